This design comes from an exercise in tuning for small area on the open sky130 flow, not from production work.
Only simulation tests tie the RTL to the original design; equivalence was not proved.
Order is by start time. A run may have started before the one above it ended, and the first run may already hold edits.
The series may have gaps, and a smaller design here may also do less where the tests do not look.

`flow/run.sh`:
```
#!/bin/bash
# synth_recipe.tcl (not shown) runs the flow's synth.tcl, then flattens the netlist and writes it again
# the make line also repeats each setting of config.mk as NAME=value (left out here)
make -C /OpenROAD-flow-scripts/flow DESIGN_CONFIG=/design/flow/config.mk WORK_HOME=/design/flow/orfs CLKGATE_MAP_FILE= SYNTH_SCRIPT=/design/flow/synth_recipe.tcl finish
```
`flow/config.mk`:
```
export PLATFORM = sky130hd
export DESIGN_NAME = procesador_multiciclo
export DESIGN_NICKNAME = procesador_multiciclo
export VERILOG_FILES = /design/flow/design.v
export SDC_FILE = /design/flow/constraint.sdc
export NUM_CORES = 4
export LEC_CHECK = 0
export CAP_MARGIN = 20
export CORE_MARGIN = 2
export CORE_UTILIZATION = 40
export SLEW_MARGIN = 20
```
`flow/constraint.sdc`:
```
create_clock -name core_clock -period 6.5 [get_ports {clk}]
set_input_delay 1.3000 -clock core_clock [delete_from_list [all_inputs] [get_ports {clk}]]
set_output_delay 1.3000 -clock core_clock [all_outputs]
set_load 0.01 [all_outputs]
```
`flow/design.v`:
```
package procesador_multiciclo_pkg;
   typedef enum logic [2:0] {FETCH, DECODE, EXEC, MEMACC, WB, HALT} state_t;
   typedef enum logic [2:0] {ALU_ADD, ALU_SUB, ALU_AND, ALU_OR, ALU_SLT} alu_op_t;
   localparam logic [5:0] OP_RTYPE = 6'h00;
   localparam logic [5:0] OP_ADDI  = 6'h08;
   localparam logic [5:0] OP_LW    = 6'h23;
   localparam logic [5:0] OP_SW    = 6'h2B;
   localparam logic [5:0] OP_BEQ   = 6'h04;
   localparam logic [5:0] OP_J     = 6'h02;
   localparam logic [5:0] FN_ADD = 6'h20;
   localparam logic [5:0] FN_SUB = 6'h22;
   localparam logic [5:0] FN_AND = 6'h24;
   localparam logic [5:0] FN_OR  = 6'h25;
   localparam logic [5:0] FN_SLT = 6'h2A;
   function automatic logic es_legal(input logic [5:0] op, input logic [5:0] fn);
      case (op)
         OP_RTYPE: es_legal = (fn == FN_ADD) || (fn == FN_SUB) || (fn == FN_AND) ||
                              (fn == FN_OR)  || (fn == FN_SLT);
         OP_ADDI, OP_LW, OP_SW, OP_BEQ, OP_J: es_legal = 1'b1;
         default: es_legal = 1'b0;
      endcase
   endfunction
endpackage
module banco_reg_param #(
   parameter int DW = 32
) (
   input  logic          clk,
   input  logic          rst_n,
   input  logic [4:0]    ra1,
   input  logic [4:0]    ra2,
   output logic [DW-1:0] rd1,
   output logic [DW-1:0] rd2,
   input  logic          we,
   input  logic [4:0]    wa,
   input  logic [DW-1:0] wd
);
   logic [31:0][DW-1:0] regs;
   always_ff @(posedge clk or negedge rst_n) begin
      if (!rst_n)                 regs     <= '0;
      else if (we && wa != 5'd0)  regs[wa] <= wd;
   end
   assign rd1 = (ra1 == 5'd0) ? '0 : regs[ra1];
   assign rd2 = (ra2 == 5'd0) ? '0 : regs[ra2];
endmodule
module procesador_multiciclo #(
   parameter int            DW       = 32,
   parameter int            AW       = 8,
   parameter logic [AW-1:0] RESET_PC = '0
) (
   input  logic          clk,
   input  logic          rst_n,
   output logic          mem_req,
   output logic          mem_we,
   output logic [AW-1:0] mem_addr,
   output logic [DW-1:0] mem_wdata,
   input  logic [DW-1:0] mem_rdata,
   input  logic          mem_ack,
   output logic          halted,
   output logic [AW-1:0] pc_dbg
);
   procesador_multiciclo_pkg::state_t        state, state_nx;
   logic          run;
   logic [AW-1:0] pc, target, jt;
   logic [31:0]   ir;
   logic [DW-1:0] a, b, aluout, mdr;
   logic [DW-1:0] rd1, rd2, simm, opb, alu_y;
   procesador_multiciclo_pkg::alu_op_t       aop;
   wire [5:0]  op  = ir[31:26];
   wire [4:0]  rs  = ir[25:21];
   wire [4:0]  rt  = ir[20:16];
   wire [4:0]  rd  = ir[15:11];
   wire [15:0] imm = ir[15:0];
   assign simm = {{(DW-16){imm[15]}}, imm};
   banco_reg_param #(.DW(DW)) u_rf (
      .clk   (clk),
      .rst_n (rst_n),
      .ra1   (rs),
      .ra2   (rt),
      .rd1   (rd1),
      .rd2   (rd2),
      .we    (state == procesador_multiciclo_pkg::WB),
      .wa    ((op == procesador_multiciclo_pkg::OP_RTYPE) ? rd : rt),
      .wd    ((op == procesador_multiciclo_pkg::OP_LW) ? mdr : aluout)
   );
   always_comb begin
      aop = procesador_multiciclo_pkg::ALU_ADD;
      if (op == procesador_multiciclo_pkg::OP_RTYPE) begin
         case (imm[5:0])
            procesador_multiciclo_pkg::FN_SUB:  aop = procesador_multiciclo_pkg::ALU_SUB;
            procesador_multiciclo_pkg::FN_AND:  aop = procesador_multiciclo_pkg::ALU_AND;
            procesador_multiciclo_pkg::FN_OR:   aop = procesador_multiciclo_pkg::ALU_OR;
            procesador_multiciclo_pkg::FN_SLT:  aop = procesador_multiciclo_pkg::ALU_SLT;
            default: aop = procesador_multiciclo_pkg::ALU_ADD;
         endcase
      end
      opb = (op == procesador_multiciclo_pkg::OP_RTYPE) ? b : simm;
      case (aop)
         procesador_multiciclo_pkg::ALU_SUB: alu_y = a - opb;
         procesador_multiciclo_pkg::ALU_AND: alu_y = a & opb;
         procesador_multiciclo_pkg::ALU_OR:  alu_y = a | opb;
         procesador_multiciclo_pkg::ALU_SLT: alu_y = {{(DW-1){1'b0}}, ($signed(a) < $signed(opb))};
         default: alu_y = a + opb;
      endcase
   end
   generate
      if (AW > 28) begin : g_jt_hi
         assign jt = {pc[AW-1:28], ir[25:0], 2'b00};
      end else begin : g_jt_lo
         assign jt = {ir[AW-3:0], 2'b00};
      end
   endgenerate
   always_comb begin
      state_nx = state;
      case (state)
         procesador_multiciclo_pkg::FETCH:  if (run && mem_ack) state_nx = procesador_multiciclo_pkg::DECODE;
         procesador_multiciclo_pkg::DECODE: state_nx = procesador_multiciclo_pkg::es_legal(op, imm[5:0]) ? procesador_multiciclo_pkg::EXEC : procesador_multiciclo_pkg::HALT;
         procesador_multiciclo_pkg::EXEC: begin
            case (op)
               procesador_multiciclo_pkg::OP_BEQ, procesador_multiciclo_pkg::OP_J: state_nx = procesador_multiciclo_pkg::FETCH;
               procesador_multiciclo_pkg::OP_LW, procesador_multiciclo_pkg::OP_SW: state_nx = procesador_multiciclo_pkg::MEMACC;
               default:      state_nx = procesador_multiciclo_pkg::WB;
            endcase
         end
         procesador_multiciclo_pkg::MEMACC: if (mem_ack) state_nx = (op == procesador_multiciclo_pkg::OP_SW) ? procesador_multiciclo_pkg::FETCH : procesador_multiciclo_pkg::WB;
         procesador_multiciclo_pkg::WB:     state_nx = procesador_multiciclo_pkg::FETCH;
         procesador_multiciclo_pkg::HALT:   state_nx = procesador_multiciclo_pkg::HALT;
         default: state_nx = procesador_multiciclo_pkg::FETCH;
      endcase
   end
   always_comb begin
      mem_req   = 1'b0;
      mem_we    = 1'b0;
      mem_addr  = '0;
      mem_wdata = '0;
      if (run && state == procesador_multiciclo_pkg::FETCH) begin
         mem_req  = 1'b1;
         mem_addr = pc;
      end else if (run && state == procesador_multiciclo_pkg::MEMACC) begin
         mem_req  = 1'b1;
         mem_addr = AW'(aluout);
         if (op == procesador_multiciclo_pkg::OP_SW) begin
            mem_we    = 1'b1;
            mem_wdata = b;
         end
      end
   end
   always_ff @(posedge clk or negedge rst_n) begin
      if (!rst_n) begin
         state  <= procesador_multiciclo_pkg::FETCH;
         run    <= 1'b0;
         pc     <= RESET_PC;
         target <= '0;
         ir     <= '0;
         a      <= '0;
         b      <= '0;
         aluout <= '0;
         mdr    <= '0;
      end else begin
         run   <= 1'b1;
         state <= state_nx;
         case (state)
            procesador_multiciclo_pkg::FETCH: if (run && mem_ack) begin
               ir <= mem_rdata[31:0];
               pc <= pc + AW'(4);
            end
            procesador_multiciclo_pkg::DECODE: begin
               a      <= rd1;
               b      <= rd2;
               target <= pc + AW'(simm << 2);
            end
            procesador_multiciclo_pkg::EXEC: begin
               aluout <= alu_y;
               if (op == procesador_multiciclo_pkg::OP_BEQ && a == b) pc <= target;
               if (op == procesador_multiciclo_pkg::OP_J)             pc <= jt;
            end
            procesador_multiciclo_pkg::MEMACC: if (mem_ack && op == procesador_multiciclo_pkg::OP_LW) mdr <= mem_rdata;
            default: ;
         endcase
      end
   end
   assign halted = (state == procesador_multiciclo_pkg::HALT);
   assign pc_dbg = pc;
endmodule
```
==> summary.txt, run 1 <==
Clock sinks - 1204
Final Max Slew Viols - 0
Crit path top cell by count - nor3_2
Antenna violations before repair - 6
Number of synthesized flops with an enable pin - 0
Placed cell count - 8030
# hold bufs at CTS - 0
CP startpoint kind - flip-flop
Final cell count without fillers - 8281
Most common cell after layout, fill and taps aside - dfrtp_1
Mapped Avg Cell Area - 10.5 um2
CTS buffer count - 135
Register area share after synthesis - 0.459
Routed wire length - 223000 um
Drt pass-1 iters - 8
Syn Std Cell Area - 65600 um2
RSZ-0062 raised after global routing - no
# DRC - 0
Critical path required time - 7120 ps
Final Core Density - 0.448
Post-route cell area - 72900 um2
Largest stage delay, worst path - 950 ps
Post-DP HPWL - 132000 um
Fillers - 15000
DIE AREA - 167000 um2
Fin crit share - 0.785
# rows - 148
Post-DP Area - 68200 um2
Gr usage total - 0.266
Synthesis warning total - 2
Drt wl/cell - 26.9 um
Max Buffers Root-to-Sink - 3
Synth Register Bits - 1204
Setup CP Type - flip-flop to flip-flop
GPL Wtd Cong - 0.952
Port buffer count - 85
CP Buf/Inv Count - 1
DRT antenna net count - 0
Critical path, cell by cell - nor3_2, and2_2, buf_4, nor3_1, o21a_1, ha_1, or4_1, nor3_2, nand3_4, nand2_1, o21ai_1
Crit path max-delay family - simple AND/OR/NAND/NOR gates
Vias per std cell - 6.07
Most frequent cells in the layout - dfrtp_1 (1193), a21oi_1 (925), nor2_1 (830)
Yosys cell types - 80
Nets@finish - 6140
Via count - 50300
Total gr overflow - 0
Area growth syn-to-layout - 11.1%
Run status - complete, no violations
Worst Tran Pin Value - 1180 ps
FF+latch area - 30200 um2
TritonCTS clock tree - built
Multi-input combinational cell area - 32900 um2
Post-Syn Instances - 6274
CP Data Arrival Time - 5730 ps
Core area - 163000 um2
Root buf cell - clkbuf_16
MaxCap Viol Count - 0
I/O pin cnt - 86
Layout Skew - 39.7 ps
Final setup viols - 0
Clock Latency Late Sink - 800 ps
Hold Vio Cnt, Final - 0
CTS H-Tree Depth - 4
Vias in the first global route - 50000
Resized cells post-CTS - 0
Die height - 409 um
Initial drt markers - 5355
Post-synth top flop - dfrtp_1
Crit end category - flip-flop
Clk slew on worst S/H paths - 60 ps
Critical Path Fanout Max - 64
Total negative setup slack - 0 ps
Die W - 409 um
Setup Fix Bufs, Post-CTS - 0
Slew headroom - 0.216
Asr flop ratio synth - 1.00
Max Freq - 196 MHz
Starting Density - 0.403
Largest net degree at the start of global routing - 164
CP max stage cell - nand3_4
Hold WC Path Type - flip-flop to flip-flop
Tmin final - 5100 ps
First-pass GRT wire length - 333000 um
Share of cells above drive strength 1 - 0.168
## final timing paths
kind / slack, ps / from / end / depth (start not counted)
worst max-delay path: 1400 / ir[26]$_DFFE_PN0P_ / u_rf.regs[262]$_DFFE_PN0P_ / 11
worst min-delay path: 400 / u_rf.regs[20]$_DFFE_PN0P_ / u_rf.regs[20]$_DFFE_PN0P_ / 0
worst max register to register: 1400 / ir[26]$_DFFE_PN0P_ / u_rf.regs[262]$_DFFE_PN0P_ / 11
worst min register to register: 400 / u_rf.regs[20]$_DFFE_PN0P_ / u_rf.regs[20]$_DFFE_PN0P_ / 0
max in group asynchronous: 4360 / rst_n / u_rf.regs[199]$_DFFE_PN0P_ / 2
min in group asynchronous: 520 / rst_n / u_rf.regs[540]$_DFFE_PN0P_ / 1
## registers in the layout, indices dropped and copies added (netlist names)
signal / count
b: 32
a: 32
target: 8
pc: 8
u_rf.regs: 1024
mdr: 32
run: 1
aluout: 32
state: 3
ir: 32
## logic make-up after synthesis
family,count (synthesis),synth area share
AO/OA/AOI/OAI,1782,0.151
AND/OR/NAND/NOR,1547,0.0976
flip-flops,1204,0.459
multiplexers,845,0.217
buffers and inverters,733,0.0463
adder cells (fa/ha/maj),108,0.0209
XOR/XNOR,54,0.00721
other,1,0.0000571
## worst reg2reg max path, delay by kind of cell, from the launching register on
family	cells	cell delay, ps
DFF	1	410
buffers and inverters	1	440
adders and majority gates	1	210
and+or+nand+nor	7	3570
AOI/OAI and AO/OA	2	320
## through the flow
stage                     hold slack [ps]  worst slack, ps
after floorplan                       440             2170
after global placement                380             1550
after detailed placement              386             1470
after CTS                             398             1370
after global routing                  415             1070
final                                 399             1400
## cell type report
cell class / count / share of cell area
clock buffer: 198 / 0.0548
multi-input combinational: 4337 / 0.451
antenna: 2 / 0.0000686
tap: 2175 / 0.0373
timing repair buffer: 210 / 0.0292
sequential: 1204 / 0.414
clock inverter: 46 / 0.00825
inverter: 109 / 0.00561
## routing by layer
| metal | GRT usage | up-vias | part of all wire |
|---|---|---|---|
| met5 | 0 | - | 0.000099 |
| met2 | 0.413 | 2072 | 0.46 |
| met4 | 0.109 | 4 | 0.041 |
| li1 | - | 22200 | - |
| met3 | 0.0548 | 487 | 0.083 |
| met1 | 0.362 | 25500 | 0.42 |
## Yosys cell counts, types with 105 or more instances
library cell	number	area (um2)
dfrtp_1	1204	30100
a21oi_1	925	4630
nor2_1	833	3130
nand2_1	476	1790
mux4_2	451	10200
clkbuf_1	379	1420
o21ai_1	330	1650
mux2i_1	264	2640
o21ai_0	160	801
buf_2	139	696
mux2_2	130	1460
inv_1	108	405
ha_1	105	1310
Power of run 1 is not shown: the default activity estimate is doubtful for this run.
==> run 2, diff against run 1 <==
==> flow/design.v (replaced) <==
package procesador_multiciclo_pkg;
   localparam logic [2:0] S_CLR    = 3'd0;
   localparam logic [2:0] S_FETCH  = 3'd1;
   localparam logic [2:0] S_ALIGN1 = 3'd2;
   localparam logic [2:0] S_EX1    = 3'd3;
   localparam logic [2:0] S_MEM    = 3'd4;
   localparam logic [2:0] S_ALIGN2 = 3'd5;
   localparam logic [2:0] S_EX2    = 3'd6;
   localparam logic [2:0] S_HALT   = 3'd7;
   localparam logic [3:0] C_ADD  = 4'd0;
   localparam logic [3:0] C_SUB  = 4'd1;
   localparam logic [3:0] C_AND  = 4'd2;
   localparam logic [3:0] C_OR   = 4'd3;
   localparam logic [3:0] C_SLT  = 4'd4;
   localparam logic [3:0] C_ADDI = 4'd5;
   localparam logic [3:0] C_LW   = 4'd6;
   localparam logic [3:0] C_SW   = 4'd7;
   localparam logic [3:0] C_BEQ  = 4'd8;
   localparam logic [3:0] C_J    = 4'd9;
   localparam logic [3:0] C_ILL  = 4'd10;
   localparam logic [5:0] OP_RTYPE = 6'h00;
   localparam logic [5:0] OP_ADDI  = 6'h08;
   localparam logic [5:0] OP_LW    = 6'h23;
   localparam logic [5:0] OP_SW    = 6'h2B;
   localparam logic [5:0] OP_BEQ   = 6'h04;
   localparam logic [5:0] OP_J     = 6'h02;
   localparam logic [5:0] FN_ADD = 6'h20;
   localparam logic [5:0] FN_SUB = 6'h22;
   localparam logic [5:0] FN_AND = 6'h24;
   localparam logic [5:0] FN_OR  = 6'h25;
   localparam logic [5:0] FN_SLT = 6'h2A;
   function automatic logic [3:0] decode(input logic [5:0] op, input logic [5:0] fn);
      case (op)
         OP_RTYPE: begin
            case (fn)
               FN_ADD:  decode = C_ADD;
               FN_SUB:  decode = C_SUB;
               FN_AND:  decode = C_AND;
               FN_OR:   decode = C_OR;
               FN_SLT:  decode = C_SLT;
               default: decode = C_ILL;
            endcase
         end
         OP_ADDI: decode = C_ADDI;
         OP_LW:   decode = C_LW;
         OP_SW:   decode = C_SW;
         OP_BEQ:  decode = C_BEQ;
         OP_J:    decode = C_J;
         default: decode = C_ILL;
      endcase
   endfunction
endpackage
module banco_reg_param #(
   parameter int DW = 32
) (
   input  logic          clk,
   input  logic [4:0]    ra1,
   input  logic [4:0]    ra2,
   output logic          rd1,
   output logic          rd2,
   input  logic [31:1]   we,
   input  logic          wd
);
   logic [31:0] lsb;
   assign lsb[0] = 1'b0;
   for (genvar r = 1; r < 32; r++) begin : g_reg
      logic [DW-1:0] q;
      always_ff @(posedge clk) q <= {we[r] ? wd : q[0], q[DW-1:1]};
      assign lsb[r] = q[0];
   end
   assign rd1 = lsb[ra1];
   assign rd2 = lsb[ra2];
endmodule
module procesador_multiciclo #(
   parameter int            DW       = 32,
   parameter int            AW       = 8,
   parameter logic [AW-1:0] RESET_PC = '0
) (
   input  logic          clk,
   input  logic          rst_n,
   output logic          mem_req,
   output logic          mem_we,
   output logic [AW-1:0] mem_addr,
   output logic [DW-1:0] mem_wdata,
   input  logic [DW-1:0] mem_rdata,
   input  logic          mem_ack,
   output logic          halted,
   output logic [AW-1:0] pc_dbg
);
   logic [2:0]    state, state_nx;
   logic [3:0]    cls;
   logic [4:0]    cnt;           
   logic [AW-3:0] pcw;           
   logic          pc_c;          
   logic [AW-1:0] addr;          
   logic [31:0]   dr;            
   logic [4:0]    rsq, rtq;      
   logic          c;             
   logic          f;             
   wire ex1   = (state == procesador_multiciclo_pkg::S_EX1);
   wire ex2   = (state == procesador_multiciclo_pkg::S_EX2);
   wire last  = (cnt == 5'd31);
   wire first = (cnt == 5'd0);
   wire is_r   = (cls == procesador_multiciclo_pkg::C_ADD) || (cls == procesador_multiciclo_pkg::C_SUB) || (cls == procesador_multiciclo_pkg::C_AND) ||
                 (cls == procesador_multiciclo_pkg::C_OR)  || (cls == procesador_multiciclo_pkg::C_SLT);
   wire is_imm = (cls == procesador_multiciclo_pkg::C_ADDI) || (cls == procesador_multiciclo_pkg::C_LW) || (cls == procesador_multiciclo_pkg::C_SW);
   wire inv    = (cls == procesador_multiciclo_pkg::C_SUB) || (cls == procesador_multiciclo_pkg::C_SLT) || (cls == procesador_multiciclo_pkg::C_BEQ);
   wire w1     = (cls == procesador_multiciclo_pkg::C_ADD) || (cls == procesador_multiciclo_pkg::C_SUB) || (cls == procesador_multiciclo_pkg::C_AND) ||
                 (cls == procesador_multiciclo_pkg::C_OR)  || (cls == procesador_multiciclo_pkg::C_ADDI);
   wire two    = (cls == procesador_multiciclo_pkg::C_SLT) || (cls == procesador_multiciclo_pkg::C_BEQ);   
   logic        ra, rb, wbit, wen;
   logic [4:0]  wa;
   logic [31:1] we;
   assign wa = is_r ? dr[15:11] : rtq;
   always_comb begin
      for (int r = 1; r < 32; r++)
         we[r] = (state == procesador_multiciclo_pkg::S_CLR) || (wen && wa == 5'(r));
   end
   banco_reg_param #(.DW(DW)) u_rf (
      .clk (clk),
      .ra1 (rsq),
      .ra2 (rtq),
      .rd1 (ra),
      .rd2 (rb),
      .we  (we),
      .wd  (wbit)
   );
   wire opb  = is_imm ? dr[0] : rb;
   wire opbx = opb ^ inv;
   wire cin  = first ? inv : c;
   wire sum  = ra ^ opbx ^ cin;
   wire cout = (ra & opbx) | (ra & cin) | (opbx & cin);
   always_comb begin
      wen  = 1'b0;
      wbit = 1'b0;
      if (ex1) begin
         wen = w1;
         case (cls)
            procesador_multiciclo_pkg::C_AND:   wbit = ra & rb;
            procesador_multiciclo_pkg::C_OR:    wbit = ra | rb;
            default: wbit = sum;
         endcase
      end else if (ex2) begin
         wen  = (cls == procesador_multiciclo_pkg::C_LW) || (cls == procesador_multiciclo_pkg::C_SLT);
         wbit = (cls == procesador_multiciclo_pkg::C_LW) ? dr[0] : (f & first);
      end
   end
   wire pc_upd = (cnt < 5'd6) && ((ex1 && cls != procesador_multiciclo_pkg::C_BEQ) || (ex2 && cls == procesador_multiciclo_pkg::C_BEQ));
   wire pc_add = ex2 & f & dr[0];
   wire pc_ci  = first | pc_c;
   wire pc_nb  = (cls == procesador_multiciclo_pkg::C_J) ? dr[0] : (pcw[0] ^ pc_add ^ pc_ci);
   wire fetch_now = last && ((state == procesador_multiciclo_pkg::S_CLR) ||
                             (ex1 && !two && cls != procesador_multiciclo_pkg::C_LW && cls != procesador_multiciclo_pkg::C_SW && cls != procesador_multiciclo_pkg::C_ILL) ||
                             ex2);
   wire fetching  = fetch_now || (state == procesador_multiciclo_pkg::S_FETCH);
   wire got_instr = fetching && mem_ack;
   assign mem_req   = fetching || (state == procesador_multiciclo_pkg::S_MEM);
   assign mem_we    = (state == procesador_multiciclo_pkg::S_MEM) && (cls == procesador_multiciclo_pkg::C_SW);
   assign mem_addr  = (state == procesador_multiciclo_pkg::S_MEM) ? addr : {pcw, 2'b00};
   assign mem_wdata = dr;
   assign halted    = (state == procesador_multiciclo_pkg::S_HALT);
   assign pc_dbg    = {pcw, 2'b00};
   always_comb begin
      state_nx = state;
      case (state)
         procesador_multiciclo_pkg::S_CLR:    if (last) state_nx = mem_ack ? procesador_multiciclo_pkg::S_EX1 : procesador_multiciclo_pkg::S_FETCH;
         procesador_multiciclo_pkg::S_FETCH:  if (mem_ack) state_nx = last ? procesador_multiciclo_pkg::S_EX1 : procesador_multiciclo_pkg::S_ALIGN1;
         procesador_multiciclo_pkg::S_ALIGN1: if (last) state_nx = procesador_multiciclo_pkg::S_EX1;
         procesador_multiciclo_pkg::S_EX1: begin
            if (cls == procesador_multiciclo_pkg::C_LW) begin
               if (cnt == 5'd7) state_nx = procesador_multiciclo_pkg::S_MEM;
            end else if (cls == procesador_multiciclo_pkg::C_ILL) begin
               if (cnt == 5'd5) state_nx = procesador_multiciclo_pkg::S_HALT;
            end else if (last) begin
               if (cls == procesador_multiciclo_pkg::C_SW) state_nx = procesador_multiciclo_pkg::S_MEM;
               else if (two)    state_nx = procesador_multiciclo_pkg::S_EX2;
               else             state_nx = mem_ack ? procesador_multiciclo_pkg::S_EX1 : procesador_multiciclo_pkg::S_FETCH;
            end
         end
         procesador_multiciclo_pkg::S_MEM: if (mem_ack) begin
            if (cls == procesador_multiciclo_pkg::C_SW) state_nx = procesador_multiciclo_pkg::S_FETCH;
            else             state_nx = last ? procesador_multiciclo_pkg::S_EX2 : procesador_multiciclo_pkg::S_ALIGN2;
         end
         procesador_multiciclo_pkg::S_ALIGN2: if (last) state_nx = procesador_multiciclo_pkg::S_EX2;
         procesador_multiciclo_pkg::S_EX2:    if (last) state_nx = mem_ack ? procesador_multiciclo_pkg::S_EX1 : procesador_multiciclo_pkg::S_FETCH;
         default:  state_nx = procesador_multiciclo_pkg::S_HALT;
      endcase
   end
   wire dr_ld = got_instr || ((state == procesador_multiciclo_pkg::S_MEM) && mem_ack && cls == procesador_multiciclo_pkg::C_LW);
   wire dr_sh = (ex1 && (cls == procesador_multiciclo_pkg::C_SW || ((cls == procesador_multiciclo_pkg::C_ADDI || cls == procesador_multiciclo_pkg::C_LW || cls == procesador_multiciclo_pkg::C_J) && cnt < 5'd15))) ||
                (ex2 && (cls == procesador_multiciclo_pkg::C_LW || cls == procesador_multiciclo_pkg::C_BEQ));
   always_ff @(posedge clk or negedge rst_n) begin
      if (!rst_n) begin
         state <= procesador_multiciclo_pkg::S_CLR;
         cnt   <= '0;
         pcw   <= RESET_PC[AW-1:2];
      end else begin
         state <= state_nx;
         cnt   <= cnt + 5'd1;
         if (pc_upd) pcw <= {pc_nb, pcw[AW-3:1]};
      end
   end
   always_ff @(posedge clk) begin
      if (dr_ld)      dr <= mem_rdata;
      else if (dr_sh) dr <= {rb, dr[31:1]};
      if (got_instr) begin
         cls <= procesador_multiciclo_pkg::decode(mem_rdata[31:26], mem_rdata[5:0]);
         rsq <= mem_rdata[25:21];
         rtq <= mem_rdata[20:16];
      end
      if (ex1 && cnt < 5'd8) addr <= {sum, addr[AW-1:1]};
      if (pc_upd) pc_c <= (pcw[0] & pc_add) | (pcw[0] & pc_ci) | (pc_add & pc_ci);
      if (ex1) begin
         c <= cout;
         if (cls == procesador_multiciclo_pkg::C_SLT) f <= (ra ^ rb) ? ra : sum;
         else              f <= (first | f) & ~sum;
      end
   end
endmodule
==> run 2 against run 1 <==
Net effect:
- still clean on timing, DRC and antenna
- non-clock buffer count fell by 121
- via count fell by 79%
- register-to-register slack improved by 810 ps
- routed wire length fell by 83%
- sequential cell count fell by 141
- count of clock-buffer cells in the layout fell by 70
- cell count fell by 70%
- worst hold slack got worse by 87 ps
- core utilization rose by 3.3 points
- critical path type is now flip-flop to primary output
- critical endpoint is now mem_req
==> summary.txt, run 2 <==
Clock Latency Late Sink - 630 ps (-170 ps)
Synth top area cells - dfxtp_1 (80%), edfxtp_1 (6.9%), mux2_2 (3.5%), dfrtp_1 (1.4%), mux4_2 (0.99%)
Commonest cells in the netlist - dfxtp_1 (992), mux2_2 (78), edfxtp_1 (57)
Clk slew on worst S/H paths - 60 ps (about the same)
Setup CP Type - flip-flop to primary output
Final Core Density - 0.481 (+0.0333)
Die height - 254 um (-38%)
Area growth syn-to-layout - 19.0%
CP max stage cell - clkdlybuf4s50_1
TritonCTS clock tree - built
Largest regs - u_rf.g.q x992, dr x32, addr x8
CP Data Arrival Time - 3090 ps (-2640 ps)
Most common cell in the netlist - dfxtp_1
Max Buffers Root-to-Sink - 3 (unchanged)
Total gr overflow - 0 (unchanged)
DIE AREA - 64400 um2 (-62%)
First-pass GRT wire length - 58800 um (-82%)
Hold Vio Cnt, Final - 0 (unchanged)
Number of synthesized flops with an enable pin - 57 (+57)
CP startpoint kind - flip-flop
Final setup viols - 0 (unchanged)
Gr usage total - 0.118 (-0.147)
Area leader, netlist - dfxtp_1
GPL Wtd Cong - 0.771 (-19%)
Drt pass-1 iters - 4 (-4)
I/O pin cnt - 86 (unchanged)
Slew headroom - 0.403 (+0.187)
Port buffer count - 83 (-2.4%)
Total negative setup slack - 0 ps (unchanged)
FF+latch area - 21900 um2 (-27%)
Yosys cell types - 68 (-15%)
Mapped Avg Cell Area - 17.2 um2 (+64%)
# hold bufs at CTS - 0 (unchanged)
Largest register FFs - 992 (-3.1%)
Layout Skew - 18.4 ps (-21.3 ps)
Fin crit share - 0.675 (-0.110)
Reg with most FFs - u_rf.g.q
Resized cells post-CTS - 0 (unchanged)
Largest stage delay, worst path - 630 ps (-320 ps)
Nets@finish - 1645 (-73%)
Initial drt markers - 405 (-92%)
MaxCap Viol Count - 0 (unchanged)
Asr flop ratio synth - 0.0132 (-0.987)
Routed wire length - 36800 um (-83%)
Multi-input combinational cell area - 2800 um2 (-92%)
Synthesis warning total - 2 (unchanged)
CTS buffer count - 91 (-33%)
Fillers - 5192 (-65%)
Clock sinks - 1063 (-12%)
Crit path top cell by count - ha_1
Critical path, cell by cell - ha_1, and3_1, ha_1, o21ai_0, a221oi_1, clkdlybuf4s50_1
Max Freq - 228 MHz (+16%)
Via count - 10300 (-79%)
Die W - 254 um (-38%)
Most frequent cells in the layout - dfxtp_1 (992), clkbuf_16 (91), clkdlybuf4s50_1 (83)
Post-synth top flop - dfxtp_1
DRT antenna net count - 0 (unchanged)
Tmin final - 4390 ps (-716 ps)
Drt wl/cell - 14.6 um (-46%)
CTS H-Tree Depth - 3 (-1)
Largest net degree at the start of global routing - 34 (-79%)
Root buf cell - clkbuf_16
Run status - complete, no violations
RSZ-0062 raised after global routing - no
Starting Density - 0.404 (+0.00122)
Hold Slack - 312 ps (-87.1 ps)
Post-Syn Instances - 1454 (-77%)
# rows - 91 (-39%)
Crit end category - primary output
Reg2reg setup slack - 2210 ps (+810 ps)
Core area - 61700 um2 (-62%)
Worst Tran Pin Value - 892 ps (-285 ps)
Critical path required time - 5200 ps (-1920 ps)
Area share of the largest cell type after synthesis - 0.796 (+0.337)
Post-DP HPWL - 22000 um (-83%)
Critical Path Fanout Max - 12 (-81%)
Hold WC Path Type - flip-flop to flip-flop
Vias in the first global route - 10700 (-79%)
Syn Std Cell Area - 25000 um2 (-62%)
Setup Fix Bufs, Post-CTS - 0 (unchanged)
Synth Register Bits - 1063 (-12%)
Antenna violations before repair - 2 (-4)
# DRC - 0 (unchanged)
Share of cells above drive strength 1 - 0.151 (-0.0171)
Register area share after synthesis - 0.878 (+0.419)
Final Max Slew Viols - 0 (unchanged)
Most common cell after layout, fill and taps aside - dfxtp_1
Vias per std cell - 4.11 (-32%)
-- run 2: cell count changes in the layout (fill, tap and decap cells not counted), moves of 327 or more --
cell	previous run	this run
a21oi_1	925	14
dfrtp_1	1193	14
dfxtp_1	0	992
mux4_2	451	11
nand2_1	473	27
nor2_1	830	23
o21ai_1	330	3
-- run 2: worst max-delay path, delay by kind of cell, from the launching register on --
family | cells | cell delay [ps]
fa+ha+maj | 2 | 650
buf+inv | 1 | 630
compound gates | 2 | 580
flops | 1 | 420
simple gates | 1 | 170
-- run 2: kinds of logic (layout without fill, tap and decap cells) --
logic type / after synthesis / count (layout) / synth area share
compound gates: 99 / 99 / 0.0244
xor+xnor: 2 / 2 / 0.000702
fa+ha+maj: 10 / 10 / 0.00542
buf+inv: 53 / 275 / 0.0116
flops: 1063 / 1063 / 0.878
mux: 109 / 109 / 0.0538
other cells: 1 / 5 / 0.000150
simple gates: 117 / 117 / 0.0255
-- run 2: routing by layer --
metal  global-route usage  vias up  wire length, um
met1                0.163     4979            18500
met5                    0        -                0
li1                     -     5125                -
met2                0.177      158            15700
met4               0.0444        0              989
met3               0.0342       83             1570
-- run 2: path summary, 6_finish.rpt --
check,from,to,cells after the start
worst max register to register,rtq[1]$_DFFE_PP_,u_rf.g_reg[15].q[31]$_DFF_P_,13
min in group asynchronous,rst_n,pcw[1]$_DFFE_PN0P_,1
max in group asynchronous,rst_n,cnt[1]$_DFF_PN0_,1
worst min register to register,u_rf.g_reg[16].q[27]$_DFF_P_,u_rf.g_reg[16].q[26]$_DFF_P_,0
worst min-delay path,u_rf.g_reg[16].q[27]$_DFF_P_,u_rf.g_reg[16].q[26]$_DFF_P_,0
worst max-delay path,cnt[0]$_DFF_PN0_,mem_req,6
-- run 2: stage by stage --
| stage | setup WS, ps | instance area, um2 | instances |
|---|---|---|---|
| floorplan | 2980 | 25000 | 1455 |
| finish | 2110 | 29700 | 2517 |
| detailed placement | 2200 | 26700 | 2344 |
| CTS | 2050 | 29600 | 2512 |
| global route | 1970 | 29700 | 2514 |
| global placement | 2340 | 26700 | 2343 |
-- run 2: area by class of cell --
type | instances | area share
multi-input cells | 339 | 0.0941
clock inverters | 40 | 0.0118
diodes | 3 | 0.000253
inverters | 18 | 0.00227
clock buffers | 128 | 0.0874
well taps | 837 | 0.0353
flip-flops and latches | 1063 | 0.738
repair buffers | 89 | 0.0308
Power of run 2 is not shown: the default activity estimate is doubtful for this run.
==> run 3, diff against run 2 <==
--- a/flow/config.mk
+++ b/flow/config.mk
@@ -8,4 +8,5 @@
 export CAP_MARGIN = 20
 export CORE_MARGIN = 2
-export CORE_UTILIZATION = 40
+export CORE_UTILIZATION = 65
+export CTS_BUF_LIST = sky130_fd_sc_hd__clkbuf_4
 export SLEW_MARGIN = 20
==> run 3 against run 2 <==
Net effect:
- still clean
- critical path depth increased by 6
- cell count down 5.2%
- clock skew is 44 ps higher
- non-clock buffer count fell by 2
==> summary.txt, run 3 <==
Run status - complete, no violations
Vias in the first global route - 12000 (+12%)
MaxCap Viol Count - 0 (unchanged)
Gr usage total - 0.212 (+0.0931)
Drt pass-1 iters - 5 (+1)
Routed wire length - 40300 um (+9.6%)
Post-Syn Instances - 1454 (unchanged)
Setup CP Type - flip-flop to flip-flop
CP Data Arrival Time - 5350 ps (+2260 ps)
Post-synth top flop - dfxtp_1
Final Max Slew Viols - 0 (unchanged)
Port buffer count - 83 (unchanged)
CP Buf/Inv Count - 1 (unchanged)
Worst Tran Pin Value - 972 ps (+80.1 ps)
Total negative setup slack - 0 ps (unchanged)
Hold WC Path Type - flip-flop to flip-flop
Post-DP HPWL - 21800 um (-0.67%)
TritonCTS clock tree - built
Fin crit share - 0.702 (+0.0269)
Area growth syn-to-layout - 16.6%
CP startpoint kind - flip-flop
Core area - 37800 um2 (-39%)
Resized cells post-CTS - 0 (unchanged)
Mapped Avg Cell Area - 17.2 um2 (unchanged)
Area leader, netlist - dfxtp_1
Syn Std Cell Area - 25000 um2 (unchanged)
GPL Wtd Cong - 0.867 (+12%)
Nets@finish - 1773 (+7.8%)
Cell depth of the worst setup path - 12 (+6)
Synth top area cells - dfxtp_1 (80%), edfxtp_1 (6.9%), mux2_2 (3.5%), dfrtp_1 (1.4%), mux4_2 (0.99%)
Largest net degree at the start of global routing - 34 (unchanged)
Hold Vio Cnt, Final - 0 (unchanged)
Synthesis warning total - 2 (unchanged)
DRT antenna net count - 0 (unchanged)
# rows - 71 (-22%)
R2r worst-path depth - 12 (-1)
First-pass GRT wire length - 63200 um (+7.5%)
Max Freq - 219 MHz (-3.8%)
# DRC - 0 (unchanged)
Commonest cells in the netlist - dfxtp_1 (992), mux2_2 (78), edfxtp_1 (57)
Layout Skew - 61.9 ps (+43.5 ps)
Via count - 11100 (+7.4%)
Vias per std cell - 4.66 (+13%)
Most common cell in the netlist - dfxtp_1
Die height - 200 um (-21%)
Reg2reg setup slack - 1940 ps (-270 ps)
Register area share after synthesis - 0.878 (unchanged)
Crit path top cell by count - mux2_2
Critical path required time - 7290 ps (+2090 ps)
I/O pin cnt - 86 (unchanged)
Number of synthesized flops with an enable pin - 57 (unchanged)
Clock Latency Late Sink - 910 ps (+280 ps)
Largest stage delay, worst path - 710 ps (+80 ps)
Root buf cell - clkbuf_4
Tmin final - 4560 ps (+175 ps)
Largest register FFs - 992 (unchanged)
Share of cells above drive strength 1 - 0.238 (+0.0871)
# hold bufs at CTS - 0 (unchanged)
Crit path max-delay family - compound AO/OA/AOI/OAI gates
RSZ-0062 raised after global routing - no
Crit end category - flip-flop
Critical Path Fanout Max - 31 (+19)
Antenna violations before repair - 10 (+8)
Most common cell after layout, fill and taps aside - dfxtp_1
Area share of the largest cell type after synthesis - 0.796 (unchanged)
Most frequent cells in the layout - dfxtp_1 (992), clkbuf_4 (318), clkdlybuf4s50_1 (83)
Total gr overflow - 0 (unchanged)
Max Buffers Root-to-Sink - 3 (unchanged)
CP max stage cell - nor4bb_2
DIE AREA - 40000 um2 (-38%)
CTS buffer count - 221 (+140%)
Clock sinks - 1063 (unchanged)
Initial drt markers - 467 (+15%)
Drt wl/cell - 16.9 um (+16%)
CTS H-Tree Depth - 4 (+1)
Die W - 200 um (-21%)
Worst Hold Depth - 0 (unchanged)
Largest regs - u_rf.g.q x992, dr x32, addr x8
Clk slew on worst S/H paths - 70 ps (about the same)
Slew headroom - 0.349 (-0.0537)
Critical path, cell by cell - mux2_2, a221oi_1, a2111oi_0, nor4bb_2, nand4b_1, a221o_1, fa_1, a21oi_1, a311o_1, o311ai_2, buf_4, mux2_2
Synth Register Bits - 1063 (unchanged)
Reg with most FFs - u_rf.g.q
Final setup viols - 0 (unchanged)
Setup Fix Bufs, Post-CTS - 0 (unchanged)
Asr flop ratio synth - 0.0132 (unchanged)
Yosys cell types - 68 (unchanged)
Starting Density - 0.661 (+0.257)
==> run 3: cell types whose count changed in the layout (fill, tap and decap cells not counted), sizes merged <==
cell and change:
buf -2, bufinv +4, clkbuf +190, clkinv +4, diode -2, inv +1
==> run 3: cells by family after synthesis <==
group	count (synthesis)	share of synthesized area
AND/OR/NAND/NOR	117	0.0255
other	1	0.000150
flip-flops	1063	0.878
XOR/XNOR	2	0.000702
multiplexers	109	0.0538
adder cells (fa/ha/maj)	10	0.00542
AO/OA/AOI/OAI	99	0.0244
buffers and inverters	53	0.0116
==> run 3: worst paths after layout <==
| path | from | end |
|---|---|---|
| min reg2reg | u_rf.g_reg[20].q[29]$_DFF_P_ | u_rf.g_reg[20].q[28]$_DFF_P_ |
| max reg2reg | rtq[1]$_DFFE_PP_ | u_rf.g_reg[5].q[31]$_DFF_P_ |
| min in group asynchronous | rst_n | pcw[4]$_DFFE_PN0P_ |
| min | u_rf.g_reg[20].q[29]$_DFF_P_ | u_rf.g_reg[20].q[28]$_DFF_P_ |
| max in group asynchronous | rst_n | state[0]$_DFFE_PN0P_ |
| max | rtq[1]$_DFFE_PP_ | u_rf.g_reg[5].q[31]$_DFF_P_ |
==> run 3: layout make-up <==
| cell class | instances | area, um2 |
|---|---|---|
| Antenna cell | 1 | 2.50 |
| Clock buffer | 318 | 2390 |
| Clock inverter | 49 | 388 |
| Fill cell | 2072 | 8650 |
| Inverter | 18 | 67.6 |
| Multi-Input combinational cell | 339 | 2800 |
| Sequential cell | 1063 | 21900 |
| Tap cell | 511 | 639 |
| Timing Repair Buffer | 87 | 901 |
==> run 3: metrics by stage <==
| stage | hold slack, ps | utilization | area, um2 | setup WS, ps | instances |
|---|---|---|---|---|---|
| CTS | 256 | 0.769 | 29000 | 1610 | 2383 |
| global route | 288 | 0.771 | 29100 | 1720 | 2386 |
| finish | 280 | 0.771 | 29100 | 1940 | 2386 |
| global placement | 310 | 0.695 | 26300 | 1820 | 2016 |
| detailed placement | 312 | 0.695 | 26300 | 1690 | 2016 |
| floorplan | 310 | - | 25000 | 2980 | 1455 |
==> run 3: per-layer routing <==
layer  part of all wire  wire length [um]  vias to the layer above  track usage
met4              0.020               793                        4       0.0971
met5            0.00062                25                        -            0
li1                   -                 -                     5471            -
met3              0.039              1580                       59       0.0665
met1               0.45             18100                     5353        0.264
met2               0.49             19800                      225        0.339
==> run 3: worst register-to-register path, cell delays in order, from the launching register on <==
cell and delay [ps]:
edfxtp_1 670, mux2_2 410, a221oi_1 310, a2111oi_0 130, nor4bb_2 710, nand4b_1 190, a221o_1 380, fa_1 580
a21oi_1 60, a311o_1 350, o311ai_2 90, buf_4 350, mux2_2 250
Power of run 3 is not shown: the default activity estimate is doubtful for this run.
==> run 4, diff against run 3 <==
--- a/flow/config.mk
+++ b/flow/config.mk
@@ -8,5 +8,5 @@
 export CAP_MARGIN = 20
 export CORE_MARGIN = 2
-export CORE_UTILIZATION = 65
+export CORE_UTILIZATION = 40
 export CTS_BUF_LIST = sky130_fd_sc_hd__clkbuf_4
 export SLEW_MARGIN = 20
==> run 4 against run 3 <==
Net effect:
- design area is 2.1% higher
- sequential share of layout area shrank 1.6 points
- core utilization shrank 29 points
- sequential cell count unchanged
- worst hold slack better by 3.9 ps
- die area rose by 61%
==> summary.txt, run 4 <==
Clock sinks - 1063 (unchanged)
Die height - 254 um (+27%)
Post-synth top flop - dfxtp_1
CTS H-Tree Depth - 4 (unchanged)
Asr flop ratio synth - 0.0132 (unchanged)
Final Core Density - 0.482 (-0.289)
Fillers - 5297 (+160%)
Drt pass-1 iters - 4 (-1)
Setup Fix Bufs, Post-CTS - 0 (unchanged)
Vias in the first global route - 11900 (-1.0%)
Hold WC Path Type - flip-flop to flip-flop
TritonCTS clock tree - built
Via count - 11100 (+0.12%)
Number of synthesized flops with an enable pin - 57 (unchanged)
Core area - 61700 um2 (+63%)
Total gr overflow - 0 (unchanged)
Total negative setup slack - 0 ps (unchanged)
DRT antenna net count - 0 (unchanged)
Area leader, netlist - dfxtp_1
DIE AREA - 64400 um2 (+61%)
FF+latch area - 21900 um2 (unchanged)
Max Buffers Root-to-Sink - 3 (unchanged)
Nets@finish - 1782 (+0.51%)
Starting Density - 0.404 (-0.257)
Final Max Slew Viols - 0 (unchanged)
Yosys cell types - 68 (unchanged)
Multi-input combinational cell area - 2800 um2 (unchanged)
Clk slew on worst S/H paths - 70 ps (about the same)
Fin crit share - 0.728 (+0.0261)
Drt wl/cell - 13.7 um (-19%)
Syn Std Cell Area - 25000 um2 (unchanged)
Vias per std cell - 4.04 (-13%)
Reg2reg setup slack - 2170 ps (+230 ps)
Synth top area cells - dfxtp_1 (80%), edfxtp_1 (6.9%), mux2_2 (3.5%), dfrtp_1 (1.4%), mux4_2 (0.99%)
RSZ-0062 raised after global routing - no
Post-Syn Instances - 1454 (unchanged)
Critical path required time - 5200 ps (-2090 ps)
Worst Tran Pin Value - 908 ps (-63.8 ps)
Reg with most FFs - u_rf.g.q
First-pass GRT wire length - 61100 um (-3.4%)
Max Freq - 211 MHz (-3.6%)
Root buf cell - clkbuf_4
Die W - 254 um (+27%)
I/O pin cnt - 86 (unchanged)
Crit end category - primary output
Synth Register Bits - 1063 (unchanged)
CTS buffer count - 228 (+3.2%)
Slew headroom - 0.392 (+0.0427)
MaxCap Viol Count - 0 (unchanged)
Register area share after synthesis - 0.878 (unchanged)
# rows - 91 (+28%)
Resized cells post-CTS - 0 (unchanged)
# DRC - 0 (unchanged)
Mapped Avg Cell Area - 17.2 um2 (unchanged)
CP Data Arrival Time - 3430 ps (-1920 ps)
Share of cells above drive strength 1 - 0.247 (+0.00912)
CP startpoint kind - flip-flop
Most frequent cells in the layout - dfxtp_1 (992), clkbuf_4 (345), clkdlybuf4s50_1 (83)
Setup CP Type - flip-flop to primary output
Final setup viols - 0 (unchanged)
Largest register FFs - 992 (unchanged)
Largest regs - u_rf.g.q x992, dr x32, addr x8
Most common cell after layout, fill and taps aside - dfxtp_1
Run status - complete, no violations
Pre-CTS setup slack - 2200 ps (+517 ps)
Clock Latency Late Sink - 1010 ps (+100 ps)
Gr usage total - 0.124 (-0.0879)
Antenna violations before repair - 4 (-6)
Initial drt markers - 437 (-6.4%)
Most common cell in the netlist - dfxtp_1
# hold bufs at CTS - 0 (unchanged)
Area growth syn-to-layout - 19.1%
Critical Path Fanout Max - 12 (-61%)
Port buffer count - 83 (unchanged)
Largest net degree at the start of global routing - 34 (unchanged)
Commonest cells in the netlist - dfxtp_1 (992), mux2_2 (78), edfxtp_1 (57)
GPL Wtd Cong - 0.771 (-11%)
Synthesis warning total - 2 (unchanged)
Tmin final - 4730 ps (+170 ps)
Post-DP HPWL - 22000 um (+0.67%)
Hold Vio Cnt, Final - 0 (unchanged)
Worst setup margin - 1770 ps (-170 ps)
Routed wire length - 37700 um (-6.5%)
Layout Skew - 53.8 ps (-8.11 ps)
Area share of the largest cell type after synthesis - 0.796 (unchanged)
run 4: cell counts after synthesis:
No cell type changed its count.
run 4: path summary, 6_finish.rpt:
kind	start	end	cells past startpoint
min in group asynchronous	rst_n	pcw[1]$_DFFE_PN0P_	1
setup / recovery	cnt[0]$_DFF_PN0_	mem_req	6
hold reg to reg	u_rf.g_reg[31].q[8]$_DFF_P_	u_rf.g_reg[31].q[7]$_DFF_P_	0
hold / removal	u_rf.g_reg[31].q[8]$_DFF_P_	u_rf.g_reg[31].q[7]$_DFF_P_	0
setup reg to reg	rtq[0]$_DFFE_PP_	u_rf.g_reg[14].q[31]$_DFF_P_	13
max in group asynchronous	rst_n	state[2]$_DFFE_PN0P_	1
run 4: cells by family after synthesis:
logic type | synth area share
multiplexers | 0.0538
AND/OR/NAND/NOR | 0.0255
other | 0.000150
AO/OA/AOI/OAI | 0.0244
adder cells (fa/ha/maj) | 0.00542
flip-flops | 0.878
XOR/XNOR | 0.000702
buffers and inverters | 0.0116
run 4: critical path, cell delays in order (launching register included):
cell             delay, ps
dfrtp_1                420
ha_1                   240
and3_1                 170
ha_1                   410
o21ai_0                160
a221oi_1               410
clkdlybuf4s50_1        630
run 4: per-stage QoR:
stage	instances	area (um2)	hold slack (ps)
4_1_cts	2741	29600	266
3_5_place_dp	2344	26700	312
6_report	2751	29700	284
2_1_floorplan	1455	25000	310
5_1_grt	2749	29700	276
3_3_place_gp	2343	26700	310
run 4: final cells by class:
class | count | share of cell area
Sequential cell | 1063 | 0.737
Inverter | 18 | 0.00227
Timing Repair Buffer | 89 | 0.0307
Multi-Input combinational cell | 339 | 0.0940
Clock inverter | 52 | 0.0125
Antenna cell | 8 | 0.000673
Tap cell | 837 | 0.0352
Clock buffer | 345 | 0.0871
run 4: layer usage:
layer  vias to the layer above  global-route usage  part of all wire
li1                       5553                   -                 -
met1                      5308               0.159              0.49
met2                       196               0.180              0.44
met3                        68              0.0421             0.043
met4                         0              0.0739             0.025
met5                         -                   0                 0
Power of run 4 is not shown: the default activity estimate is doubtful for this run.
==> run 5, diff against run 4 <==
--- a/flow/config.mk
+++ b/flow/config.mk
@@ -9,4 +9,5 @@
 export CORE_MARGIN = 2
 export CORE_UTILIZATION = 40
-export CTS_BUF_LIST = sky130_fd_sc_hd__clkbuf_4
+export CTS_CLUSTER_DIAMETER = 50
+export CTS_CLUSTER_SIZE = 40
 export SLEW_MARGIN = 20
==> run 5 against run 4 <==
Net effect:
- synthesized area stayed put
- register-to-register slack about the same
- still clean on timing, DRC and antenna
- worst hold slack better by 20 ps
- clock skew is 13 ps lower
==> summary.txt, run 5 <==
Drt pass-1 iters - 4 (unchanged)
First-pass GRT wire length - 56400 um (-7.6%)
MaxCap Viol Count - 0 (unchanged)
Gr usage total - 0.112 (-0.0114)
Hold Vio Cnt, Final - 0 (unchanged)
Root buf cell - clkbuf_16
Area leader, netlist - dfxtp_1
Max Freq - 231 MHz (+9.3%)
Worst Hold Depth - 0 (unchanged)
TritonCTS clock tree - built
Reg with most FFs - u_rf.g.q
Nets@finish - 1606 (-9.9%)
Max Buffers Root-to-Sink - 3 (unchanged)
CTS H-Tree Depth - 2 (-2)
Worst Hold Path EP - u_rf.g_reg[30].q[1]$_DFF_P_
Synth Register Bits - 1063 (unchanged)
Largest regs - u_rf.g.q x992, dr x32, addr x8
DRT antenna net count - 0 (unchanged)
Number of synthesized flops with an enable pin - 57 (unchanged)
Final Max Slew Viols - 0 (unchanged)
Post-Syn Instances - 1454 (unchanged)
Via count - 10000 (-9.8%)
Layout Skew - 40.6 ps (-13.2 ps)
Clock sinks - 1063 (unchanged)
Fin crit share - 0.666 (-0.0617)
Routed wire length - 35500 um (-5.9%)
CP startpoint kind - flip-flop
Initial drt markers - 535 (+22%)
Clk slew on worst S/H paths - 120 ps (+50 ps)
Asr flop ratio synth - 0.0132 (unchanged)
Met3 Track Usage GR - 0.0243 (-0.0178)
Clock Latency Late Sink - 630 ps (-380 ps)
Largest net degree at the start of global routing - 41 (+21%)
Share of cells above drive strength 1 - 0.126 (-0.121)
# DRC - 0 (unchanged)
Register area share after synthesis - 0.878 (unchanged)
CTS buffer count - 52 (-77%)
Drt wl/cell - 14.5 um (+5.9%)
GPL Wtd Cong - 0.771 (unchanged)
Final setup viols - 0 (unchanged)
Total negative setup slack - 0 ps (unchanged)
Critical path required time - 5200 ps (about the same)
Commonest cells in the netlist - dfxtp_1 (992), mux2_2 (78), edfxtp_1 (57)
Hold_sp - u_rf.g_reg[30].q[2]$_DFF_P_
Most common cell after layout, fill and taps aside - dfxtp_1
Critical Path Fanout Max - 12 (unchanged)
M2 GR Usage - 0.168 (-0.0121)
Post-synth top flop - dfxtp_1
Vias in the first global route - 10100 (-15%)
Tmin final - 4330 ps (-401 ps)
R2r worst-path depth - 13 (unchanged)
Hold WC Path Type - flip-flop to flip-flop
Synthesis warning total - 2 (unchanged)
Most frequent cells in the layout - dfxtp_1 (992), clkdlybuf4s50_1 (83), mux2_2 (78)
Setup CP Type - flip-flop to primary output
Most used routing layer - met2
Largest register FFs - 992 (unchanged)
Die height - 254 um (unchanged)
Post-route cell area - 28900 um2 (-2.8%)
Vias per std cell - 4.11 (+1.6%)
Reg2reg setup slack - 2170 ps (about the same)
Most common cell in the netlist - dfxtp_1
Core area - 61700 um2 (unchanged)
Slew headroom - 0.415 (+0.0236)
# rows - 91 (unchanged)
Crit end category - primary output
Run status - complete, no violations
Mapped Avg Cell Area - 17.2 um2 (unchanged)
Post-DP Area - 26700 um2 (unchanged)
Total gr overflow - 0 (unchanged)
Pre-CTS setup slack - 2200 ps (unchanged)
Area share of the largest cell type after synthesis - 0.796 (unchanged)
Yosys cell types - 68 (unchanged)
Worst r2r src - rtq[1]$_DFFE_PP_
DIE AREA - 64400 um2 (unchanged)
Resized cells post-CTS - 0 (unchanged)
Starting Density - 0.404 (unchanged)
Area growth syn-to-layout - 15.8%
Syn Std Cell Area - 25000 um2 (unchanged)
# hold bufs at CTS - 0 (unchanged)
Reg-to-reg endpoint - u_rf.g_reg[10].q[31]$_DFF_P_
Die W - 254 um (unchanged)
RSZ-0062 raised after global routing - no
I/O pin cnt - 86 (unchanged)
Antenna violations before repair - 2 (-2)
GRT met1 Usage - 0.161 (+0.00243)
Fillers - 5257 (-0.76%)
Setup Fix Bufs, Post-CTS - 0 (unchanged)
Post-DP HPWL - 22000 um (unchanged)
Worst Tran Pin Value - 873 ps (-35.3 ps)
Port buffer count - 83 (unchanged)
Worst setup margin - 2170 ps (+401 ps)
Synth top area cells - dfxtp_1 (80%), edfxtp_1 (6.9%), mux2_2 (3.5%), dfrtp_1 (1.4%), mux4_2 (0.99%)
CP Data Arrival Time - 3030 ps (-400 ps)
run 5: cell types whose count changed in the layout (fill, tap and decap cells not counted), sizes merged:
cell	delta
clkbuf	-292
diode	-6
clkinv	-26
inv	+21
bufinv	-3
clkinvlp	-1
run 5: through the flow:
step                      hold slack (ps)  std cells   util
after detailed placement              312       2344  0.432
after global placement                310       2343  0.432
after floorplan                       310       1455      -
final                                 303       2444  0.468
after CTS                             302       2440  0.467
after global routing                  300       2442  0.468
run 5: worst max path at each step:
stage | startpoint | endpoint | cells after the start | slack, ps
2_1_floorplan | rtq[0]$_DFFE_PP_ | u_rf.g_reg[10].q[31]$_DFF_P_ | 14 | 2980
6_report | cnt[0]$_DFF_PN0_ | mem_req | 6 | 2170
3_5_place_dp | rtq[1]$_DFFE_PP_ | u_rf.g_reg[15].q[31]$_DFF_P_ | 13 | 2200
3_3_place_gp | rtq[1]$_DFFE_PP_ | u_rf.g_reg[13].q[31]$_DFF_P_ | 13 | 2340
5_1_grt | rtq[1]$_DFFE_PP_ | u_rf.g_reg[10].q[31]$_DFF_P_ | 13 | 1930
4_1_cts | cnt[0]$_DFF_PN0_ | mem_req | 6 | 2100
run 5: final cells by class:
cell class / count / area (um2) / share of cell area
tap: 837 / 1050 / 0.0363
multi-input combinational: 339 / 2800 / 0.0968
inverter: 18 / 67.6 / 0.00234
clock inverter: 43 / 813 / 0.0282
sequential: 1063 / 21900 / 0.759
clock buffer: 53 / 1330 / 0.0459
antenna: 2 / 5.00 / 0.000173
timing repair buffer: 89 / 913 / 0.0316
run 5: metal layers:
layer	part of all wire	vias up	wire length [um]
met2	0.43	127	15100
met3	0.039	53	1380
met4	0.021	0	728
met1	0.51	4834	18200
met5	0	-	0
li1	-	5024	-
run 5: worst max-delay path: stages (launching register included):
cell and delay (ps):
dfrtp_1 430, ha_1 240, and3_1 170, ha_1 400
o21ai_0 150, a221oi_1 410, clkdlybuf4s50_1 620
run 5: cell families (layout without fill, tap and decap cells):
| group | after synthesis | in the layout | synth area share |
|---|---|---|---|
| mux | 109 | 109 | 0.0538 |
| simple gates | 117 | 117 | 0.0255 |
| flops | 1063 | 1063 | 0.878 |
| other cells | 1 | 4 | 0.000150 |
| fa+ha+maj | 10 | 10 | 0.00542 |
| compound gates | 99 | 99 | 0.0244 |
| xor+xnor | 2 | 2 | 0.000702 |
| buf+inv | 53 | 203 | 0.0116 |
Power of run 5 is not shown: the default activity estimate is doubtful for this run.
==> run 6, diff against run 5 <==
--- a/flow/config.mk
+++ b/flow/config.mk
@@ -9,5 +9,6 @@
 export CORE_MARGIN = 2
 export CORE_UTILIZATION = 40
-export CTS_CLUSTER_DIAMETER = 50
-export CTS_CLUSTER_SIZE = 40
+export CTS_BUF_LIST = sky130_fd_sc_hd__clkbuf_8
+export CTS_CLUSTER_DIAMETER = 60
+export CTS_CLUSTER_SIZE = 22
 export SLEW_MARGIN = 20
==> run 6 against run 5 <==
Net effect:
- first-iteration DRC count grew 3.7%
- routed wire length shrank 0.44%
- count of clock-buffer cells in the layout rose by 7
- register-to-register slack gained 20 ps
- synthesized cell count unchanged
- sequential share of layout area is 3.2 points higher
- non-clock buffer count unchanged
- synthesized area did not move
- fmax down 2.7%
- worst hold slack better by 18 ps
- critical path type unchanged
- highest routed layer unchanged
- cell count is 0.98% lower
==> summary.txt, run 6 <==
Run status - complete, no violations
Worst Hold Depth - 0 (unchanged)
GPL Wtd Cong - 0.771 (unchanged)
Fin crit share - 0.685 (+0.0187)
Largest net degree at the start of global routing - 34 (-17%)
Setup Fix Bufs, Post-CTS - 0 (unchanged)
Met3 Track Usage GR - 0.0246 (+0.000307)
DRT antenna net count - 0 (unchanged)
Synthesis warning total - 2 (unchanged)
Tmin final - 4450 ps (+122 ps)
Mapped Avg Cell Area - 17.2 um2 (unchanged)
Starting Density - 0.404 (unchanged)
Vias per std cell - 4.13 (+0.51%)
Vias in the first global route - 10100 (+0.089%)
GRT met1 Usage - 0.159 (-0.00165)
Reg with most FFs - u_rf.g.q
Routed wire length - 35300 um (-0.44%)
Root buf cell - clkbuf_8
Register area share after synthesis - 0.878 (unchanged)
Gr usage total - 0.112 (about the same)
# hold bufs at CTS - 0 (unchanged)
TritonCTS clock tree - built
Hold Vio Cnt, Final - 0 (unchanged)
Critical Path Fanout Max - 12 (unchanged)
Critical path required time - 5200 ps (about the same)
Max Freq - 225 MHz (-2.7%)
I/O pin cnt - 86 (unchanged)
Most common cell after layout, fill and taps aside - dfxtp_1
Largest register FFs - 992 (unchanged)
CTS buffer count - 58 (+12%)
Resized cells post-CTS - 0 (unchanged)
Commonest cells in the netlist - dfxtp_1 (992), mux2_2 (78), edfxtp_1 (57)
Slew headroom - 0.380 (-0.0350)
# DRC - 0 (unchanged)
Share of cells above drive strength 1 - 0.111 (-0.0147)
Most used routing layer - met2
Nets@finish - 1612 (+0.37%)
Max Buffers Root-to-Sink - 3 (unchanged)
Area share of the largest cell type after synthesis - 0.796 (unchanged)
Drt pass-1 iters - 4 (unchanged)
DIE AREA - 64400 um2 (unchanged)
First-pass GRT wire length - 56400 um (about the same)
Die W - 254 um (unchanged)
M2 GR Usage - 0.169 (+0.000546)
Total negative setup slack - 0 ps (unchanged)
Most common cell in the netlist - dfxtp_1
Area growth syn-to-layout - 11.1%
Number of synthesized flops with an enable pin - 57 (unchanged)
Die height - 254 um (unchanged)
R2r worst-path depth - 13 (unchanged)
MaxCap Viol Count - 0 (unchanged)
CTS H-Tree Depth - 2 (unchanged)
Drt wl/cell - 14.6 um (+0.54%)
Final setup viols - 0 (unchanged)
Final Core Density - 0.449 (-0.0188)
Most frequent cells in the layout - dfxtp_1 (992), clkdlybuf4s50_1 (83), mux2_2 (78)
Core area - 61700 um2 (unchanged)
RSZ-0062 raised after global routing - no
Syn Std Cell Area - 25000 um2 (unchanged)
Clk slew on worst S/H paths - 110 ps (about the same)
Total gr overflow - 0 (unchanged)
Final Max Slew Viols - 0 (unchanged)
Post-Syn Instances - 1454 (unchanged)
Asr flop ratio synth - 0.0132 (unchanged)
Largest regs - u_rf.g.q x992, dr x32, addr x8
Worst Tran Pin Value - 925 ps (+52.2 ps)
CP Data Arrival Time - 3150 ps (+120 ps)
Via count - 9990 (-0.48%)
Post-DP HPWL - 22000 um (unchanged)
Synth top area cells - dfxtp_1 (80%), edfxtp_1 (6.9%), mux2_2 (3.5%), dfrtp_1 (1.4%), mux4_2 (0.99%)
Port buffer count - 83 (unchanged)
Clock Latency Late Sink - 690 ps (+60 ps)
CP startpoint kind - flip-flop
Crit end category - primary output
Layout Skew - 21.7 ps (-18.9 ps)
Antenna violations before repair - 3 (+1)
Synth Register Bits - 1063 (unchanged)
Setup CP Type - flip-flop to primary output
Area leader, netlist - dfxtp_1
Fillers - 5376 (+2.3%)
Hold WC Path Type - flip-flop to flip-flop
Initial drt markers - 555 (+3.7%)
# diodes - 0 (-2)
Clock sinks - 1063 (unchanged)
Yosys cell types - 68 (unchanged)
# rows - 91 (unchanged)
Post-synth top flop - dfxtp_1
-- run 6: kinds of logic (layout without fill, tap and decap cells) --
kind of cell             after synthesis  count (layout)  share of synthesized area
AO/OA/AOI/OAI                         99              99                     0.0244
XOR/XNOR                               2               2                   0.000702
adder cells (fa/ha/maj)               10              10                    0.00542
buffers and inverters                 53             181                     0.0116
flip-flops                          1063            1063                      0.878
multiplexers                         109             109                     0.0538
other                                  1               2                   0.000150
AND/OR/NAND/NOR                      117             117                     0.0255
-- run 6: through the flow --
step                instance area [um2]  setup WS [ps]  cells  hold slack, ps
floorplan                         25000           2980   1455             310
global placement                  26700           2340   2343             310
detailed placement                26700           2200   2344             312
CTS                               27700           1950   2418             320
global route                      27700           1890   2420             314
finish                            27700           2050   2420             321
-- run 6: routing by layer --
metal,vias up,wire [um]
met5,-,0
li1,4985,-
met4,0,918
met2,132,15000
met1,4808,17900
met3,65,1480
-- run 6: layout make-up --
type	count	area (um2)	area share
inverter	18	67.6	0.00244
sequential	1063	21900	0.791
clock inverter	14	158	0.00569
multi-input combinational	339	2800	0.101
clock buffer	60	826	0.0298
tap	837	1050	0.0378
timing repair buffer	89	913	0.0329
-- run 6: path summary, 6_finish.rpt --
kind                                           endpoint                         start  slack (ps)
setup / recovery                                mem_req              cnt[0]$_DFF_PN0_        2050
hold / removal             u_rf.g_reg[15].q[20]$_DFF_P_  u_rf.g_reg[15].q[21]$_DFF_P_         320
setup reg to reg           u_rf.g_reg[10].q[31]$_DFF_P_              rtq[1]$_DFFE_PP_        2190
hold reg to reg            u_rf.g_reg[15].q[20]$_DFF_P_  u_rf.g_reg[15].q[21]$_DFF_P_         320
max in group asynchronous              cnt[1]$_DFF_PN0_                         rst_n        5080
min in group asynchronous          state[1]$_DFFE_PN0P_                         rst_n        1010
-- run 6: worst max-delay path, stage by stage, from the launching register on --
cell and delay [ps]:
dfrtp_1 440, ha_1 240, and3_1 170, ha_1 410, o21ai_0 160, a221oi_1 420
clkdlybuf4s50_1 630
Power of run 6 is not shown: the default activity estimate is doubtful for this run.
==> run 7, diff against run 6 <==
--- a/flow/config.mk
+++ b/flow/config.mk
@@ -9,6 +9,5 @@
 export CORE_MARGIN = 2
 export CORE_UTILIZATION = 40
-export CTS_BUF_LIST = sky130_fd_sc_hd__clkbuf_8
 export CTS_CLUSTER_DIAMETER = 60
-export CTS_CLUSTER_SIZE = 22
+export CTS_CLUSTER_SIZE = 30
 export SLEW_MARGIN = 20
==> run 7 against run 6 <==
Net effect:
- worst hold slack about the same
- first-iteration DRC count up 7.4%
- cell count down 0.25%
- routed wire length up 0.30%
- core utilization up 0.89 points
- sequential cell count unchanged
- synthesized cell count unchanged
- clock skew up 1.8 ps
- largest cell class unchanged
==> summary.txt, run 7 <==
DIE AREA - 64400 um2 (unchanged)
Synthesis warning total - 2 (unchanged)
Root buf cell - clkbuf_16
Critical path, cell by cell - ha_1, and3_1, ha_1, o21ai_0, a221oi_1, clkdlybuf4s50_1
Mapped Avg Cell Area - 17.2 um2 (unchanged)
Largest net degree at the start of global routing - 34 (unchanged)
Largest register FFs - 992 (unchanged)
Number of synthesized flops with an enable pin - 57 (unchanged)
Max Freq - 230 MHz (+2.6%)
Synth top area cells - dfxtp_1 (80%), edfxtp_1 (6.9%), mux2_2 (3.5%), dfrtp_1 (1.4%), mux4_2 (0.99%)
CP max stage cell - clkdlybuf4s50_1
Final Max Slew Viols - 0 (unchanged)
First-pass GRT wire length - 56100 um (-0.49%)
Fin crit share - 0.668 (-0.0172)
Layout Skew - 23.5 ps (+1.75 ps)
MaxCap Viol Count - 0 (unchanged)
CP Buf/Inv Count - 1 (unchanged)
Total negative setup slack - 0 ps (unchanged)
Reg with most FFs - u_rf.g.q
DRT antenna net count - 0 (unchanged)
Final setup viols - 0 (unchanged)
# hold bufs at CTS - 0 (unchanged)
Worst Hold Depth - 0 (unchanged)
Die W - 254 um (unchanged)
Tmin final - 4340 ps (-112 ps)
RSZ-0062 raised after global routing - no
CP startpoint kind - flip-flop
Commonest cells in the netlist - dfxtp_1 (992), mux2_2 (78), edfxtp_1 (57)
Post-Syn Instances - 1454 (unchanged)
Core area - 61700 um2 (unchanged)
Synth Register Bits - 1063 (unchanged)
Die height - 254 um (unchanged)
Starting Density - 0.404 (unchanged)
Hold WC Path Type - flip-flop to flip-flop
CTS H-Tree Depth - 2 (unchanged)
Clock sinks - 1063 (unchanged)
Post-DP HPWL - 22000 um (unchanged)
Run status - complete, no violations
Post-synth top flop - dfxtp_1
Gr usage total - 0.112 (-0.000417)
Critical Path Fanout Max - 12 (unchanged)
Reg-to-reg endpoint - u_rf.g_reg[30].q[31]$_DFF_P_
GPL Wtd Cong - 0.771 (unchanged)
Hold Slack - 321 ps (-0.0920 ps)
Most common cell after layout, fill and taps aside - dfxtp_1
Routed wire length - 35400 um (+0.30%)
I/O pin cnt - 86 (unchanged)
Vias per std cell - 4.12 (-0.13%)
TritonCTS clock tree - built
Hold_sp - u_rf.g_reg[15].q[16]$_DFF_P_
Area leader, netlist - dfxtp_1
Resized cells post-CTS - 0 (unchanged)
Via count - 9952 (-0.38%)
Crit end category - primary output
Area share of the largest cell type after synthesis - 0.796 (unchanged)
Worst Tran Pin Value - 882 ps (-43.3 ps)
Worst Hold Path EP - u_rf.g_reg[15].q[15]$_DFF_P_
Asr flop ratio synth - 0.0132 (unchanged)
Drt wl/cell - 14.7 um (+0.55%)
Crit path top cell by count - ha_1
Slew headroom - 0.409 (+0.0290)
Largest regs - u_rf.g.q x992, dr x32, addr x8
# DRC - 0 (unchanged)
Max Buffers Root-to-Sink - 3 (unchanged)
Clk slew on worst S/H paths - 100 ps (about the same)
Crit path max-delay family - adder cells
CP Data Arrival Time - 3040 ps (-110 ps)
Register area share after synthesis - 0.878 (unchanged)
Setup CP Type - flip-flop to primary output
Hold Vio Cnt, Final - 0 (unchanged)
Most frequent cells in the layout - dfxtp_1 (992), clkdlybuf4s50_1 (83), mux2_2 (78)
Initial drt markers - 596 (+7.4%)
CTS buffer count - 47 (-19%)
Port buffer count - 83 (unchanged)
Syn Std Cell Area - 25000 um2 (unchanged)
Worst r2r src - rtq[1]$_DFFE_PP_
Reg2reg setup slack - 2180 ps (about the same)
Most common cell in the netlist - dfxtp_1
Nets@finish - 1601 (-0.68%)
Clock Latency Late Sink - 610 ps (-80 ps)
Antenna violations before repair - 2 (-1)
# rows - 91 (unchanged)
Area growth syn-to-layout - 13.3%
Share of cells above drive strength 1 - 0.109 (-0.00261)
Drt pass-1 iters - 4 (unchanged)
Largest stage delay, worst path - 630 ps (about the same)
Vias in the first global route - 9988 (-1.1%)
Total gr overflow - 0 (unchanged)
R2r worst-path depth - 13 (unchanged)
Setup Fix Bufs, Post-CTS - 0 (unchanged)
Yosys cell types - 68 (unchanged)
Critical path required time - 5200 ps (about the same)
run 7: changes by cell type in the layout (fill, tap and decap cells not counted), sizes merged:
cell / delta
bufinv: +1
clkbuf: -8
clkinv: +2
diode: +2
inv: -3
run 7: per-layer routing:
metal / GRT usage / vias to the layer above / part of all wire
li1: - / 4975 / -
met1: 0.160 / 4801 / 0.51
met2: 0.169 / 119 / 0.42
met3: 0.0238 / 57 / 0.037
met4: 0.0361 / 0 / 0.024
met5: 0 / - / 0
run 7: cell type report:
type                            count  area [um2]
Clock inverter                     14         270
Antenna cell                        2        5.00
Inverter                           18        67.6
Clock buffer                       52        1270
Tap cell                          837        1050
Timing Repair Buffer               89         901
Multi-Input combinational cell    339        2800
Sequential cell                  1063       21900
Fill cell                        5330       33400
run 7: worst max-delay path by stage:
| stage | startpoint | endpoint | slack (ps) | cells after the start |
|---|---|---|---|---|
| finish | cnt[0]$_DFF_PN0_ | mem_req | 2160 | 6 |
| global route | rtq[1]$_DFFE_PP_ | u_rf.g_reg[10].q[31]$_DFF_P_ | 1960 | 13 |
| CTS | cnt[0]$_DFF_PN0_ | mem_req | 2080 | 6 |
| detailed placement | rtq[1]$_DFFE_PP_ | u_rf.g_reg[15].q[31]$_DFF_P_ | 2200 | 13 |
| global placement | rtq[1]$_DFFE_PP_ | u_rf.g_reg[13].q[31]$_DFF_P_ | 2340 | 13 |
| floorplan | rtq[0]$_DFFE_PP_ | u_rf.g_reg[10].q[31]$_DFF_P_ | 2980 | 14 |
run 7: worst reg2reg max path, stage by stage, from the launching register on:
cell and delay, ps:
edfxtp_1 700, mux2_2 400, a221oi_1 270, a2111oi_0 110, nor4bb_1 400, buf_4 220
nand4b_1 110, a221o_1 350, fa_1 580, a21oi_1 60, a311o_1 360, o311ai_2 100
buf_4 380, mux2_2 250
run 7: logic make-up (layout without fill, tap and decap cells):
group / after synthesis / after routing / share of synthesized area
AOI/OAI and AO/OA: 99 / 99 / 0.0244
buffers and inverters: 53 / 173 / 0.0116
muxes: 109 / 109 / 0.0538
other: 1 / 4 / 0.000150
DFF: 1063 / 1063 / 0.878
and+or+nand+nor: 117 / 117 / 0.0255
adders and majority gates: 10 / 10 / 0.00542
xor gates and xnor gates: 2 / 2 / 0.000702
run 7: stage by stage:
stage / setup WS (ps) / instance area (um2) / utilization / instances
final: 2160 / 28300 / 0.458 / 2414
after global routing: 1960 / 28300 / 0.458 / 2412
after CTS: 2080 / 28200 / 0.457 / 2410
after detailed placement: 2200 / 26700 / 0.432 / 2344
after global placement: 2340 / 26700 / 0.432 / 2343
after floorplan: 2980 / 25000 / - / 1455
Power of run 7 is not shown: the default activity estimate is doubtful for this run.
==> run 8, diff against run 7 <==
--- a/flow/config.mk
+++ b/flow/config.mk
@@ -9,5 +9,6 @@
 export CORE_MARGIN = 2
 export CORE_UTILIZATION = 40
-export CTS_CLUSTER_DIAMETER = 60
-export CTS_CLUSTER_SIZE = 30
+export CTS_BUF_LIST = sky130_fd_sc_hd__clkbuf_16
+export CTS_CLUSTER_DIAMETER = 80
+export CTS_CLUSTER_SIZE = 35
 export SLEW_MARGIN = 20
==> run 8 against run 7 <==
Net effect:
- fmax about the same
- synthesized cell count unchanged
- first-iteration DRC count decreased by 16%
- critical path depth unchanged
- critical endpoint unchanged
==> summary.txt, run 8 <==
CP Data Arrival Time - 3050 ps (about the same)
Commonest cells in the netlist - dfxtp_1 (992), mux2_2 (78), edfxtp_1 (57)
Post-Syn Instances - 1454 (unchanged)
# hold bufs at CTS - 0 (unchanged)
# DRC - 0 (unchanged)
Clk slew on worst S/H paths - 120 ps (+20 ps)
Drt wl/cell - 14.6 um (-0.34%)
CTS H-Tree Depth - 2 (unchanged)
Layout Skew - 27.7 ps (+4.17 ps)
TritonCTS clock tree - built
Setup CP Type - flip-flop to primary output
Die height - 254 um (unchanged)
Hold Vio Cnt, Final - 0 (unchanged)
Synth top area cells - dfxtp_1 (80%), edfxtp_1 (6.9%), mux2_2 (3.5%), dfrtp_1 (1.4%), mux4_2 (0.99%)
Largest regs - u_rf.g.q x992, dr x32, addr x8
Most common cell in the netlist - dfxtp_1
Drt pass-1 iters - 4 (unchanged)
Root buf cell - clkbuf_16
Register area share after synthesis - 0.878 (unchanged)
Vias in the first global route - 9958 (-0.30%)
Syn Std Cell Area - 25000 um2 (unchanged)
Max Freq - 230 MHz (about the same)
# rows - 91 (unchanged)
MaxCap Viol Count - 0 (unchanged)
I/O pin cnt - 86 (unchanged)
Critical Path Fanout Max - 12 (unchanged)
Vias per std cell - 4.14 (+0.39%)
Share of cells above drive strength 1 - 0.0981 (-0.0104)
CP startpoint kind - flip-flop
Total gr overflow - 0 (unchanged)
Area leader, netlist - dfxtp_1
Area share of the largest cell type after synthesis - 0.796 (unchanged)
Clock Latency Late Sink - 590 ps (-20 ps)
Starting Density - 0.404 (unchanged)
Die W - 254 um (unchanged)
Fin crit share - 0.669 (about the same)
Crit end category - primary output
Synthesis warning total - 2 (unchanged)
GPL Wtd Cong - 0.771 (unchanged)
Total negative setup slack - 0 ps (unchanged)
Worst Tran Pin Value - 868 ps (-14.3 ps)
DRT antenna net count - 0 (unchanged)
Setup Fix Bufs, Post-CTS - 0 (unchanged)
Core area - 61700 um2 (unchanged)
Simple logic cell fraction of the synthesized area - 0.0255 (unchanged)
Resized cells post-CTS - 0 (unchanged)
Mapped Avg Cell Area - 17.2 um2 (unchanged)
Post-synth top flop - dfxtp_1
Nets@finish - 1592 (-0.56%)
Post-route cell area - 27800 um2 (-1.5%)
Largest net degree at the start of global routing - 37 (+8.8%)
RSZ-0062 raised after global routing - no
CTS buffer count - 38 (-19%)
Multiplexer area fraction after synthesis - 0.0538 (unchanged)
Synth Register Bits - 1063 (unchanged)
Max Buffers Root-to-Sink - 3 (unchanged)
Largest register FFs - 992 (unchanged)
Asr flop ratio synth - 0.0132 (unchanged)
Final setup viols - 0 (unchanged)
DIE AREA - 64400 um2 (unchanged)
Most common cell after layout, fill and taps aside - dfxtp_1
Run status - complete, no violations
Number of synthesized flops with an enable pin - 57 (unchanged)
Met3 wire length - 1090 um (-16%)
Most frequent cells in the layout - dfxtp_1 (992), clkdlybuf4s50_1 (83), mux2_2 (78)
Post-synthesis compound-gate area fraction - 0.0244 (unchanged)
Yosys cell types - 68 (unchanged)
Final Max Slew Viols - 0 (unchanged)
Slew headroom - 0.419 (+0.00956)
Main combinational cell family by area after synthesis - multiplexers
Area growth syn-to-layout - 11.6%
Reg with most FFs - u_rf.g.q
Routed wire length - 35100 um (-1.0%)
Gr usage total - 0.111 (-0.00123)
Hold WC Path Type - flip-flop to flip-flop
Initial drt markers - 500 (-16%)
Post-DP HPWL - 22000 um (unchanged)
Top Metal Used - met4
Xor/xnor share of the synthesized area - 0.000702 (unchanged)
Antenna violations before repair - 1 (-1)
Tmin final - 4350 ps (+3.50 ps)
Adder-Cell Fraction of Synth Area - 0.00542 (unchanged)
Met2 WL post-DR - 14800 um (-1.3%)
Critical path required time - 5200 ps (about the same)
Clock sinks - 1063 (unchanged)
Via count - 9925 (-0.27%)
Routed met1 length - 18100 um (-0.37%)
First-pass GRT wire length - 55500 um (-1.1%)
Post-DP Area - 26700 um2 (unchanged)
Port buffer count - 83 (unchanged)
-- run 8: changes by cell type in the layout (fill, tap and decap cells not counted) --
cell	before	now
inv_6	1	2
bufinv_16	1	0
clkinv_1	1	2
inv_1	17	19
inv_8	0	1
inv_12	0	1
clkinv_2	0	1
clkinv_8	2	0
inv_16	8	0
clkbuf_16	50	39
clkinv_16	1	2
clkbuf_1	1	0
clkbuf_8	1	0
-- run 8: per-layer routing --
metal | vias to the layer above | global-route usage
li1 | 4948 | -
met3 | 63 | 0.0199
met2 | 111 | 0.168
met5 | - | 0
met1 | 4803 | 0.159
met4 | 0 | 0.0388
-- run 8: through the flow --
| step | hold WS [ps] | cells | setup slack [ps] | util |
|---|---|---|---|---|
| 2_1_floorplan | 310 | 1455 | 2980 | - |
| 3_3_place_gp | 310 | 2343 | 2340 | 0.432 |
| 3_5_place_dp | 312 | 2344 | 2200 | 0.432 |
| 4_1_cts | 331 | 2394 | 2100 | 0.450 |
| 5_1_grt | 330 | 2396 | 1960 | 0.451 |
| 6_report | 326 | 2398 | 2150 | 0.451 |
-- run 8: final cells by class --
| cell class | instances | area, um2 |
|---|---|---|
| Antenna cell | 2 | 5.00 |
| Clock buffer | 39 | 976 |
| Clock inverter | 11 | 130 |
| Fill cell | 5382 | 33900 |
| Inverter | 18 | 67.6 |
| Multi-Input combinational cell | 339 | 2800 |
| Sequential cell | 1063 | 21900 |
| Tap cell | 837 | 1050 |
| Timing Repair Buffer | 89 | 901 |
-- run 8: cell families (layout without fill, tap and decap cells) --
family	after synthesis	in the layout
flops	1063	1063
compound gates	99	99
xor+xnor	2	2
mux	109	109
fa+ha+maj	10	10
other cells	1	4
simple gates	117	117
buf+inv	53	157
-- run 8: final timing paths --
check | slack (ps) | end | cells past startpoint | from
hold reg to reg | 330 | u_rf.g_reg[19].q[3]$_DFF_P_ | 0 | u_rf.g_reg[19].q[4]$_DFF_P_
setup reg to reg | 2200 | u_rf.g_reg[18].q[31]$_DFF_P_ | 13 | rtq[1]$_DFFE_PP_
hold / removal | 330 | u_rf.g_reg[19].q[3]$_DFF_P_ | 0 | u_rf.g_reg[19].q[4]$_DFF_P_
max in group asynchronous | 4970 | cnt[1]$_DFF_PN0_ | 1 | rst_n
setup / recovery | 2150 | mem_req | 6 | cnt[0]$_DFF_PN0_
min in group asynchronous | 1100 | pcw[1]$_DFFE_PN0P_ | 1 | rst_n
-- run 8: critical path, stage by stage, from the launching register on --
cell             delay [ps]
dfrtp_1                 440
ha_1                    240
and3_1                  170
ha_1                    410
o21ai_0                 160
a221oi_1                430
clkdlybuf4s50_1         630
Power of run 8 is not shown: the default activity estimate is doubtful for this run.
==> run 9, diff against run 8 <==
==> flow/flow/run.sh (new file) <==
#!/bin/bash
# Layout flow: the standard ORFS flow (standard.sh), with two changes in
# how the layout is made:
#  * port buffers use the smallest buffer cell (buf_1) instead of the
#    cell buffer_ports picks on its own;
#  * clock tree: clkbuf_8 leaf/tree buffers, sink clusters of up to 22
#    flip-flops within 60 um, no dummy loads.
# Each tool's full output is in the ORFS logs under orfs/logs/, and the
# make output in flow_standard.log in this folder.
set -euo pipefail
export BUFFER_PORTS_ARGS="-buffer_cell sky130_fd_sc_hd__buf_1"
export CTS_ARGS="-sink_clustering_enable -repair_clock_nets -sink_clustering_size 22 -sink_clustering_max_diameter 60 -buf_list sky130_fd_sc_hd__clkbuf_8 -dont_use_dummy_load"
bash ./standard.sh finish > flow_standard.log 2>&1
==> flow/standard.sh (new file) <==
#!/bin/bash
# synth_recipe.tcl (not shown) runs the flow's synth.tcl, then flattens the netlist and writes it again
# the make line also repeats each setting of config.mk as NAME=value (left out here)
make -C /OpenROAD-flow-scripts/flow DESIGN_CONFIG=/design/flow/config.mk WORK_HOME=/design/flow/orfs CLKGATE_MAP_FILE= SYNTH_SCRIPT=/design/flow/synth_recipe.tcl "${@:-finish}"
--- a/flow/config.mk
+++ b/flow/config.mk
@@ -8,7 +8,4 @@
 export CAP_MARGIN = 20
 export CORE_MARGIN = 2
-export CORE_UTILIZATION = 40
-export CTS_BUF_LIST = sky130_fd_sc_hd__clkbuf_16
-export CTS_CLUSTER_DIAMETER = 80
-export CTS_CLUSTER_SIZE = 35
+export CORE_UTILIZATION = 65
 export SLEW_MARGIN = 20
removed: flow/run.sh
==> run 9 against run 8 <==
Net effect:
- still clean
- core utilization up 25 points
- register-to-register slack worse by 240 ps
- synthesized cell count unchanged
- die area down 38%
- count of clock-buffer cells in the layout up 17
- non-clock buffer count down 2
==> summary.txt, run 9 <==
Post-DP Area - 25700 um2 (-3.6%)
CP startpoint kind - flip-flop
CTS H-Tree Depth - 2 (unchanged)
Final setup viols - 0 (unchanged)
Clock Latency Late Sink - 660 ps (+70 ps)
Fin crit share - 0.699 (+0.0305)
CP Data Arrival Time - 5070 ps (+2020 ps)
Asr flop ratio synth - 0.0132 (unchanged)
Hold WC Path Type - flip-flop to flip-flop
CTS buffer count - 56 (+47%)
Reg2reg setup slack - 1960 ps (-240 ps)
RSZ-0062 raised after global routing - no
Share of cells above drive strength 1 - 0.102 (+0.00423)
R2r worst-path depth - 12 (-1)
Most frequent cells in the layout - dfxtp_1 (992), buf_1 (83), mux2_2 (78)
Most common cell after layout, fill and taps aside - dfxtp_1
Core area - 37800 um2 (-39%)
Root buf cell - clkbuf_8
Final Core Density - 0.704 (+0.253)
GPL Wtd Cong - 0.842 (+9.1%)
Port buffer count - 83 (unchanged)
Run status - complete, no violations
Critical path required time - 7020 ps (+1820 ps)
Reg-to-reg endpoint - u_rf.g_reg[18].q[31]$_DFF_P_
Mapped Avg Cell Area - 17.2 um2 (unchanged)
Via count - 9853 (-0.73%)
Crit path max-delay family - compound AO/OA/AOI/OAI gates
Initial drt markers - 536 (+7.2%)
M2 GR Usage - 0.271 (+0.103)
Critical path, cell by cell - mux2_2, a221oi_1, a2111oi_0, nor4bb_2, nand4b_1, a221o_1, fa_1, a21oi_1, a311o_1, o311ai_2, buf_4, mux2_2
Final Max Slew Viols - 0 (unchanged)
Gr usage total - 0.174 (+0.0632)
CP Buf/Inv Count - 1 (unchanged)
Die W - 200 um (-21%)
Antenna violations before repair - 2 (+1)
Post-synth top flop - dfxtp_1
Drt wl/cell - 16.2 um (+11%)
Setup CP Type - flip-flop to flip-flop
Largest net degree at the start of global routing - 34 (-8.1%)
Hold_sp - u_rf.g_reg[8].q[27]$_DFF_P_
DIE AREA - 40000 um2 (-38%)
Resized cells post-CTS - 0 (unchanged)
Number of synthesized flops with an enable pin - 57 (unchanged)
# DRC - 0 (unchanged)
Layout Skew - 87.3 ps (+59.6 ps)
Largest regs - u_rf.g.q x992, dr x32, addr x8
MaxCap Viol Count - 0 (unchanged)
# rows - 71 (-22%)
Max Freq - 220 MHz (-4.4%)
Largest stage delay, worst path - 720 ps (+90 ps)
Met3 Track Usage GR - 0.0314 (+0.0115)
Post-route cell area - 26600 um2 (-4.5%)
First-pass GRT wire length - 52800 um (-4.9%)
Post-DP HPWL - 21000 um (-4.6%)
Register area share after synthesis - 0.878 (unchanged)
Syn Std Cell Area - 25000 um2 (unchanged)
Worst Hold Depth - 0 (unchanged)
Worst Hold Path EP - u_rf.g_reg[8].q[26]$_DFF_P_
Worst Tran Pin Value - 935 ps (+67.8 ps)
Total negative setup slack - 0 ps (unchanged)
Most used routing layer - met2
Clk slew on worst S/H paths - 110 ps (about the same)
Area leader, netlist - dfxtp_1
Crit path top cell by count - mux2_2
Drt pass-1 iters - 4 (unchanged)
Post-Syn Instances - 1454 (unchanged)
Total gr overflow - 0 (unchanged)
Synth top area cells - dfxtp_1 (80%), edfxtp_1 (6.9%), mux2_2 (3.5%), dfrtp_1 (1.4%), mux4_2 (0.99%)
Routed wire length - 33600 um (-4.0%)
Largest register FFs - 992 (unchanged)
Tmin final - 4540 ps (+198 ps)
Synthesis warning total - 2 (unchanged)
Nets@finish - 1608 (+1.0%)
Setup Fix Bufs, Post-CTS - 0 (unchanged)
Most common cell in the netlist - dfxtp_1
Commonest cells in the netlist - dfxtp_1 (992), mux2_2 (78), edfxtp_1 (57)
Reg with most FFs - u_rf.g.q
Worst r2r src - rtq[1]$_DFFE_PP_
Slew headroom - 0.374 (-0.0454)
TritonCTS clock tree - built
# hold bufs at CTS - 0 (unchanged)
Starting Density - 0.661 (+0.257)
GRT met1 Usage - 0.249 (+0.0900)
Vias per std cell - 4.75 (+15%)
Die height - 200 um (-21%)
I/O pin cnt - 86 (unchanged)
Critical Path Fanout Max - 31 (+19)
Max Buffers Root-to-Sink - 3 (unchanged)
DRT antenna net count - 0 (unchanged)
Area growth syn-to-layout - 6.51%
Clock sinks - 1063 (unchanged)
Crit end category - flip-flop
Area share of the largest cell type after synthesis - 0.796 (unchanged)
Vias in the first global route - 9877 (-0.81%)
Yosys cell types - 68 (unchanged)
Hold Vio Cnt, Final - 0 (unchanged)
CP max stage cell - nor4bb_2
Synth Register Bits - 1063 (unchanged)
[run 9: worst register-to-register path: cells and delay by family, from the launching register on]
| kind | cells | cell delay [ps] |
|---|---|---|
| AND/OR/NAND/NOR | 2 | 920 |
| adder cells (fa/ha/maj) | 1 | 580 |
| buffers and inverters | 1 | 350 |
| multiplexers | 2 | 630 |
| flip-flops | 1 | 660 |
| AO/OA/AOI/OAI | 6 | 1280 |
[run 9: stage by stage]
stage	setup slack, ps	cells	hold slack [ps]
after floorplan	2980	1455	310
after global placement	1820	2016	310
after detailed placement	1710	2016	312
after CTS	1590	2072	267
after global routing	1620	2074	276
final	1960	2075	274
[run 9: area by class of cell]
type | count | area [um2]
antenna | 1 | 2.50
sequential | 1063 | 21900
fill | 2387 | 11200
inverter | 18 | 67.6
multi-input combinational | 339 | 2800
clock buffer | 56 | 771
tap | 511 | 639
timing repair buffer | 87 | 382
[run 9: logic make-up (layout without fill, tap and decap cells)]
group,after synthesis,in the layout,synth area share
AOI/OAI and AO/OA,99,99,0.0244
xor gates and xnor gates,2,2,0.000702
adders and majority gates,10,10,0.00542
buffers and inverters,53,161,0.0116
DFF,1063,1063,0.878
muxes,109,109,0.0538
other,1,3,0.000150
and+or+nand+nor,117,117,0.0255
[run 9: worst max-delay path by stage]
| stage | from | endpoint | cells past startpoint |
|---|---|---|---|
| after floorplan | rtq[0]$_DFFE_PP_ | u_rf.g_reg[10].q[31]$_DFF_P_ | 14 |
| after global placement | rtq[1]$_DFFE_PP_ | u_rf.g_reg[29].q[31]$_DFF_P_ | 12 |
| after detailed placement | rtq[1]$_DFFE_PP_ | u_rf.g_reg[13].q[31]$_DFF_P_ | 12 |
| after CTS | rtq[1]$_DFFE_PP_ | u_rf.g_reg[18].q[31]$_DFF_P_ | 12 |
| after global routing | rtq[1]$_DFFE_PP_ | u_rf.g_reg[18].q[31]$_DFF_P_ | 12 |
| final | rtq[1]$_DFFE_PP_ | u_rf.g_reg[18].q[31]$_DFF_P_ | 12 |
[run 9: routing by layer]
metal / vias up / part of all wire
met2: 142 / 0.44
met1: 4700 / 0.50
met3: 50 / 0.035
met4: 0 / 0.021
li1: 4961 / -
met5: - / 0
Power of run 9 is not shown: the default activity estimate is doubtful for this run.
==> run 10, diff against run 9 <==
--- a/flow/config.mk
+++ b/flow/config.mk
@@ -8,4 +8,4 @@
 export CAP_MARGIN = 20
 export CORE_MARGIN = 2
-export CORE_UTILIZATION = 65
+export CORE_UTILIZATION = 40
 export SLEW_MARGIN = 20
==> run 10 against run 9 <==
Net effect:
- non-clock buffer count is the same
- worst setup slack improved by 43 ps
- cell count is 16% higher
- sequential cell count stayed put
- synthesized cell count is the same
- global-route usage decreased by 6.6 points
- critical path type unchanged
==> summary.txt, run 10 <==
MaxCap Viol Count - 0 (unchanged)
Mapped Avg Cell Area - 17.2 um2 (unchanged)
Final setup viols - 0 (unchanged)
Post-DP HPWL - 21100 um (+0.39%)
Die W - 254 um (+27%)
DIE AREA - 64400 um2 (+61%)
Clock sinks - 1063 (unchanged)
Largest stage delay, worst path - 710 ps (about the same)
Routed wire length - 33900 um (+0.86%)
Drt wl/cell - 14.1 um (-13%)
Crit path top cell by count - mux2_2
Initial drt markers - 539 (+0.56%)
Hold_sp - u_rf.g_reg[24].q[15]$_DFF_P_
# hold bufs at CTS - 0 (unchanged)
Fillers - 5493 (+130%)
CTS buffer count - 57 (+1.8%)
Hold WC Path Type - flip-flop to flip-flop
CTS H-Tree Depth - 2 (unchanged)
CP Data Arrival Time - 5070 ps (about the same)
Port buffer count - 83 (unchanged)
Via count - 10000 (+1.6%)
R2r worst-path depth - 12 (unchanged)
Largest register FFs - 992 (unchanged)
Critical path, cell by cell - mux2_2, a221oi_1, a2111oi_0, nor4bb_2, nand4b_1, a221o_1, fa_1, a21oi_1, a311o_1, o311ai_2, buf_4, mux2_2
Post-Syn Instances - 1454 (unchanged)
Synth top area cells - dfxtp_1 (80%), edfxtp_1 (6.9%), mux2_2 (3.5%), dfrtp_1 (1.4%), mux4_2 (0.99%)
Layout Skew - 92.1 ps (+4.80 ps)
Commonest cells in the netlist - dfxtp_1 (992), mux2_2 (78), edfxtp_1 (57)
Max Buffers Root-to-Sink - 3 (unchanged)
Final Max Slew Viols - 0 (unchanged)
Largest net degree at the start of global routing - 34 (unchanged)
CP max stage cell - nor4bb_2
Area share of the largest cell type after synthesis - 0.796 (unchanged)
Slew headroom - 0.240 (-0.134)
Vias per std cell - 4.17 (-12%)
Core area - 61700 um2 (+63%)
Setup Fix Bufs, Post-CTS - 0 (unchanged)
Worst Hold Path EP - u_rf.g_reg[24].q[14]$_DFF_P_
Yosys cell types - 68 (unchanged)
Starting Density - 0.404 (-0.257)
Vias in the first global route - 9985 (+1.1%)
Multiplexer area fraction after synthesis - 0.0538 (unchanged)
Synth Register Bits - 1063 (unchanged)
Synthesis warning total - 2 (unchanged)
Gr usage total - 0.108 (-0.0656)
Most common cell after layout, fill and taps aside - dfxtp_1
Reg with most FFs - u_rf.g.q
Drt pass-1 iters - 4 (unchanged)
Worst Tran Pin Value - 1140 ps (+200 ps)
Worst r2r src - rtq[1]$_DFFE_PP_
Hold Vio Cnt, Final - 0 (unchanged)
Area leader, netlist - dfxtp_1
Post-synthesis compound-gate area fraction - 0.0244 (unchanged)
CP startpoint kind - flip-flop
Total negative setup slack - 0 ps (unchanged)
Adder-Cell Fraction of Synth Area - 0.00542 (unchanged)
Crit end category - flip-flop
Simple logic cell fraction of the synthesized area - 0.0255 (unchanged)
Share of cells above drive strength 1 - 0.104 (+0.00121)
Syn Std Cell Area - 25000 um2 (unchanged)
Most frequent cells in the layout - dfxtp_1 (992), buf_1 (83), mux2_2 (78)
Tmin final - 4500 ps (-43.5 ps)
Critical Path Fanout Max - 31 (unchanged)
Run status - complete, no violations
Nets@finish - 1609 (+0.062%)
Reg-to-reg endpoint - u_rf.g_reg[16].q[31]$_DFF_P_
I/O pin cnt - 86 (unchanged)
Clk slew on worst S/H paths - 120 ps (about the same)
Clock Latency Late Sink - 700 ps (+40 ps)
Reg2reg setup slack - 2000 ps (+40 ps)
Register area share after synthesis - 0.878 (unchanged)
Critical path required time - 7070 ps (+50 ps)
Worst Hold Depth - 0 (unchanged)
# DRC - 0 (unchanged)
Xor/xnor share of the synthesized area - 0.000702 (unchanged)
# rows - 91 (+28%)
Setup CP Type - flip-flop to flip-flop
RSZ-0062 raised after global routing - no
Most common cell in the netlist - dfxtp_1
Antenna violations before repair - 3 (+1)
Root buf cell - clkbuf_8
Main combinational cell family by area after synthesis - multiplexers
TritonCTS clock tree - built
Total gr overflow - 0 (unchanged)
Area growth syn-to-layout - 8.14%
Die height - 254 um (+27%)
Largest regs - u_rf.g.q x992, dr x32, addr x8
Max Freq - 222 MHz (+0.97%)
Post-synth top flop - dfxtp_1
Fin crit share - 0.692 (-0.00669)
GPL Wtd Cong - 0.792 (-5.9%)
DRT antenna net count - 0 (unchanged)
First-pass GRT wire length - 54700 um (+3.6%)
Asr flop ratio synth - 0.0132 (unchanged)
Number of synthesized flops with an enable pin - 57 (unchanged)
Resized cells post-CTS - 0 (unchanged)
run 10: how the worst max path moves through the flow:
stage                                 from                      endpoint  slack, ps  depth (start not counted)
final                     rtq[1]$_DFFE_PP_  u_rf.g_reg[16].q[31]$_DFF_P_       2000                         12
after global placement    rtq[1]$_DFFE_PP_   u_rf.g_reg[7].q[31]$_DFF_P_       1730                         12
after CTS                 rtq[1]$_DFFE_PP_  u_rf.g_reg[16].q[31]$_DFF_P_       1620                         12
after floorplan           rtq[0]$_DFFE_PP_  u_rf.g_reg[10].q[31]$_DFF_P_       2980                         14
after detailed placement  rtq[1]$_DFFE_PP_  u_rf.g_reg[25].q[31]$_DFF_P_       1670                         12
after global routing      rtq[1]$_DFFE_PP_  u_rf.g_reg[16].q[31]$_DFF_P_       1660                         12
run 10: area by class of cell:
class	instances	area, um2	area share
Clock buffer	57	785	0.0291
Timing Repair Buffer	87	362	0.0134
Sequential cell	1063	21900	0.812
Inverter	18	67.6	0.00250
Tap cell	837	1050	0.0388
Antenna cell	1	2.50	0.0000927
Multi-Input combinational cell	339	2800	0.104
run 10: critical path, delay by kind of cell, from the launching register on:
family | cells | cell delay (ps)
DFF | 1 | 640
and+or+nand+nor | 2 | 900
adders and majority gates | 1 | 570
muxes | 2 | 620
AOI/OAI and AO/OA | 6 | 1310
buffers and inverters | 1 | 340
run 10: per-layer routing:
metal,GRT usage,vias up,wire length (um)
met4,0.0363,0,768
met2,0.160,158,14300
met1,0.158,4830,17500
met5,0,-,0
li1,-,4959,-
met3,0.0223,61,1360
run 10: metrics by stage:
stage | worst slack [ps] | instance area [um2] | std cells | util | hold slack, ps
floorplan | 2980 | 25000 | 1455 | - | 310
global placement | 1730 | 26200 | 2343 | 0.424 | 310
detailed placement | 1670 | 26200 | 2343 | 0.424 | 312
CTS | 1620 | 26900 | 2400 | 0.437 | 282
global route | 1660 | 27000 | 2401 | 0.437 | 282
finish | 2000 | 27000 | 2402 | 0.437 | 281
run 10: cells by family (layout without fill, tap and decap cells):
kind of cell,Yosys count,after routing
flops,1063,1063
buf+inv,53,162
xor+xnor,2,2
simple gates,117,117
compound gates,99,99
other cells,1,3
mux,109,109
fa+ha+maj,10,10
Power of run 10 is not shown: the default activity estimate is doubtful for this run.
==> run 11, diff against run 10 <==
==> flow/design.v (replaced) <==
package procesador_multiciclo_pkg;
   localparam logic [2:0] S_FETCH  = 3'b000;
   localparam logic [2:0] S_MEM    = 3'b001;
   localparam logic [2:0] S_ALIGN1 = 3'b010;
   localparam logic [2:0] S_ALIGN2 = 3'b011;
   localparam logic [2:0] S_EX1    = 3'b100;
   localparam logic [2:0] S_EX2    = 3'b101;
   localparam logic [2:0] S_CLR    = 3'b110;
   localparam logic [2:0] S_HALT   = 3'b111;
   localparam logic [3:0] C_ADD  = 4'd0;
   localparam logic [3:0] C_SUB  = 4'd1;
   localparam logic [3:0] C_AND  = 4'd2;
   localparam logic [3:0] C_OR   = 4'd3;
   localparam logic [3:0] C_SLT  = 4'd4;
   localparam logic [3:0] C_ADDI = 4'd5;
   localparam logic [3:0] C_LW   = 4'd6;
   localparam logic [3:0] C_SW   = 4'd7;
   localparam logic [3:0] C_BEQ  = 4'd8;
   localparam logic [3:0] C_J    = 4'd9;
   localparam logic [3:0] C_ILL  = 4'd10;
   localparam logic [5:0] OP_RTYPE = 6'h00;
   localparam logic [5:0] OP_ADDI  = 6'h08;
   localparam logic [5:0] OP_LW    = 6'h23;
   localparam logic [5:0] OP_SW    = 6'h2B;
   localparam logic [5:0] OP_BEQ   = 6'h04;
   localparam logic [5:0] OP_J     = 6'h02;
   localparam logic [5:0] FN_ADD = 6'h20;
   localparam logic [5:0] FN_SUB = 6'h22;
   localparam logic [5:0] FN_AND = 6'h24;
   localparam logic [5:0] FN_OR  = 6'h25;
   localparam logic [5:0] FN_SLT = 6'h2A;
   function automatic logic [3:0] decode(input logic [5:0] op, input logic [5:0] fn);
      case (op)
         OP_RTYPE: begin
            case (fn)
               FN_ADD:  decode = C_ADD;
               FN_SUB:  decode = C_SUB;
               FN_AND:  decode = C_AND;
               FN_OR:   decode = C_OR;
               FN_SLT:  decode = C_SLT;
               default: decode = C_ILL;
            endcase
         end
         OP_ADDI: decode = C_ADDI;
         OP_LW:   decode = C_LW;
         OP_SW:   decode = C_SW;
         OP_BEQ:  decode = C_BEQ;
         OP_J:    decode = C_J;
         default: decode = C_ILL;
      endcase
   endfunction
endpackage
module banco_reg_param #(
   parameter int DW = 32
) (
   input  logic          clk,
   input  logic [4:0]    ra1,
   input  logic [4:0]    ra2,
   output logic          rd1,
   output logic          rd2,
   input  logic [31:1]   we,
   input  logic          wd
);
   logic [31:0] lsb;
   assign lsb[0] = 1'b0;
   for (genvar r = 1; r < 32; r++) begin : g_reg
      logic [DW-1:0] q;
      always_ff @(posedge clk) q <= {we[r] ? wd : q[0], q[DW-1:1]};
      assign lsb[r] = q[0];
   end
   assign rd1 = lsb[ra1];
   assign rd2 = lsb[ra2];
endmodule
module procesador_multiciclo #(
   parameter int            DW       = 32,
   parameter int            AW       = 8,
   parameter logic [AW-1:0] RESET_PC = '0
) (
   input  logic          clk,
   input  logic          rst_n,
   output logic          mem_req,
   output logic          mem_we,
   output logic [AW-1:0] mem_addr,
   output logic [DW-1:0] mem_wdata,
   input  logic [DW-1:0] mem_rdata,
   input  logic          mem_ack,
   output logic          halted,
   output logic [AW-1:0] pc_dbg
);
   logic [2:0]    state, state_nx;
   logic [3:0]    cls;
   logic [4:0]    cnt;           
   logic [AW-3:0] pcw;           
   logic          pc_c;          
   logic [AW-1:0] addr;          
   logic [31:0]   dr;            
   logic [4:0]    rsq, rtq;      
   logic          c;             
   logic          f;             
   wire ex1   = (state == procesador_multiciclo_pkg::S_EX1);
   wire ex2   = (state == procesador_multiciclo_pkg::S_EX2);
   wire clr   = (state == procesador_multiciclo_pkg::S_CLR);
   wire last  = (cnt == 5'd31);
   wire first = (cnt == 5'd0);
   wire lo8   = (cnt[4:3] == 2'd0);              
   wire pcwin = lo8 && (cnt[2:1] != 2'd0);       
   wire c_add  = (cls == procesador_multiciclo_pkg::C_ADD);
   wire c_sub  = (cls == procesador_multiciclo_pkg::C_SUB);
   wire c_and  = (cls == procesador_multiciclo_pkg::C_AND);
   wire c_or   = (cls == procesador_multiciclo_pkg::C_OR);
   wire c_slt  = (cls == procesador_multiciclo_pkg::C_SLT);
   wire c_addi = (cls == procesador_multiciclo_pkg::C_ADDI);
   wire c_lw   = (cls == procesador_multiciclo_pkg::C_LW);
   wire c_sw   = (cls == procesador_multiciclo_pkg::C_SW);
   wire c_beq  = (cls == procesador_multiciclo_pkg::C_BEQ);
   wire c_j    = (cls == procesador_multiciclo_pkg::C_J);
   wire c_ill  = (cls == procesador_multiciclo_pkg::C_ILL);
   wire is_r   = c_add | c_sub | c_and | c_or | c_slt;
   wire is_imm = c_addi | c_lw | c_sw;
   wire is_mem = c_lw | c_sw;
   wire inv    = c_sub | c_slt | c_beq;
   wire w1     = c_add | c_sub | c_and | c_or | c_addi;
   wire single = w1 | c_j;                        
   logic        ra, rb, wbit, wen;
   logic [4:0]  wa;
   logic [31:1] we;
   assign wa = is_r ? dr[15:11] : rtq;
   always_comb begin
      for (int r = 1; r < 32; r++)
         we[r] = clr || (wen && wa == 5'(r));
   end
   banco_reg_param #(.DW(DW)) u_rf (
      .clk (clk),
      .ra1 (rsq),
      .ra2 (rtq),
      .rd1 (ra),
      .rd2 (rb),
      .we  (we),
      .wd  (wbit)
   );
   wire opb  = is_imm ? dr[0] : rb;
   wire opbx = opb ^ inv;
   wire cin  = first ? inv : c;
   wire sum  = ra ^ opbx ^ cin;
   wire cout = (ra & opbx) | (ra & cin) | (opbx & cin);
   always_comb begin
      wen  = 1'b0;
      wbit = 1'b0;
      if (ex1) begin
         wen = w1;
         if (c_and)     wbit = ra & rb;
         else if (c_or) wbit = ra | rb;
         else           wbit = sum;
      end else if (ex2) begin
         wen  = c_lw | c_slt;
         wbit = c_lw ? dr[0] : (f & first);
      end
   end
   wire pc_upd = pcwin && ((ex1 && !c_beq) || ex2 || clr);
   wire pc_add = ex2 & c_beq & f & dr[0];
   wire pc_ci  = (cnt == 5'd2) ? (ex1 | (ex2 & c_beq)) : pc_c;
   wire pc_nb  = (ex1 && c_j) ? dr[0] : (pcw[0] ^ pc_add ^ pc_ci);
   wire a_in   = (ex1 && is_mem) ? sum : (pc_nb & pcwin);
   wire fetch_now = last && (clr || (ex1 && single) || ex2);
   wire req       = (state[2:1] == 2'b00);
   assign mem_req   = req || fetch_now;
   assign mem_we    = (state == procesador_multiciclo_pkg::S_MEM) && c_sw;
   assign mem_addr  = addr;
   assign mem_wdata = dr;
   assign halted    = (state == procesador_multiciclo_pkg::S_HALT);
   assign pc_dbg    = {pcw, 2'b00};
   always_comb begin
      state_nx = state;
      case (state)
         procesador_multiciclo_pkg::S_FETCH,
         procesador_multiciclo_pkg::S_MEM:
            if (mem_ack) state_nx = {last, ~last, state[0]};
         procesador_multiciclo_pkg::S_ALIGN1,
         procesador_multiciclo_pkg::S_ALIGN2:
            if (last) state_nx = {2'b10, state[0]};
         procesador_multiciclo_pkg::S_EX1:
            if (last) begin
               if (c_ill)       state_nx = procesador_multiciclo_pkg::S_HALT;
               else if (is_mem) state_nx = procesador_multiciclo_pkg::S_MEM;
               else if (!single) state_nx = procesador_multiciclo_pkg::S_EX2;
               else state_nx = mem_ack ? procesador_multiciclo_pkg::S_EX1 : procesador_multiciclo_pkg::S_FETCH;
            end
         procesador_multiciclo_pkg::S_EX2,
         procesador_multiciclo_pkg::S_CLR:
            if (last) state_nx = mem_ack ? procesador_multiciclo_pkg::S_EX1 : procesador_multiciclo_pkg::S_FETCH;
         default: state_nx = procesador_multiciclo_pkg::S_HALT;
      endcase
   end
   wire dr_ld = mem_req && mem_ack;
   wire dr_sh = (ex1 && (c_sw || ((c_addi || c_lw) && cnt < 5'd15) || (c_j && cnt >= 5'd2))) ||
                (ex2 && (c_lw || (c_beq && cnt >= 5'd2)));
   always_ff @(posedge clk or negedge rst_n) begin
      if (!rst_n) begin
         state <= procesador_multiciclo_pkg::S_CLR;
         cnt   <= '0;
         pcw   <= RESET_PC[AW-1:2];
      end else begin
         state <= state_nx;
         cnt   <= cnt + 5'd1;
         if (pc_upd) pcw <= {pc_nb, pcw[AW-3:1]};
      end
   end
   always_ff @(posedge clk) begin
      if (dr_ld)      dr <= mem_rdata;
      else if (dr_sh) dr <= {rb, dr[31:1]};
      if (mem_req && mem_ack && state != procesador_multiciclo_pkg::S_MEM) begin
         cls <= procesador_multiciclo_pkg::decode(mem_rdata[31:26], mem_rdata[5:0]);
         rsq <= mem_rdata[25:21];
         rtq <= mem_rdata[20:16];
      end
      if (lo8 && (ex1 || ex2 || clr)) addr <= {a_in, addr[AW-1:1]};
      if (pc_upd) pc_c <= (pcw[0] & pc_add) | (pcw[0] & pc_ci) | (pc_add & pc_ci);
      if (ex1) begin
         c <= cout;
         if (c_slt) f <= (ra ^ rb) ? ra : sum;
         else       f <= (first | f) & ~sum;
      end
   end
endmodule
--- a/flow/flow/run.sh
+++ b/flow/flow/run.sh
@@ -10,4 +10,4 @@
 set -euo pipefail
 export BUFFER_PORTS_ARGS="-buffer_cell sky130_fd_sc_hd__buf_1"
-export CTS_ARGS="-sink_clustering_enable -repair_clock_nets -sink_clustering_size 22 -sink_clustering_max_diameter 60 -buf_list sky130_fd_sc_hd__clkbuf_8 -dont_use_dummy_load"
+export CTS_ARGS="-sink_clustering_enable -repair_clock_nets -sink_clustering_size 12 -sink_clustering_max_diameter 40 -buf_list sky130_fd_sc_hd__clkbuf_4 -dont_use_dummy_load"
 bash ./standard.sh finish > flow_standard.log 2>&1
--- a/flow/config.mk
+++ b/flow/config.mk
@@ -8,4 +8,4 @@
 export CAP_MARGIN = 20
 export CORE_MARGIN = 2
-export CORE_UTILIZATION = 40
+export CORE_UTILIZATION = 65
 export SLEW_MARGIN = 20
==> run 11 against run 10 <==
Net effect:
- still clean on timing, DRC and antenna
- design area decreased by 2.2%
- synthesized cell count down 0.69%
- global-route usage is 7.1 points higher
- count of clock-buffer cells in the layout increased by 47
- via count is 0.76% higher
- fmax up 10%
- cell count decreased by 11%
- largest cell class unchanged
- core utilization is 27 points higher
- critical path depth down 7
==> summary.txt, run 11 <==
Root buf cell - clkbuf_4
GPL Wtd Cong - 0.774 (-2.3%)
Yosys cell types - 58 (-15%)
Area leader, netlist - dfxtp_1
Max Freq - 245 MHz (+10%)
Hold_sp - u_rf.g_reg[4].q[26]$_DFF_P_
Clock sinks - 1063 (unchanged)
Critical path required time - 5200 ps (-1870 ps)
Worst Tran Pin Value - 914 ps (-222 ps)
Mapped Avg Cell Area - 17.1 um2 (-0.50%)
Post-synth top flop - dfxtp_1
Slew headroom - 0.388 (+0.149)
Largest net degree at the start of global routing - 33 (-2.9%)
Antenna violations before repair - 5 (+2)
Tmin final - 4090 ps (-415 ps)
Number of synthesized flops with an enable pin - 57 (unchanged)
Worst Hold Path EP - u_rf.g_reg[4].q[25]$_DFF_P_
Most frequent cells in the layout - dfxtp_1 (992), clkbuf_4 (104), buf_1 (83)
Max Buffers Root-to-Sink - 3 (unchanged)
First-pass GRT wire length - 53600 um (-1.9%)
Post-DP HPWL - 21100 um (+0.35%)
CTS H-Tree Depth - 3 (+1)
Most common cell in the netlist - dfxtp_1
Total gr overflow - 0 (unchanged)
# DRC - 0 (unchanged)
Nets@finish - 1657 (+3.0%)
Largest regs - u_rf.g.q x992, dr x32, addr x8
RSZ-0062 raised after global routing - no
Reg with most FFs - u_rf.g.q
Hold Vio Cnt, Final - 0 (unchanged)
Run status - complete, no violations
R2r worst-path depth - 9 (-3)
Reg-to-reg endpoint - u_rf.g_reg[14].q[31]$_DFF_P_
Die height - 199 um (-22%)
DRT antenna net count - 0 (unchanged)
Vias in the first global route - 10300 (+3.0%)
Worst Hold Depth - 0 (unchanged)
Synthesis warning total - 2 (unchanged)
Fin crit share - 0.628 (-0.0638)
Synth top area cells - dfxtp_1 (81%), edfxtp_1 (6.9%), mux2_1 (2.9%), dfrtp_1 (1.2%), mux4_2 (1.0%)
Setup CP Type - flip-flop to primary output
Clock Latency Late Sink - 830 ps (+130 ps)
Critical Path Fanout Max - 17 (-45%)
Die W - 199 um (-22%)
Synth Register Bits - 1063 (unchanged)
Resized cells post-CTS - 0 (unchanged)
Final Max Slew Viols - 0 (unchanged)
DIE AREA - 39500 um2 (-39%)
Core area - 37500 um2 (-39%)
Worst r2r src - rsq[0]$_DFFE_PP_
I/O pin cnt - 86 (unchanged)
CP max stage cell - and3_1
Reg2reg setup slack - 2590 ps (+590 ps)
Gr usage total - 0.179 (+0.0712)
Routed wire length - 34000 um (+0.15%)
Drt pass-1 iters - 4 (unchanged)
Crit end category - primary output
# hold bufs at CTS - 0 (unchanged)
CP Data Arrival Time - 2790 ps (-2280 ps)
Clk slew on worst S/H paths - 110 ps (about the same)
Setup Fix Bufs, Post-CTS - 0 (unchanged)
Share of cells above drive strength 1 - 0.0837 (-0.0198)
Commonest cells in the netlist - dfxtp_1 (992), mux2_1 (63), edfxtp_1 (57)
Critical path, cell by cell - inv_2, and3_1, o21ai_1, nand2_1, buf_1
Drt wl/cell - 16.0 um (+13%)
Register area share after synthesis - 0.889 (+0.0107)
Asr flop ratio synth - 0.0132 (unchanged)
MaxCap Viol Count - 0 (unchanged)
Post-Syn Instances - 1444 (-0.69%)
Most common cell after layout, fill and taps aside - dfxtp_1
Port buffer count - 83 (unchanged)
Starting Density - 0.658 (+0.253)
Via count - 10100 (+0.76%)
Hold WC Path Type - flip-flop to flip-flop
Final setup viols - 0 (unchanged)
Syn Std Cell Area - 24700 um2 (-1.2%)
CTS buffer count - 104 (+82%)
Largest register FFs - 992 (unchanged)
CP Buf/Inv Count - 2 (+1)
TritonCTS clock tree - built
# rows - 71 (-22%)
CP startpoint kind - flip-flop
Initial drt markers - 361 (-33%)
Layout Skew - 89.9 ps (-2.13 ps)
Largest stage delay, worst path - 620 ps (-90 ps)
Total negative setup slack - 0 ps (unchanged)
Crit path max-delay family - simple AND/OR/NAND/NOR gates
Vias per std cell - 4.74 (+14%)
Area share of the largest cell type after synthesis - 0.805 (+0.00957)
Area growth syn-to-layout - 6.99%
## run 11: changes by cell type after synthesis, sizes merged, moves of 7 or more
cell and delta:
a21oi +20, nand2 +15, mux2 -12, o21ai -12, buf -10, nor2b +7
## run 11: worst max-delay path by stage
stage | from | endpoint | slack [ps] | cells past startpoint
after floorplan | rtq[0]$_DFFE_PP_ | u_rf.g_reg[10].q[31]$_DFF_P_ | 3070 | 12
after global placement | rtq[1]$_DFFE_PP_ | u_rf.g_reg[5].q[31]$_DFF_P_ | 2620 | 12
after detailed placement | rtq[1]$_DFFE_PP_ | u_rf.g_reg[31].q[31]$_DFF_P_ | 2560 | 12
after CTS | state[0]$_DFFE_PN0P_ | mem_req | 2300 | 5
after global routing | state[0]$_DFFE_PN0P_ | mem_req | 2150 | 5
final | state[0]$_DFFE_PN0P_ | mem_req | 2410 | 5
## run 11: cell families after synthesis
| logic type | Yosys count | share of synthesized area |
|---|---|---|
| DFF | 1063 | 0.889 |
| and+or+nand+nor | 128 | 0.0248 |
| AOI/OAI and AO/OA | 105 | 0.0260 |
| muxes | 93 | 0.0467 |
| buffers and inverters | 42 | 0.00705 |
| adders and majority gates | 9 | 0.00507 |
| xor gates and xnor gates | 3 | 0.00107 |
| other | 1 | 0.000152 |
## run 11: metrics by stage
| stage | util | cells | worst slack (ps) | instance area (um2) | hold slack [ps] |
|---|---|---|---|---|---|
| finish | 0.704 | 2128 | 2410 | 26400 | 269 |
| global placement | 0.682 | 2018 | 2620 | 25600 | 310 |
| global route | 0.704 | 2127 | 2150 | 26400 | 262 |
| CTS | 0.703 | 2123 | 2300 | 26400 | 245 |
| floorplan | - | 1445 | 3070 | 24700 | 310 |
| detailed placement | 0.682 | 2019 | 2560 | 25600 | 312 |
## run 11: layout make-up
| class | instances | area, um2 |
|---|---|---|
| Tap cell | 511 | 639 |
| Clock buffer | 104 | 781 |
| Timing Repair Buffer | 90 | 384 |
| Inverter | 15 | 56.3 |
| Sequential cell | 1063 | 21900 |
| Multi-Input combinational cell | 340 | 2580 |
| Fill cell | 2399 | 11100 |
| Antenna cell | 5 | 12.5 |
## run 11: metal layers
metal	routed length, um	global-route usage	up-vias
met4	815	0.0699	0
met3	1440	0.0431	61
met2	15500	0.281	199
met1	16200	0.244	4749
met5	0	0	-
li1	-	-	5075
Power of run 11 is not shown: the default activity estimate is doubtful for this run.
==> run 12, diff against run 11 <==
==> flow/flow/run.sh (replaced) <==
#!/bin/bash
# Layout flow: the standard ORFS flow (standard.sh) with these changes in
# how the layout is made:
#  * after the standard synthesis, its combinational logic is re-mapped by
#    ABC with an area script (flow/remap.ys); registers are untouched;
#  * port buffers use the smallest buffer cell (buf_1);
#  * clock tree: small clock buffers, small sink clusters, no dummy loads.
# Each tool writes its full output to a log of its own in this folder
# (flow_*.log) and ORFS's step logs stay under orfs/logs/.
set -euo pipefail
export BUFFER_PORTS_ARGS="-buffer_cell sky130_fd_sc_hd__buf_1"
export CTS_ARGS="-sink_clustering_enable -repair_clock_nets -sink_clustering_size 12 -sink_clustering_max_diameter 40 -buf_list sky130_fd_sc_hd__clkbuf_4 -dont_use_dummy_load"
YOSYS=${YOSYS_EXE:-$FLOW_HOME/../tools/install/yosys/bin/yosys}
LIB=$FLOW_HOME/platforms/$FLOW_PLATFORM/lib/sky130_fd_sc_hd__tt_025C_1v80.lib
R=orfs/results/$FLOW_PLATFORM/procesador_multiciclo/base

bash ./standard.sh synth > flow_synth.log 2>&1
cp $R/1_2_yosys.v flow_std_netlist.v
SEQ=$(grep -oE "sky130_fd_sc_hd__(df|edf|sdf|dl|conb)[a-z0-9_]+" flow_std_netlist.v | sort -u | tr '\n' ' ')
sed -e "s#LIBFILE#$LIB#g" -e "s#NETIN#flow_std_netlist.v#" -e "s#NETOUT#flow_remap_netlist.v#" \
    -e "s#TOPNAME#$FLOW_TOP#" -e "s#^flatten#blackbox $SEQ\nflatten#" flow/remap.ys > flow_remap.ys
$YOSYS -s flow_remap.ys > flow_remap.log 2>&1
cp flow_remap_netlist.v $R/1_2_yosys.v
rm -f $R/1_synth.odb $R/1_synth.sdc
bash ./standard.sh synth > flow_synth_odb.log 2>&1
bash ./standard.sh finish > flow_standard.log 2>&1
==> flow/flow/remap.ys (new file) <==
# Area re-mapping of the standard synthesis's combinational logic. The
# flip-flops and tie cells are black boxes here, so every register keeps its
# instance name and cell type; only the logic between them is re-mapped.
read_liberty -ignore_miss_func LIBFILE
read_verilog NETIN
hierarchy -top TOPNAME
flatten
opt_clean
abc -liberty LIBFILE -script +strash;dc2;dch,-f;map,-a;dnsize -dont_use sky130_fd_sc_hd__probe_p_8 -dont_use sky130_fd_sc_hd__probec_p_8 -dont_use sky130_fd_sc_hd__lpflow_bleeder_1 -dont_use sky130_fd_sc_hd__lpflow_clkbufkapwr_1 -dont_use sky130_fd_sc_hd__lpflow_clkbufkapwr_16 -dont_use sky130_fd_sc_hd__lpflow_clkbufkapwr_2 -dont_use sky130_fd_sc_hd__lpflow_clkbufkapwr_4 -dont_use sky130_fd_sc_hd__lpflow_clkbufkapwr_8 -dont_use sky130_fd_sc_hd__lpflow_clkinvkapwr_1 -dont_use sky130_fd_sc_hd__lpflow_clkinvkapwr_16 -dont_use sky130_fd_sc_hd__lpflow_clkinvkapwr_2 -dont_use sky130_fd_sc_hd__lpflow_clkinvkapwr_4 -dont_use sky130_fd_sc_hd__lpflow_clkinvkapwr_8 -dont_use sky130_fd_sc_hd__lpflow_decapkapwr_12 -dont_use sky130_fd_sc_hd__lpflow_decapkapwr_3 -dont_use sky130_fd_sc_hd__lpflow_decapkapwr_4 -dont_use sky130_fd_sc_hd__lpflow_decapkapwr_6 -dont_use sky130_fd_sc_hd__lpflow_decapkapwr_8 -dont_use sky130_fd_sc_hd__lpflow_inputiso0n_1 -dont_use sky130_fd_sc_hd__lpflow_inputiso0p_1 -dont_use sky130_fd_sc_hd__lpflow_inputiso1n_1 -dont_use sky130_fd_sc_hd__lpflow_inputiso1p_1 -dont_use sky130_fd_sc_hd__lpflow_inputisolatch_1 -dont_use sky130_fd_sc_hd__lpflow_isobufsrc_1 -dont_use sky130_fd_sc_hd__lpflow_isobufsrc_16 -dont_use sky130_fd_sc_hd__lpflow_isobufsrc_2 -dont_use sky130_fd_sc_hd__lpflow_isobufsrc_4 -dont_use sky130_fd_sc_hd__lpflow_isobufsrc_8 -dont_use sky130_fd_sc_hd__lpflow_isobufsrckapwr_16 -dont_use sky130_fd_sc_hd__lpflow_lsbuf_lh_hl_isowell_tap_1 -dont_use sky130_fd_sc_hd__lpflow_lsbuf_lh_hl_isowell_tap_2 -dont_use sky130_fd_sc_hd__lpflow_lsbuf_lh_hl_isowell_tap_4 -dont_use sky130_fd_sc_hd__lpflow_lsbuf_lh_isowell_4 -dont_use sky130_fd_sc_hd__lpflow_lsbuf_lh_isowell_tap_1 -dont_use sky130_fd_sc_hd__lpflow_lsbuf_lh_isowell_tap_2 -dont_use sky130_fd_sc_hd__lpflow_lsbuf_lh_isowell_tap_4 -dont_use sky130_fd_sc_hd__fill_1 -dont_use sky130_fd_sc_hd__fill_2 -dont_use sky130_fd_sc_hd__fill_4 -dont_use sky130_fd_sc_hd__fill_8 
opt_clean -purge
hilomap -singleton -hicell sky130_fd_sc_hd__conb_1 HI -locell sky130_fd_sc_hd__conb_1 LO
insbuf -buf sky130_fd_sc_hd__buf_4 A X
splitnets
opt_clean -purge
stat -liberty LIBFILE
write_verilog -noattr -noexpr -nohex -nodec NETOUT
==> run 12 against run 11 <==
Net effect:
- still clean
- cell count is 6.5% higher
- via count is 8.3% higher
- global-route usage is 2.2 points higher
- core utilization is 0.72 points lower
- sequential cell count stayed put
- first-iteration DRC count is 41% higher
- design area is 1.0% lower
- non-clock buffer count is 6 lower
- routed wire length is 13% higher
==> summary.txt, run 12 <==
Syn Std Cell Area - 24600 um2 (about the same)
Resized cells post-CTS - 0 (unchanged)
Post-DP Area - 25300 um2 (-0.99%)
Final setup viols - 0 (unchanged)
Die height - 199 um (about the same)
Post-Syn Instances - 1605 (+11%)
Total gr overflow - 0 (unchanged)
Hold Vio Cnt, Final - 0 (unchanged)
Mapped Avg Cell Area - 15.4 um2 (-10%)
Post-route cell area - 26100 um2 (-1.0%)
Share of cells above drive strength 1 - 0.0730 (-0.0107)
Cell depth of the worst setup path - 8 (+3)
Drt pass-1 iters - 5 (+1)
DIE AREA - 39500 um2 (about the same)
Most common cell after layout, fill and taps aside - dfxtp_1
Crit path max-delay family - simple AND/OR/NAND/NOR gates
Largest stage delay, worst path - 570 ps (-50 ps)
Vias per std cell - 4.82 (+1.7%)
Nets@finish - 1790 (+8.0%)
I/O pin cnt - 86 (unchanged)
Critical path required time - 5200 ps (about the same)
Largest register FFs - 992 (unchanged)
Routed wire length - 38200 um (+13%)
Largest regs - u_rf.g.q x992, dr x32, addr x8
RSZ-0062 raised after global routing - no
Vias in the first global route - 11000 (+7.2%)
Initial drt markers - 508 (+41%)
First-pass GRT wire length - 59000 um (+9.9%)
Core area - 37500 um2 (unchanged)
Reg2reg setup slack - 2450 ps (-140 ps)
Die W - 199 um (about the same)
Antenna violations before repair - 3 (-2)
Fillers - 2418 (+0.79%)
Worst Setup SP - state[2]$_DFFE_PN1P_
Slew headroom - 0.325 (-0.0628)
CP startpoint kind - flip-flop
Clk slew on worst S/H paths - 120 ps (about the same)
Final cell count without fillers - 2267 (+6.5%)
Setup CP Type - flip-flop to primary output
Reg-to-reg endpoint - dr[30]$_DFFE_PP_
DRT antenna net count - 0 (unchanged)
GPL Wtd Cong - 0.835 (+8.0%)
Reg with most FFs - u_rf.g.q
Clock Latency Late Sink - 810 ps (-20 ps)
Fin crit share - 0.631 (+0.00256)
# hold bufs at CTS - 0 (unchanged)
R2r worst-path depth - 9 (unchanged)
CP Buf/Inv Count - 3 (+1)
MaxCap Viol Count - 0 (unchanged)
Clock sinks - 1063 (unchanged)
Placed cell count - 2161 (+7.0%)
Max Freq - 244 MHz (-0.41%)
TritonCTS clock tree - built
Via count - 10900 (+8.3%)
Total negative setup slack - 0 ps (unchanged)
Critical path destination - mem_req
Tmin final - 4100 ps (+16.7 ps)
Final Max Slew Viols - 0 (unchanged)
Most frequent cells in the layout - dfxtp_1 (992), clkbuf_4 (103), nor2_1 (90)
# rows - 71 (unchanged)
Max Buffers Root-to-Sink - 3 (unchanged)
Gr usage total - 0.201 (+0.0216)
Worst r2r src - state[2]$_DFFE_PN1P_
CTS buffer count - 103 (-0.96%)
Port buffer count - 83 (unchanged)
Post-DP HPWL - 25600 um (+21%)
Worst Tran Pin Value - 1010 ps (+95.3 ps)
Critical path, cell by cell - clkinv_1, nor2_1, clkinv_1, nor2_1, nand3_1, nand2_1, a21oi_1, buf_1
CP max stage cell - dfstp_2
CTS H-Tree Depth - 3 (unchanged)
Crit end category - primary output
Area growth syn-to-layout - 5.95%
Synthesis warning total - 2 (unchanged)
Root buf cell - clkbuf_4
Critical Path Fanout Max - 7 (-10)
Layout Skew - 68.6 ps (-21.3 ps)
Hold WC Path Type - flip-flop to flip-flop
Largest net degree at the start of global routing - 51 (+55%)
Run status - complete, no violations
Starting Density - 0.657 (about the same)
# DRC - 0 (unchanged)
CP Data Arrival Time - 2800 ps (about the same)
Drt wl/cell - 16.9 um (+5.6%)
Setup Fix Bufs, Post-CTS - 0 (unchanged)
## run 12: worst min-delay path by stage
stage	cells past startpoint	from	slack (ps)	end
2_1_floorplan	0	u_rf.g_reg[10].q[1]$_DFF_P_	310	u_rf.g_reg[10].q[0]$_DFF_P_
3_3_place_gp	0	u_rf.g_reg[24].q[8]$_DFF_P_	310	u_rf.g_reg[24].q[7]$_DFF_P_
3_5_place_dp	0	u_rf.g_reg[11].q[27]$_DFF_P_	310	u_rf.g_reg[11].q[26]$_DFF_P_
4_1_cts	0	u_rf.g_reg[3].q[11]$_DFF_P_	280	u_rf.g_reg[3].q[10]$_DFF_P_
5_1_grt	0	u_rf.g_reg[3].q[20]$_DFF_P_	280	u_rf.g_reg[3].q[19]$_DFF_P_
6_report	0	u_rf.g_reg[3].q[20]$_DFF_P_	280	u_rf.g_reg[3].q[19]$_DFF_P_
## run 12: cell type report
cell class | count | area (um2) | area share
antenna | 3 | 7.51 | 0.000288
clock buffer | 103 | 773 | 0.0296
inverter | 84 | 315 | 0.0121
multi-input combinational | 419 | 2130 | 0.0817
sequential | 1063 | 21900 | 0.840
tap | 511 | 639 | 0.0245
timing repair buffer | 84 | 319 | 0.0122
## run 12: routing by layer
layer | up-vias | GRT usage | part of all wire | wire length (um)
met1 | 5154 | 0.261 | 0.45 | 17100
met2 | 268 | 0.323 | 0.48 | 18200
met4 | 0 | 0.0926 | 0.029 | 1110
li1 | 5418 | - | - | -
met3 | 80 | 0.0465 | 0.049 | 1860
met5 | - | 0 | 0 | 0
## run 12: metrics by stage
stage,setup slack (ps),util,hold slack (ps)
final,2400,0.697,281
after global routing,1960,0.696,282
after CTS,2300,0.696,285
after detailed placement,2520,0.676,312
after global placement,2490,0.676,310
after floorplan,2490,-,310
Power of run 12 is not shown: the default activity estimate is doubtful for this run.
==> run 13, diff against run 12 <==
--- a/flow/flow/run.sh
+++ b/flow/flow/run.sh
@@ -10,5 +10,5 @@
 set -euo pipefail
 export BUFFER_PORTS_ARGS="-buffer_cell sky130_fd_sc_hd__buf_1"
-export CTS_ARGS="-sink_clustering_enable -repair_clock_nets -sink_clustering_size 12 -sink_clustering_max_diameter 40 -buf_list sky130_fd_sc_hd__clkbuf_4 -dont_use_dummy_load"
+export CTS_ARGS="-sink_clustering_enable -repair_clock_nets -sink_clustering_size 10 -sink_clustering_max_diameter 30 -buf_list sky130_fd_sc_hd__clkbuf_4 -dont_use_dummy_load"
 YOSYS=${YOSYS_EXE:-$FLOW_HOME/../tools/install/yosys/bin/yosys}
 LIB=$FLOW_HOME/platforms/$FLOW_PLATFORM/lib/sky130_fd_sc_hd__tt_025C_1v80.lib
==> flow/flow/remap.ys (replaced) <==
# Area re-mapping of the standard synthesis's combinational logic. The
# flip-flops and tie cells are black boxes here, so every register keeps its
# instance name and cell type; only the logic between them is re-mapped.
read_liberty -ignore_miss_func LIBFILE
read_verilog NETIN
hierarchy -top TOPNAME
flatten
rename -hide w:*.*
opt_clean -purge
abc -liberty LIBFILE -script +strash;dch,-f;amap;dnsize -dont_use sky130_fd_sc_hd__probe_p_8 -dont_use sky130_fd_sc_hd__probec_p_8 -dont_use sky130_fd_sc_hd__lpflow_bleeder_1 -dont_use sky130_fd_sc_hd__lpflow_clkbufkapwr_1 -dont_use sky130_fd_sc_hd__lpflow_clkbufkapwr_16 -dont_use sky130_fd_sc_hd__lpflow_clkbufkapwr_2 -dont_use sky130_fd_sc_hd__lpflow_clkbufkapwr_4 -dont_use sky130_fd_sc_hd__lpflow_clkbufkapwr_8 -dont_use sky130_fd_sc_hd__lpflow_clkinvkapwr_1 -dont_use sky130_fd_sc_hd__lpflow_clkinvkapwr_16 -dont_use sky130_fd_sc_hd__lpflow_clkinvkapwr_2 -dont_use sky130_fd_sc_hd__lpflow_clkinvkapwr_4 -dont_use sky130_fd_sc_hd__lpflow_clkinvkapwr_8 -dont_use sky130_fd_sc_hd__lpflow_decapkapwr_12 -dont_use sky130_fd_sc_hd__lpflow_decapkapwr_3 -dont_use sky130_fd_sc_hd__lpflow_decapkapwr_4 -dont_use sky130_fd_sc_hd__lpflow_decapkapwr_6 -dont_use sky130_fd_sc_hd__lpflow_decapkapwr_8 -dont_use sky130_fd_sc_hd__lpflow_inputiso0n_1 -dont_use sky130_fd_sc_hd__lpflow_inputiso0p_1 -dont_use sky130_fd_sc_hd__lpflow_inputiso1n_1 -dont_use sky130_fd_sc_hd__lpflow_inputiso1p_1 -dont_use sky130_fd_sc_hd__lpflow_inputisolatch_1 -dont_use sky130_fd_sc_hd__lpflow_isobufsrc_1 -dont_use sky130_fd_sc_hd__lpflow_isobufsrc_16 -dont_use sky130_fd_sc_hd__lpflow_isobufsrc_2 -dont_use sky130_fd_sc_hd__lpflow_isobufsrc_4 -dont_use sky130_fd_sc_hd__lpflow_isobufsrc_8 -dont_use sky130_fd_sc_hd__lpflow_isobufsrckapwr_16 -dont_use sky130_fd_sc_hd__lpflow_lsbuf_lh_hl_isowell_tap_1 -dont_use sky130_fd_sc_hd__lpflow_lsbuf_lh_hl_isowell_tap_2 -dont_use sky130_fd_sc_hd__lpflow_lsbuf_lh_hl_isowell_tap_4 -dont_use sky130_fd_sc_hd__lpflow_lsbuf_lh_isowell_4 -dont_use sky130_fd_sc_hd__lpflow_lsbuf_lh_isowell_tap_1 -dont_use sky130_fd_sc_hd__lpflow_lsbuf_lh_isowell_tap_2 -dont_use sky130_fd_sc_hd__lpflow_lsbuf_lh_isowell_tap_4 -dont_use sky130_fd_sc_hd__fill_1 -dont_use sky130_fd_sc_hd__fill_2 -dont_use sky130_fd_sc_hd__fill_4 -dont_use sky130_fd_sc_hd__fill_8 
splitnets
opt_clean -purge
hilomap -singleton -hicell sky130_fd_sc_hd__conb_1 HI -locell sky130_fd_sc_hd__conb_1 LO
insbuf -buf sky130_fd_sc_hd__buf_4 A X
stat -liberty LIBFILE
write_verilog -noattr -noexpr -nohex -nodec NETOUT
==> run 13 against run 12 <==
Net effect:
- synthesized cell count shrank 7.5%
- sequential share of layout area fell by 0.16 points
- worst setup slack gained 110 ps
- critical endpoint unchanged
==> summary.txt, run 13 <==
Total gr overflow - 0 (unchanged)
Vias per std cell - 4.92 (+2.2%)
Largest stage delay, worst path - 600 ps (+30 ps)
Nets@finish - 1748 (-2.3%)
TritonCTS clock tree - built
Clk slew on worst S/H paths - 100 ps (-20 ps)
Critical Path Fanout Max - 10 (+3)
MaxCap Viol Count - 0 (unchanged)
Critical path required time - 5200 ps (about the same)
Area growth syn-to-layout - 8.39%
Crit end category - primary output
Most common cell after layout, fill and taps aside - dfxtp_1
CTS H-Tree Depth - 4 (+1)
Synthesis warning total - 2 (unchanged)
Die W - 197 um (-1.0%)
GPL Wtd Cong - 0.862 (+3.2%)
Clock Latency Late Sink - 820 ps (about the same)
DIE AREA - 38700 um2 (-2.0%)
Largest net degree at the start of global routing - 35 (-31%)
Clock sinks - 1063 (unchanged)
Routed wire length - 36000 um (-5.8%)
Syn Std Cell Area - 24100 um2 (-2.1%)
Port buffer count - 83 (unchanged)
Final Max Slew Viols - 0 (unchanged)
Drt wl/cell - 16.5 um (-2.1%)
Max Freq - 250 MHz (+2.6%)
Core area - 36600 um2 (-2.3%)
Setup CP Type - flip-flop to primary output
CP startpoint kind - flip-flop
Post-DP HPWL - 23100 um (-9.9%)
CP max stage cell - edfxtp_1
Crit path max-delay family - flip-flops
Via count - 10700 (-1.7%)
Max Buffers Root-to-Sink - 3 (unchanged)
Layout Skew - 82.1 ps (+13.5 ps)
# hold bufs at CTS - 0 (unchanged)
Mapped Avg Cell Area - 16.3 um2 (+5.9%)
DRT antenna net count - 0 (unchanged)
Fillers - 2307 (-4.6%)
Root buf cell - clkbuf_4
Hold WC Path Type - flip-flop to flip-flop
Post-Syn Instances - 1485 (-7.5%)
Routed met1 length - 17100 um (about the same)
Drt pass-1 iters - 6 (+1)
Slew headroom - 0.371 (+0.0459)
Most frequent cells in the layout - dfxtp_1 (992), clkbuf_4 (138), nor2_1 (121)
Fin crit share - 0.615 (-0.0162)
Resized cells post-CTS - 0 (unchanged)
Largest regs - u_rf.g.q x992, dr x32, addr x8
Largest register FFs - 992 (unchanged)
Top Metal Used - met5
Met3 wire length - 1550 um (-17%)
RSZ-0062 raised after global routing - no
CTS buffer count - 138 (+34%)
I/O pin cnt - 86 (unchanged)
# rows - 70 (-1.4%)
Antenna violations before repair - 3 (unchanged)
CP Data Arrival Time - 2700 ps (-100 ps)
Worst Tran Pin Value - 937 ps (-71.5 ps)
Critical path, cell by cell - clkinv_1, nor2_1, clkinv_1, o211ai_1, nor2_1, nor3_1, buf_1
CP Buf/Inv Count - 3 (unchanged)
Met2 WL post-DR - 16600 um (-8.9%)
Total negative setup slack - 0 ps (unchanged)
Gr usage total - 0.195 (-0.00619)
Hold Vio Cnt, Final - 0 (unchanged)
Vias in the first global route - 11100 (+0.96%)
Run status - complete, no violations
Setup Fix Bufs, Post-CTS - 0 (unchanged)
Starting Density - 0.659 (+0.00190)
Die height - 197 um (-1.0%)
Share of cells above drive strength 1 - 0.0871 (+0.0141)
Reg with most FFs - u_rf.g.q
Final setup viols - 0 (unchanged)
Tmin final - 4000 ps (-105 ps)
Initial drt markers - 431 (-15%)
First-pass GRT wire length - 57400 um (-2.6%)
# DRC - 0 (unchanged)
[run 13: through the flow]
stage	hold WS (ps)	utilization	worst slack (ps)	instances	area, um2
2_1_floorplan	310	-	2040	1486	24100
3_3_place_gp	310	0.685	2750	2040	25100
3_5_place_dp	312	0.686	2740	2041	25100
4_1_cts	283	0.714	2420	2179	26100
5_1_grt	271	0.715	2210	2182	26200
6_report	284	0.715	2500	2182	26200
[run 13: metal layers]
metal  GRT usage  vias to the layer above
met1       0.260                     5067
met5           0                        -
met3      0.0573                       72
met2       0.303                      228
li1            -                     5369
met4      0.0791                        2
[run 13: layout make-up]
class	count	area (um2)	area share
inverter	41	154	0.00588
timing repair buffer	89	377	0.0144
clock buffer	138	1040	0.0396
multi-input combinational	380	2080	0.0794
tap	468	586	0.0224
antenna	3	7.51	0.000287
sequential	1063	21900	0.838
[run 13: worst reg2reg max path: cells and delay by family, from the launching register on]
kind	cells	cell delay, ps
AOI/OAI and AO/OA	8	1640
DFF	1	690
and+or+nand+nor	4	540
buffers and inverters	3	910
[run 13: path summary, 6_finish.rpt]
check,from,to,slack [ps],cells past startpoint
worst max-delay path,cls[0]$_DFFE_PP_,mem_req,2500,7
max in group asynchronous,rst_n,state[0]$_DFFE_PN0P_,5380,1
worst max register to register,rsq[0]$_DFFE_PP_,u_rf.g_reg[8].q[31]$_DFF_P_,2620,15
min in group asynchronous,rst_n,cnt[1]$_DFF_PN0_,550,1
worst min register to register,u_rf.g_reg[9].q[11]$_DFF_P_,u_rf.g_reg[9].q[10]$_DFF_P_,280,0
worst min-delay path,u_rf.g_reg[9].q[11]$_DFF_P_,u_rf.g_reg[9].q[10]$_DFF_P_,280,0
Power of run 13 is not shown: the default activity estimate is doubtful for this run.
==> run 14, diff against run 13 <==
--- a/flow/flow/run.sh
+++ b/flow/flow/run.sh
@@ -10,5 +10,5 @@
 set -euo pipefail
 export BUFFER_PORTS_ARGS="-buffer_cell sky130_fd_sc_hd__buf_1"
-export CTS_ARGS="-sink_clustering_enable -repair_clock_nets -sink_clustering_size 10 -sink_clustering_max_diameter 30 -buf_list sky130_fd_sc_hd__clkbuf_4 -dont_use_dummy_load"
+export CTS_ARGS="-sink_clustering_enable -repair_clock_nets -sink_clustering_size 16 -sink_clustering_max_diameter 35 -buf_list sky130_fd_sc_hd__clkbuf_8 -dont_use_dummy_load"
 YOSYS=${YOSYS_EXE:-$FLOW_HOME/../tools/install/yosys/bin/yosys}
 LIB=$FLOW_HOME/platforms/$FLOW_PLATFORM/lib/sky130_fd_sc_hd__tt_025C_1v80.lib
==> run 14 against run 13 <==
Net effect:
- sequential cell count stayed put
- sequential share of layout area is 1.2 points lower
- critical endpoint is now u_rf.g_reg[26].q[31]$_DFF_P_
- worst setup slack better by 120 ps
- die area stayed put
- clock skew is 9.1 ps higher
- via count is 1.3% lower
- count of clock-buffer cells in the layout is 34 lower
- still clean
==> summary.txt, run 14 <==
Port buffer count - 83 (unchanged)
Hold Vio Cnt, Final - 0 (unchanged)
Vias in the first global route - 10900 (-1.7%)
CP startpoint kind - flip-flop
Largest register FFs - 992 (unchanged)
Drt wl/cell - 17.3 um (+5.0%)
Area growth syn-to-layout - 9.99%
Synthesis warning total - 2 (unchanged)
Clock sinks - 1063 (unchanged)
CTS H-Tree Depth - 3 (-1)
RSZ-0062 raised after global routing - no
M2 GR Usage - 0.318 (+0.0151)
Most common cell after layout, fill and taps aside - dfxtp_1
FF+latch area - 21900 um2 (unchanged)
Most used routing layer - met2
# hold bufs at CTS - 0 (unchanged)
DRT antenna net count - 0 (unchanged)
Critical Path Fanout Max - 31 (+21)
Clk slew on worst S/H paths - 90 ps (about the same)
TritonCTS clock tree - built
Routed wire length - 37200 um (+3.2%)
Final setup viols - 0 (unchanged)
Core area - 36600 um2 (unchanged)
Total gr overflow - 0 (unchanged)
Worst Tran Pin Value - 928 ps (-8.96 ps)
Tmin final - 3870 ps (-124 ps)
Resized cells post-CTS - 0 (unchanged)
Total negative setup slack - 0 ps (unchanged)
Max Freq - 258 MHz (+3.2%)
CTS buffer count - 104 (-25%)
First-pass GRT wire length - 58600 um (+2.0%)
Drt pass-1 iters - 5 (-1)
Gr usage total - 0.199 (+0.00439)
Initial drt markers - 480 (+11%)
GPL Wtd Cong - 0.862 (unchanged)
Die height - 197 um (unchanged)
Layout Skew - 91.1 ps (+9.10 ps)
Starting Density - 0.659 (unchanged)
Mapped Avg Cell Area - 16.3 um2 (unchanged)
Final cell count without fillers - 2145 (-1.7%)
Nets@finish - 1714 (-1.9%)
Critical path required time - 7040 ps (+1840 ps)
Multi-input combinational cell area - 2080 um2 (unchanged)
Largest net degree at the start of global routing - 35 (unchanged)
Vias per std cell - 4.94 (+0.45%)
Largest regs - u_rf.g.q x992, dr x32, addr x8
Antenna violations before repair - 1 (-2)
Met3 Track Usage GR - 0.0489 (-0.00838)
Post-DP HPWL - 23100 um (unchanged)
Fin crit share - 0.596 (-0.0190)
Hold WC Path Type - flip-flop to flip-flop
Share of cells above drive strength 1 - 0.0686 (-0.0185)
DIE AREA - 38700 um2 (unchanged)
Via count - 10600 (-1.3%)
# rows - 70 (unchanged)
Fillers - 2160 (-6.4%)
Root buf cell - clkbuf_8
Most frequent cells in the layout - dfxtp_1 (992), nor2_1 (121), clkbuf_8 (104)
Crit end category - flip-flop
Run status - complete, no violations
Die W - 197 um (unchanged)
Setup Fix Bufs, Post-CTS - 0 (unchanged)
Setup CP Type - flip-flop to flip-flop
Reg with most FFs - u_rf.g.q
CP Data Arrival Time - 4410 ps (+1710 ps)
# diodes - 0 (-3)
Syn Std Cell Area - 24100 um2 (unchanged)
Clock Latency Late Sink - 680 ps (-140 ps)
MaxCap Viol Count - 0 (unchanged)
Final Max Slew Viols - 0 (unchanged)
Placed cell count - 2041 (unchanged)
GRT met1 Usage - 0.268 (+0.00796)
I/O pin cnt - 86 (unchanged)
Max Buffers Root-to-Sink - 3 (unchanged)
Post-Syn Instances - 1485 (unchanged)
# DRC - 0 (unchanged)
Slew headroom - 0.377 (+0.00601)
[run 14: final timing paths]
| check | startpoint | end | slack [ps] | cells past startpoint |
|---|---|---|---|---|
| min | u_rf.g_reg[12].q[27]$_DFF_P_ | u_rf.g_reg[12].q[26]$_DFF_P_ | 270 | 0 |
| min reg2reg | u_rf.g_reg[12].q[27]$_DFF_P_ | u_rf.g_reg[12].q[26]$_DFF_P_ | 270 | 0 |
| max reg2reg | rsq[0]$_DFFE_PP_ | u_rf.g_reg[26].q[31]$_DFF_P_ | 2630 | 15 |
| min in group asynchronous | rst_n | pcw[1]$_DFFE_PN0P_ | 680 | 1 |
| max | rsq[0]$_DFFE_PP_ | u_rf.g_reg[26].q[31]$_DFF_P_ | 2630 | 15 |
| max in group asynchronous | rst_n | state[0]$_DFFE_PN0P_ | 5250 | 1 |
[run 14: final cells by class]
| type | instances | share of cell area |
|---|---|---|
| clock buffer | 104 | 0.0539 |
| inverter | 41 | 0.00580 |
| multi-input combinational | 380 | 0.0783 |
| sequential | 1063 | 0.826 |
| tap | 468 | 0.0221 |
| timing repair buffer | 89 | 0.0142 |
[run 14: metrics by stage]
step / instance area (um2) / setup slack, ps / utilization / hold slack [ps]
finish: 26500 / 2630 / 0.725 / 268
global placement: 25100 / 2750 / 0.685 / 310
floorplan: 24100 / 2040 / - / 310
global route: 26500 / 2260 / 0.725 / 259
detailed placement: 25100 / 2740 / 0.686 / 312
CTS: 26500 / 2610 / 0.725 / 257
[run 14: metal layers]
layer  vias up  wire length, um
li1       5233                -
met1      5081            17300
met2       206            17400
met3        83             1530
met4         0              933
met5         -                0
[run 14: worst max-delay path, cell delays in order (launching register included)]
cell and delay [ps]:
edfxtp_1 680, clkinv_1 520, nor2_1 220, a311oi_1 70
a311oi_1 260, nor3_1 100, a21oi_1 510, nand2_1 150
o21ai_0 140, nor2_1 70, a21oi_1 230, clkinv_1 140
o21ai_0 120, a31oi_2 110, buf_4 260, a21oi_1 170
Power of run 14 is not shown: the default activity estimate is doubtful for this run.
==> run 15, diff against run 14 <==
--- a/flow/flow/run.sh
+++ b/flow/flow/run.sh
@@ -10,5 +10,5 @@
 set -euo pipefail
 export BUFFER_PORTS_ARGS="-buffer_cell sky130_fd_sc_hd__buf_1"
-export CTS_ARGS="-sink_clustering_enable -repair_clock_nets -sink_clustering_size 16 -sink_clustering_max_diameter 35 -buf_list sky130_fd_sc_hd__clkbuf_8 -dont_use_dummy_load"
+export CTS_ARGS="-sink_clustering_enable -repair_clock_nets -sink_clustering_size 28 -sink_clustering_max_diameter 45 -buf_list sky130_fd_sc_hd__clkbuf_16 -dont_use_dummy_load"
 YOSYS=${YOSYS_EXE:-$FLOW_HOME/../tools/install/yosys/bin/yosys}
 LIB=$FLOW_HOME/platforms/$FLOW_PLATFORM/lib/sky130_fd_sc_hd__tt_025C_1v80.lib
==> run 15 against run 14 <==
Net effect:
- still clean on timing, DRC and antenna
- global-route usage grew 2.0 points
- first-iteration DRC count grew 34%
- via count shrank 0.44%
- synthesized cell count is the same
- cell count shrank 2.3%
- critical path depth is the same
==> summary.txt, run 15 <==
Die W - 197 um (unchanged)
Critical path required time - 6980 ps (-60 ps)
Most common cell after layout, fill and taps aside - dfxtp_1
Post-route cell area - 26500 um2 (-0.21%)
Die height - 197 um (unchanged)
Antenna violations before repair - 2 (+1)
Most frequent cells in the layout - dfxtp_1 (992), nor2_1 (121), buf_1 (83)
Hold Vio Cnt, Final - 0 (unchanged)
Reg with most FFs - u_rf.g.q
Drt wl/cell - 19.6 um (+13%)
MaxCap Viol Count - 0 (unchanged)
CTS buffer count - 55 (-47%)
CTS H-Tree Depth - 2 (-1)
GPL Wtd Cong - 0.862 (unchanged)
Clk slew on worst S/H paths - 100 ps (about the same)
Max Freq - 257 MHz (-0.45%)
Initial drt markers - 642 (+34%)
Setup CP Type - flip-flop to flip-flop
Layout Skew - 77.6 ps (-13.6 ps)
Max Buffers Root-to-Sink - 3 (unchanged)
Critical Path Fanout Max - 31 (unchanged)
Clock Latency Late Sink - 620 ps (-60 ps)
Final Max Slew Viols - 0 (unchanged)
Total gr overflow - 0 (unchanged)
CP startpoint kind - flip-flop
# DRC - 0 (unchanged)
Fin crit share - 0.598 (+0.00267)
# diodes - 0 (unchanged)
Mapped Avg Cell Area - 16.3 um2 (unchanged)
Vias in the first global route - 11200 (+2.0%)
Clock sinks - 1063 (unchanged)
First-pass GRT wire length - 63700 um (+8.7%)
Hold WC Path Type - flip-flop to flip-flop
# hold bufs at CTS - 0 (unchanged)
DRT antenna net count - 0 (unchanged)
I/O pin cnt - 86 (unchanged)
TritonCTS clock tree - built
Core area - 36600 um2 (unchanged)
Syn Std Cell Area - 24100 um2 (unchanged)
# rows - 70 (unchanged)
Worst Tran Pin Value - 934 ps (+6.03 ps)
Run status - complete, no violations
Share of cells above drive strength 1 - 0.0405 (-0.0280)
Final Core Density - 0.724 (-0.00150)
Via count - 10600 (-0.44%)
Port buffer count - 83 (unchanged)
CP Data Arrival Time - 4370 ps (-40 ps)
Root buf cell - clkbuf_16
Crit end category - flip-flop
Post-DP HPWL - 23100 um (unchanged)
Routed wire length - 41000 um (+10%)
RSZ-0062 raised after global routing - no
Post-Syn Instances - 1485 (unchanged)
Nets@finish - 1665 (-2.9%)
Largest register FFs - 992 (unchanged)
Synthesis warning total - 2 (unchanged)
Post-DP Area - 25100 um2 (unchanged)
Largest regs - u_rf.g.q x992, dr x32, addr x8
Tmin final - 3890 ps (+17.3 ps)
Drt pass-1 iters - 6 (+1)
Setup Fix Bufs, Post-CTS - 0 (unchanged)
Largest net degree at the start of global routing - 35 (unchanged)
Gr usage total - 0.219 (+0.0202)
Resized cells post-CTS - 0 (unchanged)
Starting Density - 0.659 (unchanged)
Vias per std cell - 5.04 (+1.9%)
Area growth syn-to-layout - 9.77%
Final setup viols - 0 (unchanged)
DIE AREA - 38700 um2 (unchanged)
Slew headroom - 0.373 (-0.00405)
Total negative setup slack - 0 ps (unchanged)
-- run 15: layer usage --
| layer | GRT usage | routed length, um | up-vias |
|---|---|---|---|
| met2 | 0.373 | 20300 | 220 |
| met1 | 0.288 | 18000 | 5092 |
| met3 | 0.0347 | 1500 | 86 |
| met5 | 0 | 0 | - |
| met4 | 0.0810 | 1250 | 0 |
| li1 | - | - | 5158 |
-- run 15: final cells by class --
class / count / area [um2]
multi-input combinational: 380 / 2080
clock buffer: 55 / 1380
tap: 468 / 586
inverter: 41 / 154
fill: 2145 / 10100
timing repair buffer: 89 / 377
sequential: 1063 / 21900
-- run 15: path summary, 6_finish.rpt --
kind	startpoint	endpoint	slack, ps	depth (start not counted)
min reg2reg	u_rf.g_reg[8].q[28]$_DFF_P_	u_rf.g_reg[8].q[27]$_DFF_P_	250	0
min	u_rf.g_reg[8].q[28]$_DFF_P_	u_rf.g_reg[8].q[27]$_DFF_P_	250	0
max in group asynchronous	rst_n	state[0]$_DFFE_PN0P_	5200	1
max	rsq[0]$_DFFE_PP_	u_rf.g_reg[8].q[31]$_DFF_P_	2610	15
max reg2reg	rsq[0]$_DFFE_PP_	u_rf.g_reg[8].q[31]$_DFF_P_	2610	15
min in group asynchronous	rst_n	cnt[1]$_DFF_PN0_	780	1
-- run 15: worst max-delay path: stages (launching register included) --
cell and delay, ps:
edfxtp_1 670, clkinv_1 510, nor2_1 220, a311oi_1 70, a311oi_1 250, nor3_1 90
a21oi_1 520, nand2_1 160, o21ai_0 150, nor2_1 70, a21oi_1 240, clkinv_1 140
o21ai_0 120, a31oi_2 120, buf_4 260, a21oi_1 170
-- run 15: per-stage QoR --
stage / std cells / setup WS [ps] / hold WS (ps)
floorplan: 1486 / 2040 / 310
global placement: 2040 / 2750 / 310
detailed placement: 2041 / 2740 / 312
CTS: 2096 / 2670 / 248
global route: 2096 / 2290 / 247
finish: 2096 / 2610 / 246
Power of run 15 is not shown: the default activity estimate is doubtful for this run.
==> run 16, diff against run 15 <==
--- a/flow/flow/run.sh
+++ b/flow/flow/run.sh
@@ -10,5 +10,5 @@
 set -euo pipefail
 export BUFFER_PORTS_ARGS="-buffer_cell sky130_fd_sc_hd__buf_1"
-export CTS_ARGS="-sink_clustering_enable -repair_clock_nets -sink_clustering_size 28 -sink_clustering_max_diameter 45 -buf_list sky130_fd_sc_hd__clkbuf_16 -dont_use_dummy_load"
+export CTS_ARGS="-sink_clustering_enable -repair_clock_nets -sink_clustering_size 10 -sink_clustering_max_diameter 40 -buf_list sky130_fd_sc_hd__clkbuf_4 -dont_use_dummy_load"
 YOSYS=${YOSYS_EXE:-$FLOW_HOME/../tools/install/yosys/bin/yosys}
 LIB=$FLOW_HOME/platforms/$FLOW_PLATFORM/lib/sky130_fd_sc_hd__tt_025C_1v80.lib
==> run 16 against run 15 <==
Net effect:
- sequential share of layout area rose by 1.5 points
- cell count up 3.1%
- first-iteration DRC count decreased by 33%
- clock skew is 4.0 ps higher
- register-to-register slack barely moved
- sequential cell count stayed put
==> summary.txt, run 16 <==
Most frequent cells in the layout - dfxtp_1 (992), nor2_1 (121), clkbuf_4 (119)
Post-DP HPWL - 23100 um (unchanged)
# hold bufs at CTS - 0 (unchanged)
Worst Tran Pin Value - 954 ps (+19.8 ps)
RSZ-0062 raised after global routing - no
Hold WC Path Type - flip-flop to flip-flop
Starting Density - 0.659 (unchanged)
GPL Wtd Cong - 0.862 (unchanged)
Final setup viols - 0 (unchanged)
Run status - complete, no violations
CTS buffer count - 119 (+120%)
CTS H-Tree Depth - 3 (+1)
Reg-to-reg endpoint - u_rf.g_reg[21].q[31]$_DFF_P_
Post-route cell area - 26000 um2 (-1.8%)
Vias in the first global route - 11100 (-0.50%)
Setup CP Type - flip-flop to primary output
Setup Fix Bufs, Post-CTS - 0 (unchanged)
Core area - 36600 um2 (unchanged)
Antenna violations before repair - 2 (unchanged)
Post-Syn Instances - 1485 (unchanged)
Hold Vio Cnt, Final - 0 (unchanged)
Final Max Slew Viols - 0 (unchanged)
Hold_sp - u_rf.g_reg[9].q[31]$_DFF_P_
CP Data Arrival Time - 2730 ps (-1640 ps)
Routed wire length - 37300 um (-9.1%)
Resized cells post-CTS - 0 (unchanged)
Mapped Avg Cell Area - 16.3 um2 (unchanged)
Largest register FFs - 992 (unchanged)
CP startpoint kind - flip-flop
# rows - 70 (unchanged)
Synthesis warning total - 2 (unchanged)
Total gr overflow - 0 (unchanged)
Reg2reg setup slack - 2620 ps (about the same)
Largest regs - u_rf.g.q x992, dr x32, addr x8
Layout Skew - 81.6 ps (+4.03 ps)
Die W - 197 um (unchanged)
TritonCTS clock tree - built
Drt pass-1 iters - 5 (-1)
Nets@finish - 1729 (+3.8%)
Post-DP Area - 25100 um2 (unchanged)
Root buf cell - clkbuf_4
Reg with most FFs - u_rf.g.q
Worst r2r src - rtq[2]$_DFFE_PP_
Critical Path Fanout Max - 10 (-68%)
Worst Hold Depth - 0 (unchanged)
Largest net degree at the start of global routing - 35 (unchanged)
Vias per std cell - 4.95 (-1.6%)
Tmin final - 4030 ps (+144 ps)
Area growth syn-to-layout - 7.78%
DRT antenna net count - 0 (unchanged)
Share of cells above drive strength 1 - 0.0768 (+0.0363)
Crit end category - primary output
Critical path required time - 5200 ps (-1780 ps)
# DRC - 0 (unchanged)
Die height - 197 um (unchanged)
Pre-CTS setup slack - 2740 ps (unchanged)
I/O pin cnt - 86 (unchanged)
Syn Std Cell Area - 24100 um2 (unchanged)
MaxCap Viol Count - 0 (unchanged)
DIE AREA - 38700 um2 (unchanged)
Worst Hold Path EP - u_rf.g_reg[9].q[30]$_DFF_P_
Port buffer count - 83 (unchanged)
Clk slew on worst S/H paths - 90 ps (about the same)
R2r worst-path depth - 14 (-1)
Initial drt markers - 427 (-33%)
Clock sinks - 1063 (unchanged)
Fin crit share - 0.621 (+0.0221)
Final Core Density - 0.711 (-0.0131)
Fillers - 2300 (+7.2%)
Via count - 10700 (+1.4%)
Total negative setup slack - 0 ps (unchanged)
Most common cell after layout, fill and taps aside - dfxtp_1
Drt wl/cell - 17.3 um (-12%)
Max Freq - 248 MHz (-3.6%)
Clock Latency Late Sink - 840 ps (+220 ps)
Max Buffers Root-to-Sink - 3 (unchanged)
Gr usage total - 0.201 (-0.0181)
Slew headroom - 0.360 (-0.0133)
First-pass GRT wire length - 59000 um (-7.3%)
Worst setup margin - 2470 ps (-144 ps)
==> run 16: worst max-delay path: stages (launching register included) <==
cell and delay (ps):
edfxtp_1 600, clkinv_1 260, nor2_1 200, clkinv_1 120, o211ai_1 240, nor2_1 60, nor3_1 240, buf_1 190
==> run 16: layout make-up <==
class                   instances  area (um2)  share of cell area
clock buffers                 119         893              0.0343
diodes                          1        2.50           0.0000962
repair buffers                 89         377              0.0145
flip-flops and latches       1063       21900               0.843
well taps                     468         586              0.0225
multi-input cells             380        2080              0.0799
inverters                      41         154             0.00592
==> run 16: how the worst max path moves through the flow <==
stage	from	endpoint	slack [ps]	depth (start not counted)
after floorplan	rtq[2]$_DFFE_PP_	u_rf.g_reg[29].q[31]$_DFF_P_	2040	11
after global placement	rtq[2]$_DFFE_PP_	u_rf.g_reg[29].q[31]$_DFF_P_	2750	14
after detailed placement	rtq[2]$_DFFE_PP_	u_rf.g_reg[20].q[31]$_DFF_P_	2740	14
after CTS	cls[0]$_DFFE_PP_	mem_req	2340	7
after global routing	cls[0]$_DFFE_PP_	mem_req	2190	7
final	cls[0]$_DFFE_PP_	mem_req	2470	7
==> run 16: stage by stage <==
stage | hold slack (ps) | cells
after floorplan | 310 | 1486
after global placement | 310 | 2040
after detailed placement | 312 | 2041
after CTS | 280 | 2160
after global routing | 279 | 2161
final | 276 | 2161
==> run 16: routing by layer <==
| layer | vias to the layer above | wire, um | global-route usage |
|---|---|---|---|
| li1 | 5321 | - | - |
| met1 | 5073 | 17200 | 0.266 |
| met2 | 218 | 17300 | 0.316 |
| met3 | 94 | 1620 | 0.0486 |
| met4 | 0 | 1160 | 0.0986 |
| met5 | - | 0 | 0 |
Power of run 16 is not shown: the default activity estimate is doubtful for this run.
==> run 17, diff against run 16 <==
--- a/flow/flow/run.sh
+++ b/flow/flow/run.sh
@@ -10,5 +10,5 @@
 set -euo pipefail
 export BUFFER_PORTS_ARGS="-buffer_cell sky130_fd_sc_hd__buf_1"
-export CTS_ARGS="-sink_clustering_enable -repair_clock_nets -sink_clustering_size 10 -sink_clustering_max_diameter 40 -buf_list sky130_fd_sc_hd__clkbuf_4 -dont_use_dummy_load"
+export CTS_ARGS="-sink_clustering_enable -repair_clock_nets -sink_clustering_size 12 -sink_clustering_max_diameter 30 -buf_list sky130_fd_sc_hd__clkbuf_4 -dont_use_dummy_load"
 YOSYS=${YOSYS_EXE:-$FLOW_HOME/../tools/install/yosys/bin/yosys}
 LIB=$FLOW_HOME/platforms/$FLOW_PLATFORM/lib/sky130_fd_sc_hd__tt_025C_1v80.lib
==> run 17 against run 16 <==
Net effect:
- first-iteration DRC count increased by 12%
- synthesized area unchanged
- synthesized cell count unchanged
- fmax decreased by 0.42%
- worst setup slack worse by 17 ps
- sequential share of layout area is 0.089 points lower
- cell count increased by 0.32%
- worst hold slack lost 0.64 ps
- critical path type unchanged
- highest routed layer unchanged
==> summary.txt, run 17 <==
Worst r2r src - rsq[0]$_DFFE_PP_
Critical Path Fanout Max - 10 (unchanged)
Drt wl/cell - 16.8 um (-2.6%)
Synthesis warning total - 2 (unchanged)
Resized cells post-CTS - 0 (unchanged)
Area growth syn-to-layout - 7.89%
Total negative setup slack - 0 ps (unchanged)
Hold_sp - u_rf.g_reg[27].q[31]$_DFF_P_
Via count - 10700 (-0.34%)
Post-DP HPWL - 23100 um (unchanged)
TritonCTS clock tree - built
Drt pass-1 iters - 5 (unchanged)
Clk slew on worst S/H paths - 110 ps (+20 ps)
Share of cells above drive strength 1 - 0.0779 (+0.00109)
Worst Tran Pin Value - 944 ps (-10.1 ps)
Fillers - 2312 (+0.52%)
Clock Latency Late Sink - 890 ps (+50 ps)
Tmin final - 4050 ps (+16.9 ps)
Largest regs - u_rf.g.q x992, dr x32, addr x8
Clock sinks - 1063 (unchanged)
# DRC - 0 (unchanged)
Final cell count without fillers - 2168 (+0.32%)
Crit path max-delay family - flip-flops
Reg with most FFs - u_rf.g.q
Hold Slack - 276 ps (-0.638 ps)
Largest register FFs - 992 (unchanged)
Gr usage total - 0.194 (-0.00724)
First-pass GRT wire length - 57300 um (-2.8%)
GPL Wtd Cong - 0.862 (unchanged)
CTS buffer count - 121 (+1.7%)
Die height - 197 um (unchanged)
Slew headroom - 0.367 (+0.00680)
Post-route cell area - 26000 um2 (+0.11%)
Layout Skew - 91.9 ps (+10.3 ps)
Routed wire length - 36400 um (-2.3%)
Starting Density - 0.659 (unchanged)
Worst Setup SP - cls[0]$_DFFE_PP_
Post-DP Area - 25100 um2 (unchanged)
Crit end category - primary output
Run status - complete, no violations
Mapped Avg Cell Area - 16.3 um2 (unchanged)
Syn Std Cell Area - 24100 um2 (unchanged)
# hold bufs at CTS - 0 (unchanged)
# rows - 70 (unchanged)
MaxCap Viol Count - 0 (unchanged)
I/O pin cnt - 86 (unchanged)
Final setup viols - 0 (unchanged)
Core area - 36600 um2 (unchanged)
Largest net degree at the start of global routing - 35 (unchanged)
Largest stage delay, worst path - 600 ps (about the same)
Setup Fix Bufs, Post-CTS - 0 (unchanged)
Total gr overflow - 0 (unchanged)
Port buffer count - 83 (unchanged)
CP max stage cell - edfxtp_1
CP Data Arrival Time - 2750 ps (+20 ps)
Post-Syn Instances - 1485 (unchanged)
Max Freq - 247 MHz (-0.42%)
CP Buf/Inv Count - 3 (unchanged)
Vias in the first global route - 10900 (-1.5%)
RSZ-0062 raised after global routing - no
Die W - 197 um (unchanged)
Most common cell after layout, fill and taps aside - dfxtp_1
Fin crit share - 0.623 (+0.00260)
Placed cell count - 2041 (unchanged)
DIE AREA - 38700 um2 (unchanged)
CTS H-Tree Depth - 3 (unchanged)
DRT antenna net count - 0 (unchanged)
Hold Vio Cnt, Final - 0 (unchanged)
Setup CP Type - flip-flop to primary output
CP startpoint kind - flip-flop
Multi-input combinational cell area - 2080 um2 (unchanged)
Root buf cell - clkbuf_4
Critical path, cell by cell - clkinv_1, nor2_1, clkinv_1, o211ai_1, nor2_1, nor3_1, buf_1
FF+latch area - 21900 um2 (unchanged)
Max Buffers Root-to-Sink - 3 (unchanged)
Initial drt markers - 478 (+12%)
Critical path required time - 5200 ps (about the same)
Vias per std cell - 4.92 (-0.66%)
Most frequent cells in the layout - dfxtp_1 (992), nor2_1 (121), clkbuf_4 (121)
Nets@finish - 1731 (+0.12%)
Final Max Slew Viols - 0 (unchanged)
Hold WC Path Type - flip-flop to flip-flop
Antenna violations before repair - 3 (+1)
==> run 17: final timing paths <==
kind / endpoint / cells past startpoint / slack (ps)
worst max-delay path: mem_req / 7 / 2450
max in group asynchronous: state[0]$_DFFE_PN0P_ / 1 / 5430
worst min register to register: u_rf.g_reg[27].q[30]$_DFF_P_ / 0 / 280
min in group asynchronous: cnt[1]$_DFF_PN0_ / 1 / 510
worst max register to register: u_rf.g_reg[22].q[31]$_DFF_P_ / 15 / 2620
worst min-delay path: u_rf.g_reg[27].q[30]$_DFF_P_ / 0 / 280
==> run 17: final cells by class <==
| class | count | area share |
|---|---|---|
| Antenna cell | 6 | 0.000577 |
| Clock buffer | 121 | 0.0349 |
| Inverter | 41 | 0.00591 |
| Multi-Input combinational cell | 380 | 0.0798 |
| Sequential cell | 1063 | 0.842 |
| Tap cell | 468 | 0.0225 |
| Timing Repair Buffer | 89 | 0.0145 |
==> run 17: per-layer routing <==
metal  up-vias  track usage  wire length (um)
li1       5335            -                 -
met2       218        0.301             16800
met4         0       0.0796               986
met5         -            0                 0
met1      5028        0.261             17100
met3        89       0.0534              1580
==> run 17: per-stage QoR <==
stage / util / setup slack (ps)
2_1_floorplan: - / 2040
3_3_place_gp: 0.685 / 2750
3_5_place_dp: 0.686 / 2740
4_1_cts: 0.711 / 2370
5_1_grt: 0.711 / 2160
6_report: 0.711 / 2450
Power of run 17 is not shown: the default activity estimate is doubtful for this run.
==> run 18, diff against run 17 <==
--- a/flow/flow/run.sh
+++ b/flow/flow/run.sh
@@ -10,5 +10,5 @@
 set -euo pipefail
 export BUFFER_PORTS_ARGS="-buffer_cell sky130_fd_sc_hd__buf_1"
-export CTS_ARGS="-sink_clustering_enable -repair_clock_nets -sink_clustering_size 12 -sink_clustering_max_diameter 30 -buf_list sky130_fd_sc_hd__clkbuf_4 -dont_use_dummy_load"
+export CTS_ARGS="-sink_clustering_enable -repair_clock_nets -sink_clustering_size 11 -sink_clustering_max_diameter 35 -buf_list sky130_fd_sc_hd__clkbuf_4 -dont_use_dummy_load"
 YOSYS=${YOSYS_EXE:-$FLOW_HOME/../tools/install/yosys/bin/yosys}
 LIB=$FLOW_HOME/platforms/$FLOW_PLATFORM/lib/sky130_fd_sc_hd__tt_025C_1v80.lib
--- a/flow/config.mk
+++ b/flow/config.mk
@@ -9,3 +9,4 @@
 export CORE_MARGIN = 2
 export CORE_UTILIZATION = 65
+export GPL_TIMING_DRIVEN = 0
 export SLEW_MARGIN = 20
==> run 18 against run 17 <==
Net effect:
- worst setup slack got worse by 580 ps
- critical endpoint is now u_rf.g_reg[26].q[31]$_DFF_P_
- fmax shrank 13%
- still clean
- die area did not move
- critical path depth grew 7
- cell count is 0.37% lower
- synthesized area stayed put
- design area barely moved
- routed wire length fell by 3.3%
- sequential share of layout area is 0.069 points higher
==> summary.txt, run 18 <==
DRT antenna net count - 0 (unchanged)
Total gr overflow - 0 (unchanged)
Most frequent cells in the layout - dfxtp_1 (992), nor2_1 (120), clkbuf_4 (117)
Max Buffers Root-to-Sink - 3 (unchanged)
GPL Wtd Cong - 0.850 (-1.4%)
# rows - 70 (unchanged)
Post-DP HPWL - 22700 um (-1.7%)
CP startpoint kind - flip-flop
Layout Skew - 121 ps (+29.2 ps)
Clock sinks - 1063 (unchanged)
Routed wire length - 35200 um (-3.3%)
Antenna violations before repair - 3 (unchanged)
Mapped Avg Cell Area - 16.3 um2 (unchanged)
Gr usage total - 0.190 (-0.00371)
Clk slew on worst S/H paths - 110 ps (about the same)
Initial drt markers - 407 (-15%)
# hold bufs at CTS - 0 (unchanged)
CP Data Arrival Time - 5300 ps (+2550 ps)
Max Freq - 216 MHz (-13%)
Resized cells post-CTS - 0 (unchanged)
Final cell count without fillers - 2160 (-0.37%)
Core area - 36600 um2 (unchanged)
# DRC - 0 (unchanged)
Crit end category - flip-flop
Critical Path Fanout Max - 19 (+9)
Final setup viols - 0 (unchanged)
Final Max Slew Viols - 0 (unchanged)
Hold WC Path Type - flip-flop to flip-flop
Synthesis warning total - 2 (unchanged)
Tmin final - 4630 ps (+581 ps)
Run status - complete, no violations
Drt wl/cell - 16.3 um (-2.9%)
Port buffer count - 83 (unchanged)
Die W - 197 um (unchanged)
Reg with most FFs - u_rf.g.q
Hold Vio Cnt, Final - 0 (unchanged)
Starting Density - 0.659 (unchanged)
DIE AREA - 38700 um2 (unchanged)
Syn Std Cell Area - 24100 um2 (unchanged)
Fin crit share - 0.713 (+0.0893)
Vias in the first global route - 10900 (-0.73%)
Critical path required time - 7170 ps (+1970 ps)
Drt pass-1 iters - 5 (unchanged)
CTS H-Tree Depth - 3 (unchanged)
RSZ-0062 raised after global routing - no
Setup CP Type - flip-flop to flip-flop
TritonCTS clock tree - built
Fillers - 2362 (+2.2%)
Clock Latency Late Sink - 830 ps (-60 ps)
Largest net degree at the start of global routing - 36 (+2.9%)
Die height - 197 um (unchanged)
Root buf cell - clkbuf_4
Reg2reg setup slack - 1870 ps (-750 ps)
First-pass GRT wire length - 56500 um (-1.5%)
MaxCap Viol Count - 0 (unchanged)
Via count - 10600 (-0.61%)
Slew headroom - 0.384 (+0.0176)
Post-DP Area - 25100 um2 (about the same)
Most common cell after layout, fill and taps aside - dfxtp_1
Largest regs - u_rf.g.q x992, dr x32, addr x8
Final Core Density - 0.711 (about the same)
CTS buffer count - 117 (-3.3%)
Vias per std cell - 4.91 (-0.24%)
Post-Syn Instances - 1485 (unchanged)
Area growth syn-to-layout - 7.80% (about the same)
Share of cells above drive strength 1 - 0.0770 (-0.000953)
Setup Fix Bufs, Post-CTS - 0 (unchanged)
Worst Tran Pin Value - 918 ps (-26.2 ps)
I/O pin cnt - 86 (unchanged)
Nets@finish - 1726 (-0.29%)
Placed cell count - 2040 (-0.049%)
Largest register FFs - 992 (unchanged)
Post-route cell area - 26000 um2 (about the same)
[run 18: cell types whose count changed in the layout (fill, tap and decap cells not counted), sizes merged]
cell | before | now
clkbuf | 121 | 117
diode | 6 | 3
buf | 89 | 88
[run 18: area by class of cell]
type                    count  area [um2]  area share
well taps                 468         586      0.0225
plain buffers               2        15.0    0.000577
multi-input cells         380        2100      0.0806
flip-flops and latches   1063       21900       0.843
inverters                  41         154     0.00591
clock buffers             117         878      0.0338
repair buffers             86         359      0.0138
diodes                      3        7.51    0.000289
[run 18: per-stage QoR]
step	setup WS, ps	TNS, ps	hold WS (ps)
after CTS	1860	0	254
after global placement	-1130	-25780	311
final	1870	0	256
after floorplan	2040	0	310
after detailed placement	1880	0	312
after global routing	1280	0	248
[run 18: path summary, 6_finish.rpt]
path	depth (start not counted)	startpoint	to
min	0	u_rf.g_reg[9].q[31]$_DFF_P_	u_rf.g_reg[9].q[30]$_DFF_P_
max reg2reg	14	rtq[2]$_DFFE_PP_	u_rf.g_reg[26].q[31]$_DFF_P_
min reg2reg	0	u_rf.g_reg[9].q[31]$_DFF_P_	u_rf.g_reg[9].q[30]$_DFF_P_
min in group asynchronous	1	rst_n	pcw[0]$_DFFE_PN0P_
max in group asynchronous	1	rst_n	state[0]$_DFFE_PN0P_
max	14	rtq[2]$_DFFE_PP_	u_rf.g_reg[26].q[31]$_DFF_P_
[run 18: per-layer routing]
layer,vias to the layer above,part of all wire,GRT usage
li1,5330,-,-
met4,2,0.021,0.0802
met1,5020,0.48,0.261
met3,62,0.042,0.0453
met2,191,0.46,0.295
met5,-,0.00034,0
[run 18: worst max-delay path: stages (launching register included)]
cell and delay, ps:
edfxtp_1 700, clkinv_1 470, a221oi_1 510, a211oi_1 140
a2111oi_2 530, buf_2 270, a21oi_1 90, o221ai_1 240
nor2_1 90, a21oi_1 230, clkinv_1 160, o21ai_0 170
a31oi_4 260, buf_8 260, a21oi_1 340
Power of run 18 is not shown: the default activity estimate is doubtful for this run.
==> run 19, diff against run 18 <==
--- a/flow/config.mk
+++ b/flow/config.mk
@@ -6,7 +6,6 @@
 export NUM_CORES = 4
 export LEC_CHECK = 0
-export CAP_MARGIN = 20
+export CAP_MARGIN = 0
 export CORE_MARGIN = 2
 export CORE_UTILIZATION = 65
-export GPL_TIMING_DRIVEN = 0
-export SLEW_MARGIN = 20
+export SLEW_MARGIN = 0
==> run 19 against run 18 <==
Net effect:
- sequential cell count unchanged
- count of clock-buffer cells in the layout decreased by 4
- core utilization decreased by 0.22 points
- routed wire length increased by 4.8%
- still clean
- first-iteration DRC count increased by 22%
- critical path type is now flip-flop to primary output
- critical path depth decreased by 7
==> summary.txt, run 19 <==
Slew headroom - 0.188 (-0.196)
Crit end category - primary output
Final Max Slew Viols - 0 (unchanged)
DIE AREA - 38700 um2 (unchanged)
Clock Latency Late Sink - 830 ps (about the same)
Hold Vio Cnt, Final - 0 (unchanged)
Area growth syn-to-layout - 7.47%
Tmin final - 4040 ps (-589 ps)
Initial drt markers - 495 (+22%)
Die W - 197 um (unchanged)
Largest regs - u_rf.g.q x992, dr x32, addr x8
Gr usage total - 0.199 (+0.00824)
GPL Wtd Cong - 0.862 (+1.4%)
Hold WC Path Type - flip-flop to flip-flop
Largest stage delay, worst path - 620 ps (-80 ps)
# hold bufs at CTS - 0 (unchanged)
Post-DP HPWL - 22900 um (+0.97%)
Setup Fix Bufs, Post-CTS - 0 (unchanged)
# rows - 70 (unchanged)
Clock sinks - 1063 (unchanged)
Most frequent cells in the layout - dfxtp_1 (992), nor2_1 (121), clkbuf_4 (113)
CTS buffer count - 113 (-3.4%)
TritonCTS clock tree - built
Post-Syn Instances - 1485 (unchanged)
Fin crit share - 0.622 (-0.0906)
Layout Skew - 98.4 ps (-22.7 ps)
Syn Std Cell Area - 24100 um2 (unchanged)
Resized cells post-CTS - 0 (unchanged)
First-pass GRT wire length - 58400 um (+3.4%)
Drt pass-1 iters - 5 (unchanged)
Die height - 197 um (unchanged)
Critical path, cell by cell - clkinv_1, nor2_1, clkinv_1, o211ai_1, nor2_1, nor3_1, buf_1
MaxCap Viol Count - 0 (unchanged)
Antenna violations before repair - 3 (unchanged)
Vias per std cell - 4.99 (+1.7%)
Run status - complete, no violations
Final setup viols - 0 (unchanged)
RSZ-0062 raised after global routing - no
CP Buf/Inv Count - 3 (-1)
Core area - 36600 um2 (unchanged)
I/O pin cnt - 86 (unchanged)
Setup CP Type - flip-flop to primary output
Synthesis warning total - 2 (unchanged)
Via count - 10800 (+1.5%)
Crit path max-delay family - flip-flops
Total negative setup slack - 0 ps (unchanged)
Critical path required time - 5200 ps (-1970 ps)
Largest register FFs - 992 (unchanged)
CP startpoint kind - flip-flop
# DRC - 0 (unchanged)
Most common cell after layout, fill and taps aside - dfxtp_1
CP max stage cell - edfxtp_1
Root buf cell - clkbuf_4
Clk slew on worst S/H paths - 100 ps (about the same)
DRT antenna net count - 0 (unchanged)
Max Freq - 247 MHz (+15%)
Port buffer count - 83 (unchanged)
CP Data Arrival Time - 2740 ps (-2560 ps)
Total gr overflow - 0 (unchanged)
Starting Density - 0.659 (unchanged)
Max Buffers Root-to-Sink - 3 (unchanged)
Largest net degree at the start of global routing - 35 (-2.8%)
Nets@finish - 1722 (-0.23%)
Mapped Avg Cell Area - 16.3 um2 (unchanged)
Vias in the first global route - 11000 (+0.79%)
Reg with most FFs - u_rf.g.q
CTS H-Tree Depth - 3 (unchanged)
Share of cells above drive strength 1 - 0.0724 (-0.00457)
Critical Path Fanout Max - 10 (-9)
Drt wl/cell - 17.1 um (+4.9%)
Worst Tran Pin Value - 1220 ps (+300 ps)
Routed wire length - 36900 um (+4.8%)
-- run 19: worst paths after layout --
check                           cells past startpoint                         start  slack (ps)                            to
worst max-delay path                                7              cls[0]$_DFFE_PP_        2460                       mem_req
worst min-delay path                                0  u_rf.g_reg[14].q[31]$_DFF_P_         270  u_rf.g_reg[14].q[30]$_DFF_P_
worst max register to register                     15              rsq[0]$_DFFE_PP_        2530  u_rf.g_reg[14].q[31]$_DFF_P_
worst min register to register                      0  u_rf.g_reg[14].q[31]$_DFF_P_         270  u_rf.g_reg[14].q[30]$_DFF_P_
max in group asynchronous                           1                         rst_n        5420            pcw[5]$_DFFE_PN0P_
min in group asynchronous                           1                         rst_n         510            pcw[3]$_DFFE_PN0P_
-- run 19: worst reg2reg max path: stages, from the launching register on --
cell and delay, ps:
edfxtp_1 690, clkinv_1 540, nor2_1 220, a311oi_1 70, a311oi_1 280, nor3_1 100, a21oi_1 490, nand2_1 150
o21ai_0 140, nor2_1 70, a21oi_1 240, clkinv_1 150, o21ai_0 130, a31oi_2 120, buf_4 260, a21oi_1 180
-- run 19: layout make-up --
class                      instances  area (um2)
sequential                      1063       21900
fill                            2253       10700
multi-input combinational        380        2070
clock buffer                     113         848
tap                              468         586
timing repair buffer              88         349
inverter                          41         154
antenna                            3        7.51
-- run 19: per-layer routing --
| layer | wire [um] | vias to the layer above | share of wire | track usage |
|---|---|---|---|---|
| met3 | 1640 | 78 | 0.044 | 0.0498 |
| met1 | 16900 | 5137 | 0.46 | 0.263 |
| li1 | - | 5316 | - | - |
| met4 | 917 | 0 | 0.025 | 0.0760 |
| met2 | 17400 | 230 | 0.47 | 0.320 |
| met5 | 0 | - | 0 | 0 |
-- run 19: metrics by stage --
| step | instance area, um2 | setup WS [ps] | util | instances | hold slack (ps) |
|---|---|---|---|---|---|
| 2_1_floorplan | 24100 | 2040 | - | 1486 | 310 |
| 3_3_place_gp | 25100 | 2750 | 0.685 | 2040 | 310 |
| 3_5_place_dp | 25100 | 2710 | 0.685 | 2040 | 312 |
| 4_1_cts | 25900 | 2390 | 0.708 | 2153 | 276 |
| 5_1_grt | 25900 | 2170 | 0.709 | 2156 | 272 |
| 6_report | 25900 | 2460 | 0.709 | 2156 | 271 |
Power of run 19 is not shown: the default activity estimate is doubtful for this run.
==> run 20, diff against run 19 <==
--- a/flow/flow/run.sh
+++ b/flow/flow/run.sh
@@ -10,5 +10,5 @@
 set -euo pipefail
 export BUFFER_PORTS_ARGS="-buffer_cell sky130_fd_sc_hd__buf_1"
-export CTS_ARGS="-sink_clustering_enable -repair_clock_nets -sink_clustering_size 11 -sink_clustering_max_diameter 35 -buf_list sky130_fd_sc_hd__clkbuf_4 -dont_use_dummy_load"
+export CTS_ARGS="-sink_clustering_enable -repair_clock_nets -sink_clustering_size 10 -sink_clustering_max_diameter 40 -buf_list sky130_fd_sc_hd__clkbuf_4 -dont_use_dummy_load"
 YOSYS=${YOSYS_EXE:-$FLOW_HOME/../tools/install/yosys/bin/yosys}
 LIB=$FLOW_HOME/platforms/$FLOW_PLATFORM/lib/sky130_fd_sc_hd__tt_025C_1v80.lib
--- a/flow/config.mk
+++ b/flow/config.mk
@@ -9,3 +9,4 @@
 export CORE_MARGIN = 2
 export CORE_UTILIZATION = 65
+export GPL_TIMING_DRIVEN = 0
 export SLEW_MARGIN = 0
==> run 20 against run 19 <==
Net effect:
- count of clock-buffer cells in the layout increased by 7
- fmax shrank 11%
- sequential share of layout area is 0.29 points lower
- highest routed layer is now met5
==> summary.txt, run 20 <==
Run status - complete, no violations
Critical Path Fanout Max - 31 (+21)
Final cell count without fillers - 2164 (+0.37%)
Most frequent cells in the layout - dfxtp_1 (992), nor2_1 (121), clkbuf_4 (121)
CP max stage cell - a31oi_4
Gr usage total - 0.188 (-0.0104)
CP Buf/Inv Count - 3 (unchanged)
Clk slew on worst S/H paths - 100 ps (about the same)
Syn Std Cell Area - 24100 um2 (unchanged)
First-pass GRT wire length - 55700 um (-4.6%)
Largest net degree at the start of global routing - 36 (+2.9%)
Clock Latency Late Sink - 820 ps (about the same)
Area growth syn-to-layout - 7.84%
Post-route cell area - 26000 um2 (+0.34%)
DIE AREA - 38700 um2 (unchanged)
Antenna violations before repair - 5 (+2)
GPL Wtd Cong - 0.850 (-1.4%)
Nets@finish - 1729 (+0.41%)
CP Data Arrival Time - 5130 ps (+2390 ps)
Setup Fix Bufs, Post-CTS - 0 (unchanged)
Tmin final - 4560 ps (+516 ps)
Largest stage delay, worst path - 780 ps (+160 ps)
# rows - 70 (unchanged)
Max Freq - 219 MHz (-11%)
Reg with most FFs - u_rf.g.q
Critical path, cell by cell - clkinv_1, a221oi_1, a211oi_1, a2111oi_2, buf_2, a21oi_1, o221ai_1, a21oi_1, clkinv_1, o21ai_0, a31oi_4, a21oi_1
Post-DP HPWL - 22600 um (-1.2%)
Crit path top cell by count - a21oi_1
Synthesis warning total - 2 (unchanged)
Worst Tran Pin Value - 1150 ps (-71.2 ps)
Crit end category - flip-flop
Post-Syn Instances - 1485 (unchanged)
Vias in the first global route - 10700 (-2.5%)
Hold Vio Cnt, Final - 0 (unchanged)
Resized cells post-CTS - 0 (unchanged)
Most common cell after layout, fill and taps aside - dfxtp_1
Total gr overflow - 0 (unchanged)
Placed cell count - 2039 (-0.049%)
CTS buffer count - 120 (+6.2%)
Largest register FFs - 992 (unchanged)
Die W - 197 um (unchanged)
Mapped Avg Cell Area - 16.3 um2 (unchanged)
# DRC - 0 (unchanged)
Initial drt markers - 469 (-5.3%)
MaxCap Viol Count - 0 (unchanged)
Post-DP Area - 25100 um2 (about the same)
Cell depth of the worst setup path - 12 (+5)
Die height - 197 um (unchanged)
Max Buffers Root-to-Sink - 3 (unchanged)
Hold WC Path Type - flip-flop to flip-flop
CTS H-Tree Depth - 3 (unchanged)
Port buffer count - 83 (unchanged)
DRT antenna net count - 0 (unchanged)
Fillers - 2343 (+4.0%)
Via count - 10600 (-1.1%)
Root buf cell - clkbuf_4
Fin crit share - 0.701 (+0.0793)
Final setup viols - 0 (unchanged)
Largest regs - u_rf.g.q x992, dr x32, addr x8
Worst Hold Depth - 0 (unchanged)
Drt pass-1 iters - 5 (unchanged)
Share of cells above drive strength 1 - 0.0774 (+0.00502)
CP startpoint kind - flip-flop
Routed wire length - 35100 um (-5.0%)
# hold bufs at CTS - 0 (unchanged)
R2r worst-path depth - 12 (-3)
RSZ-0062 raised after global routing - no
Final Core Density - 0.711 (+0.00243)
Slew headroom - 0.233 (+0.0447)
Vias per std cell - 4.92 (-1.5%)
Clock sinks - 1063 (unchanged)
Setup CP Type - flip-flop to flip-flop
Final Max Slew Viols - 0 (unchanged)
I/O pin cnt - 86 (unchanged)
TritonCTS clock tree - built
Starting Density - 0.659 (unchanged)
Drt wl/cell - 16.2 um (-5.3%)
Core area - 36600 um2 (unchanged)
Critical path required time - 7070 ps (+1870 ps)
Reg2reg setup slack - 1940 ps (-590 ps)
Crit path max-delay family - compound AO/OA/AOI/OAI gates
Layout Skew - 102 ps (+3.25 ps)
==> run 20: final cells by class <==
type	instances	area, um2	share of cell area
flip-flops and latches	1063	21900	0.842
multi-input cells	380	2090	0.0803
clock buffers	120	901	0.0346
well taps	468	586	0.0225
repair buffers	86	352	0.0135
inverters	41	154	0.00591
plain buffers	2	15.0	0.000577
diodes	4	10.0	0.000385
==> run 20: per-stage QoR <==
| step | worst slack, ps | hold slack [ps] | setup TNS (ps) |
|---|---|---|---|
| after global routing | 1560 | 271 | 0 |
| after global placement | -1130 | 311 | -25780 |
| after floorplan | 2040 | 310 | 0 |
| after detailed placement | 1920 | 312 | 0 |
| after CTS | 1950 | 280 | 0 |
| final | 1940 | 276 | 0 |
==> run 20: worst paths after layout <==
kind | start | endpoint
worst max-delay path | rtq[2]$_DFFE_PP_ | u_rf.g_reg[22].q[31]$_DFF_P_
min in group asynchronous | rst_n | pcw[2]$_DFFE_PN0P_
max in group asynchronous | rst_n | cnt[0]$_DFF_PN0_
worst min register to register | u_rf.g_reg[14].q[30]$_DFF_P_ | u_rf.g_reg[14].q[29]$_DFF_P_
worst min-delay path | u_rf.g_reg[14].q[30]$_DFF_P_ | u_rf.g_reg[14].q[29]$_DFF_P_
worst max register to register | rtq[2]$_DFFE_PP_ | u_rf.g_reg[22].q[31]$_DFF_P_
==> run 20: metal layers <==
metal / part of all wire / vias up / wire length [um] / track usage
li1: - / 5334 / - / -
met1: 0.48 / 5026 / 16700 / 0.257
met2: 0.45 / 203 / 15900 / 0.286
met3: 0.044 / 73 / 1530 / 0.0507
met4: 0.024 / 4 / 839 / 0.0844
met5: 0.00083 / - / 29 / 0
Power of run 20 is not shown: the default activity estimate is doubtful for this run.
==> run 21, diff against run 20 <==
--- a/flow/flow/run.sh
+++ b/flow/flow/run.sh
@@ -10,5 +10,5 @@
 set -euo pipefail
 export BUFFER_PORTS_ARGS="-buffer_cell sky130_fd_sc_hd__buf_1"
-export CTS_ARGS="-sink_clustering_enable -repair_clock_nets -sink_clustering_size 10 -sink_clustering_max_diameter 40 -buf_list sky130_fd_sc_hd__clkbuf_4 -dont_use_dummy_load"
+export CTS_ARGS="-sink_clustering_enable -repair_clock_nets -sink_clustering_size 11 -sink_clustering_max_diameter 35 -buf_list sky130_fd_sc_hd__clkbuf_4 -dont_use_dummy_load"
 YOSYS=${YOSYS_EXE:-$FLOW_HOME/../tools/install/yosys/bin/yosys}
 LIB=$FLOW_HOME/platforms/$FLOW_PLATFORM/lib/sky130_fd_sc_hd__tt_025C_1v80.lib
--- a/flow/config.mk
+++ b/flow/config.mk
@@ -6,7 +6,6 @@
 export NUM_CORES = 4
 export LEC_CHECK = 0
-export CAP_MARGIN = 0
+export CAP_MARGIN = 20
 export CORE_MARGIN = 2
 export CORE_UTILIZATION = 65
-export GPL_TIMING_DRIVEN = 0
-export SLEW_MARGIN = 0
+export SLEW_MARGIN = 20
==> run 21 against run 20 <==
Net effect:
- count of clock-buffer cells in the layout is 5 lower
- fmax increased by 14%
- still clean on timing, DRC and antenna
- core utilization is 0.11 points lower
==> summary.txt, run 21 <==
Via count - 10600 (+0.056%)
Pre-CTS setup slack - 2740 ps (+815 ps)
Routed wire length - 35800 um (+2.1%)
CTS buffer count - 115 (-4.2%)
Post-route cell area - 26000 um2 (-0.16%)
Resized cells post-CTS - 0 (unchanged)
Hold Vio Cnt, Final - 0 (unchanged)
Vias per std cell - 4.93 (+0.29%)
Clock Latency Late Sink - 830 ps (about the same)
CTS H-Tree Depth - 3 (unchanged)
Final cell count without fillers - 2159 (-0.23%)
Worst Setup SP - cls[0]$_DFFE_PP_
Core area - 36600 um2 (unchanged)
Gr usage total - 0.193 (+0.00526)
Slew headroom - 0.367 (+0.134)
R2r worst-path depth - 15 (+3)
Die W - 197 um (unchanged)
Post-DP Area - 25100 um2 (about the same)
Placed cell count - 2041 (+0.098%)
Fin crit share - 0.615 (-0.0861)
Share of cells above drive strength 1 - 0.0746 (-0.00278)
Port buffer count - 83 (unchanged)
DRT antenna net count - 0 (unchanged)
Worst Tran Pin Value - 944 ps (-203 ps)
Reg2reg setup slack - 2620 ps (+680 ps)
Syn Std Cell Area - 24100 um2 (unchanged)
Drt pass-1 iters - 5 (unchanged)
Area growth syn-to-layout - 7.67%
Die height - 197 um (unchanged)
Setup CP Type - flip-flop to primary output
Largest regs - u_rf.g.q x992, dr x32, addr x8
First-pass GRT wire length - 57100 um (+2.5%)
Worst Hold Depth - 0 (unchanged)
Most common cell after layout, fill and taps aside - dfxtp_1
Setup Fix Bufs, Post-CTS - 0 (unchanged)
Worst Hold Path EP - u_rf.g_reg[30].q[21]$_DFF_P_
Layout Skew - 101 ps (-0.351 ps)
Hold_sp - u_rf.g_reg[30].q[22]$_DFF_P_
Critical path required time - 5200 ps (-1870 ps)
Fillers - 2321 (-0.94%)
Max Buffers Root-to-Sink - 3 (unchanged)
Final setup viols - 0 (unchanged)
Largest register FFs - 992 (unchanged)
Total gr overflow - 0 (unchanged)
Antenna violations before repair - 3 (-2)
Mapped Avg Cell Area - 16.3 um2 (unchanged)
Post-DP HPWL - 23100 um (+2.0%)
CP Data Arrival Time - 2700 ps (-2430 ps)
Nets@finish - 1725 (-0.23%)
Vias in the first global route - 11000 (+2.9%)
Largest net degree at the start of global routing - 35 (-2.8%)
Synthesis warning total - 2 (unchanged)
GPL Wtd Cong - 0.862 (+1.4%)
Max Freq - 250 MHz (+14%)
Root buf cell - clkbuf_4
TritonCTS clock tree - built
Total negative setup slack - 0 ps (unchanged)
Worst r2r src - rsq[0]$_DFFE_PP_
CP startpoint kind - flip-flop
Run status - complete, no violations
Top Metal Used - met4
Starting Density - 0.659 (unchanged)
Routed met1 length - 16900 um (+1.2%)
Reg-to-reg endpoint - u_rf.g_reg[9].q[31]$_DFF_P_
MaxCap Viol Count - 0 (unchanged)
Clk slew on worst S/H paths - 100 ps (about the same)
Most frequent cells in the layout - dfxtp_1 (992), nor2_1 (121), clkbuf_4 (115)
Clock sinks - 1063 (unchanged)
Met2 WL post-DR - 16400 um (+3.0%)
RSZ-0062 raised after global routing - no
Post-Syn Instances - 1485 (unchanged)
# hold bufs at CTS - 0 (unchanged)
Tmin final - 4000 ps (-560 ps)
Met3 wire length - 1440 um (-5.4%)
# rows - 70 (unchanged)
Worst setup margin - 2500 ps (+560 ps)
Drt wl/cell - 16.6 um (+2.3%)
Hold WC Path Type - flip-flop to flip-flop
Crit end category - primary output
I/O pin cnt - 86 (unchanged)
DIE AREA - 38700 um2 (unchanged)
Final Max Slew Viols - 0 (unchanged)
Critical Path Fanout Max - 10 (-68%)
Initial drt markers - 440 (-6.2%)
Reg with most FFs - u_rf.g.q
# DRC - 0 (unchanged)
[run 21: area by class of cell]
type / count / area, um2 / area share
Sequential cell: 1063 / 21900 / 0.844
Multi-Input combinational cell: 380 / 2080 / 0.0800
Timing Repair Buffer: 89 / 377 / 0.0145
Inverter: 41 / 154 / 0.00592
Clock buffer: 115 / 863 / 0.0332
Tap cell: 468 / 586 / 0.0225
Antenna cell: 3 / 7.51 / 0.000289
[run 21: how the worst max path moves through the flow]
| stage | endpoint | slack (ps) | depth (start not counted) |
|---|---|---|---|
| 2_1_floorplan | u_rf.g_reg[29].q[31]$_DFF_P_ | 2040 | 11 |
| 3_3_place_gp | u_rf.g_reg[29].q[31]$_DFF_P_ | 2750 | 14 |
| 3_5_place_dp | u_rf.g_reg[20].q[31]$_DFF_P_ | 2740 | 14 |
| 4_1_cts | mem_req | 2400 | 7 |
| 5_1_grt | mem_req | 2210 | 7 |
| 6_report | mem_req | 2500 | 7 |
[run 21: through the flow]
step | util | hold slack [ps]
finish | 0.710 | 277
detailed placement | 0.686 | 312
global placement | 0.685 | 310
CTS | 0.710 | 278
global route | 0.710 | 270
floorplan | - | 310
[run 21: critical path, cell delays in order, from the launching register on]
cell and delay, ps:
edfxtp_1 600, clkinv_1 260, nor2_1 200, clkinv_1 120, o211ai_1 240, nor2_1 60, nor3_1 250, buf_1 190
[run 21: metal layers]
| layer | up-vias | global-route usage |
|---|---|---|
| met2 | 199 | 0.302 |
| li1 | 5320 | - |
| met1 | 5043 | 0.260 |
| met4 | 0 | 0.0821 |
| met5 | - | 0 |
| met3 | 84 | 0.0505 |
Power of run 21 is not shown: the default activity estimate is doubtful for this run.
==> run 22, diff against run 21 <==
--- a/flow/flow/run.sh
+++ b/flow/flow/run.sh
@@ -10,5 +10,5 @@
 set -euo pipefail
 export BUFFER_PORTS_ARGS="-buffer_cell sky130_fd_sc_hd__buf_1"
-export CTS_ARGS="-sink_clustering_enable -repair_clock_nets -sink_clustering_size 11 -sink_clustering_max_diameter 35 -buf_list sky130_fd_sc_hd__clkbuf_4 -dont_use_dummy_load"
+export CTS_ARGS="-sink_clustering_enable -repair_clock_nets -sink_clustering_size 14 -sink_clustering_max_diameter 40 -buf_list {sky130_fd_sc_hd__clkbuf_4 sky130_fd_sc_hd__clkbuf_8} -dont_use_dummy_load"
 YOSYS=${YOSYS_EXE:-$FLOW_HOME/../tools/install/yosys/bin/yosys}
 LIB=$FLOW_HOME/platforms/$FLOW_PLATFORM/lib/sky130_fd_sc_hd__tt_025C_1v80.lib
==> run 22 against run 21 <==
Net effect:
- via count down 0.84%
- sequential share of layout area shrank 1.4 points
- synthesized cell count unchanged
- count of clock-buffer cells in the layout decreased by 21
- critical path depth increased by 8
- non-clock buffer count did not move
==> summary.txt, run 22 <==
Starting Density - 0.659 (unchanged)
MaxCap Viol Count - 0 (unchanged)
Max Buffers Root-to-Sink - 3 (unchanged)
Slew headroom - 0.364 (-0.00300)
Setup CP Type - flip-flop to flip-flop
Post-Syn Instances - 1485 (unchanged)
Total negative setup slack - 0 ps (unchanged)
I/O pin cnt - 86 (unchanged)
Most used routing layer - met2
Critical path required time - 7060 ps (+1860 ps)
First-pass GRT wire length - 58100 um (+1.7%)
R2r worst-path depth - 15 (unchanged)
TritonCTS clock tree - built
Final Max Slew Viols - 0 (unchanged)
RSZ-0062 raised after global routing - no
Vias in the first global route - 10900 (-1.1%)
Run status - complete, no violations
Hold Vio Cnt, Final - 0 (unchanged)
Port buffer count - 83 (unchanged)
Mapped Avg Cell Area - 16.3 um2 (unchanged)
Reg with most FFs - u_rf.g.q
Vias per std cell - 4.94 (+0.28%)
Initial drt markers - 448 (+1.8%)
Fin crit share - 0.593 (-0.0221)
Die height - 197 um (unchanged)
DIE AREA - 38700 um2 (unchanged)
Max Freq - 259 MHz (+3.7%)
CTS buffer count - 94 (-18%)
Met3 Track Usage GR - 0.0450 (-0.00548)
Layout Skew - 73.9 ps (-27.4 ps)
# DRC - 0 (unchanged)
Critical Path Fanout Max - 31 (+21)
Crit end category - flip-flop
Synthesis warning total - 2 (unchanged)
Share of cells above drive strength 1 - 0.0630 (-0.0117)
Reg2reg setup slack - 2650 ps (+30 ps)
Gr usage total - 0.198 (+0.00429)
Resized cells post-CTS - 0 (unchanged)
Via count - 10600 (-0.84%)
Clock sinks - 1063 (unchanged)
Multi-input combinational cell area - 2080 um2 (unchanged)
Core area - 36600 um2 (unchanged)
Setup Fix Bufs, Post-CTS - 0 (unchanged)
Worst Hold Path EP - u_rf.g_reg[9].q[30]$_DFF_P_
Antenna violations before repair - 1 (-2)
Worst Hold Depth - 0 (unchanged)
Most common cell after layout, fill and taps aside - dfxtp_1
Hold_sp - u_rf.g_reg[9].q[31]$_DFF_P_
Root buf cell - clkbuf_8
Total gr overflow - 0 (unchanged)
Worst r2r src - rsq[0]$_DFFE_PP_
Largest register FFs - 992 (unchanged)
M2 GR Usage - 0.307 (+0.00552)
Fillers - 2203 (-5.1%)
Tmin final - 3850 ps (-144 ps)
# hold bufs at CTS - 0 (unchanged)
Final setup viols - 0 (unchanged)
Most frequent cells in the layout - dfxtp_1 (992), nor2_1 (121), clkbuf_8 (94)
Routed wire length - 36800 um (+2.7%)
FF+latch area - 21900 um2 (unchanged)
CP Data Arrival Time - 4410 ps (+1710 ps)
GPL Wtd Cong - 0.862 (unchanged)
Area growth syn-to-layout - 9.42%
Nets@finish - 1704 (-1.2%)
Worst Tran Pin Value - 948 ps (+4.47 ps)
GRT met1 Usage - 0.267 (+0.00723)
# diodes - 0 (-3)
Largest regs - u_rf.g.q x992, dr x32, addr x8
Drt pass-1 iters - 5 (unchanged)
Clock Latency Late Sink - 650 ps (-180 ps)
Hold WC Path Type - flip-flop to flip-flop
Clk slew on worst S/H paths - 80 ps (-20 ps)
Drt wl/cell - 17.2 um (+3.9%)
DRT antenna net count - 0 (unchanged)
Largest net degree at the start of global routing - 35 (unchanged)
Syn Std Cell Area - 24100 um2 (unchanged)
# rows - 70 (unchanged)
CTS H-Tree Depth - 3 (unchanged)
Die W - 197 um (unchanged)
Post-DP HPWL - 23100 um (unchanged)
CP startpoint kind - flip-flop
Reg-to-reg endpoint - u_rf.g_reg[20].q[31]$_DFF_P_
run 22: how the worst max path moves through the flow:
stage	slack, ps	endpoint	cells after the start	startpoint
6_report	2650	u_rf.g_reg[20].q[31]$_DFF_P_	15	rsq[0]$_DFFE_PP_
5_1_grt	2280	u_rf.g_reg[20].q[31]$_DFF_P_	15	rsq[0]$_DFFE_PP_
4_1_cts	2610	mem_req	7	cls[0]$_DFFE_PP_
3_5_place_dp	2740	u_rf.g_reg[20].q[31]$_DFF_P_	14	rtq[2]$_DFFE_PP_
3_3_place_gp	2750	u_rf.g_reg[29].q[31]$_DFF_P_	14	rtq[2]$_DFFE_PP_
2_1_floorplan	2040	u_rf.g_reg[29].q[31]$_DFF_P_	11	rtq[2]$_DFFE_PP_
run 22: per-layer routing:
metal	wire, um	part of all wire	vias to the layer above
li1	-	-	5222
met3	1410	0.038	105
met2	16700	0.46	197
met1	17300	0.47	5033
met5	0	0	-
met4	1310	0.036	0
run 22: final cells by class:
type                            instances  area share
Multi-Input combinational cell        380      0.0787
Sequential cell                      1063       0.830
Timing Repair Buffer                   89      0.0143
Inverter                               41     0.00583
Tap cell                              468      0.0222
Clock buffer                           94      0.0490
run 22: metrics by stage:
| stage | cells | util | cell area [um2] | setup WS (ps) | hold slack (ps) |
|---|---|---|---|---|---|
| after floorplan | 1486 | - | 24100 | 2040 | 310 |
| after global placement | 2040 | 0.685 | 25100 | 2750 | 310 |
| after detailed placement | 2041 | 0.686 | 25100 | 2740 | 312 |
| after CTS | 2135 | 0.721 | 26400 | 2610 | 287 |
| after global routing | 2135 | 0.721 | 26400 | 2280 | 289 |
| final | 2135 | 0.721 | 26400 | 2650 | 286 |
run 22: worst max-delay path, stage by stage (launching register included):
cell and delay, ps:
edfxtp_1 670, clkinv_1 500, nor2_1 220, a311oi_1 70
a311oi_1 260, nor3_1 100, a21oi_1 520, nand2_1 150
o21ai_0 140, nor2_1 70, a21oi_1 240, clkinv_1 140
o21ai_0 120, a31oi_2 120, buf_4 260, a21oi_1 190
Power of run 22 is not shown: the default activity estimate is doubtful for this run.
==> run 23, diff against run 22 <==
--- a/flow/flow/run.sh
+++ b/flow/flow/run.sh
@@ -10,5 +10,5 @@
 set -euo pipefail
 export BUFFER_PORTS_ARGS="-buffer_cell sky130_fd_sc_hd__buf_1"
-export CTS_ARGS="-sink_clustering_enable -repair_clock_nets -sink_clustering_size 14 -sink_clustering_max_diameter 40 -buf_list {sky130_fd_sc_hd__clkbuf_4 sky130_fd_sc_hd__clkbuf_8} -dont_use_dummy_load"
+export CTS_ARGS="-sink_clustering_enable -repair_clock_nets -sink_clustering_size 11 -sink_clustering_max_diameter 35 -buf_list sky130_fd_sc_hd__clkbuf_4 -dont_use_dummy_load"
 YOSYS=${YOSYS_EXE:-$FLOW_HOME/../tools/install/yosys/bin/yosys}
 LIB=$FLOW_HOME/platforms/$FLOW_PLATFORM/lib/sky130_fd_sc_hd__tt_025C_1v80.lib
--- a/flow/config.mk
+++ b/flow/config.mk
@@ -8,4 +8,4 @@
 export CAP_MARGIN = 20
 export CORE_MARGIN = 2
-export CORE_UTILIZATION = 65
+export CORE_UTILIZATION = 72
 export SLEW_MARGIN = 20
==> run 23 against run 22 <==
Net effect:
- still clean
- via count grew 4.2%
- routed wire length grew 9.3%
- synthesized cell count is the same
- synthesized area is the same
- clock skew shrank 2.2 ps
- register-to-register slack lost 60 ps
- cell count is essentially flat
==> summary.txt, run 23 <==
Fin crit share - 0.603 (+0.00999)
Multi-input combinational cell area - 2080 um2 (+0.12%)
Vias in the first global route - 11500 (+5.8%)
Initial drt markers - 658 (+47%)
Drt wl/cell - 18.8 um (+9.4%)
Routed wire length - 40200 um (+9.3%)
I/O pin cnt - 86 (unchanged)
Met3 Track Usage GR - 0.0657 (+0.0207)
Area growth syn-to-layout - 7.46%
DIE AREA - 35000 um2 (-9.5%)
Share of cells above drive strength 1 - 0.0736 (+0.0106)
FF+latch area - 21900 um2 (unchanged)
Post-DP HPWL - 25300 um (+9.4%)
Largest regs - u_rf.g.q x992, dr x32, addr x8
Most common cell after layout, fill and taps aside - dfxtp_1
DRT antenna net count - 0 (unchanged)
Crit end category - flip-flop
Mapped Avg Cell Area - 16.3 um2 (unchanged)
Die W - 187 um (-4.9%)
Resized cells post-CTS - 0 (unchanged)
CTS buffer count - 113 (+20%)
Root buf cell - clkbuf_4
Via count - 11000 (+4.2%)
# hold bufs at CTS - 0 (unchanged)
Tmin final - 3920 ps (+64.9 ps)
Nets@finish - 1722 (+1.1%)
Critical Path Fanout Max - 31 (unchanged)
Setup CP Type - flip-flop to flip-flop
Most frequent cells in the layout - dfxtp_1 (992), nor2_1 (120), clkbuf_4 (113)
MaxCap Viol Count - 0 (unchanged)
Crit path top cell by count - a21oi_1
Total gr overflow - 0 (unchanged)
Hold WC Path Type - flip-flop to flip-flop
CTS H-Tree Depth - 3 (unchanged)
First-pass GRT wire length - 63300 um (+8.9%)
Layout Skew - 71.6 ps (-2.23 ps)
Fillers - 1809 (-18%)
Largest stage delay, worst path - 680 ps (about the same)
Most used routing layer - met2
Vias per std cell - 5.15 (+4.2%)
Final Max Slew Viols - 0 (unchanged)
Total negative setup slack - 0 ps (unchanged)
Reg with most FFs - u_rf.g.q
GPL Wtd Cong - 0.858 (-0.49%)
CP Data Arrival Time - 4650 ps (+240 ps)
Starting Density - 0.725 (+0.0660)
# rows - 67 (-4.3%)
Clk slew on worst S/H paths - 100 ps (+20 ps)
Critical path required time - 7230 ps (+170 ps)
Clock Latency Late Sink - 820 ps (+170 ps)
Die height - 187 um (-4.9%)
Largest register FFs - 992 (unchanged)
Max Freq - 255 MHz (-1.7%)
RSZ-0062 raised after global routing - no
Critical path, cell by cell - clkinv_1, nor2_1, a311oi_1, a311oi_1, nor3_1, a21oi_1, nand2_1, o21ai_0, nor2_1, a21oi_1, clkinv_1, o21ai_0, a31oi_2, buf_4, a21oi_1
Drt pass-1 iters - 6 (+1)
Post-Syn Instances - 1485 (unchanged)
M2 GR Usage - 0.388 (+0.0804)
Max Buffers Root-to-Sink - 3 (unchanged)
Slew headroom - 0.386 (+0.0221)
Synthesis warning total - 2 (unchanged)
Largest net degree at the start of global routing - 33 (-5.7%)
Port buffer count - 83 (unchanged)
CP startpoint kind - flip-flop
Worst Tran Pin Value - 915 ps (-33.0 ps)
Antenna violations before repair - 2 (+1)
Hold Vio Cnt, Final - 0 (unchanged)
GRT met1 Usage - 0.304 (+0.0372)
# DRC - 0 (unchanged)
Final setup viols - 0 (unchanged)
Clock sinks - 1063 (unchanged)
Setup Fix Bufs, Post-CTS - 0 (unchanged)
CP max stage cell - edfxtp_1
Syn Std Cell Area - 24100 um2 (unchanged)
Core area - 33300 um2 (-9.1%)
Gr usage total - 0.239 (+0.0411)
TritonCTS clock tree - built
Run status - complete, no violations
run 23: layout make-up:
class,instances,area share
Inverter,41,0.00593
Antenna cell,1,0.0000965
Timing Repair Buffer,88,0.0142
Tap cell,448,0.0216
Multi-Input combinational cell,380,0.0802
Sequential cell,1063,0.845
Clock buffer,113,0.0327
run 23: final timing paths:
kind	from	endpoint	slack [ps]	depth (start not counted)
min reg2reg	u_rf.g_reg[9].q[28]$_DFF_P_	u_rf.g_reg[9].q[27]$_DFF_P_	310	0
min in group asynchronous	rst_n	pcw[3]$_DFFE_PN0P_	530	1
max reg2reg	rsq[0]$_DFFE_PP_	u_rf.g_reg[27].q[31]$_DFF_P_	2580	15
max in group asynchronous	rst_n	pcw[5]$_DFFE_PN0P_	5440	1
max	rsq[0]$_DFFE_PP_	u_rf.g_reg[27].q[31]$_DFF_P_	2580	15
min	u_rf.g_reg[9].q[28]$_DFF_P_	u_rf.g_reg[9].q[27]$_DFF_P_	310	0
run 23: routing by layer:
metal  part of all wire  up-vias
li1                   -     5309
met1               0.43     5280
met2               0.49      323
met3              0.058       82
met4              0.029        2
met5             0.0014        -
run 23: worst max-delay path: cells and delay by family (launching register included):
family	cells	cell delay, ps
AND/OR/NAND/NOR	4	520
buffers and inverters	3	930
flip-flops	1	680
AO/OA/AOI/OAI	8	1710
run 23: stage by stage:
stage | util | setup WS [ps] | std cells | cell area [um2] | hold slack, ps
2_1_floorplan | - | 2040 | 1486 | 24100 | 310
3_3_place_gp | 0.753 | 2800 | 2019 | 25100 | 310
3_5_place_dp | 0.753 | 2730 | 2019 | 25100 | 312
4_1_cts | 0.778 | 2560 | 2132 | 25900 | 294
5_1_grt | 0.779 | 2240 | 2134 | 25900 | 296
6_report | 0.779 | 2580 | 2134 | 25900 | 310
Power of run 23 is not shown: the default activity estimate is doubtful for this run.
==> run 24, diff against run 23 <==
--- a/flow/config.mk
+++ b/flow/config.mk
@@ -8,4 +8,4 @@
 export CAP_MARGIN = 20
 export CORE_MARGIN = 2
-export CORE_UTILIZATION = 72
+export CORE_UTILIZATION = 55
 export SLEW_MARGIN = 20
==> run 24 against run 23 <==
Net effect:
- sequential cell count unchanged
- worst hold slack got worse by 86 ps
- global-route usage decreased by 8.2 points
- register-to-register slack better by 150 ps
- sequential share of layout area is 0.73 points lower
- cell count grew 6.9%
- fmax shrank 1.3%
- critical endpoint is now mem_req
- die area rose by 30%
- largest cell class unchanged
- design area increased by 0.87%
==> summary.txt, run 24 <==
Mapped Avg Cell Area - 16.3 um2 (unchanged)
RSZ-0062 raised after global routing - no
Reg with most FFs - u_rf.g.q
Synthesis warning total - 2 (unchanged)
Root buf cell - clkbuf_4
Max Buffers Root-to-Sink - 3 (unchanged)
Starting Density - 0.559 (-0.166)
Drt wl/cell - 15.0 um (-21%)
Area growth syn-to-layout - 8.40%
Final setup viols - 0 (unchanged)
Clock sinks - 1063 (unchanged)
FF+latch area - 21900 um2 (unchanged)
DRT antenna net count - 0 (unchanged)
Drt pass-1 iters - 5 (-1)
Final cell count without fillers - 2281 (+6.9%)
# hold bufs at CTS - 0 (unchanged)
GPL Wtd Cong - 0.811 (-5.5%)
CP max stage cell - edfxtp_1
Multi-input combinational cell area - 2080 um2 (unchanged)
R2r worst-path depth - 15 (unchanged)
Final Max Slew Viols - 0 (unchanged)
Setup Fix Bufs, Post-CTS - 0 (unchanged)
Slew headroom - 0.392 (+0.00628)
Max Freq - 252 MHz (-1.3%)
Fillers - 3378 (+87%)
Total gr overflow - 0 (unchanged)
Vias in the first global route - 10600 (-7.5%)
Most frequent cells in the layout - dfxtp_1 (992), nor2_1 (120), clkbuf_4 (119)
Post-DP Area - 25300 um2 (+0.79%)
Initial drt markers - 527 (-20%)
Reg2reg setup slack - 2730 ps (+150 ps)
Resized cells post-CTS - 0 (unchanged)
Core area - 43200 um2 (+30%)
Hold Slack - 225 ps (-85.5 ps)
# rows - 76 (+13%)
Post-Syn Instances - 1485 (unchanged)
Antenna violations before repair - 8 (+6)
Layout Skew - 110 ps (+38.5 ps)
Largest net degree at the start of global routing - 33 (unchanged)
I/O pin cnt - 86 (unchanged)
Nets@finish - 1728 (+0.35%)
Run status - complete, no violations
Critical Path Fanout Max - 10 (-68%)
TritonCTS clock tree - built
Crit end category - primary output
Via count - 10700 (-3.1%)
Worst Setup SP - cls[0]$_DFFE_PP_
Die height - 213 um (+14%)
Gr usage total - 0.157 (-0.0820)
DIE AREA - 45600 um2 (+30%)
CTS buffer count - 119 (+5.3%)
CTS H-Tree Depth - 3 (unchanged)
Tmin final - 3970 ps (+51.0 ps)
CP Data Arrival Time - 2670 ps (-1980 ps)
Worst r2r src - rsq[0]$_DFFE_PP_
Syn Std Cell Area - 24100 um2 (unchanged)
Post-route cell area - 26200 um2 (+0.87%)
# DRC - 0 (unchanged)
Critical path required time - 5200 ps (-2030 ps)
Share of cells above drive strength 1 - 0.0769 (+0.00329)
Most common cell after layout, fill and taps aside - dfxtp_1
CP startpoint kind - flip-flop
Hold Vio Cnt, Final - 0 (unchanged)
Fin crit share - 0.611 (+0.00785)
Port buffer count - 83 (unchanged)
Clock Latency Late Sink - 880 ps (+60 ps)
Total negative setup slack - 0 ps (unchanged)
Worst Hold Depth - 0 (unchanged)
MaxCap Viol Count - 0 (unchanged)
Hold_sp - u_rf.g_reg[17].q[3]$_DFF_P_
Placed cell count - 2157 (+6.8%)
Hold WC Path Type - flip-flop to flip-flop
Worst Tran Pin Value - 906 ps (-9.36 ps)
Largest regs - u_rf.g.q x992, dr x32, addr x8
Vias per std cell - 4.67 (-9.4%)
First-pass GRT wire length - 54800 um (-13%)
Critical path, cell by cell - clkinv_1, nor2_1, clkinv_1, o211ai_1, nor2_1, nor3_1, buf_1
Setup CP Type - flip-flop to primary output
Clk slew on worst S/H paths - 100 ps (about the same)
Reg-to-reg endpoint - u_rf.g_reg[17].q[31]$_DFF_P_
Largest stage delay, worst path - 560 ps (-120 ps)
Routed wire length - 34100 um (-15%)
Worst Hold Path EP - u_rf.g_reg[17].q[2]$_DFF_P_
Largest register FFs - 992 (unchanged)
Post-DP HPWL - 21500 um (-15%)
Die W - 213 um (+14%)
## run 24: cell count changes in the layout (fill, tap and decap cells not counted), sizes merged
cell | previous run | this run
clkbuf | 113 | 119
diode | 1 | 5
## run 24: critical path: cells and delay by family (launching register included)
kind	cells	cell delay, ps
AOI/OAI and AO/OA	1	230
DFF	1	560
and+or+nand+nor	3	510
buffers and inverters	3	590
## run 24: metrics by stage
step,util,worst slack [ps]
after detailed placement,0.585,2790
final,0.606,2530
after global routing,0.606,2180
after global placement,0.584,2830
after CTS,0.606,2430
after floorplan,-,2040
## run 24: layout make-up
| cell class | count | share of cell area |
|---|---|---|
| Tap cell | 585 | 0.0280 |
| Timing Repair Buffer | 88 | 0.0141 |
| Sequential cell | 1063 | 0.838 |
| Antenna cell | 5 | 0.000478 |
| Multi-Input combinational cell | 380 | 0.0795 |
| Inverter | 41 | 0.00588 |
| Clock buffer | 119 | 0.0341 |
## run 24: worst max-delay path by stage
stage | end | slack, ps
2_1_floorplan | u_rf.g_reg[29].q[31]$_DFF_P_ | 2040
3_3_place_gp | u_rf.g_reg[29].q[31]$_DFF_P_ | 2830
3_5_place_dp | u_rf.g_reg[2].q[31]$_DFF_P_ | 2790
4_1_cts | mem_req | 2430
5_1_grt | u_rf.g_reg[17].q[31]$_DFF_P_ | 2180
6_report | mem_req | 2530
## run 24: routing by layer
metal / routed length [um] / GRT usage
met1: 16300 / 0.213
met2: 14500 / 0.222
met3: 2030 / 0.0579
met4: 1280 / 0.0793
met5: 48 / 0
Power of run 24 is not shown: the default activity estimate is doubtful for this run.
==> run 25, diff against run 24 <==
--- a/flow/design.v
+++ b/flow/design.v
@@ -8,15 +8,15 @@
    localparam logic [2:0] S_CLR    = 3'b110;
    localparam logic [2:0] S_HALT   = 3'b111;
-   localparam logic [3:0] C_ADD  = 4'd0;
-   localparam logic [3:0] C_SUB  = 4'd1;
-   localparam logic [3:0] C_AND  = 4'd2;
-   localparam logic [3:0] C_OR   = 4'd3;
-   localparam logic [3:0] C_SLT  = 4'd4;
-   localparam logic [3:0] C_ADDI = 4'd5;
-   localparam logic [3:0] C_LW   = 4'd6;
-   localparam logic [3:0] C_SW   = 4'd7;
-   localparam logic [3:0] C_BEQ  = 4'd8;
-   localparam logic [3:0] C_J    = 4'd9;
-   localparam logic [3:0] C_ILL  = 4'd10;
+   localparam logic [3:0] C_ADD  = 4'd13;
+   localparam logic [3:0] C_SUB  = 4'd12;
+   localparam logic [3:0] C_AND  = 4'd5;
+   localparam logic [3:0] C_OR   = 4'd7;
+   localparam logic [3:0] C_SLT  = 4'd9;
+   localparam logic [3:0] C_ADDI = 4'd14;
+   localparam logic [3:0] C_LW   = 4'd15;
+   localparam logic [3:0] C_SW   = 4'd4;
+   localparam logic [3:0] C_BEQ  = 4'd3;
+   localparam logic [3:0] C_J    = 4'd6;
+   localparam logic [3:0] C_ILL  = 4'd1;
    localparam logic [5:0] OP_RTYPE = 6'h00;
    localparam logic [5:0] OP_ADDI  = 6'h08;
--- a/flow/config.mk
+++ b/flow/config.mk
@@ -8,4 +8,4 @@
 export CAP_MARGIN = 20
 export CORE_MARGIN = 2
-export CORE_UTILIZATION = 55
+export CORE_UTILIZATION = 65
 export SLEW_MARGIN = 20
==> run 25 against run 24 <==
Net effect:
- still clean
- non-clock buffer count up 1
- core utilization up 10 points
- worst setup slack worse by 620 ps
- synthesized area down 0.28%
- first-iteration DRC count down 20%
- sequential share of layout area up 0.98 points
- synthesized cell count down 1.9%
- worst hold slack better by 60 ps
- sequential cell count unchanged
- register-to-register slack worse by 820 ps
- highest routed layer unchanged
==> summary.txt, run 25 <==
DRT antenna net count - 0 (unchanged)
Clk slew on worst S/H paths - 100 ps (about the same)
GPL Wtd Cong - 0.920 (+13%)
Vias per std cell - 4.95 (+6.1%)
Starting Density - 0.659 (+0.0999)
Nets@finish - 1696 (-1.9%)
Worst Hold Path EP - u_rf.g_reg[25].q[11]$_DFF_P_
Hold_sp - u_rf.g_reg[25].q[12]$_DFF_P_
Routed met1 length - 17500 um (+7.9%)
Fin crit share - 0.706 (+0.0947)
Worst Tran Pin Value - 824 ps (-81.7 ps)
Met3 wire length - 1940 um (-4.3%)
Vias in the first global route - 10700 (+0.19%)
Most frequent cells in the layout - dfxtp_1 (992), clkbuf_4 (114), buf_1 (83)
Fillers - 2352 (-30%)
Worst Hold Depth - 0 (unchanged)
Critical Path Fanout Max - 13 (+3)
Total gr overflow - 0 (unchanged)
MaxCap Viol Count - 0 (unchanged)
Multi-input combinational cell area - 1950 um2 (-6.4%)
Drt pass-1 iters - 5 (unchanged)
Most common cell after layout, fill and taps aside - dfxtp_1
Routed wire length - 36300 um (+6.3%)
Mapped Avg Cell Area - 16.5 um2 (+1.6%)
Largest regs - u_rf.g.q x992, dr x32, addr x8
TritonCTS clock tree - built
Met2 WL post-DR - 15700 um (+8.3%)
I/O pin cnt - 86 (unchanged)
Drt wl/cell - 17.0 um (+14%)
Clock sinks - 1063 (unchanged)
Resized cells post-CTS - 0 (unchanged)
RSZ-0062 raised after global routing - no
Final Core Density - 0.708 (+0.102)
Die height - 196 um (-8.0%)
Share of cells above drive strength 1 - 0.0735 (-0.00334)
Tmin final - 4590 ps (+616 ps)
CTS buffer count - 114 (-4.2%)
Top Metal Used - met5
Post-Syn Instances - 1457 (-1.9%)
Antenna violations before repair - 3 (-5)
Final Max Slew Viols - 0 (unchanged)
Synthesis warning total - 2 (unchanged)
Core area - 36500 um2 (-15%)
Worst r2r src - rtq[2]$_DFFE_PP_
Via count - 10500 (-1.0%)
Setup Fix Bufs, Post-CTS - 0 (unchanged)
Layout Skew - 68.3 ps (-41.9 ps)
Crit end category - flip-flop
Reg with most FFs - u_rf.g.q
Reg-to-reg endpoint - u_rf.g_reg[13].q[31]$_DFF_P_
CP startpoint kind - flip-flop
# DRC - 0 (unchanged)
Pre-CTS setup slack - 2010 ps (-773 ps)
Run status - complete, no violations
# rows - 70 (-7.9%)
DIE AREA - 38600 um2 (-15%)
Slew headroom - 0.451 (+0.0582)
First-pass GRT wire length - 56800 um (+3.7%)
Initial drt markers - 424 (-20%)
Hold WC Path Type - flip-flop to flip-flop
FF+latch area - 21900 um2 (unchanged)
Die W - 196 um (-8.0%)
CTS H-Tree Depth - 3 (unchanged)
Critical path required time - 7140 ps (+1940 ps)
# hold bufs at CTS - 0 (unchanged)
Root buf cell - clkbuf_4
Setup CP Type - flip-flop to flip-flop
Reg2reg setup slack - 1910 ps (-820 ps)
Total negative setup slack - 0 ps (unchanged)
Clock Latency Late Sink - 820 ps (-60 ps)
Post-DP HPWL - 23300 um (+8.2%)
Max Freq - 218 MHz (-13%)
R2r worst-path depth - 14 (-1)
Largest net degree at the start of global routing - 34 (+3.0%)
Final setup viols - 0 (unchanged)
Syn Std Cell Area - 24100 um2 (-0.28%)
Gr usage total - 0.195 (+0.0383)
Max Buffers Root-to-Sink - 3 (unchanged)
Port buffer count - 83 (unchanged)
CP Data Arrival Time - 5220 ps (+2550 ps)
Largest register FFs - 992 (unchanged)
Hold Vio Cnt, Final - 0 (unchanged)
Worst setup margin - 1910 ps (-616 ps)
Area growth syn-to-layout - 7.44%
==> run 25: cell types whose count changed in the layout (fill, tap and decap cells not counted), sizes merged, moves of 4 or more <==
| cell | before | now |
|---|---|---|
| nor3 | 22 | 14 |
| a32oi | 4 | 0 |
| clkbuf | 119 | 114 |
| nor2 | 121 | 66 |
| clkinv | 41 | 50 |
| or3 | 1 | 6 |
| o22ai | 10 | 14 |
| a22oi | 1 | 5 |
| o22a | 27 | 32 |
| o21ai | 31 | 74 |
| a2111oi | 5 | 0 |
| a21oi | 60 | 28 |
| nand2 | 24 | 29 |
==> run 25: worst max-delay path: stages (launching register included) <==
cell and delay [ps]:
edfxtp_1 590, clkinv_1 300, o221ai_1 180, a32o_1 290
o21ai_0 140, a31oi_1 70, o22ai_1 410, clkinv_1 220
o32a_1 330, o221a_1 240, o21ai_0 410, nand2_1 100
a222oi_1 650, or3_1 390, o21ai_0 140
==> run 25: layout make-up <==
cell class                      instances  area share
Antenna cell                            2    0.000194
Clock buffer                          114      0.0331
Inverter                               50     0.00726
Multi-Input combinational cell        343      0.0753
Sequential cell                      1063       0.848
Tap cell                              468      0.0226
Timing Repair Buffer                   89      0.0138
==> run 25: through the flow <==
| step | cell area, um2 | hold slack [ps] | cells |
|---|---|---|---|
| after floorplan | 24100 | 310 | 1458 |
| after global placement | 25000 | 310 | 2013 |
| after detailed placement | 25000 | 312 | 2013 |
| after CTS | 25900 | 285 | 2127 |
| after global routing | 25900 | 293 | 2128 |
| final | 25900 | 284 | 2129 |
==> run 25: layer usage <==
layer  global-route usage  vias to the layer above
met2                0.290                      258
met4               0.0839                        2
li1                     -                     5252
met1                0.274                     4945
met3               0.0518                       88
met5                    0                        -
==> run 25: how the worst max path moves through the flow <==
stage	from	cells after the start	endpoint	slack (ps)
after global routing	rtq[2]$_DFFE_PP_	14	u_rf.g_reg[9].q[31]$_DFF_P_	1660
after global placement	rtq[2]$_DFFE_PP_	14	u_rf.g_reg[29].q[31]$_DFF_P_	2170
final	rtq[2]$_DFFE_PP_	14	u_rf.g_reg[13].q[31]$_DFF_P_	1910
after floorplan	state[1]$_DFFE_PN1P_	6	dr[0]$_DFFE_PP_	2640
after CTS	rtq[2]$_DFFE_PP_	14	u_rf.g_reg[13].q[31]$_DFF_P_	2020
after detailed placement	rtq[2]$_DFFE_PP_	14	u_rf.g_reg[5].q[31]$_DFF_P_	2010
Power of run 25 is not shown: the default activity estimate is doubtful for this run.
==> run 26, diff against run 25 <==
--- a/flow/flow/run.sh
+++ b/flow/flow/run.sh
@@ -10,5 +10,5 @@
 set -euo pipefail
 export BUFFER_PORTS_ARGS="-buffer_cell sky130_fd_sc_hd__buf_1"
-export CTS_ARGS="-sink_clustering_enable -repair_clock_nets -sink_clustering_size 11 -sink_clustering_max_diameter 35 -buf_list sky130_fd_sc_hd__clkbuf_4 -dont_use_dummy_load"
+export CTS_ARGS="-sink_clustering_enable -repair_clock_nets -sink_clustering_size 13 -sink_clustering_max_diameter 30 -buf_list sky130_fd_sc_hd__clkbuf_4 -dont_use_dummy_load"
 YOSYS=${YOSYS_EXE:-$FLOW_HOME/../tools/install/yosys/bin/yosys}
 LIB=$FLOW_HOME/platforms/$FLOW_PLATFORM/lib/sky130_fd_sc_hd__tt_025C_1v80.lib
==> run 26 against run 25 <==
Net effect:
- sequential cell count unchanged
- worst setup slack got worse by 8.8 ps
- synthesized cell count stayed put
- via count rose by 0.79%
- fmax decreased by 0.19%
- count of clock-buffer cells in the layout grew 18
- first-iteration DRC count shrank 3.1%
- routed wire length fell by 0.32%
- die area unchanged
- core utilization increased by 0.37 points
- worst hold slack worse by 47 ps
==> summary.txt, run 26 <==
Syn Std Cell Area - 24100 um2 (unchanged)
CTS buffer count - 132 (+16%)
Layout Skew - 97.2 ps (+28.9 ps)
Core area - 36500 um2 (unchanged)
Synthesis warning total - 2 (unchanged)
TritonCTS clock tree - built
Root buf cell - clkbuf_4
Port buffer count - 83 (unchanged)
Hold WC Path Type - flip-flop to flip-flop
Setup Fix Bufs, Post-CTS - 0 (unchanged)
Run status - complete, no violations
Total gr overflow - 0 (unchanged)
Largest register FFs - 992 (unchanged)
Worst Setup SP - rtq[2]$_DFFE_PP_
CP Data Arrival Time - 5190 ps (-30 ps)
Tmin final - 4590 ps (+8.79 ps)
Mapped Avg Cell Area - 16.5 um2 (unchanged)
Hold Vio Cnt, Final - 0 (unchanged)
CP startpoint kind - flip-flop
Pre-CTS setup slack - 2010 ps (unchanged)
Antenna violations before repair - 3 (unchanged)
MaxCap Viol Count - 0 (unchanged)
Final setup viols - 0 (unchanged)
Clk slew on worst S/H paths - 120 ps (+20 ps)
Post-DP HPWL - 23300 um (unchanged)
Final cell count without fillers - 2147 (+0.85%)
Max Freq - 218 MHz (-0.19%)
Critical Path Fanout Max - 13 (unchanged)
Final Max Slew Viols - 0 (unchanged)
Post-DP Area - 25000 um2 (unchanged)
Clock sinks - 1063 (unchanged)
Hold_sp - u_rf.g_reg[5].q[2]$_DFF_P_
GPL Wtd Cong - 0.920 (unchanged)
Share of cells above drive strength 1 - 0.0835 (+0.00994)
Most frequent cells in the layout - dfxtp_1 (992), clkbuf_4 (132), buf_1 (83)
Vias per std cell - 4.95 (about the same)
Largest net degree at the start of global routing - 34 (unchanged)
Placed cell count - 2013 (unchanged)
Largest regs - u_rf.g.q x992, dr x32, addr x8
Routed wire length - 36200 um (-0.32%)
Fin crit share - 0.707 (+0.00135)
Nets@finish - 1714 (+1.1%)
Gr usage total - 0.196 (+0.00110)
Post-route cell area - 26000 um2 (+0.52%)
Worst Tran Pin Value - 806 ps (-17.6 ps)
Resized cells post-CTS - 0 (unchanged)
Clock Latency Late Sink - 820 ps (about the same)
RSZ-0062 raised after global routing - no
Setup CP Type - flip-flop to flip-flop
Drt wl/cell - 16.9 um (-1.2%)
# DRC - 0 (unchanged)
Most common cell after layout, fill and taps aside - dfxtp_1
Drt pass-1 iters - 4 (-1)
# hold bufs at CTS - 0 (unchanged)
CTS H-Tree Depth - 4 (+1)
First-pass GRT wire length - 56900 um (+0.22%)
DIE AREA - 38600 um2 (unchanged)
Post-Syn Instances - 1457 (unchanged)
# rows - 70 (unchanged)
Die height - 196 um (unchanged)
Reg with most FFs - u_rf.g.q
Worst r2r src - rtq[2]$_DFFE_PP_
Via count - 10600 (+0.79%)
Crit end category - flip-flop
Starting Density - 0.659 (unchanged)
Slew headroom - 0.462 (+0.0117)
Die W - 196 um (unchanged)
Area growth syn-to-layout - 8.01%
Initial drt markers - 411 (-3.1%)
I/O pin cnt - 86 (unchanged)
Critical path required time - 7090 ps (-50 ps)
Worst setup margin - 1910 ps (-8.79 ps)
Max Buffers Root-to-Sink - 3 (unchanged)
Total negative setup slack - 0 ps (unchanged)
Vias in the first global route - 10900 (+1.9%)
DRT antenna net count - 0 (unchanged)
[run 26: path summary, 6_finish.rpt]
kind / cells after the start / slack [ps] / to
max reg2reg: 14 / 1910 / u_rf.g_reg[29].q[31]$_DFF_P_
min: 0 / 240 / u_rf.g_reg[5].q[1]$_DFF_P_
max in group asynchronous: 1 / 5480 / cnt[4]$_DFF_PN0_
min reg2reg: 0 / 240 / u_rf.g_reg[5].q[1]$_DFF_P_
max: 14 / 1910 / u_rf.g_reg[29].q[31]$_DFF_P_
min in group asynchronous: 1 / 530 / cnt[1]$_DFF_PN0_
[run 26: through the flow]
stage	hold WS [ps]	utilization
after floorplan	310	-
after global placement	310	0.685
after detailed placement	312	0.685
after CTS	226	0.712
after global routing	239	0.712
final	238	0.712
[run 26: final cells by class]
class	instances	area [um2]
flip-flops and latches	1063	21900
fillers	2330	10500
multi-input cells	343	1950
clock buffers	132	991
well taps	468	586
repair buffers	89	357
inverters	50	188
diodes	2	5.00
[run 26: critical path, stage by stage, from the launching register on]
cell      delay [ps]
edfxtp_1         570
clkinv_1         290
o221ai_1         170
a32o_1           280
o21ai_0          140
a31oi_1           70
o22ai_1          420
clkinv_1         220
o32a_1           330
o221a_1          240
o21ai_0          420
nand2_1          100
a222oi_1         640
or3_1            390
o21ai_0          140
[run 26: routing by layer]
metal,global-route usage,up-vias,share of wire
met5,0,-,0.00036
met4,0.0943,2,0.026
met2,0.293,267,0.44
li1,-,5284,-
met1,0.270,5005,0.48
met3,0.0530,70,0.051
Power of run 26 is not shown: the default activity estimate is doubtful for this run.
==> run 27, diff against run 26 <==
--- a/flow/flow/run.sh
+++ b/flow/flow/run.sh
@@ -10,5 +10,5 @@
 set -euo pipefail
 export BUFFER_PORTS_ARGS="-buffer_cell sky130_fd_sc_hd__buf_1"
-export CTS_ARGS="-sink_clustering_enable -repair_clock_nets -sink_clustering_size 13 -sink_clustering_max_diameter 30 -buf_list sky130_fd_sc_hd__clkbuf_4 -dont_use_dummy_load"
+export CTS_ARGS="-sink_clustering_enable -repair_clock_nets -sink_clustering_size 12 -sink_clustering_max_diameter 33 -buf_list sky130_fd_sc_hd__clkbuf_4 -dont_use_dummy_load"
 YOSYS=${YOSYS_EXE:-$FLOW_HOME/../tools/install/yosys/bin/yosys}
 LIB=$FLOW_HOME/platforms/$FLOW_PLATFORM/lib/sky130_fd_sc_hd__tt_025C_1v80.lib
==> run 27 against run 26 <==
Net effect:
- still clean on timing, DRC and antenna
- critical path depth unchanged
- sequential cell count unchanged
- global-route usage down 0.17 points
- count of clock-buffer cells in the layout down 20
- design area down 0.57%
- sequential share of layout area up 0.48 points
- first-iteration DRC count down 1.9%
- critical endpoint unchanged
==> summary.txt, run 27 <==
Run status - complete, no violations
Post-DP HPWL - 23300 um (unchanged)
Worst setup margin - 2010 ps (+107 ps)
Vias in the first global route - 10700 (-1.7%)
Largest net degree at the start of global routing - 34 (unchanged)
Most common cell after layout, fill and taps aside - dfxtp_1
Post-Syn Instances - 1457 (unchanged)
Gr usage total - 0.195 (-0.00174)
Critical path required time - 7160 ps (+70 ps)
Max Freq - 223 MHz (+2.4%)
Largest register FFs - 992 (unchanged)
Tmin final - 4490 ps (-107 ps)
Nets@finish - 1694 (-1.2%)
Fillers - 2361 (+1.3%)
Max Buffers Root-to-Sink - 3 (unchanged)
CP max stage cell - a222oi_1
Crit path top cell by count - o21ai_0
Initial drt markers - 403 (-1.9%)
I/O pin cnt - 86 (unchanged)
Worst r2r src - rtq[2]$_DFFE_PP_
Hold_sp - u_rf.g_reg[17].q[15]$_DFF_P_
Core area - 36500 um2 (unchanged)
MaxCap Viol Count - 0 (unchanged)
Share of cells above drive strength 1 - 0.0724 (-0.0111)
Reg-to-reg endpoint - u_rf.g_reg[29].q[31]$_DFF_P_
CTS H-Tree Depth - 3 (-1)
Resized cells post-CTS - 0 (unchanged)
Starting Density - 0.659 (unchanged)
Mapped Avg Cell Area - 16.5 um2 (unchanged)
Antenna violations before repair - 3 (unchanged)
DRT antenna net count - 0 (unchanged)
Largest stage delay, worst path - 620 ps (-20 ps)
Synthesis warning total - 2 (unchanged)
Drt pass-1 iters - 5 (+1)
R2r worst-path depth - 14 (unchanged)
GPL Wtd Cong - 0.920 (unchanged)
Die height - 196 um (unchanged)
Worst Tran Pin Value - 787 ps (-19.4 ps)
# DRC - 0 (unchanged)
Clock sinks - 1063 (unchanged)
RSZ-0062 raised after global routing - no
Hold WC Path Type - flip-flop to flip-flop
Fin crit share - 0.690 (-0.0165)
CP startpoint kind - flip-flop
Final setup viols - 0 (unchanged)
Syn Std Cell Area - 24100 um2 (unchanged)
Root buf cell - clkbuf_4
Crit end category - flip-flop
# hold bufs at CTS - 0 (unchanged)
Cell depth of the worst setup path - 14 (unchanged)
Worst Hold Depth - 0 (unchanged)
Reg with most FFs - u_rf.g.q
Total gr overflow - 0 (unchanged)
Routed wire length - 36000 um (-0.44%)
Critical path, cell by cell - clkinv_1, o221ai_1, a32o_1, o21ai_0, a31oi_1, o22ai_1, clkinv_1, o32a_1, o221a_1, o21ai_0, nand2_1, a222oi_1, or3_1, o21ai_0
TritonCTS clock tree - built
Clk slew on worst S/H paths - 120 ps (about the same)
Crit path max-delay family - compound AO/OA/AOI/OAI gates
Setup CP Type - flip-flop to flip-flop
CP Data Arrival Time - 5150 ps (-40 ps)
# rows - 70 (unchanged)
Final Max Slew Viols - 0 (unchanged)
CP Buf/Inv Count - 2 (unchanged)
Worst Hold Path EP - u_rf.g_reg[17].q[14]$_DFF_P_
Die W - 196 um (unchanged)
Port buffer count - 83 (unchanged)
Largest regs - u_rf.g.q x992, dr x32, addr x8
Hold Vio Cnt, Final - 0 (unchanged)
CTS buffer count - 112 (-15%)
First-pass GRT wire length - 56600 um (-0.54%)
Via count - 10500 (-0.75%)
Most frequent cells in the layout - dfxtp_1 (992), clkbuf_4 (112), buf_1 (83)
Reg2reg setup slack - 2010 ps (+110 ps)
Total negative setup slack - 0 ps (unchanged)
Layout Skew - 81.0 ps (-16.2 ps)
Area growth syn-to-layout - 7.39%
Drt wl/cell - 16.9 um (+0.45%)
DIE AREA - 38600 um2 (unchanged)
Slew headroom - 0.475 (+0.0129)
Setup Fix Bufs, Post-CTS - 0 (unchanged)
Vias per std cell - 4.96 (+0.13%)
Clock Latency Late Sink - 820 ps (about the same)
Pre-CTS setup slack - 2010 ps (unchanged)
Critical Path Fanout Max - 13 (unchanged)
[run 27: per-stage QoR]
step | area, um2 | cells | util | hold WS, ps
after floorplan | 24100 | 1458 | - | 310
after global placement | 25000 | 2013 | 0.685 | 310
after detailed placement | 25000 | 2013 | 0.685 | 312
after CTS | 25800 | 2125 | 0.708 | 253
after global routing | 25800 | 2127 | 0.708 | 259
final | 25800 | 2128 | 0.708 | 255
[run 27: how the worst max path moves through the flow]
stage,start,endpoint
2_1_floorplan,state[1]$_DFFE_PN1P_,dr[0]$_DFFE_PP_
3_3_place_gp,rtq[2]$_DFFE_PP_,u_rf.g_reg[29].q[31]$_DFF_P_
3_5_place_dp,rtq[2]$_DFFE_PP_,u_rf.g_reg[5].q[31]$_DFF_P_
4_1_cts,rtq[2]$_DFFE_PP_,u_rf.g_reg[5].q[31]$_DFF_P_
5_1_grt,rtq[2]$_DFFE_PP_,u_rf.g_reg[9].q[31]$_DFF_P_
6_report,rtq[2]$_DFFE_PP_,u_rf.g_reg[29].q[31]$_DFF_P_
[run 27: cell type report]
cell class,instances,area (um2),area share
timing repair buffer,89,357,0.0138
tap,468,586,0.0227
inverter,50,188,0.00726
sequential,1063,21900,0.848
multi-input combinational,343,1950,0.0753
clock buffer,112,841,0.0325
antenna,3,7.51,0.000290
[run 27: layer usage]
| metal | wire length, um | part of all wire | track usage |
|---|---|---|---|
| met5 | 13 | 0.00036 | 0 |
| met4 | 1130 | 0.031 | 0.0842 |
| met3 | 1840 | 0.051 | 0.0518 |
| met2 | 15700 | 0.44 | 0.289 |
| met1 | 17300 | 0.48 | 0.272 |
[run 27: worst reg2reg max path, delay by kind of cell, from the launching register on]
kind	cells	cell delay (ps)
AND/OR/NAND/NOR	2	480
AO/OA/AOI/OAI	10	2790
buffers and inverters	2	510
flip-flops	1	590
Power of run 27 is not shown: the default activity estimate is doubtful for this run.

## port drivers added, routing unchanged
The flow's constraints put no driver on any port. The routed layouts listed below were extracted and timed again, unchanged, in two steps. Step 1: set_driving_cell puts a clkbuf_16 on clk and a buf_2 on each other input, an assumption about the parent block. Step 2 adds t to the input delays and takes it off the output delays; t is the mean of the earliest and latest rising clock arrival at the registers after step 1. Input paths then give back, and output paths get back, about the clock's delay inside the block. Slacks: no drivers / after step 1 / after step 2; pairs: no drivers / after step 1.
run | shift t [ns] | setup WS [ns] | worst data-port slew with drivers (ns) | pins driven straight from the clock port
run 1 | 0.861 | 1.395 / 1.319 / 1.395 | 0.06 | 1
run 2 | 0.679 | 2.111 / 2.055 / 2.208 | 0.06 | 1
run 3 | 0.923 | 1.937 / 1.900 / 1.937 | 0.05 | 1
run 4 | 1.036 | 1.767 / 1.712 / 2.175 | 0.06 | 1
run 5 | 0.665 | 2.168 / 2.112 / 2.170 | 0.07 | 1
run 6 | 0.720 | 2.046 / 1.996 / 2.192 | 0.06 | 1
run 7 | 0.653 | 2.158 / 2.102 / 2.181 | 0.07 | 1
run 8 | 0.632 | 2.155 / 2.098 / 2.196 | 0.06 | 1
run 9 | 0.671 | 1.957 / 1.957 / 1.957 | 0.05 | 1
run 10 | 0.698 | 2.000 / 2.000 / 2.000 | 0.05 | 1
run 11 | 0.838 | 2.415 / 2.367 / 2.586 | 0.05 | 1
run 12 | 0.811 | 2.398 / 2.355 / 2.451 | 0.08 | 1
run 13 | 0.830 | 2.503 / 2.452 / 2.618 | 0.05 | 1
run 14 | 0.687 | 2.627 / 2.603 / 2.627 | 0.05 | 1
run 15 | 0.641 | 2.610 / 2.610 / 2.610 | 0.05 | 1
run 16 | 0.859 | 2.466 / 2.410 / 2.620 | 0.05 | 1
run 17 | 0.888 | 2.449 / 2.400 / 2.616 | 0.05 | 1
run 18 | 0.819 | 1.869 / 1.869 / 1.869 | 0.08 | 1
run 19 | 0.837 | 2.458 / 2.405 / 2.529 | 0.06 | 1
run 20 | 0.822 | 1.942 / 1.942 / 1.942 | 0.10 | 1
run 21 | 0.834 | 2.502 / 2.449 / 2.622 | 0.05 | 1
run 22 | 0.672 | 2.646 / 2.600 / 2.646 | 0.05 | 1
run 23 | 0.831 | 2.581 / 2.579 / 2.581 | 0.07 | 1
run 24 | 0.864 | 2.530 / 2.481 / 2.733 | 0.09 | 1
run 25 | 0.835 | 1.914 / 1.914 / 1.914 | 0.07 | 1
run 26 | 0.823 | 1.905 / 1.905 / 1.905 | 0.06 | 1
run 27 | 0.842 | 2.012 / 2.012 / 2.012 | 0.06 | 1
After both steps every run listed still meets setup and hold.
